This design comes from an exercise in tuning for small area, a short achievable clock period and few clock cycles per item on the open sky130 flow, not from production work.
The RTL was checked by simulation tests, not by an equivalence proof against the original design.
Order is by start time. A run may have started before the one above it ended, and the first run may already hold edits.
The series may have gaps, and a smaller design here may also do less where the tests do not look.

==> design.v <==
package rsa_pkg;
    localparam int PRIME_WIDTH = 8;                 
    localparam int WORD_WIDTH  = 16;                
    localparam int PROD_WIDTH  = 2 * WORD_WIDTH;    
    localparam int COEF_WIDTH  = WORD_WIDTH + 1;    
    localparam logic [WORD_WIDTH-1:0] FIRST_E = WORD_WIDTH'(3);
    localparam logic [WORD_WIDTH-1:0] E_STEP  = WORD_WIDTH'(2);   
    localparam logic [1:0] KG_IDLE   = 2'd0;   
    localparam logic [1:0] KG_INIT   = 2'd1;   
    localparam logic [1:0] KG_EUCLID = 2'd2;   
    localparam logic [1:0] KG_CHECK  = 2'd3;   
    localparam logic [1:0] EX_IDLE = 2'd0;   
    localparam logic [1:0] EX_RUN  = 2'd1;   
    localparam logic [1:0] EX_DONE = 2'd2;   
endpackage
`timescale 1ns/1ps
module restoring_divider #(
    parameter int dividend_width = 16,
    parameter int divisor_width  = 16
) (
    input  logic [dividend_width-1:0] dividend,
    input  logic [divisor_width-1:0]  divisor,
    output logic [dividend_width-1:0] quotient,
    output logic [divisor_width-1:0]  remainder
);
    logic [divisor_width:0] partial;
    logic [divisor_width:0] trial;
    always_comb begin
        partial  = '0;
        trial    = '0;
        quotient = '0;
        for (int i = dividend_width - 1; i >= 0; i--) begin
            partial = {partial[divisor_width-1:0], dividend[i]};
            trial   = partial - {1'b0, divisor};   
            if (trial[divisor_width]) begin
                quotient[i] = 1'b0;   
            end else begin
                partial     = trial;   
                quotient[i] = 1'b1;
            end
        end
        remainder = partial[divisor_width-1:0];
    end
endmodule
`timescale 1ns/1ps
import rsa_pkg::*;
module key_generator (
    input  logic                   clk,
    input  logic                   reset,
    input  logic                   key_valid,
    output logic                   key_ready,
    input  logic [PRIME_WIDTH-1:0] p,
    input  logic [PRIME_WIDTH-1:0] q,
    output logic                   keygen_busy,
    output logic                   keys_done,
    output logic [WORD_WIDTH-1:0]  modulus,
    output logic [WORD_WIDTH-1:0]  e_found,
    output logic [WORD_WIDTH-1:0]  d_found
);
    logic [1:0]                   state;
    logic [PRIME_WIDTH-1:0]       p_reg, q_reg;   
    logic [WORD_WIDTH-1:0]        totient;
    logic [WORD_WIDTH-1:0]        e_cand;         
    logic [WORD_WIDTH-1:0]        a_reg, b_reg;   
    logic signed [COEF_WIDTH-1:0] x_prev;         
    logic signed [COEF_WIDTH-1:0] x_curr;         
    logic signed [COEF_WIDTH-1:0] x_next;
    logic signed [COEF_WIDTH-1:0] d_adj;
    logic [WORD_WIDTH-1:0]        euclid_q, euclid_r;
    assign modulus = WORD_WIDTH'(p_reg) * WORD_WIDTH'(q_reg);
    assign totient = WORD_WIDTH'(p_reg - 1'b1) * WORD_WIDTH'(q_reg - 1'b1);
    restoring_divider #(
        .dividend_width(WORD_WIDTH),
        .divisor_width (WORD_WIDTH)
    ) euclid_div (
        .dividend (a_reg),
        .divisor  (b_reg),
        .quotient (euclid_q),
        .remainder(euclid_r)
    );
    assign x_next = x_prev - x_curr * $signed({1'b0, euclid_q});
    assign d_adj   = x_prev + $signed({1'b0, totient});
    assign d_found = x_prev[COEF_WIDTH-1] ? d_adj[WORD_WIDTH-1:0] : x_prev[WORD_WIDTH-1:0];
    assign e_found = e_cand;
    assign key_ready   = (state == KG_IDLE);
    assign keygen_busy = (state != KG_IDLE);
    assign keys_done   = (state == KG_CHECK) && (a_reg == WORD_WIDTH'(1));   
    always_ff @(posedge clk or posedge reset) begin
        if (reset) begin
            state <= KG_IDLE;
        end else begin
            case (state)
                KG_IDLE:   if (key_valid) state <= KG_INIT;
                KG_INIT:   state <= KG_EUCLID;
                KG_EUCLID: if (b_reg == '0) state <= KG_CHECK;   
                KG_CHECK:  state <= keys_done ? KG_IDLE : KG_INIT;
                default:   state <= KG_IDLE;
            endcase
        end
    end
    always_ff @(posedge clk) begin
        case (state)
            KG_IDLE: begin
                if (key_valid) begin
                    p_reg  <= p;
                    q_reg  <= q;
                    e_cand <= FIRST_E;
                end
            end
            KG_INIT: begin
                a_reg  <= totient;   
                b_reg  <= e_cand;
                x_prev <= '0;
                x_curr <= COEF_WIDTH'(1);
            end
            KG_EUCLID: begin
                if (b_reg != '0) begin
                    a_reg  <= b_reg;
                    b_reg  <= euclid_r;
                    x_prev <= x_curr;
                    x_curr <= x_next;
                end
            end
            KG_CHECK: if (!keys_done) e_cand <= e_cand + E_STEP;   
            default: ;
        endcase
    end
endmodule
`timescale 1ns/1ps
import rsa_pkg::*;
module key_store (
    input  logic                  clk,
    input  logic                  reset,
    input  logic                  keygen_busy,
    input  logic                  keys_done,
    input  logic [WORD_WIDTH-1:0] modulus,
    input  logic [WORD_WIDTH-1:0] e_found,
    input  logic [WORD_WIDTH-1:0] d_found,
    input  logic                  encrypt,
    output logic                  keys_ready,
    output logic [WORD_WIDTH-1:0] modulus_out,
    output logic [WORD_WIDTH-1:0] public_e,
    output logic [WORD_WIDTH-1:0] exponent_sel
);
    logic [WORD_WIDTH-1:0] n_reg;
    logic [WORD_WIDTH-1:0] e_reg;
    logic [WORD_WIDTH-1:0] d_reg;    
    logic                  loaded;   
    always_ff @(posedge clk) begin
        if (keys_done) begin
            n_reg <= modulus;
            e_reg <= e_found;
            d_reg <= d_found;
        end
    end
    always_ff @(posedge clk or posedge reset) begin
        if (reset) begin
            loaded <= 1'b0;
        end else if (keys_done) begin
            loaded <= 1'b1;
        end
    end
    assign keys_ready = loaded && !keygen_busy;
    assign modulus_out  = n_reg;
    assign public_e     = e_reg;
    assign exponent_sel = encrypt ? e_reg : d_reg;
endmodule
`timescale 1ns/1ps
import rsa_pkg::*;
module mod_exp_engine (
    input  logic                  clk,
    input  logic                  reset,
    input  logic                  keys_ready,
    input  logic                  msg_valid,
    output logic                  msg_ready,
    input  logic [WORD_WIDTH-1:0] msg,
    input  logic [WORD_WIDTH-1:0] modulus_in,
    input  logic [WORD_WIDTH-1:0] exponent_in,
    output logic                  result_valid,
    input  logic                  result_ready,
    output logic [WORD_WIDTH-1:0] result
);
    logic [1:0]            state;
    logic [WORD_WIDTH-1:0] base_reg;     
    logic [WORD_WIDTH-1:0] mod_reg;      
    logic [WORD_WIDTH-1:0] exp_reg;      
    logic [WORD_WIDTH-1:0] result_reg;   
    logic [PROD_WIDTH-1:0] square_full;
    logic [PROD_WIDTH-1:0] multiply_full;
    logic [WORD_WIDTH-1:0] square_mod;
    logic [WORD_WIDTH-1:0] multiply_mod;
    logic                  msg_fire;
    assign msg_ready    = (state == EX_IDLE) && keys_ready;
    assign msg_fire     = msg_valid && msg_ready;
    assign result_valid = (state == EX_DONE);
    assign result       = result_reg;
    assign square_full   = PROD_WIDTH'(base_reg) * PROD_WIDTH'(base_reg);
    assign multiply_full = PROD_WIDTH'(result_reg) * PROD_WIDTH'(base_reg);
    restoring_divider #(
        .dividend_width(PROD_WIDTH),
        .divisor_width (WORD_WIDTH)
    ) square_div (
        .dividend (square_full),
        .divisor  (mod_reg),
        .quotient (),
        .remainder(square_mod)
    );
    restoring_divider #(
        .dividend_width(PROD_WIDTH),
        .divisor_width (WORD_WIDTH)
    ) multiply_div (
        .dividend (multiply_full),
        .divisor  (mod_reg),
        .quotient (),
        .remainder(multiply_mod)
    );
    always_ff @(posedge clk or posedge reset) begin
        if (reset) begin
            state <= EX_IDLE;
        end else begin
            case (state)
                EX_IDLE: if (msg_fire) state <= EX_RUN;
                EX_RUN:  if (exp_reg == '0) state <= EX_DONE;   
                EX_DONE: if (result_ready) state <= EX_IDLE;    
                default: state <= EX_IDLE;
            endcase
        end
    end
    always_ff @(posedge clk) begin
        if (state == EX_IDLE && msg_fire) begin
            base_reg   <= msg;   
            mod_reg    <= modulus_in;
            exp_reg    <= exponent_in;
            result_reg <= WORD_WIDTH'(1);
        end else if (state == EX_RUN && exp_reg != '0) begin
            if (exp_reg[0]) result_reg <= multiply_mod;   
            base_reg <= square_mod;
            exp_reg  <= exp_reg >> 1;
        end
    end
endmodule
`timescale 1ns/1ps
import rsa_pkg::*;
module rsa_core (
    input  logic                   clk,
    input  logic                   reset,
    input  logic                   key_valid,
    output logic                   key_ready,
    input  logic [PRIME_WIDTH-1:0] p,
    input  logic [PRIME_WIDTH-1:0] q,
    output logic                   keys_ready,
    output logic [WORD_WIDTH-1:0]  modulus_out,
    output logic [WORD_WIDTH-1:0]  public_e,
    input  logic                   msg_valid,
    output logic                   msg_ready,
    input  logic [WORD_WIDTH-1:0]  msg,
    input  logic                   encrypt,
    output logic                   result_valid,
    input  logic                   result_ready,
    output logic [WORD_WIDTH-1:0]  result
);
    logic                  keygen_busy;
    logic                  keys_done;
    logic [WORD_WIDTH-1:0] modulus;
    logic [WORD_WIDTH-1:0] e_found;
    logic [WORD_WIDTH-1:0] d_found;
    logic [WORD_WIDTH-1:0] exponent_sel;   
    key_generator key_generator_inst (
        .clk        (clk),
        .reset      (reset),
        .key_valid  (key_valid),
        .key_ready  (key_ready),
        .p          (p),
        .q          (q),
        .keygen_busy(keygen_busy),
        .keys_done  (keys_done),
        .modulus    (modulus),
        .e_found    (e_found),
        .d_found    (d_found)
    );
    key_store key_store_inst (
        .clk         (clk),
        .reset       (reset),
        .keygen_busy (keygen_busy),
        .keys_done   (keys_done),
        .modulus     (modulus),
        .e_found     (e_found),
        .d_found     (d_found),
        .encrypt     (encrypt),
        .keys_ready  (keys_ready),
        .modulus_out (modulus_out),
        .public_e    (public_e),
        .exponent_sel(exponent_sel)
    );
    mod_exp_engine mod_exp_engine_inst (
        .clk         (clk),
        .reset       (reset),
        .keys_ready  (keys_ready),
        .msg_valid   (msg_valid),
        .msg_ready   (msg_ready),
        .msg         (msg),
        .modulus_in  (modulus_out),
        .exponent_in (exponent_sel),
        .result_valid(result_valid),
        .result_ready(result_ready),
        .result      (result)
    );
endmodule
==> run.sh <==
#!/bin/bash
# synth_recipe.tcl (not shown) runs the flow's synth.tcl, then flattens the netlist and writes it again
# the make line also repeats each setting of config.mk as NAME=value (left out here)
make -C /OpenROAD-flow-scripts/flow DESIGN_CONFIG=/design/flow/config.mk WORK_HOME=/design/flow/orfs CLKGATE_MAP_FILE= SYNTH_SCRIPT=/design/flow/synth_recipe.tcl finish
==> config.mk <==
export PLATFORM = sky130hd
export DESIGN_NAME = rsa_core
export DESIGN_NICKNAME = rsa_core
export VERILOG_FILES = /design/flow/design.v
export SDC_FILE = /design/flow/constraint.sdc
export NUM_CORES = 4
export LEC_CHECK = 0
export CAP_MARGIN = 20
export CORE_MARGIN = 2
export CORE_UTILIZATION = 40
export SLEW_MARGIN = 20
==> constraint.sdc <==
create_clock -name core_clock -period 110.0 [get_ports {clk}]
set_input_delay 22.0000 -clock core_clock [delete_from_list [all_inputs] [get_ports {clk}]]
set_output_delay 22.0000 -clock core_clock [all_outputs]
set_load 0.01 [all_outputs]
==> out/qor.yml, run 1 <==
setup_path:
  r2r-start: "mod_exp_engine_inst.base_reg[5]"
  crit_path_top_delay_cell: "fa_1"
  cp.arrival_ps: 105500
  cp_num_cells: 603
  required_ps: 110490
  cp_num_buf_inv: 40
  slowest_delay_ps: 560
  startpoint: "mod_exp_engine_inst.base_reg[5]"
  r2r_cells: 603
  cp-end-kind: "flop"
  rrSetupSlack_ps: 4990
  endpoint: "mod_exp_engine_inst.result_reg[4]"
  crit_family: "compound AO/OA/AOI/OAI gates"
  cp_max_fo: 7
  crit_type: "reg2reg"
  path_common_cell: "a21o_1"
  worstSetupStartpointType: "flop"
  r2r_end: "mod_exp_engine_inst.result_reg[4]"
synthesis:
  synth_top_area_share: 0.201
  synth-edff-count: 192
  synth_ff_type: "edfxtp_1"
  seq_area_frac_synth: 0.0618
  ys_seq_elements: 213
  synth_area_per_cell_um2: 8.08
  synth_top_area_cell: "ha_1"
  ys_top_cells_by_area: "ha_1, fa_1, a21o_1"
  synth_area_mm2: 0.100
  synth_cell_types: 144
  async_reset_ff_frac: 0.0235
  syn_inst: 12400
  ys_warn_count: 5
timing:
  tightest_slew_ps: 1120
  finalCritPeriodShare: 0.955
  period_needed_ps: 105010
  setup_viol_count_final: 0
  hold_viol: 0
  timing.final.max_slew_violations: 0
  slew_headroom: 0.249
  fmax_ghz: 0.00952
  setup_ws_ps: 4990
  finalClockSkew_ps: 28.7
floorplan:
  die-area_mm2: 0.255
  start_util: 0.401
  core_area_mm2: 0.250
  io_pins: 90
  die_x_um: 505
  num_rows: 184
  die_y_um: 505
place:
  pre_cts_ws_ps: -2180
  dpl_cell_area_mm2: 0.120
  io_buffers: 88
  dp_hpwl_um: 250000
  dp.cells: 17500
  gp_congestion: 0.918
final_layout:
  drive_gt1_frac: 0.238
  n_antenna_cell: 0
  final_nets: 16800
  final_util: 0.507
  area_growth_pct: 26.4
  finalInstanceArea_mm2: 0.127
  stdcell_count: 17900
global_routing:
  grt_antenna_before_repair: 3
  grt_max_degree: 86
  grt_pass1_wl_um: 499000
  overflow: 0
  grt_usage: 0.237
  first_global_vias: 93500
routing:
  wl_per_cell_um: 17.4
  first_pass_iters: 10
  vias_per_cell: 5.32
  antenna_left: 0
  drt-initial-drc-count: 5270
  drc: 0
  routed_wirelength_um: 312000
  num_vias: 95200
worst_hold_path:
  worstHoldStart: "key_store_inst.loaded"
  hold_path_class: "reg2reg"
  hold-path-endpoint: "key_store_inst.loaded"
  hold_depth: 1
run_status:
  status: "finished clean"
cts:
  clk_pin_slew_ps: 60
  cts_buffers: 29
  cts_sinks: 213
  cts_root_buf: "clkbuf_16"
  cts.htree.levels: 1
  insertion_delay_ps: 660
  cts_hold_buf: 0
  cts_tree: "done"
  clk_path_buf_depth: 3
job:
  drv_cap: 0
## kinds of logic (layout without fill, tap and decap cells)
| kind of cell | after synthesis | count (layout) | synth area share |
|---|---|---|---|
| buffers and inverters | 1537 | 3631 | 0.0593 |
| adder cells (fa/ha/maj) | 2272 | 2272 | 0.332 |
| AO/OA/AOI/OAI | 3393 | 3397 | 0.227 |
| flip-flops | 213 | 213 | 0.0618 |
| XOR/XNOR | 1126 | 1126 | 0.0991 |
| other | 2 | 22 | 0.0000747 |
| multiplexers | 518 | 518 | 0.0560 |
| AND/OR/NAND/NOR | 3379 | 3382 | 0.165 |
## cells in the mapped netlist (all sizes together) (19+ instances only)
master	count
o21a	81
mux2	322
nor4	33
o31ai	113
buf	101
nor3	125
nand4	27
a221oi	19
a31oi	81
nand2b	309
nor2	864
xor2	453
nor2b	266
or2	46
xnor2	672
ha	1611
nor3b	28
nand2	949
and3	64
o21bai	79
o21ai	736
mux2i	196
a22oi	37
nand3b	36
and2	373
a221o	34
nand3	149
a211o	21
o211ai	45
a21oi	649
a21boi	128
or3	58
inv	1212
o221ai	37
fa	657
edfxtp	192
clkbuf	222
a211oi	59
a21o	1084
## final cells by class
type                    count  area [um2]
clock buffers              36         772
clock inverters            18         175
fillers                 24300      123000
inverters                1213        4580
multi-input cells       10700       92600
flip-flops and latches    213        6220
well taps                3348        4190
repair buffers           2364       18500
## placed cells by master (no fill, tap or decap), types with 95 or more instances in the layout
cell type,count
nor3_1,110
and2_1,355
nor2_1,819
nand2b_1,308
o21ai_0,533
buf_4,2204
edfxtp_1,192
mux2i_1,151
xor2_1,439
a21o_1,1079
o21ai_1,114
o31ai_1,95
ha_1,1551
mux2_2,296
xnor2_1,641
fa_1,625
nand3_1,139
inv_1,1175
a21oi_1,547
nor2b_1,251
nand2_1,921
## through the flow
step	TNS (ps)	hold WS, ps
2_1_floorplan	0	430
3_3_place_gp	-36120	451
3_5_place_dp	-62390	444
4_1_cts	0	469
5_1_grt	-21650	487
6_report	0	474
## timing repair
item	in CTS	in global routing
setup endpoints to repair	33	33
setup buffers	43	262
pin swaps	80	690
cloned	3	6
resized for setup	131	737
## per-layer routing
| metal | global-route usage | wire (um) | part of all wire | vias to the layer above |
|---|---|---|---|---|
| met5 | 0 | 14 | 0.000045 | - |
| met2 | 0.401 | 144000 | 0.46 | 1797 |
| li1 | - | - | - | 47800 |
| met1 | 0.328 | 148000 | 0.47 | 45300 |
| met3 | 0.0214 | 13400 | 0.043 | 348 |
| met4 | 0.0472 | 7350 | 0.024 | 4 |
Testbench counts, summed over its fixed seeds: cycles 11,399, items 1,024.
Power of run 1 is not shown: the default activity estimate is doubtful for this run.
==> run 2, diff against run 1 <==
==> design.v (replaced) <==
package rsa_pkg;
    localparam int PRIME_WIDTH = 8;            
    localparam int WORD_WIDTH  = 16;           
    localparam int MONT_WIDTH  = 17;           
    localparam int MONT_ROWS   = 18;           
    localparam int E_WIDTH     = 5;
    localparam logic [1:0] KG_IDLE = 2'd0;   
    localparam logic [1:0] KG_WAIT = 2'd1;   
    localparam logic [1:0] KG_RUN  = 2'd2;   
    localparam logic [4:0] KC_RED_INIT  = 5'd7;    
    localparam logic [4:0] KC_RED_FIRST = 5'd8;    
    localparam logic [4:0] KC_RED_LAST  = 5'd28;   
    localparam logic [4:0] KC_SQR       = 5'd29;   
    localparam logic [4:0] KC_R2        = 5'd30;   
    localparam logic [4:0] KC_END       = 5'd31;   
    localparam logic [1:0] EX_IDLE = 2'd0;   
    localparam logic [1:0] EX_CONV = 2'd1;   
    localparam logic [1:0] EX_SQR  = 2'd2;   
    localparam logic [1:0] EX_MUL  = 2'd3;   
endpackage
`timescale 1ns/1ps
import rsa_pkg::*;
module mont_mul (
    input  logic [MONT_WIDTH-1:0] a,
    input  logic [MONT_WIDTH-1:0] b,
    input  logic [WORD_WIDTH-1:0] n,
    output logic [MONT_WIDTH-1:0] r
);
    localparam int W = MONT_WIDTH + 2;
    logic [W-1:0] s, c;
    logic [W-1:0] total;
    always_comb begin
        logic q_bit;
        s     = '0;
        c     = '0;
        q_bit = a[0] & b[0];
        for (int i = 0; i < MONT_ROWS; i++) begin
            logic [W-1:0] x, y, s1, c1, s2, c2;
            logic         a_bit, a_next;
            a_bit  = (i < MONT_WIDTH) ? a[i] : 1'b0;
            a_next = (i + 1 < MONT_WIDTH) ? a[i+1] : 1'b0;
            x      = a_bit ? W'(b) : '0;
            s1     = s ^ c ^ x;
            c1     = ((s & c) | (s & x) | (c & x)) << 1;
            y      = q_bit ? W'(n) : '0;
            s2     = s1 ^ c1 ^ y;
            c2     = ((s1 & c1) | (s1 & y) | (c1 & y)) << 1;
            s      = s2 >> 1;   
            c      = c2 >> 1;   
            q_bit  = s1[1] ^ c1[1] ^ (q_bit & ~n[1]) ^ (a_next & b[0]);
        end
        total = s + c;
    end
    assign r = total[MONT_WIDTH-1:0];
endmodule
`timescale 1ns/1ps
import rsa_pkg::*;
module rsa_core (
    input  logic                   clk,
    input  logic                   reset,
    input  logic                   key_valid,
    output logic                   key_ready,
    input  logic [PRIME_WIDTH-1:0] p,
    input  logic [PRIME_WIDTH-1:0] q,
    output logic                   keys_ready,
    output logic [WORD_WIDTH-1:0]  modulus_out,
    output logic [WORD_WIDTH-1:0]  public_e,
    input  logic                   msg_valid,
    output logic                   msg_ready,
    input  logic [WORD_WIDTH-1:0]  msg,
    input  logic                   encrypt,
    output logic                   result_valid,
    input  logic                   result_ready,
    output logic [WORD_WIDTH-1:0]  result
);
    logic [WORD_WIDTH-1:0]  n_reg;     
    logic [E_WIDTH-1:0]     e_reg;
    logic [WORD_WIDTH-1:0]  d_reg;
    logic [MONT_WIDTH-1:0]  r2_reg;    
    logic                   loaded;
    logic [MONT_WIDTH-1:0]  a_reg;     
    logic [MONT_WIDTH-1:0]  x_reg;     
    logic [WORD_WIDTH-1:0]  m_reg;     
    logic [WORD_WIDTH-1:0]  res_reg;
    logic [1:0]             ex_state;
    logic [3:0]             bit_idx;   
    logic                   enc_reg;
    logic                   fix_pend;  
    logic                   res_valid;
    logic [1:0]             kg_state;
    logic [4:0]             kc;        
    logic [PRIME_WIDTH-1:0] p_reg, q_reg;
    logic [2:0]             cand;      
    logic                   e_chk;     
    logic                   e_found;
    logic [4:0]             k_acc;     
    logic [4:0]             k_val;
    logic                   k_found;
    logic [4:0]             d_step;
    logic                   d_done;
    logic signed [5:0]      d_g;       
    logic [3:0]             t_hist;    
    logic eng_idle, kg_idle, last_op;
    assign kg_idle      = (kg_state == KG_IDLE);
    assign eng_idle     = (ex_state == EX_IDLE) && !fix_pend;
    assign last_op      = (ex_state == EX_MUL) && (bit_idx == 4'd0);
    assign key_ready    = kg_idle;
    assign keys_ready   = loaded && kg_idle;
    assign msg_ready    = keys_ready && (eng_idle || (last_op && !res_valid));
    assign result_valid = res_valid;
    assign result       = res_reg;
    assign modulus_out  = n_reg;
    assign public_e     = WORD_WIDTH'(e_reg);
    logic msg_fire, key_fire;
    assign msg_fire = msg_valid && msg_ready;
    assign key_fire = key_valid && key_ready;
    logic [WORD_WIDTH-1:0] exp_val;
    logic [3:0]            exp_top;
    logic                  exp_bit;
    assign exp_val = enc_reg ? WORD_WIDTH'(e_reg) : d_reg;
    assign exp_bit = exp_val[bit_idx];
    always_comb begin
        logic [3:0] idx;
        exp_top = 4'd0;
        idx     = 4'd0;
        for (int i = 0; i < WORD_WIDTH; i++) begin
            if (exp_val[i]) exp_top = idx;
            idx = idx + 4'd1;
        end
    end
    logic kg_run, kg_start;
    logic mul_phase, red_phase, res_op, kg_sqr, kg_r2, kg_end;
    assign kg_run    = (kg_state == KG_RUN);
    assign kg_start  = (key_fire && eng_idle && !msg_fire) || ((kg_state == KG_WAIT) && eng_idle);
    assign mul_phase = kg_run && (kc < 5'd8);
    assign red_phase = kg_run && (kc >= KC_RED_FIRST) && (kc <= KC_RED_LAST);
    assign res_op    = kg_run && (kc >= 5'd7) && !e_found && !e_chk;
    assign kg_sqr    = kg_run && (kc == KC_SQR) && k_found;
    assign kg_r2     = kg_run && (kc == KC_R2);
    assign kg_end    = kg_run && (kc == KC_END) && d_done;
    logic [4:0] cand_e, cand_b;
    always_comb begin
        case (cand)
            3'd0:    begin cand_e = 5'd3;  cand_b = 5'd1;  end
            3'd1:    begin cand_e = 5'd5;  cand_b = 5'd1;  end
            3'd2:    begin cand_e = 5'd7;  cand_b = 5'd4;  end
            3'd3:    begin cand_e = 5'd11; cand_b = 5'd1;  end
            3'd4:    begin cand_e = 5'd13; cand_b = 5'd9;  end
            default: begin cand_e = 5'd17; cand_b = 5'd16; end
        endcase
    end
    logic [MONT_WIDTH-1:0] mm_a, mm_b, mm_r;
    logic [WORD_WIDTH-1:0] mm_n;
    always_comb begin
        mm_n = n_reg;
        if (kg_run) begin
            if (kg_sqr) begin                 
                mm_a = MONT_WIDTH'(m_reg);
                mm_b = MONT_WIDTH'(m_reg);
            end else if (kg_r2) begin         
                mm_a = a_reg;
                mm_b = MONT_WIDTH'(m_reg);
            end else begin                    
                mm_a = MONT_WIDTH'(cand_b);
                mm_b = x_reg;
                mm_n = WORD_WIDTH'(cand_e);
            end
        end else begin
            case (ex_state)
                EX_CONV: begin
                    mm_a = MONT_WIDTH'(m_reg);
                    mm_b = r2_reg;
                end
                EX_SQR: begin
                    mm_a = a_reg;
                    mm_b = a_reg;
                end
                default: begin
                    mm_a = a_reg;
                    mm_b = (bit_idx == 4'd0) ? MONT_WIDTH'(m_reg) : x_reg;
                end
            endcase
        end
    end
    mont_mul mont_mul_inst (
        .a(mm_a),
        .b(mm_b),
        .n(mm_n),
        .r(mm_r)
    );
    logic [MONT_WIDTH:0] a_minus_n;
    assign a_minus_n = {1'b0, a_reg} - {2'b0, n_reg};
    always_ff @(posedge clk or posedge reset) begin
        if (reset) begin
            ex_state  <= EX_IDLE;
            fix_pend  <= 1'b0;
            res_valid <= 1'b0;
        end else begin
            case (ex_state)
                EX_IDLE: if (msg_fire) ex_state <= EX_CONV;
                EX_CONV: ex_state <= EX_SQR;
                EX_SQR:  if (exp_bit) ex_state <= EX_MUL;
                default: begin
                    if (bit_idx == 4'd0) ex_state <= msg_fire ? EX_CONV : EX_IDLE;
                    else                 ex_state <= EX_SQR;
                end
            endcase
            if (last_op) begin
                fix_pend <= 1'b1;
            end else if (fix_pend && (!res_valid || result_ready)) begin
                fix_pend <= 1'b0;
            end
            if (fix_pend && (!res_valid || result_ready)) begin
                res_valid <= 1'b1;
            end else if (result_ready) begin
                res_valid <= 1'b0;
            end
        end
    end
    always_ff @(posedge clk) begin
        if (fix_pend && (!res_valid || result_ready)) begin
            res_reg <= a_minus_n[MONT_WIDTH] ? a_reg[WORD_WIDTH-1:0] : a_minus_n[WORD_WIDTH-1:0];
        end
        case (ex_state)
            EX_CONV: bit_idx <= exp_top - 4'd1;
            EX_MUL:  bit_idx <= bit_idx - 4'd1;
            EX_SQR:  if (!exp_bit) bit_idx <= bit_idx - 4'd1;
            default: ;
        endcase
        if (msg_fire) enc_reg <= encrypt;
    end
    always_ff @(posedge clk or posedge reset) begin
        if (reset) begin
            kg_state <= KG_IDLE;
            loaded   <= 1'b0;
        end else begin
            if (kg_start)         kg_state <= KG_RUN;
            else if (key_fire)    kg_state <= KG_WAIT;
            else if (kg_end)      kg_state <= KG_IDLE;
            if (kg_end) loaded <= 1'b1;
        end
    end
    logic [8:0] n_sum;      
    logic [7:0] t_sum;      
    logic [4:0] k_next;
    logic [5:0] k_sum;
    logic [5:0] k_diff;
    logic [4:0] x_win;      
    logic [2:0] x_val;      
    logic       d_bit;
    logic [7:0] g_sum;
    logic [WORD_WIDTH:0] dbl_sub;
    assign n_sum   = {1'b0, n_reg[15:8]} + (q_reg[0] ? {1'b0, p_reg} : 9'd0);
    assign t_sum   = {1'b0, x_reg[13:7]} + (q_reg[1] ? {1'b0, p_reg[7:1]} : 8'd0);
    assign k_sum   = {1'b0, k_acc} + {1'b0, a_reg[4:0]};
    assign k_diff  = k_sum - {1'b0, e_reg};
    assign k_next  = k_diff[5] ? k_sum[4:0] : k_diff[4:0];
    assign x_win   = {t_hist, (d_step >= 5'd2) ? x_reg[0] : 1'b0};
    always_comb begin
        x_val = (d_step == 5'd0) ? 3'd1 : 3'd0;
        for (int j = 0; j < 5; j++) begin
            x_val = x_val + ((k_val[j] && x_win[j]) ? 3'd1 : 3'd0);
        end
    end
    assign d_bit   = d_g[0] ^ x_val[0];
    assign g_sum   = {{2{d_g[5]}}, d_g} + (d_bit ? {3'b0, e_reg} : 8'd0) - {5'b0, x_val};
    assign dbl_sub = {m_reg, 1'b0} - {1'b0, n_reg};
    always_ff @(posedge clk) begin
        if (key_fire) begin
            p_reg <= p;
            q_reg <= q;
        end
        if (kg_start) begin
            n_reg   <= '0;
            x_reg   <= '0;
            cand    <= 3'd0;
            e_chk   <= 1'b0;
            e_found <= 1'b0;
            k_found <= 1'b0;
            d_done  <= 1'b0;
            kc      <= 5'd0;
        end else if (kg_run) begin
            if (kc != KC_SQR && kc != KC_END) kc <= kc + 5'd1;
            else if (kc == KC_SQR && k_found)     kc <= kc + 5'd1;
            if (mul_phase) begin
                n_reg <= {n_sum, n_reg[7:1]};
                q_reg <= q_reg >> 1;
                if (kc < 5'd7) x_reg[13:0] <= {t_sum, x_reg[6:1]};
            end
            if (kc == KC_RED_INIT) m_reg <= 16'd8;
            if (red_phase) m_reg <= dbl_sub[WORD_WIDTH] ? {m_reg[14:0], 1'b0} : dbl_sub[15:0];
            if (res_op) begin
                e_chk <= 1'b1;
            end else if (e_chk) begin
                e_chk <= 1'b0;
                if (a_reg[4:0] == 5'd0 || a_reg[4:0] == cand_e) begin
                    cand <= cand + 3'd1;
                end else begin
                    e_found <= 1'b1;
                    e_reg   <= cand_e;
                    k_acc   <= 5'd1;
                    k_val   <= 5'd0;
                    d_step  <= 5'd0;
                    d_g     <= '0;
                    t_hist  <= '0;
                end
            end
            if (e_found && !k_found) begin
                k_acc <= k_next;
                k_val <= k_val + 5'd1;
                if (k_next == 5'd0) k_found <= 1'b1;
            end
            if (k_found && !d_done) begin
                d_reg  <= {d_bit, d_reg[15:1]};
                d_g    <= g_sum[6:1];   
                t_hist <= x_win[3:0];
                if (d_step >= 5'd2) x_reg <= x_reg >> 1;
                d_step <= d_step + 5'd1;
                if (d_step == 5'd15) d_done <= 1'b1;
            end
            if (res_op || kg_sqr) a_reg <= mm_r;
            if (kg_r2) r2_reg <= mm_r;
        end
        if (msg_fire) m_reg <= msg;
        if (!kg_run) begin
            case (ex_state)
                EX_CONV: begin
                    a_reg <= mm_r;
                    x_reg <= mm_r;
                end
                EX_SQR, EX_MUL: a_reg <= mm_r;
                default: ;
            endcase
        end
    end
endmodule
==> run 2 against run 1 <==
  * Synthesized area decreased by 71%
  * Synthesized cell count shrank 75%
  * Worst hold slack lost 13 ps
  * Critical path depth decreased by 522
  * Core utilization fell by 7.1 points
  * Sequential cell count is 29 lower
==> out/qor.yml, run 2 <==
run_status:
  status: "finished clean"
final_layout:
  area_growth_pct: 8.27
  final_cell_mix: "fa_1, nand2_1, inv_1"
  drive_gt1_frac: 0.0553  # -0.183
  multi_input_area_mm2: 0.0225  # -76%
  final_util: 0.437  # -0.0706
  final_common_cell: "fa_1"
  nFillCells: 7155  # -71%
  finalInstanceArea_mm2: 0.0318  # -75%
  final_nets: 3839  # -77%
  seq_area_mm2: 0.00479  # -23%
  n_antenna_cell: 0  # unchanged
floorplan:
  io_pins: 90  # unchanged
  die_y_um: 275  # -46%
  die_x_um: 275  # -46%
  core_area_mm2: 0.0728  # -71%
  num_rows: 99  # -46%
  start_util: 0.403  # +0.00203
  die-area_mm2: 0.0756  # -70%
place:
  dpl_cell_area_mm2: 0.0312  # -74%
  pre_cts_ws_ps: 82870  # +85050 ps
  io_buffers: 77  # -13%
  dp_hpwl_um: 68000  # -73%
  gp_congestion: 0.920  # +0.15%
timing:
  slew_headroom: 0.268  # +0.0183
  setup_viol_count_final: 0  # unchanged
  finalCritPeriodShare: 0.242  # -0.713
  hold_viol: 0  # unchanged
  tightest_slew_ps: 1100  # -20.6 ps
  finalClockSkew_ps: 24.1  # -4.51 ps
  period_needed_ps: 26580  # -78440 ps
  fmax_ghz: 0.0376  # +300%
  timing.final.max_slew_violations: 0  # unchanged
  setup_ws_ps: 83420  # +78440 ps
  rsz0062_at_grt: "no"
  finalSetupTns_ps: 0  # unchanged
worst_hold_path:
  hold-path-endpoint: "q_reg[4]"
  worstHoldStart: "q_reg[5]"
  hold_path_class: "reg2reg"
  hold_depth: 2  # +1
global_routing:
  overflow: 0  # unchanged
  grt_antenna_before_repair: 4  # +1
  grt_usage: 0.237  # about the same
  first_global_vias: 23300  # -75%
  grt_pass1_wl_um: 135000  # -73%
  grt_max_degree: 49  # -43%
synthesis:
  async_reset_ff_frac: 0.0380  # +0.0146
  synth_area_mm2: 0.0294  # -71%
  synth_ff_type: "edfxtp_1"
  synth_area_per_cell_um2: 9.52  # +18%
  ys_top_cells_by_count: "fa_1, nand2_1, inv_1"
  synth-edff-count: 107  # -44%
  ys_warn_count: 2  # -3
  synth_top_area_cell: "fa_1"
  synth_cell_types: 94  # -35%
  ys_seq_elements: 184  # -14%
  synth_top_area_share: 0.368  # +0.168
  seq_area_frac_synth: 0.163  # +0.101
  synth_most_common_cell: "fa_1"
  ys_top_cells_by_area: "fa_1, edfxtp_1, ha_1"
  syn_inst: 3084  # -75%
setup_path:
  crit_type: "reg2reg"
  cp-end-kind: "flop"
  crit_family: "adder cells"
  cp_num_buf_inv: 8  # -80%
  r2r_cells: 81  # -87%
  r2r_end: "a_reg[16]"
  slowest_delay_ps: 850  # +290 ps
  worstSetupStartpointType: "flop"
  r2r-start: "kc[1]"
  rrSetupSlack_ps: 83420  # +78440 ps
  crit_path_top_delay_cell: "nor2_2"
  path_common_cell: "fa_1"
  cp_max_fo: 17  # +10
  required_ps: 110380  # -110 ps
  cp.arrival_ps: 26960  # -78540 ps
cts:
  cts_resized: 0  # -100%
  clk_pin_slew_ps: 70  # about the same
  cts_setup_buffers: 0  # -100%
  cts_sinks: 184  # -14%
  cts_buffers: 17  # -41%
  insertion_delay_ps: 450  # -210 ps
  cts_hold_buf: 0  # unchanged
  cts.htree.levels: 4  # +3
  cts_root_buf: "clkbuf_16"
  clk_path_buf_depth: 2  # -1
  cts_tree: "done"
routing:
  num_vias: 22200  # -77%
  vias_per_cell: 5.45  # +2.4%
  antenna_left: 0  # unchanged
  wl_per_cell_um: 21.3  # +22%
  routed_wirelength_um: 86600  # -72%
  first_pass_iters: 5  # -5
  drc: 0  # unchanged
  drt-initial-drc-count: 1734  # -67%
job:
  drv_cap: 0  # unchanged
run 2: cell count changes after synthesis, sizes merged, moves of 293 or more:
cell   delta
a21o   -1041
xnor2   -607
xor2    -412
nor2    -553
inv     -811
nand2   -527
a21oi   -563
ha     -1447
mux2    -293
o21ai   -643
and2    -326
run 2: per-stage QoR:
| stage | instances | hold WS [ps] |
|---|---|---|
| after floorplan | 3094 | 424 |
| after global placement | 4035 | 443 |
| after detailed placement | 4035 | 445 |
| after CTS | 4067 | 462 |
| after global routing | 4069 | 484 |
| final | 4069 | 461 |
run 2: final cells by class:
cell class,instances,share of cell area
sequential,184,0.151
clock inverter,15,0.00515
timing repair buffer,132,0.0372
tap,959,0.0377
inverter,401,0.0473
clock buffer,17,0.0134
multi-input combinational,2361,0.709
run 2: metal layers:
layer  track usage  wire length [um]
met4        0.0710              2710
met2         0.378             40200
met5             0                 7
met1         0.323             37100
met3        0.0532              6620
run 2: tightest hold or removal path, stage by stage, from the launching register on:
cell,delay [ps]
dfxtp_1,330
nand2_1,50
o21ai_0,50
run 2: worst max path at each step:
stage	slack, ps	start	to	depth (start not counted)
after floorplan	86700	bit_idx[2]	a_reg[15]	86
after global placement	83540	kc[0]	a_reg[15]	78
after detailed placement	82870	kc[0]	a_reg[16]	78
after CTS	82740	kc[1]	a_reg[16]	78
after global routing	81610	kc[1]	a_reg[16]	81
final	83420	kc[1]	a_reg[16]	81
run 2: kinds of logic after synthesis:
kind of cell	count (synthesis)	share of synthesized area
compound gates	384	0.0888
xor+xnor	115	0.0385
fa+ha+maj	704	0.438
buf+inv	549	0.0736
flops	184	0.163
mux	107	0.0387
other cells	2	0.000256
simple gates	1039	0.159
Testbench counts for the RTL of run 2, summed over its fixed seeds: cycles 13,369, items 1,024.
Power of run 2 is not shown: default switching activity piles up to over one toggle a cycle in this logic, so the estimate is an artifact.
==> run 3, diff against run 2 <==
--- a/design.v
+++ b/design.v
@@ -20,6 +20,17 @@
 endpackage
 `timescale 1ns/1ps
 import rsa_pkg::*;
+module mont_qbit (
+    input  logic s1_1,     
+    input  logic c1_1,     
+    input  logic q,        
+    input  logic n_1,      
+    input  logic a_next,   
+    input  logic b_0,      
+    output logic q_next
+);
+    assign q_next = s1_1 ^ c1_1 ^ (q & ~n_1) ^ (a_next & b_0);
+endmodule
 module mont_mul (
     input  logic [MONT_WIDTH-1:0] a,
     input  logic [MONT_WIDTH-1:0] b,
@@ -27,30 +38,38 @@
     output logic [MONT_WIDTH-1:0] r
 );
     localparam int W = MONT_WIDTH + 2;
-    logic [W-1:0] s, c;
     logic [W-1:0] total;
-    always_comb begin
-        logic q_bit;
-        s     = '0;
-        c     = '0;
-        q_bit = a[0] & b[0];
-        for (int i = 0; i < MONT_ROWS; i++) begin
-            logic [W-1:0] x, y, s1, c1, s2, c2;
-            logic         a_bit, a_next;
-            a_bit  = (i < MONT_WIDTH) ? a[i] : 1'b0;
-            a_next = (i + 1 < MONT_WIDTH) ? a[i+1] : 1'b0;
-            x      = a_bit ? W'(b) : '0;
-            s1     = s ^ c ^ x;
-            c1     = ((s & c) | (s & x) | (c & x)) << 1;
-            y      = q_bit ? W'(n) : '0;
-            s2     = s1 ^ c1 ^ y;
-            c2     = ((s1 & c1) | (s1 & y) | (c1 & y)) << 1;
-            s      = s2 >> 1;   
-            c      = c2 >> 1;   
-            q_bit  = s1[1] ^ c1[1] ^ (q_bit & ~n[1]) ^ (a_next & b[0]);
-        end
-        total = s + c;
+    logic [W-1:0] rs [0:MONT_ROWS];   
+    logic [W-1:0] rc [0:MONT_ROWS];   
+    logic         rq [0:MONT_ROWS];   
+    logic [W-1:0] a_ext, b_ext, n_ext;
+    assign a_ext = W'(a);
+    assign b_ext = W'(b);
+    assign n_ext = W'(n);
+    assign rs[0] = '0;
+    assign rc[0] = '0;
+    assign rq[0] = a[0] & b[0];
+    for (genvar i = 0; i < MONT_ROWS; i++) begin : g_row
+        logic [W-1:0] x, y, s1, c1, s2, c2;
+        assign x  = a_ext[i] ? b_ext : '0;
+        assign s1 = rs[i] ^ rc[i] ^ x;
+        assign c1 = ((rs[i] & rc[i]) | (rs[i] & x) | (rc[i] & x)) << 1;
+        assign y  = rq[i] ? n_ext : '0;
+        assign s2 = s1 ^ c1 ^ y;
+        assign c2 = ((s1 & c1) | (s1 & y) | (c1 & y)) << 1;
+        assign rs[i+1] = s2 >> 1;   
+        assign rc[i+1] = c2 >> 1;   
+        mont_qbit qbit (
+            .s1_1  (s1[1]),
+            .c1_1  (c1[1]),
+            .q     (rq[i]),
+            .n_1   (n[1]),
+            .a_next(a_ext[i+1]),
+            .b_0   (b[0]),
+            .q_next(rq[i+1])
+        );
     end
+    assign total = rs[MONT_ROWS] + rc[MONT_ROWS];
     assign r = total[MONT_WIDTH-1:0];
 endmodule
 `timescale 1ns/1ps
@@ -100,20 +119,20 @@
     logic                   d_done;
     logic signed [5:0]      d_g;       
     logic [3:0]             t_hist;    
-    logic eng_idle, kg_idle, last_op;
-    assign kg_idle      = (kg_state == KG_IDLE);
-    assign eng_idle     = (ex_state == EX_IDLE) && !fix_pend;
-    assign last_op      = (ex_state == EX_MUL) && (bit_idx == 4'd0);
-    assign key_ready    = kg_idle;
-    assign keys_ready   = loaded && kg_idle;
-    assign msg_ready    = keys_ready && (eng_idle || (last_op && !res_valid));
+    logic                   key_ready_q, keys_ready_q, msg_ready_q;
+    logic                   sel_a_m, sel_a_c;                   
+    logic                   sel_b_r2, sel_b_a, sel_b_x, sel_b_m;  
+    logic                   sel_n_c;                            
+    assign key_ready    = key_ready_q;
+    assign keys_ready   = keys_ready_q;
+    assign msg_ready    = msg_ready_q;
     assign result_valid = res_valid;
     assign result       = res_reg;
     assign modulus_out  = n_reg;
     assign public_e     = WORD_WIDTH'(e_reg);
     logic msg_fire, key_fire;
-    assign msg_fire = msg_valid && msg_ready;
-    assign key_fire = key_valid && key_ready;
+    assign msg_fire = msg_valid && msg_ready_q;
+    assign key_fire = key_valid && key_ready_q;
     logic [WORD_WIDTH-1:0] exp_val;
     logic [3:0]            exp_top;
     logic                  exp_bit;
@@ -128,16 +147,126 @@
             idx = idx + 4'd1;
         end
     end
-    logic kg_run, kg_start;
-    logic mul_phase, red_phase, res_op, kg_sqr, kg_r2, kg_end;
-    assign kg_run    = (kg_state == KG_RUN);
-    assign kg_start  = (key_fire && eng_idle && !msg_fire) || ((kg_state == KG_WAIT) && eng_idle);
-    assign mul_phase = kg_run && (kc < 5'd8);
-    assign red_phase = kg_run && (kc >= KC_RED_FIRST) && (kc <= KC_RED_LAST);
-    assign res_op    = kg_run && (kc >= 5'd7) && !e_found && !e_chk;
-    assign kg_sqr    = kg_run && (kc == KC_SQR) && k_found;
-    assign kg_r2     = kg_run && (kc == KC_R2);
-    assign kg_end    = kg_run && (kc == KC_END) && d_done;
+    logic kg_run, last_op, fix_now, eng_free;
+    logic res_op, kg_sqr, kg_r2, kg_end;
+    assign kg_run   = (kg_state == KG_RUN);
+    assign last_op  = (ex_state == EX_MUL) && (bit_idx == 4'd0);
+    assign fix_now  = fix_pend && (!res_valid || result_ready);
+    assign eng_free = (ex_state == EX_IDLE) && (!fix_pend || !res_valid);
+    assign res_op   = kg_run && (kc >= 5'd7) && !e_found && !e_chk;
+    assign kg_sqr   = kg_run && (kc == KC_SQR) && k_found;
+    assign kg_r2    = kg_run && (kc == KC_R2);
+    assign kg_end   = kg_run && (kc >= KC_R2) && d_done;
+    logic [1:0] ex_next, kg_next;
+    logic [3:0] bit_next;
+    logic       fix_next, valid_next, loaded_next;
+    logic [4:0] kc_next;
+    logic       k_found_next;
+    always_comb begin
+        ex_next  = ex_state;
+        bit_next = bit_idx;
+        case (ex_state)
+            EX_IDLE: if (msg_fire) ex_next = EX_CONV;
+            EX_CONV: begin
+                ex_next  = EX_SQR;
+                bit_next = exp_top - 4'd1;
+            end
+            EX_SQR: begin
+                if (exp_bit) ex_next = EX_MUL;
+                else         bit_next = bit_idx - 4'd1;
+            end
+            default: begin
+                bit_next = bit_idx - 4'd1;
+                if (bit_idx == 4'd0) ex_next = msg_fire ? EX_CONV : EX_IDLE;
+                else                 ex_next = EX_SQR;
+            end
+        endcase
+        fix_next = fix_pend;
+        if (last_op)      fix_next = 1'b1;
+        else if (fix_now) fix_next = 1'b0;
+        valid_next = res_valid;
+        if (fix_now)           valid_next = 1'b1;
+        else if (result_ready) valid_next = 1'b0;
+        kg_next     = kg_state;
+        loaded_next = loaded;
+        case (kg_state)
+            KG_IDLE: if (key_fire) kg_next = KG_WAIT;
+            KG_WAIT: if (eng_free) kg_next = KG_RUN;
+            default: if (kg_end) begin
+                kg_next     = KG_IDLE;
+                loaded_next = 1'b1;
+            end
+        endcase
+        kc_next = kc;
+        if (kg_state == KG_WAIT) begin
+            kc_next = 5'd0;
+        end else if (kg_run) begin
+            if (kc != KC_SQR && kc != KC_END) kc_next = kc + 5'd1;
+            else if (kc == KC_SQR && k_found) kc_next = kc + 5'd1;
+        end
+    end
+    logic kg_run_next, keys_ready_next;
+    assign kg_run_next     = (kg_next == KG_RUN);
+    assign keys_ready_next = loaded_next && (kg_next == KG_IDLE);
+    always_ff @(posedge clk or posedge reset) begin
+        if (reset) begin
+            ex_state     <= EX_IDLE;
+            fix_pend     <= 1'b0;
+            res_valid    <= 1'b0;
+            kg_state     <= KG_IDLE;
+            loaded       <= 1'b0;
+            key_ready_q  <= 1'b1;
+            keys_ready_q <= 1'b0;
+            msg_ready_q  <= 1'b0;
+        end else begin
+            ex_state     <= ex_next;
+            fix_pend     <= fix_next;
+            res_valid    <= valid_next;
+            kg_state     <= kg_next;
+            loaded       <= loaded_next;
+            key_ready_q  <= (kg_next == KG_IDLE);
+            keys_ready_q <= keys_ready_next;
+            msg_ready_q  <= keys_ready_next &&
+                            (((ex_next == EX_IDLE) && !fix_next) ||
+                             ((ex_next == EX_MUL) && (bit_next == 4'd0) && !valid_next));
+        end
+    end
+    always_ff @(posedge clk) begin
+        bit_idx <= bit_next;
+        kc      <= kc_next;
+        if (msg_fire) enc_reg <= encrypt;
+        sel_a_m  <= 1'b0;
+        sel_a_c  <= 1'b0;
+        sel_b_r2 <= 1'b0;
+        sel_b_a  <= 1'b0;
+        sel_b_x  <= 1'b0;
+        sel_b_m  <= 1'b0;
+        sel_n_c  <= 1'b0;
+        if (kg_run_next) begin
+            if (kc_next == KC_SQR) begin             
+                sel_a_m <= 1'b1;
+                sel_b_m <= 1'b1;
+            end else if (kc_next == KC_R2) begin     
+                sel_b_m <= 1'b1;
+            end else begin                           
+                sel_a_c <= 1'b1;
+                sel_b_x <= 1'b1;
+                sel_n_c <= 1'b1;
+            end
+        end else begin
+            case (ex_next)
+                EX_CONV: begin
+                    sel_a_m  <= 1'b1;
+                    sel_b_r2 <= 1'b1;
+                end
+                EX_SQR:  sel_b_a <= 1'b1;
+                default: begin
+                    if (bit_next == 4'd0) sel_b_m <= 1'b1;
+                    else                  sel_b_x <= 1'b1;
+                end
+            endcase
+        end
+    end
     logic [4:0] cand_e, cand_b;
     always_comb begin
         case (cand)
@@ -151,37 +280,14 @@
     end
     logic [MONT_WIDTH-1:0] mm_a, mm_b, mm_r;
     logic [WORD_WIDTH-1:0] mm_n;
-    always_comb begin
-        mm_n = n_reg;
-        if (kg_run) begin
-            if (kg_sqr) begin                 
-                mm_a = MONT_WIDTH'(m_reg);
-                mm_b = MONT_WIDTH'(m_reg);
-            end else if (kg_r2) begin         
-                mm_a = a_reg;
-                mm_b = MONT_WIDTH'(m_reg);
-            end else begin                    
-                mm_a = MONT_WIDTH'(cand_b);
-                mm_b = x_reg;
-                mm_n = WORD_WIDTH'(cand_e);
-            end
-        end else begin
-            case (ex_state)
-                EX_CONV: begin
-                    mm_a = MONT_WIDTH'(m_reg);
-                    mm_b = r2_reg;
-                end
-                EX_SQR: begin
-                    mm_a = a_reg;
-                    mm_b = a_reg;
-                end
-                default: begin
-                    mm_a = a_reg;
-                    mm_b = (bit_idx == 4'd0) ? MONT_WIDTH'(m_reg) : x_reg;
-                end
-            endcase
-        end
-    end
+    assign mm_a = ({MONT_WIDTH{sel_a_m}} & MONT_WIDTH'(m_reg)) |
+                  ({MONT_WIDTH{sel_a_c}} & MONT_WIDTH'(cand_b)) |
+                  ({MONT_WIDTH{!sel_a_m && !sel_a_c}} & a_reg);
+    assign mm_b = ({MONT_WIDTH{sel_b_r2}} & r2_reg) |
+                  ({MONT_WIDTH{sel_b_a}}  & a_reg) |
+                  ({MONT_WIDTH{sel_b_x}}  & x_reg) |
+                  ({MONT_WIDTH{sel_b_m}}  & MONT_WIDTH'(m_reg));
+    assign mm_n = sel_n_c ? WORD_WIDTH'(cand_e) : n_reg;
     mont_mul mont_mul_inst (
         .a(mm_a),
         .b(mm_b),
@@ -190,56 +296,12 @@
     );
     logic [MONT_WIDTH:0] a_minus_n;
     assign a_minus_n = {1'b0, a_reg} - {2'b0, n_reg};
-    always_ff @(posedge clk or posedge reset) begin
-        if (reset) begin
-            ex_state  <= EX_IDLE;
-            fix_pend  <= 1'b0;
-            res_valid <= 1'b0;
-        end else begin
-            case (ex_state)
-                EX_IDLE: if (msg_fire) ex_state <= EX_CONV;
-                EX_CONV: ex_state <= EX_SQR;
-                EX_SQR:  if (exp_bit) ex_state <= EX_MUL;
-                default: begin
-                    if (bit_idx == 4'd0) ex_state <= msg_fire ? EX_CONV : EX_IDLE;
-                    else                 ex_state <= EX_SQR;
-                end
-            endcase
-            if (last_op) begin
-                fix_pend <= 1'b1;
-            end else if (fix_pend && (!res_valid || result_ready)) begin
-                fix_pend <= 1'b0;
-            end
-            if (fix_pend && (!res_valid || result_ready)) begin
-                res_valid <= 1'b1;
-            end else if (result_ready) begin
-                res_valid <= 1'b0;
-            end
-        end
-    end
     always_ff @(posedge clk) begin
-        if (fix_pend && (!res_valid || result_ready)) begin
+        if (fix_now) begin
             res_reg <= a_minus_n[MONT_WIDTH] ? a_reg[WORD_WIDTH-1:0] : a_minus_n[WORD_WIDTH-1:0];
         end
-        case (ex_state)
-            EX_CONV: bit_idx <= exp_top - 4'd1;
-            EX_MUL:  bit_idx <= bit_idx - 4'd1;
-            EX_SQR:  if (!exp_bit) bit_idx <= bit_idx - 4'd1;
-            default: ;
-        endcase
-        if (msg_fire) enc_reg <= encrypt;
-    end
-    always_ff @(posedge clk or posedge reset) begin
-        if (reset) begin
-            kg_state <= KG_IDLE;
-            loaded   <= 1'b0;
-        end else begin
-            if (kg_start)         kg_state <= KG_RUN;
-            else if (key_fire)    kg_state <= KG_WAIT;
-            else if (kg_end)      kg_state <= KG_IDLE;
-            if (kg_end) loaded <= 1'b1;
-        end
     end
+    logic       kg_start;
     logic [8:0] n_sum;      
     logic [7:0] t_sum;      
     logic [4:0] k_next;
@@ -250,6 +312,7 @@
     logic       d_bit;
     logic [7:0] g_sum;
     logic [WORD_WIDTH:0] dbl_sub;
+    assign kg_start = (kg_state == KG_WAIT) && eng_free;
     assign n_sum   = {1'b0, n_reg[15:8]} + (q_reg[0] ? {1'b0, p_reg} : 9'd0);
     assign t_sum   = {1'b0, x_reg[13:7]} + (q_reg[1] ? {1'b0, p_reg[7:1]} : 8'd0);
     assign k_sum   = {1'b0, k_acc} + {1'b0, a_reg[4:0]};
@@ -278,17 +341,16 @@
             e_found <= 1'b0;
             k_found <= 1'b0;
             d_done  <= 1'b0;
-            kc      <= 5'd0;
         end else if (kg_run) begin
-            if (kc != KC_SQR && kc != KC_END) kc <= kc + 5'd1;
-            else if (kc == KC_SQR && k_found)     kc <= kc + 5'd1;
-            if (mul_phase) begin
+            if (kc < 5'd8) begin
                 n_reg <= {n_sum, n_reg[7:1]};
                 q_reg <= q_reg >> 1;
                 if (kc < 5'd7) x_reg[13:0] <= {t_sum, x_reg[6:1]};
             end
             if (kc == KC_RED_INIT) m_reg <= 16'd8;
-            if (red_phase) m_reg <= dbl_sub[WORD_WIDTH] ? {m_reg[14:0], 1'b0} : dbl_sub[15:0];
+            if (kc >= KC_RED_FIRST && kc <= KC_RED_LAST) begin
+                m_reg <= dbl_sub[WORD_WIDTH] ? {m_reg[14:0], 1'b0} : dbl_sub[15:0];
+            end
             if (res_op) begin
                 e_chk <= 1'b1;
             end else if (e_chk) begin
--- a/config.mk
+++ b/config.mk
@@ -9,3 +9,5 @@
 export CORE_MARGIN = 2
 export CORE_UTILIZATION = 40
 export SLEW_MARGIN = 20
+export SYNTH_HIERARCHICAL = 1
+export SYNTH_MINIMUM_KEEP_SIZE = 0
==> run 3 against run 2 <==
  * Die area decreased by 2.1%
  * Still clean on timing, DRC and antenna
  * First-iteration DRC count is 36% lower
  * Sequential share of layout area up 0.88 points
  * Final cell count decreased by 2.8%
==> out/qor.yml, run 3 <==
timing:
  slew_headroom: 0.267  # -0.000941
  timing.final.max_slew_violations: 0  # unchanged
  fmax_ghz: 0.0418  # +11%
  setup_viol_count_final: 0  # unchanged
  finalCritPeriodShare: 0.217  # -0.0243
  setup_ws_ps: 86100  # +2670 ps
  period_needed_ps: 23900  # -2670 ps
  tightest_slew_ps: 1090  # -5.78 ps
  rsz0062_at_grt: "no"
  finalClockSkew_ps: 13.6  # -10.6 ps
  hold_viol: 0  # unchanged
  finalSetupTns_ps: 0  # unchanged
synthesis:
  synth_most_common_cell: "nand2_1"
  synth-edff-count: 103  # -3.7%
  synth_cell_types: 86  # -8.5%
  async_reset_ff_frac: 0.0518  # +0.0138
  seq_area_frac_synth: 0.172  # +0.00896
  syn_inst: 3009  # -2.4%
  ys_top_cells_by_area: "fa_1, edfxtp_1, nand2_1"
  synth_top_area_share: 0.376  # +0.00795
  synth_area_per_cell_um2: 9.55  # +0.33%
  ys_seq_elements: 193  # +4.9%
  ys_top_cells_by_count: "nand2_1, fa_1, inv_1"
  synth_area_mm2: 0.0287  # -2.1%
  synth_ff_type: "edfxtp_1"
  ys_warn_count: 14  # +12
  synth_top_area_cell: "fa_1"
floorplan:
  die_x_um: 272  # -1.0%
  io_pins: 90  # unchanged
  die-area_mm2: 0.0740  # -2.1%
  core_area_mm2: 0.0714  # -2.0%
  start_util: 0.403  # about the same
  die_y_um: 272  # -1.0%
  num_rows: 98  # -1.0%
cts:
  cts_hold_buf: 0  # unchanged
  cts_sinks: 193  # +4.9%
  clk_path_buf_depth: 2  # unchanged
  cts_buffers: 17  # unchanged
  cts_root_buf: "clkbuf_16"
  cts_setup_buffers: 0  # unchanged
  insertion_delay_ps: 470  # +20 ps
  cts_tree: "done"
  cts_resized: 0  # unchanged
  clk_pin_slew_ps: 80  # about the same
  cts.htree.levels: 4  # unchanged
setup_path:
  cp-end-kind: "flop"
  worstSetupStartpointType: "input port"
  crit_type: "in2reg"
  required_ps: 110370  # about the same
  cp_max_fo: 22  # +5
  cp.arrival_ps: 24270  # -2690 ps
routing:
  routed_wirelength_um: 62500  # -28%
  wl_per_cell_um: 15.8  # -26%
  drt-initial-drc-count: 1110  # -36%
  num_vias: 20100  # -9.2%
  first_pass_iters: 7  # +2
  antenna_left: 0  # unchanged
  drc: 0  # unchanged
  vias_per_cell: 5.09  # -6.5%
place:
  pre_cts_ws_ps: 85620  # +2750 ps
  io_buffers: 77  # unchanged
  dp_hpwl_um: 52700  # -23%
  gp_congestion: 0.850  # -7.5%
run_status:
  status: "finished clean"
final_layout:
  drive_gt1_frac: 0.0483  # -0.00700
  final_cell_mix: "nand2_1, fa_1, inv_1"
  multi_input_area_mm2: 0.0219  # -2.9%
  area_growth_pct: 7.89
  final_nets: 3720  # -3.1%
  final_common_cell: "nand2_1"
  nFillCells: 7106  # -0.68%
  seq_area_mm2: 0.00495  # +3.3%
global_routing:
  overflow: 0  # unchanged
  first_global_vias: 19900  # -15%
  grt_max_degree: 51  # +4.1%
  grt_usage: 0.177  # -0.0600
  grt_antenna_before_repair: 5  # +1
  grt_pass1_wl_um: 106000  # -21%
job:
  drv_cap: 0  # unchanged
worst_hold_path:
  hold_path_class: "reg2reg"
-- run 3: cell count changes after synthesis, sizes merged, moves of 18 or more --
cell    before  now
inv        401  335
a22oi        9   36
mux2i       76   28
and2        47  111
nor2       311  120
buf         47   21
clkbuf     101  156
a221oi      21    3
xnor2       65   45
nand2      422  654
nor3        53   21
or3         38   12
a21o        43   22
-- run 3: cells by family after synthesis --
family                   after synthesis  synth area share
XOR/XNOR                              99            0.0383
buffers and inverters                512            0.0692
AND/OR/NAND/NOR                     1096             0.171
other                                  3          0.000392
adder cells (fa/ha/maj)              693             0.443
AO/OA/AOI/OAI                        347            0.0807
flip-flops                           193             0.172
multiplexers                          66            0.0262
-- run 3: final timing paths --
path | startpoint | end | slack [ps] | cells past startpoint
max | msg_valid | sel_b_m | 86100 | 7
min | q_reg[7] | q_reg[6] | 460 | 2
max reg2reg | sel_a_c | a_reg[14] | 86580 | 66
min reg2reg | q_reg[7] | q_reg[6] | 460 | 2
max in group asynchronous | reset | key_ready_q | 87890 | 2
min in group asynchronous | reset | ex_state[0] | 21810 | 2
-- run 3: worst max-delay path, cell delays in order --
cell,delay (ps)
clkdlybuf4s50_1,440
and2_1,780
o22ai_1,140
a22o_1,290
ha_1,290
nand2b_1,160
o32ai_1,160
-- run 3: per-stage QoR --
stage	instance area, um2	utilization	hold slack [ps]	std cells
detailed placement	30400	0.426	441	3920
CTS	31000	0.435	460	3952
global route	31000	0.435	465	3952
finish	31000	0.435	456	3954
global placement	30400	0.426	433	3920
floorplan	28800	-	422	3020
-- run 3: Yosys stat by module (local to each module, per instance) --
module / cells / times used / flops+latches / cell area [um2]
mont_mul: 1635 / 1 / 0 / 15800
mont_qbit: 4 / 17 / 0 / 41.3
rsa_core: 1306 / 1 / 193 / 12200
-- run 3: cell type report --
type                       count  share of cell area
inverter                     335              0.0405
antenna                        2            0.000161
clock buffer                  18              0.0140
multi-input combinational   2315               0.705
clock inverter                14             0.00516
tap                          950              0.0383
timing repair buffer         127              0.0370
sequential                   193               0.159
-- run 3: layer usage --
| metal | vias up | wire (um) | track usage |
|---|---|---|---|
| li1 | 9551 | - | - |
| met1 | 10200 | 30300 | 0.262 |
| met2 | 282 | 29300 | 0.283 |
| met3 | 47 | 2040 | 0.0208 |
| met4 | 2 | 835 | 0.0324 |
| met5 | - | 18 | 0 |
Testbench counts for the RTL of run 3, summed over its fixed seeds: cycles 13,334, items 1,024.
Power of run 3 is left out for the same reason.
==> run 4, diff against run 3 <==
--- a/config.mk
+++ b/config.mk
@@ -7,7 +7,8 @@
 export LEC_CHECK = 0
 export CAP_MARGIN = 20
 export CORE_MARGIN = 2
-export CORE_UTILIZATION = 40
+export CORE_UTILIZATION = 70
+export PLACE_DENSITY = 0.8
 export SLEW_MARGIN = 20
 export SYNTH_HIERARCHICAL = 1
 export SYNTH_MINIMUM_KEEP_SIZE = 0
==> run 4 against run 3 <==
  * Still clean on timing, DRC and antenna
  * Final cell count is 11% lower
  * Core utilization rose by 31 points
  * First-iteration DRC count is 34% higher
  * Critical path depth rose by 60
  * Global-route usage is 14 points higher
  * Worst setup slack got worse by 280 ps
  * Sequential cell count unchanged
  * Sequential share of layout area increased by 0.31 points
  * Critical path type is now reg2reg
  * Critical endpoint is now a_reg[16]
  * Largest cell class unchanged
==> out/qor.yml, run 4 <==
setup_path:
  r2r_cells: 67  # +1.5%
  r2r_end: "a_reg[16]"
  slowest_delay_ps: 800  # +20 ps
  endpoint: "a_reg[16]"
  cp_max_fo: 37  # +68%
  crit_path_top_delay_cell: "xnor3_1"
  r2r-start: "sel_a_c"
  required_ps: 110350  # -20 ps
  cp.arrival_ps: 24530  # +260 ps
  rrSetupSlack_ps: 85810  # -770 ps
  path_common_cell: "fa_1"
  worstSetupStartpointType: "flop"
  cp-end-kind: "flop"
  startpoint: "sel_a_c"
  crit_type: "reg2reg"
timing:
  finalSetupTns_ps: 0  # unchanged
  period_needed_ps: 24190  # +283 ps
  setup_viol_count_final: 0  # unchanged
  fmax_ghz: 0.0413  # -1.2%
  hold_viol: 0  # unchanged
  slew_headroom: 0.292  # +0.0248
  finalCritPeriodShare: 0.220  # +0.00257
  timing.final.max_slew_violations: 0  # unchanged
  finalClockSkew_ps: 8.68  # -4.90 ps
  rsz0062_at_grt: "no"
  tightest_slew_ps: 1060  # -28.8 ps
routing:
  wl_per_cell_um: 17.8  # +13%
  drc: 0  # unchanged
  num_vias: 21000  # +4.2%
  first_pass_iters: 9  # +2
  routed_wirelength_um: 62900  # +0.65%
  vias_per_cell: 5.95  # +17%
  drt-initial-drc-count: 1488  # +34%
  antenna_left: 0  # unchanged
final_layout:
  nFillCells: 2934  # -59%
  final_nets: 3715  # -0.13%
  final_cell_mix: "nand2_1, fa_1, inv_1"
  final_util: 0.749  # +0.314
  area_growth_pct: 5.83
  final_common_cell: "nand2_1"
  finalInstanceArea_mm2: 0.0304  # -1.9%
  n_antenna_cell: 0  # -2
  drive_gt1_frac: 0.0460  # -0.00226
synthesis:
  synth_area_mm2: 0.0287  # unchanged
  synth_ff_type: "edfxtp_1"
  syn_inst: 3009  # unchanged
  ys_top_cells_by_count: "nand2_1, fa_1, inv_1"
  synth_top_area_share: 0.376  # unchanged
  synth_cell_types: 86  # unchanged
  async_reset_ff_frac: 0.0518  # unchanged
  ys_seq_elements: 193  # unchanged
  ys_warn_count: 14  # unchanged
  synth_top_area_cell: "fa_1"
  synth_area_per_cell_um2: 9.55  # unchanged
  ys_top_cells_by_area: "fa_1, edfxtp_1, nand2_1"
  synth-edff-count: 103  # unchanged
  seq_area_frac_synth: 0.172  # unchanged
  synth_most_common_cell: "nand2_1"
floorplan:
  num_rows: 74  # -24%
  io_pins: 90  # unchanged
  core_area_mm2: 0.0406  # -43%
  start_util: 0.707  # +0.304
  die_x_um: 207  # -24%
  die-area_mm2: 0.0427  # -42%
  die_y_um: 207  # -24%
global_routing:
  overflow: 0  # unchanged
  grt_max_degree: 51  # unchanged
  first_global_vias: 21300  # +7.3%
  grt_antenna_before_repair: 0  # -5
  grt_usage: 0.320  # +0.143
  grt_pass1_wl_um: 108000  # +1.6%
place:
  dpl_cell_area_mm2: 0.0299  # -1.9%
  dp_hpwl_um: 51100  # -3.1%
  gp_congestion: 0.956  # +12%
  io_buffers: 77  # unchanged
cts:
  cts_setup_buffers: 0  # unchanged
  cts_hold_buf: 0  # unchanged
  cts_sinks: 193  # unchanged
  cts_buffers: 17  # unchanged
  clk_path_buf_depth: 2  # unchanged
  cts_root_buf: "clkbuf_16"
  cts.htree.levels: 4  # unchanged
  insertion_delay_ps: 460  # about the same
  clk_pin_slew_ps: 70  # about the same
  cts_resized: 0  # unchanged
  cts_tree: "done"
run_status:
  status: "finished clean"
worst_hold_path:
  hold_path_class: "reg2reg"
job:
  drv_cap: 0  # unchanged
==> run 4: cells by family (layout without fill, tap and decap cells) <==
kind of cell,count (synthesis),count (layout),synth area share
AO/OA/AOI/OAI,347,347,0.0807
buffers and inverters,512,489,0.0692
XOR/XNOR,99,99,0.0383
adder cells (fa/ha/maj),693,693,0.443
AND/OR/NAND/NOR,1096,1096,0.171
multiplexers,66,66,0.0262
other,3,14,0.000392
flip-flops,193,193,0.172
==> run 4: per-module statistics from Yosys (local to each module, per instance) <==
module | cells | flip-flops and latches
mont_mul | 1635 | 0
mont_qbit | 4 | 0
rsa_core | 1306 | 193
==> run 4: worst min-delay path by stage <==
stage | start | end | slack (ps) | cells past startpoint
finish | q_reg[6] | q_reg[5] | 460 | 2
global route | loaded | loaded | 470 | 1
CTS | q_reg[6] | q_reg[5] | 460 | 2
detailed placement | q_reg[6] | q_reg[5] | 440 | 2
global placement | q_reg[5] | q_reg[4] | 440 | 2
floorplan | loaded | loaded | 420 | 1
==> run 4: cell type report <==
| class | instances | area (um2) | area share |
|---|---|---|---|
| clock buffers | 23 | 504 | 0.0166 |
| multi-input cells | 2315 | 21900 | 0.719 |
| flip-flops and latches | 193 | 4950 | 0.163 |
| repair buffers | 122 | 1110 | 0.0364 |
| well taps | 532 | 666 | 0.0219 |
| clock inverters | 9 | 55.1 | 0.00181 |
| inverters | 335 | 1260 | 0.0413 |
==> run 4: per-layer routing <==
metal | vias to the layer above | routed length (um) | global-route usage
li1 | 9532 | - | -
met1 | 10700 | 27400 | 0.470
met2 | 649 | 30200 | 0.509
met3 | 111 | 3700 | 0.0433
met4 | 0 | 1540 | 0.0862
met5 | - | 0 | 0
==> run 4: through the flow <==
| step | hold slack, ps | setup slack, ps | cells |
|---|---|---|---|
| after detailed placement | 445 | 85440 | 3497 |
| after floorplan | 422 | 86590 | 3020 |
| after CTS | 462 | 85920 | 3529 |
| after global placement | 436 | 85550 | 3497 |
| final | 458 | 85810 | 3529 |
| after global routing | 471 | 84270 | 3529 |
==> run 4: worst max-delay path, delay by kind of cell, from the launching register on <==
family                   cells  cell delay (ps)
buffers and inverters       11             1410
AO/OA/AOI/OAI                4             1070
multiplexers                 1              300
AND/OR/NAND/NOR             13             3050
flip-flops                   1              310
XOR/XNOR                    19             8600
adder cells (fa/ha/maj)     19             9230
Power of run 4 is left out for the same reason.
==> run 5, diff against run 4 <==
==> config.mk (replaced) <==
export PLATFORM = sky130hd
export DESIGN_NAME = rsa_core
export DESIGN_NICKNAME = rsa_core
export VERILOG_FILES = /design/flow/design.v
export SDC_FILE = /design/flow/constraint.sdc
export NUM_CORES = 4
export LEC_CHECK = 0
export CAP_MARGIN = 50
export CORE_MARGIN = 2
export CORE_UTILIZATION = 40
export SLEW_MARGIN = 70
export SYNTH_HIERARCHICAL = 1
export SYNTH_MINIMUM_KEEP_SIZE = 0
==> run 5 against run 4 <==
  * Routed wire length down 0.53%
  * Clock skew up 1.7 ps
  * First-iteration DRC count shrank 33%
  * Core utilization shrank 31 points
  * Die area rose by 73%
  * Global-route usage decreased by 14 points
  * Worst hold slack worse by 5.5 ps
  * Synthesized cell count unchanged
  * Sequential cell count is the same
  * Largest cell class unchanged
  * Highest routed layer is now met5
==> out/qor.yml, run 5 <==
run_status:
  status: "finished clean"
synthesis:
  syn_inst: 3009  # unchanged
  ys_warn_count: 14  # unchanged
  async_reset_ff_frac: 0.0518  # unchanged
  ys_top_cells_by_count: "nand2_1, fa_1, inv_1"
  ys_seq_elements: 193  # unchanged
  synth_cell_types: 86  # unchanged
  synth_top_area_share: 0.376  # unchanged
  synth-edff-count: 103  # unchanged
  ys_top_cells_by_area: "fa_1, edfxtp_1, nand2_1"
  synth_top_area_cell: "fa_1"
  seq_area_frac_synth: 0.172  # unchanged
  synth_most_common_cell: "nand2_1"
  synth_area_per_cell_um2: 9.55  # unchanged
  synth_area_mm2: 0.0287  # unchanged
  synth_ff_type: "edfxtp_1"
final_layout:
  multi_input_area_mm2: 0.0221  # +1.1%
  drive_gt1_frac: 0.0720  # +0.0260
  final_cell_mix: "nand2_1, fa_1, inv_1"
  area_growth_pct: 8.94
  final_nets: 3730  # +0.40%
  final_common_cell: "nand2_1"
  final_util: 0.439  # -0.310
  n_antenna_cell: 0  # unchanged
  nFillCells: 7079  # +140%
  seq_area_mm2: 0.00496  # +0.30%
floorplan:
  start_util: 0.403  # -0.304
  die-area_mm2: 0.0740  # +73%
  die_y_um: 272  # +32%
  num_rows: 98  # +32%
  core_area_mm2: 0.0714  # +76%
  io_pins: 90  # unchanged
  die_x_um: 272  # +32%
cts:
  cts_tree: "done"
  cts_setup_buffers: 0  # unchanged
  clk_pin_slew_ps: 80  # about the same
  insertion_delay_ps: 460  # about the same
  cts_buffers: 17  # unchanged
  cts_resized: 0  # unchanged
  cts_sinks: 193  # unchanged
  clk_path_buf_depth: 2  # unchanged
  cts_hold_buf: 0  # unchanged
  cts.htree.levels: 4  # unchanged
  cts_root_buf: "clkbuf_16"
routing:
  num_vias: 20200  # -3.7%
  routed_wirelength_um: 62600  # -0.53%
  first_pass_iters: 5  # -4
  drc: 0  # unchanged
  antenna_left: 0  # unchanged
  vias_per_cell: 5.10  # -14%
  wl_per_cell_um: 15.8  # -11%
  drt-initial-drc-count: 992  # -33%
timing:
  finalClockSkew_ps: 10.3  # +1.65 ps
  fmax_ghz: 0.0423  # +2.2%
  setup_viol_count_final: 0  # unchanged
  finalSetupTns_ps: 0  # unchanged
  setup_ws_ps: 86330  # +517 ps
  timing.final.max_slew_violations: 0  # unchanged
  finalCritPeriodShare: 0.215  # -0.00470
  period_needed_ps: 23670  # -517 ps
  hold_viol: 0  # unchanged
  rsz0062_at_grt: "no"
setup_path:
  cp_num_buf_inv: 1  # -10
  required_ps: 88000  # -22350 ps
  rrSetupSlack_ps: 88770  # +2960 ps
  r2r-start: "cand[0]"
  cp_max_fo: 7  # -81%
  r2r_cells: 78  # +16%
  slowest_delay_ps: 630  # -170 ps
  cp-end-kind: "primary output"
  crit_path_top_delay_cell: "clkdlybuf4s50_1"
  crit_chain: "clkdlybuf4s50_1"
  worstSetupStartpointType: "flop"
  r2r_end: "a_reg[16]"
  crit_type: "reg2out"
  cp.arrival_ps: 1670  # -22860 ps
  crit_family: "buffers and inverters"
global_routing:
  first_global_vias: 19900  # -6.9%
  grt_pass1_wl_um: 107000  # -1.3%
  overflow: 0  # unchanged
  grt_max_degree: 51  # unchanged
  grt_antenna_before_repair: 3  # +3
  grt_usage: 0.177  # -0.143
place:
  gp_congestion: 0.850  # -11%
  pre_cts_ws_ps: 86130  # +692 ps
  io_buffers: 77  # unchanged
  dp_hpwl_um: 52900  # +3.6%
worst_hold_path:
  worstHoldStart: "loaded"
  hold_path_class: "reg2reg"
  hold_depth: 1  # -1
  hold-path-endpoint: "loaded"
job:
  drv_cap: 0  # unchanged
## run 5: how the worst max path moves through the flow
stage / from / end / slack (ps) / depth (start not counted)
after floorplan: msg_valid / sel_b_x / 86590 / 8
after global placement: msg_valid / m_reg[2] / 85640 / 5
after detailed placement: msg_valid / sel_b_m / 86130 / 7
after CTS: n_reg[0] / modulus_out[0] / 86290 / 1
after global routing: n_reg[0] / modulus_out[0] / 86270 / 1
final: n_reg[0] / modulus_out[0] / 86330 / 1
## run 5: cell families after synthesis
group                      count (synthesis)  synth area share
AOI/OAI and AO/OA                        347            0.0807
xor gates and xnor gates                  99            0.0383
adders and majority gates                693             0.443
buffers and inverters                    512            0.0692
DFF                                      193             0.172
muxes                                     66            0.0262
other                                      3          0.000392
and+or+nand+nor                         1096             0.171
## run 5: stage by stage
stage / cell area, um2 / hold WS [ps] / cells
after floorplan: 28800 / 422 / 3020
after global placement: 30400 / 433 / 3920
after detailed placement: 30700 / 437 / 3927
after CTS: 31200 / 455 / 3959
after global routing: 31300 / 483 / 3962
final: 31300 / 453 / 3962
## run 5: Yosys stat by module, one instance, submodules excluded
| module | area (um2) | times used | flops+latches |
|---|---|---|---|
| mont_mul | 15800 | 1 | 0 |
| rsa_core | 12200 | 1 | 193 |
| mont_qbit | 41.3 | 17 | 0 |
## run 5: final cells by class
type                       instances  area share
multi-input combinational       2315       0.706
sequential                       193       0.158
inverter                         335      0.0402
timing repair buffer             137      0.0388
tap                              950      0.0380
clock buffer                      18      0.0138
clock inverter                    14     0.00463
## run 5: layer usage
layer  global-route usage  share of wire  wire (um)  vias up
met5                    0        0.00029         18        -
met4               0.0234         0.0069        431        2
met3               0.0184          0.038       2350       32
met1                0.262           0.48      29800    10300
met2                0.289           0.48      29900      297
li1                     -              -          -     9583
Power of run 5 is left out for the same reason.
==> run 6, diff against run 5 <==
--- a/design.v
+++ b/design.v
@@ -37,7 +37,7 @@
     input  logic [WORD_WIDTH-1:0] n,
     output logic [MONT_WIDTH-1:0] r
 );
-    localparam int W = MONT_WIDTH + 2;
+    localparam int W = MONT_WIDTH + 1;   
     logic [W-1:0] total;
     logic [W-1:0] rs [0:MONT_ROWS];   
     logic [W-1:0] rc [0:MONT_ROWS];   
@@ -151,36 +151,36 @@
     logic res_op, kg_sqr, kg_r2, kg_end;
     assign kg_run   = (kg_state == KG_RUN);
     assign last_op  = (ex_state == EX_MUL) && (bit_idx == 4'd0);
-    assign fix_now  = fix_pend && (!res_valid || result_ready);
-    assign eng_free = (ex_state == EX_IDLE) && (!fix_pend || !res_valid);
+    assign fix_now  = fix_pend && !res_valid;
+    assign eng_free = (ex_state == EX_IDLE) && (!fix_pend || fix_now);
     assign res_op   = kg_run && (kc >= 5'd7) && !e_found && !e_chk;
     assign kg_sqr   = kg_run && (kc == KC_SQR) && k_found;
     assign kg_r2    = kg_run && (kc == KC_R2);
     assign kg_end   = kg_run && (kc >= KC_R2) && d_done;
-    logic [1:0] ex_next, kg_next;
+    logic [1:0] ex_next, ex_hold, kg_next;   
     logic [3:0] bit_next;
     logic       fix_next, valid_next, loaded_next;
     logic [4:0] kc_next;
     logic       k_found_next;
     always_comb begin
-        ex_next  = ex_state;
+        ex_hold  = ex_state;
         bit_next = bit_idx;
         case (ex_state)
-            EX_IDLE: if (msg_fire) ex_next = EX_CONV;
+            EX_IDLE: ;
             EX_CONV: begin
-                ex_next  = EX_SQR;
+                ex_hold  = EX_SQR;
                 bit_next = exp_top - 4'd1;
             end
             EX_SQR: begin
-                if (exp_bit) ex_next = EX_MUL;
+                if (exp_bit) ex_hold = EX_MUL;
                 else         bit_next = bit_idx - 4'd1;
             end
             default: begin
                 bit_next = bit_idx - 4'd1;
-                if (bit_idx == 4'd0) ex_next = msg_fire ? EX_CONV : EX_IDLE;
-                else                 ex_next = EX_SQR;
+                ex_hold  = (bit_idx == 4'd0) ? EX_IDLE : EX_SQR;
             end
         endcase
+        ex_next = msg_fire ? EX_CONV : ex_hold;
         fix_next = fix_pend;
         if (last_op)      fix_next = 1'b1;
         else if (fix_now) fix_next = 1'b0;
@@ -206,6 +206,7 @@
         end
     end
     logic kg_run_next, keys_ready_next;
+    logic [6:0] sel_hold;
     assign kg_run_next     = (kg_next == KG_RUN);
     assign keys_ready_next = loaded_next && (kg_next == KG_IDLE);
     always_ff @(posedge clk or posedge reset) begin
@@ -226,44 +227,34 @@
             loaded       <= loaded_next;
             key_ready_q  <= (kg_next == KG_IDLE);
             keys_ready_q <= keys_ready_next;
-            msg_ready_q  <= keys_ready_next &&
-                            (((ex_next == EX_IDLE) && !fix_next) ||
-                             ((ex_next == EX_MUL) && (bit_next == 4'd0) && !valid_next));
+            msg_ready_q  <= !msg_fire && keys_ready_next &&
+                            (((ex_hold == EX_IDLE) && !fix_next) ||
+                             ((ex_hold == EX_MUL) && (bit_next == 4'd0) && !valid_next));
         end
     end
     always_ff @(posedge clk) begin
         bit_idx <= bit_next;
         kc      <= kc_next;
-        if (msg_fire) enc_reg <= encrypt;
-        sel_a_m  <= 1'b0;
-        sel_a_c  <= 1'b0;
-        sel_b_r2 <= 1'b0;
-        sel_b_a  <= 1'b0;
-        sel_b_x  <= 1'b0;
-        sel_b_m  <= 1'b0;
-        sel_n_c  <= 1'b0;
+        if (msg_ready_q) enc_reg <= encrypt;
+        sel_a_m  <= msg_fire || sel_hold[6];
+        sel_a_c  <= !msg_fire && sel_hold[5];
+        sel_b_r2 <= msg_fire;
+        sel_b_a  <= !msg_fire && sel_hold[3];
+        sel_b_x  <= !msg_fire && sel_hold[2];
+        sel_b_m  <= !msg_fire && sel_hold[1];
+        sel_n_c  <= !msg_fire && sel_hold[0];
+    end
+    always_comb begin
+        sel_hold = '0;
         if (kg_run_next) begin
-            if (kc_next == KC_SQR) begin             
-                sel_a_m <= 1'b1;
-                sel_b_m <= 1'b1;
-            end else if (kc_next == KC_R2) begin     
-                sel_b_m <= 1'b1;
-            end else begin                           
-                sel_a_c <= 1'b1;
-                sel_b_x <= 1'b1;
-                sel_n_c <= 1'b1;
-            end
+            if (kc_next == KC_SQR)     sel_hold = 7'b1000010;   
+            else if (kc_next == KC_R2) sel_hold = 7'b0000010;   
+            else                       sel_hold = 7'b0100101;   
         end else begin
-            case (ex_next)
-                EX_CONV: begin
-                    sel_a_m  <= 1'b1;
-                    sel_b_r2 <= 1'b1;
-                end
-                EX_SQR:  sel_b_a <= 1'b1;
-                default: begin
-                    if (bit_next == 4'd0) sel_b_m <= 1'b1;
-                    else                  sel_b_x <= 1'b1;
-                end
+            case (ex_hold)
+                EX_SQR:  sel_hold = 7'b0001000;
+                EX_MUL:  sel_hold = (bit_next == 4'd0) ? 7'b0000010 : 7'b0000100;
+                default: sel_hold = '0;
             endcase
         end
     end
@@ -294,12 +285,14 @@
         .n(mm_n),
         .r(mm_r)
     );
-    logic [MONT_WIDTH:0] a_minus_n;
-    assign a_minus_n = {1'b0, a_reg} - {2'b0, n_reg};
+    logic [MONT_WIDTH-1:0] sub_in;
+    logic [MONT_WIDTH:0]   sub_out;
+    logic [WORD_WIDTH-1:0] sub_red;    
+    assign sub_in  = kg_run ? {m_reg, 1'b0} : a_reg;
+    assign sub_out = {1'b0, sub_in} - {2'b0, n_reg};
+    assign sub_red = sub_out[MONT_WIDTH] ? sub_in[WORD_WIDTH-1:0] : sub_out[WORD_WIDTH-1:0];
     always_ff @(posedge clk) begin
-        if (fix_now) begin
-            res_reg <= a_minus_n[MONT_WIDTH] ? a_reg[WORD_WIDTH-1:0] : a_minus_n[WORD_WIDTH-1:0];
-        end
+        if (fix_now) res_reg <= sub_red;
     end
     logic       kg_start;
     logic [8:0] n_sum;      
@@ -311,7 +304,6 @@
     logic [2:0] x_val;      
     logic       d_bit;
     logic [7:0] g_sum;
-    logic [WORD_WIDTH:0] dbl_sub;
     assign kg_start = (kg_state == KG_WAIT) && eng_free;
     assign n_sum   = {1'b0, n_reg[15:8]} + (q_reg[0] ? {1'b0, p_reg} : 9'd0);
     assign t_sum   = {1'b0, x_reg[13:7]} + (q_reg[1] ? {1'b0, p_reg[7:1]} : 8'd0);
@@ -327,9 +319,8 @@
     end
     assign d_bit   = d_g[0] ^ x_val[0];
     assign g_sum   = {{2{d_g[5]}}, d_g} + (d_bit ? {3'b0, e_reg} : 8'd0) - {5'b0, x_val};
-    assign dbl_sub = {m_reg, 1'b0} - {1'b0, n_reg};
     always_ff @(posedge clk) begin
-        if (key_fire) begin
+        if (key_ready_q) begin
             p_reg <= p;
             q_reg <= q;
         end
@@ -349,7 +340,7 @@
             end
             if (kc == KC_RED_INIT) m_reg <= 16'd8;
             if (kc >= KC_RED_FIRST && kc <= KC_RED_LAST) begin
-                m_reg <= dbl_sub[WORD_WIDTH] ? {m_reg[14:0], 1'b0} : dbl_sub[15:0];
+                m_reg <= sub_red;
             end
             if (res_op) begin
                 e_chk <= 1'b1;
@@ -383,7 +374,7 @@
             if (res_op || kg_sqr) a_reg <= mm_r;
             if (kg_r2) r2_reg <= mm_r;
         end
-        if (msg_fire) m_reg <= msg;
+        if (msg_ready_q) m_reg <= msg;
         if (!kg_run) begin
             case (ex_state)
                 EX_CONV: begin
--- a/config.mk
+++ b/config.mk
@@ -5,9 +5,9 @@
 export SDC_FILE = /design/flow/constraint.sdc
 export NUM_CORES = 4
 export LEC_CHECK = 0
-export CAP_MARGIN = 50
+export CAP_MARGIN = 20
 export CORE_MARGIN = 2
 export CORE_UTILIZATION = 40
-export SLEW_MARGIN = 70
+export SLEW_MARGIN = 20
 export SYNTH_HIERARCHICAL = 1
 export SYNTH_MINIMUM_KEEP_SIZE = 0
==> run 6 against run 5 <==
  * Synthesized cell count shrank 2.6%
  * Sequential cell count did not move
  * Die area shrank 2.2%
  * Synthesized area shrank 2.2%
  * Critical path type unchanged
  * Critical path depth did not move
  * Worst setup slack got worse by 360 ps
  * Still clean
  * Clock skew down 0.82 ps
  * Via count shrank 1.6%
  * Clock-buffer cell count grew 6
  * First-iteration DRC count is 12% higher
==> out/qor.yml, run 6 <==
routing:
  first_pass_iters: 5  # unchanged
  drc: 0  # unchanged
  num_vias: 19900  # -1.6%
  vias_per_cell: 5.16  # +1.1%
  antenna_left: 0  # unchanged
  drt-initial-drc-count: 1109  # +12%
  wl_per_cell_um: 15.9  # +0.47%
  routed_wirelength_um: 61200  # -2.2%
global_routing:
  first_global_vias: 20600  # +3.9%
  grt_pass1_wl_um: 106000  # -0.63%
  overflow: 0  # unchanged
  grt_max_degree: 51  # unchanged
  grt_usage: 0.181  # +0.00364
  grt_antenna_before_repair: 1  # -2
synthesis:
  ys_top_cells_by_area: "fa_1, edfxtp_1, nand2_1"
  synth_cell_types: 78  # -9.3%
  synth_area_mm2: 0.0281  # -2.2%
  synth_top_area_share: 0.384  # +0.00791
  seq_area_frac_synth: 0.176  # +0.00394
  synth_ff_type: "edfxtp_1"
  synth-edff-count: 103  # unchanged
  ys_seq_elements: 193  # unchanged
  syn_inst: 2930  # -2.6%
  ys_warn_count: 16  # +2
  synth_area_per_cell_um2: 9.59  # +0.39%
  ys_top_cells_by_count: "nand2_1, fa_1, inv_1"
  synth_top_area_cell: "fa_1"
  async_reset_ff_frac: 0.0518  # unchanged
  synth_most_common_cell: "nand2_1"
floorplan:
  num_rows: 97  # -1.0%
  die_y_um: 269  # -1.1%
  core_area_mm2: 0.0698  # -2.2%
  io_pins: 90  # unchanged
  die_x_um: 269  # -1.1%
  start_util: 0.403  # about the same
  die-area_mm2: 0.0724  # -2.2%
timing:
  timing.final.max_slew_violations: 0  # unchanged
  tightest_slew_ps: 1070
  setup_viol_count_final: 0  # unchanged
  fmax_ghz: 0.0416  # -1.5%
  slew_headroom: 0.287
  finalClockSkew_ps: 9.51  # -0.822 ps
  period_needed_ps: 24030  # +362 ps
  finalCritPeriodShare: 0.218  # +0.00329
  finalSetupTns_ps: 0  # unchanged
  hold_viol: 0  # unchanged
  rsz0062_at_grt: "no"
cts:
  clk_pin_slew_ps: 70  # about the same
  cts_resized: 0  # unchanged
  cts_root_buf: "clkbuf_16"
  cts_sinks: 193  # unchanged
  cts_hold_buf: 0  # unchanged
  cts_buffers: 17  # unchanged
  clk_path_buf_depth: 2  # unchanged
  cts_tree: "done"
  cts_setup_buffers: 0  # unchanged
  insertion_delay_ps: 450  # about the same
  cts.htree.levels: 4  # unchanged
final_layout:
  drive_gt1_frac: 0.0473  # -0.0247
  final_common_cell: "nand2_1"
  nFillCells: 6803  # -3.9%
  area_growth_pct: 7.81
  final_cell_mix: "nand2_1, fa_1, inv_1"
  final_nets: 3612  # -3.2%
setup_path:
  endpoint: "msg_ready"
  crit_type: "reg2out"
  startpoint: "msg_ready_q"
  cp_max_fo: 22  # +15
  r2r-start: "sel_a_c"
  rrSetupSlack_ps: 86490  # -2280 ps
  crit_path_top_delay_cell: "dfrtp_1"
  r2r_end: "a_reg[16]"
  worstSetupStartpointType: "flop"
  required_ps: 88000  # about the same
  slowest_delay_ps: 900  # +270 ps
  crit_chain: "clkdlybuf4s50_1"
  cp_num_buf_inv: 1  # unchanged
  crit_family: "flip-flops"
  cp-end-kind: "primary output"
  cp.arrival_ps: 2030  # +360 ps
  r2r_cells: 67  # -14%
  cp_num_cells: 1  # unchanged
place:
  dp_hpwl_um: 51600  # -2.4%
  gp_congestion: 0.892  # +4.8%
  io_buffers: 77  # unchanged
job:
  drv_cap: 0  # unchanged
worst_hold_path:
  hold_depth: 1  # unchanged
  hold_path_class: "reg2reg"
run_status:
  status: "finished clean"
[run 6: cell count changes in the layout (fill, tap and decap cells not counted), moves of 9 or more]
cell	change
ha_1	-19
nand2_1	+17
xnor3_1	+17
xnor3_2	-17
a22o_1	+15
o211ai_1	-14
nand4_1	-11
mux2i_1	+10
o21ai_0	+9
xnor2_1	-9
[run 6: worst min path at each step]
stage / start / endpoint
after floorplan: loaded / loaded
after global placement: q_reg[5] / q_reg[4]
after detailed placement: q_reg[2] / q_reg[1]
after CTS: q_reg[2] / q_reg[1]
after global routing: loaded / loaded
final: loaded / loaded
[run 6: per-module statistics from Yosys, one instance, submodules excluded]
module | times used | cells inside | flops+latches | cell area (um2)
mont_mul | 1 | 1635 | 0 | 15800
rsa_core | 1 | 1227 | 193 | 11600
mont_qbit | 17 | 4 | 0 | 41.3
[run 6: cells by family after synthesis]
logic type	synth area share
other	0.000401
flip-flops	0.176
adder cells (fa/ha/maj)	0.443
AO/OA/AOI/OAI	0.0797
multiplexers	0.0292
XOR/XNOR	0.0351
AND/OR/NAND/NOR	0.165
buffers and inverters	0.0709
[run 6: stage by stage]
stage	cell area [um2]	worst slack, ps	utilization	instances	hold slack, ps
finish	30300	85970	0.434	3856	470
global route	30300	84450	0.434	3856	490
floorplan	28100	87100	-	2941	422
detailed placement	29700	86440	0.426	3823	459
CTS	30300	85990	0.434	3855	476
global placement	29700	86500	0.426	3823	438
[run 6: layout make-up]
| cell class | count | area (um2) | area share |
|---|---|---|---|
| Sequential cell | 193 | 4950 | 0.163 |
| Timing Repair Buffer | 123 | 1120 | 0.0368 |
| Clock inverter | 8 | 52.6 | 0.00173 |
| Multi-Input combinational cell | 2232 | 21200 | 0.701 |
| Inverter | 335 | 1260 | 0.0415 |
| Tap cell | 940 | 1180 | 0.0388 |
| Clock buffer | 24 | 504 | 0.0166 |
| Antenna cell | 1 | 2.50 | 0.0000826 |
[run 6: worst reg2reg max path: cells and delay by family (launching register included)]
| kind | cells | cell delay (ps) |
|---|---|---|
| mux | 1 | 290 |
| xor+xnor | 18 | 8120 |
| compound gates | 4 | 1120 |
| simple gates | 14 | 3090 |
| buf+inv | 11 | 1390 |
| flops | 1 | 320 |
| fa+ha+maj | 19 | 9110 |
[run 6: routing by layer]
metal | global-route usage | vias up | wire length, um
li1 | - | 9217 | -
met5 | 0 | - | 0
met4 | 0.0371 | 0 | 976
met2 | 0.307 | 334 | 30400
met1 | 0.253 | 10300 | 28100
met3 | 0.0168 | 58 | 1750
Testbench counts for the RTL of run 6, summed over its fixed seeds: cycles 13,334, items 1,024.
Power of run 6 is left out for the same reason.
==> run 7, diff against run 6 <==
==> flow/run.sh (new file) <==
#!/bin/bash
# The standard layout (standard.sh, standard synthesis included), with
# the timing repair steps asked to leave extra setup slack, so that they work
# on the paths that set the achieved period. Constraints are unchanged.
set -euo pipefail
bash standard.sh SETUP_SLACK_MARGIN=86.5 finish > standard.log 2>&1
==> standard.sh (new file) <==
#!/bin/bash
# synth_recipe.tcl (not shown) runs the flow's synth.tcl, then flattens the netlist and writes it again
# the make line also repeats each setting of config.mk as NAME=value (left out here)
make -C /OpenROAD-flow-scripts/flow DESIGN_CONFIG=/design/flow/config.mk WORK_HOME=/design/flow/orfs CLKGATE_MAP_FILE= SYNTH_SCRIPT=/design/flow/synth_recipe.tcl "${@:-finish}"
removed: run.sh
==> run 7 against run 6 <==
  * Still clean on timing, DRC and antenna
  * Global-route usage is 0.10 points higher
  * Sequential cell count stayed put
  * Sequential share of layout area about the same
==> out/qor.yml, run 7 <==
run_status:
  status: "finished clean"
timing:
  slew_headroom: 0.299  # +0.0118
  rsz0062_at_grt: "yes"
  fmax_ghz: 0.0426  # +2.5%
  tightest_slew_ps: 1050  # -17.7 ps
  finalCritPeriodShare: 0.213  # -0.00525
  timing.final.max_slew_violations: 0  # unchanged
  finalSetupTns_ps: 0  # unchanged
  hold_viol: 0  # unchanged
  setup_viol_count_final: 0  # unchanged
  period_needed_ps: 23450  # -577 ps
  finalClockSkew_ps: 12.6  # +3.06 ps
global_routing:
  grt_antenna_before_repair: 2  # +1
  grt_pass1_wl_um: 106000  # +0.43%
  first_global_vias: 20700  # +0.17%
  grt_max_degree: 51  # unchanged
  overflow: 0  # unchanged
  grt_usage: 0.182  # +0.00102
cts:
  cts_root_buf: "clkbuf_16"
  clk_path_buf_depth: 2  # unchanged
  cts.htree.levels: 4  # unchanged
  clk_pin_slew_ps: 70  # about the same
  cts_tree: "done"
  cts_buffers: 17  # unchanged
  cts_sinks: 193  # unchanged
  cts_hold_buf: 0  # unchanged
  insertion_delay_ps: 450  # about the same
setup_path:
  cp_max_fo: 4  # -82%
  cp_num_buf_inv: 1  # unchanged
  required_ps: 88000  # about the same
  crit_type: "reg2out"
  cp-end-kind: "primary output"
  r2r_cells: 74  # +10%
  worstSetupStartpointType: "flop"
  slowest_delay_ps: 620  # -280 ps
  rrSetupSlack_ps: 87860  # +1370 ps
  cp.arrival_ps: 1450  # -580 ps
  crit_family: "buffers and inverters"
  crit_chain: "clkdlybuf4s50_1"
  crit_path_top_delay_cell: "clkdlybuf4s50_1"
  r2r-start: "cand[0]"
  r2r_end: "a_reg[16]"
synthesis:
  synth_ff_type: "edfxtp_1"
  synth_top_area_cell: "fa_1"
  ys_seq_elements: 193  # unchanged
  synth_most_common_cell: "nand2_1"
  async_reset_ff_frac: 0.0518  # unchanged
  ys_top_cells_by_count: "nand2_1, fa_1, inv_1"
  ys_warn_count: 16  # unchanged
  synth_area_per_cell_um2: 9.59  # unchanged
  seq_area_frac_synth: 0.176  # unchanged
  synth-edff-count: 103  # unchanged
  synth_area_mm2: 0.0281  # unchanged
  ys_top_cells_by_area: "fa_1, edfxtp_1, nand2_1"
  syn_inst: 2930  # unchanged
  synth_cell_types: 78  # unchanged
  synth_top_area_share: 0.384  # unchanged
final_layout:
  drive_gt1_frac: 0.0554  # +0.00810
  final_cell_mix: "nand2_1, fa_1, inv_1"
  area_growth_pct: 8.09
  final_common_cell: "nand2_1"
  final_nets: 3619  # +0.19%
floorplan:
  die_y_um: 269  # unchanged
  io_pins: 90  # unchanged
  num_rows: 97  # unchanged
  start_util: 0.403  # unchanged
  die-area_mm2: 0.0724  # unchanged
  die_x_um: 269  # unchanged
  core_area_mm2: 0.0698  # unchanged
worst_hold_path:
  worstHoldStart: "loaded"
  hold_path_class: "reg2reg"
  hold_depth: 1  # unchanged
  hold-path-endpoint: "loaded"
routing:
  drt-initial-drc-count: 1054  # -5.0%
  drc: 0  # unchanged
  num_vias: 19900  # -0.12%
  antenna_left: 0  # unchanged
  vias_per_cell: 5.14  # -0.30%
  first_pass_iters: 7  # +2
  routed_wirelength_um: 61600  # +0.68%
  wl_per_cell_um: 15.9  # +0.50%
job:
  drv_cap: 0  # unchanged
place:
  gp_congestion: 0.892  # unchanged
  io_buffers: 77  # unchanged
  dp_hpwl_um: 51600  # unchanged
-- run 7: cell counts after synthesis --
Identical to the previous run, type by type.
-- run 7: layout make-up --
cell class | count | area (um2)
antenna | 1 | 2.50
clock buffer | 24 | 504
clock inverter | 8 | 52.6
fill | 6807 | 39400
inverter | 335 | 1260
multi-input combinational | 2232 | 21300
sequential | 193 | 4950
tap | 940 | 1180
timing repair buffer | 130 | 1170
-- run 7: metrics by stage --
step | hold slack [ps] | util | setup WS (ps) | instances | instance area (um2)
floorplan | 422 | - | 87100 | 2941 | 28100
global placement | 438 | 0.426 | 86500 | 3823 | 29700
detailed placement | 459 | 0.426 | 86440 | 3823 | 29700
CTS | 476 | 0.435 | 86430 | 3861 | 30300
global route | 490 | 0.435 | 86490 | 3863 | 30400
finish | 469 | 0.435 | 86550 | 3863 | 30400
-- run 7: timing repair --
action,4_1_cts,5_1_grt
setup buffers,6,1
endpoints found under the hold margin,0,0
resized for setup,6,15
endpoints found under the setup margin,10,49
-- run 7: kinds of logic after synthesis --
logic type / Yosys count / share of synthesized area
multiplexers: 74 / 0.0292
adder cells (fa/ha/maj): 672 / 0.443
AO/OA/AOI/OAI: 333 / 0.0797
AND/OR/NAND/NOR: 1053 / 0.165
buffers and inverters: 516 / 0.0709
XOR/XNOR: 86 / 0.0351
flip-flops: 193 / 0.176
other: 3 / 0.000401
-- run 7: Yosys stat by module (local to each module, per instance) --
module	times used	flip-flops and latches	cells	cell area [um2]
rsa_core	1	193	1227	11600
mont_qbit	17	0	4	41.3
mont_mul	1	0	1635	15800
-- run 7: worst max path at each step --
stage	startpoint	to	slack [ps]	cells past startpoint
2_1_floorplan	msg_valid	sel_b_m	87100	5
3_3_place_gp	msg_ready_q	msg_ready	86500	1
3_5_place_dp	sel_a_c	x_reg[13]	86440	66
4_1_cts	msg_ready_q	msg_ready	86430	1
5_1_grt	cand[0]	a_reg[16]	86490	76
6_report	n_reg[14]	modulus_out[14]	86550	1
-- run 7: routing by layer --
metal	global-route usage	wire, um	part of all wire	up-vias
met5	0	0	0	-
met3	0.0168	1840	0.030	54
met1	0.255	28300	0.46	10300
li1	-	-	-	9226
met2	0.309	30600	0.50	337
met4	0.0371	928	0.015	0
Power of run 7 is left out for the same reason.
==> run 8, diff against run 7 <==
==> flow/run.sh (replaced) <==
#!/bin/bash
# The standard layout (standard.sh, standard synthesis included), with
# a plain buffer on every port and the timing repair steps asked to leave
# extra setup slack, so that they work on the paths that set the achieved
# period. Constraints are unchanged.
set -euo pipefail
bash standard.sh SETUP_SLACK_MARGIN=87 "BUFFER_PORTS_ARGS=-buffer_cell sky130_fd_sc_hd__buf_2" finish > standard.log 2>&1
==> run 8 against run 7 <==
  * Still clean on timing, DRC and antenna
  * Clock-buffer cell count grew 2
  * Die area unchanged
  * Global-route usage is 0.085 points higher
  * Synthesized area is the same
  * Non-clock buffer count increased by 5
  * Final area decreased by 0.59%
  * Core utilization down 0.26 points
  * Sequential cell count did not move
  * Worst hold slack worse by 4.7 ps
  * Clock skew fell by 3.3 ps
  * Routed wire length fell by 0.42%
  * Via count down 0.65%
  * Highest routed layer is now met5
==> out/qor.yml, run 8 <==
worst_hold_path:
  hold_path_class: "reg2reg"
timing:
  tightest_slew_ps: 1080  # +31.7 ps
  timing.final.max_slew_violations: 0  # unchanged
  finalSetupTns_ps: 0  # unchanged
  finalClockSkew_ps: 9.23  # -3.34 ps
  setup_viol_count_final: 0  # unchanged
  rsz0062_at_grt: "yes"
  slew_headroom: 0.278  # -0.0211
  fmax_ghz: 0.0431  # +0.99%
  finalCritPeriodShare: 0.211  # -0.00209
  fin_hold_ws_ps: 464  # -4.70 ps
  period_needed_ps: 23220  # -230 ps
  setup_ws_ps: 86780  # +230 ps
  hold_viol: 0  # unchanged
cts:
  cts_tree: "done"
  cts.htree.levels: 4  # unchanged
  clk_path_buf_depth: 2  # unchanged
  insertion_delay_ps: 460  # about the same
  cts_hold_buf: 0  # unchanged
  cts_root_buf: "clkbuf_16"
  clk_pin_slew_ps: 70  # about the same
  cts_buffers: 17  # unchanged
  cts_sinks: 193  # unchanged
routing:
  antenna_left: 0  # unchanged
  wl_per_cell_um: 15.9  # -0.55%
  drt-initial-drc-count: 1086  # +3.0%
  first_pass_iters: 5  # -2
  vias_per_cell: 5.10  # -0.78%
  num_vias: 19700  # -0.65%
  routed_wirelength_um: 61300  # -0.42%
  drc: 0  # unchanged
global_routing:
  grt_max_degree: 51  # unchanged
  grt_usage: 0.183  # +0.000854
  overflow: 0  # unchanged
  grt_antenna_before_repair: 1  # -1
  grt_pass1_wl_um: 106000  # about the same
  first_global_vias: 20400  # -1.4%
setup_path:
  required_ps: 88000  # about the same
  crit_family: "flip-flops"
  crit_path_top_delay_cell: "dfstp_4"
  crit_chain: "buf_6"
  cp_max_fo: 2  # -2
  cp-end-kind: "primary output"
  cp_num_buf_inv: 1  # unchanged
  worstSetupStartpointType: "flop"
  rrSetupSlack_ps: 88480  # +620 ps
  crit_type: "reg2out"
  cp.arrival_ps: 1220  # -230 ps
  slowest_delay_ps: 660  # +40 ps
floorplan:
  die_y_um: 269  # unchanged
  die_x_um: 269  # unchanged
  start_util: 0.403  # unchanged
  num_rows: 97  # unchanged
  die-area_mm2: 0.0724  # unchanged
  io_pins: 90  # unchanged
  core_area_mm2: 0.0698  # unchanged
synthesis:
  async_reset_ff_frac: 0.0518  # unchanged
  synth_cell_types: 78  # unchanged
  seq_area_frac_synth: 0.176  # unchanged
  synth_top_area_cell: "fa_1"
  synth_ff_type: "edfxtp_1"
  synth_top_area_share: 0.384  # unchanged
  ys_top_cells_by_area: "fa_1, edfxtp_1, nand2_1"
  synth_area_per_cell_um2: 9.59  # unchanged
  syn_inst: 2930  # unchanged
  synth_area_mm2: 0.0281  # unchanged
  synth-edff-count: 103  # unchanged
  ys_top_cells_by_count: "nand2_1, fa_1, inv_1"
  synth_most_common_cell: "nand2_1"
  ys_warn_count: 16  # unchanged
  ys_seq_elements: 193  # unchanged
place:
  gp_congestion: 0.868  # -2.6%
  io_buffers: 77  # unchanged
  dp_hpwl_um: 50200  # -2.7%
  pre_cts_ws_ps: 86500  # +60.9 ps
final_layout:
  drive_gt1_frac: 0.0916  # +0.0361
  final_common_cell: "nand2_1"
  final_util: 0.433  # -0.00258
  final_nets: 3624  # +0.14%
  area_growth_pct: 7.45
  final_cell_mix: "nand2_1, fa_1, inv_1"
job:
  drv_cap: 0  # unchanged
run_status:
  status: "finished clean"
## run 8: cell types whose count changed in the layout (fill, tap and decap cells not counted), sizes merged, moves of 2 or more
cell	previous run	this run
buf	53	134
bufinv	0	2
clkbuf	24	26
clkdlybuf4s50	75	0
clkinv	7	3
dlygate4sd2	2	0
## run 8: layout make-up
class | count | area (um2)
Fill cell | 6934 | 39600
Multi-Input combinational cell | 2232 | 21300
Sequential cell | 193 | 4990
Inverter | 335 | 1260
Tap cell | 940 | 1180
Timing Repair Buffer | 135 | 881
Clock buffer | 26 | 532
Clock inverter | 6 | 91.3
Antenna cell | 1 | 2.50
## run 8: cell families (layout without fill, tap and decap cells)
kind of cell             Yosys count  count (layout)  share of synthesized area
multiplexers                      74              74                     0.0292
XOR/XNOR                          86              86                     0.0351
AO/OA/AOI/OAI                    333             333                     0.0797
other                              3              15                   0.000401
adder cells (fa/ha/maj)          672             672                      0.443
buffers and inverters            516             502                     0.0709
AND/OR/NAND/NOR                 1053            1053                      0.165
flip-flops                       193             193                      0.176
## run 8: Yosys stat by module, one instance, submodules excluded
module / cell area (um2) / flip-flops and latches / cells
mont_mul: 15800 / 0 / 1635
mont_qbit: 41.3 / 0 / 4
rsa_core: 11600 / 193 / 1227
## run 8: stage by stage
step | cells | instance area (um2)
6_report | 3868 | 30200
5_1_grt | 3867 | 30200
4_1_cts | 3863 | 30100
3_5_place_dp | 3822 | 29300
3_3_place_gp | 3822 | 29300
2_1_floorplan | 2941 | 28100
## run 8: final timing paths
kind | startpoint | to | depth (start not counted)
worst max register to register | cand[0] | x_reg[13] | 74
worst max-delay path | key_ready_q | key_ready | 1
worst min-delay path | loaded | loaded | 1
max in group asynchronous | reset | key_ready_q | 2
min in group asynchronous | reset | msg_ready_q | 2
worst min register to register | loaded | loaded | 1
## run 8: metal layers
layer  share of wire  vias up  wire [um]  global-route usage
met4           0.013        4        781              0.0303
met2            0.49      255      30300               0.305
li1                -     9241          -                   -
met5         0.00052        -         32                   0
met3           0.031       48       1870              0.0209
met1            0.46    10200      28400               0.260
## run 8: repair_timing
action / 4_1_cts / 5_1_grt
setup endpoints to repair: 63 / 78
setup buffers: 8 / 4
endpoints found under the hold margin: 0 / 0
pin swaps: 0 / 0
gates resized for setup: 29 / 27
cloned: 1 / 0
Power of run 8 is left out for the same reason.
==> run 9, diff against run 8 <==
--- a/design.v
+++ b/design.v
@@ -108,7 +108,6 @@
     logic                   res_valid;
     logic [1:0]             kg_state;
     logic [4:0]             kc;        
-    logic [PRIME_WIDTH-1:0] p_reg, q_reg;
     logic [2:0]             cand;      
     logic                   e_chk;     
     logic                   e_found;
@@ -119,10 +118,12 @@
     logic                   d_done;
     logic signed [5:0]      d_g;       
     logic [3:0]             t_hist;    
-    logic                   key_ready_q, keys_ready_q, msg_ready_q;
+    logic                   key_busy_q, keys_ready_q, msg_ready_q;   
+    logic                   key_ready_q;
     logic                   sel_a_m, sel_a_c;                   
     logic                   sel_b_r2, sel_b_a, sel_b_x, sel_b_m;  
     logic                   sel_n_c;                            
+    assign key_ready_q  = !key_busy_q;   
     assign key_ready    = key_ready_q;
     assign keys_ready   = keys_ready_q;
     assign msg_ready    = msg_ready_q;
@@ -206,6 +207,13 @@
         end
     end
     logic kg_run_next, keys_ready_next;
+    logic key_may, msg_may, key_waits;
+    logic key_turn;
+    assign key_may   = (kg_next == KG_IDLE);
+    assign msg_may   = !msg_fire && keys_ready_next &&
+                       (((ex_hold == EX_IDLE) && !fix_next) ||
+                        ((ex_hold == EX_MUL) && (bit_next == 4'd0) && !valid_next));
+    assign key_waits = key_valid && !key_ready_q;
     logic [6:0] sel_hold;
     assign kg_run_next     = (kg_next == KG_RUN);
     assign keys_ready_next = loaded_next && (kg_next == KG_IDLE);
@@ -216,20 +224,20 @@
             res_valid    <= 1'b0;
             kg_state     <= KG_IDLE;
             loaded       <= 1'b0;
-            key_ready_q  <= 1'b1;
+            key_busy_q   <= 1'b0;
             keys_ready_q <= 1'b0;
             msg_ready_q  <= 1'b0;
+            key_turn     <= 1'b1;
         end else begin
             ex_state     <= ex_next;
             fix_pend     <= fix_next;
             res_valid    <= valid_next;
             kg_state     <= kg_next;
             loaded       <= loaded_next;
-            key_ready_q  <= (kg_next == KG_IDLE);
             keys_ready_q <= keys_ready_next;
-            msg_ready_q  <= !msg_fire && keys_ready_next &&
-                            (((ex_hold == EX_IDLE) && !fix_next) ||
-                             ((ex_hold == EX_MUL) && (bit_next == 4'd0) && !valid_next));
+            key_busy_q   <= !(key_may && (!msg_may || (key_waits && key_turn)));
+            msg_ready_q  <= msg_may && !(key_may && key_waits && key_turn);
+            if (key_may && msg_may && key_waits) key_turn <= !key_turn;
         end
     end
     always_ff @(posedge clk) begin
@@ -305,8 +313,8 @@
     logic       d_bit;
     logic [7:0] g_sum;
     assign kg_start = (kg_state == KG_WAIT) && eng_free;
-    assign n_sum   = {1'b0, n_reg[15:8]} + (q_reg[0] ? {1'b0, p_reg} : 9'd0);
-    assign t_sum   = {1'b0, x_reg[13:7]} + (q_reg[1] ? {1'b0, p_reg[7:1]} : 8'd0);
+    assign n_sum   = {1'b0, n_reg[15:8]} + (r2_reg[0] ? {1'b0, r2_reg[15:8]} : 9'd0);
+    assign t_sum   = {1'b0, x_reg[13:7]} + (r2_reg[1] ? {1'b0, r2_reg[15:9]} : 8'd0);
     assign k_sum   = {1'b0, k_acc} + {1'b0, a_reg[4:0]};
     assign k_diff  = k_sum - {1'b0, e_reg};
     assign k_next  = k_diff[5] ? k_sum[4:0] : k_diff[4:0];
@@ -320,10 +328,7 @@
     assign d_bit   = d_g[0] ^ x_val[0];
     assign g_sum   = {{2{d_g[5]}}, d_g} + (d_bit ? {3'b0, e_reg} : 8'd0) - {5'b0, x_val};
     always_ff @(posedge clk) begin
-        if (key_ready_q) begin
-            p_reg <= p;
-            q_reg <= q;
-        end
+        if (key_fire) r2_reg <= {1'b0, p, q};
         if (kg_start) begin
             n_reg   <= '0;
             x_reg   <= '0;
@@ -335,7 +340,7 @@
         end else if (kg_run) begin
             if (kc < 5'd8) begin
                 n_reg <= {n_sum, n_reg[7:1]};
-                q_reg <= q_reg >> 1;
+                r2_reg[7:0] <= r2_reg[7:0] >> 1;
                 if (kc < 5'd7) x_reg[13:0] <= {t_sum, x_reg[6:1]};
             end
             if (kc == KC_RED_INIT) m_reg <= 16'd8;
==> run 9 against run 8 <==
  * Global-route usage is 1.2 points higher
  * Routed wire length is 6.6% higher
  * Sequential share of layout area down 1.6 points
  * Critical path depth unchanged
  * Core utilization hardly changed
  * Via count is 1.6% higher
  * First-iteration DRC count up 7.0%
  * Non-clock buffer count increased by 6
  * Register-to-register slack worse by 180 ps
  * Fmax is 0.61% higher
  * Still clean
  * Clock-buffer cell count is the same
==> out/qor.yml, run 9 <==
routing:
  routed_wirelength_um: 65400  # +6.6%
  drc: 0  # unchanged
  antenna_left: 0  # unchanged
  num_vias: 20100  # +1.6%
  first_pass_iters: 6  # +1
  vias_per_cell: 5.27  # +3.2%
  wl_per_cell_um: 17.2  # +8.4%
  drt-initial-drc-count: 1162  # +7.0%
synthesis:
  seq_area_frac_synth: 0.159  # -0.0165
  synth_top_area_cell: "fa_1"
  ys_seq_elements: 178  # -7.8%
  synth_top_area_share: 0.391  # +0.00705
  synth-edff-count: 78  # -24%
  synth_area_per_cell_um2: 9.46  # -1.4%
  ys_top_cells_by_area: "fa_1, nand2_1, edfxtp_1"
  ys_warn_count: 16  # unchanged
  synth_most_common_cell: "nand2_1"
  syn_inst: 2917  # -0.44%
  synth_cell_types: 83  # +6.4%
  synth_ff_type: "dfxtp_1"
  synth_area_mm2: 0.0276  # -1.8%
  async_reset_ff_frac: 0.0618  # +0.00998
  ys_top_cells_by_count: "nand2_1, fa_1, inv_1"
floorplan:
  die_x_um: 267  # -0.89%
  io_pins: 90  # unchanged
  start_util: 0.403  # about the same
  die-area_mm2: 0.0711  # -1.8%
  num_rows: 96  # -1.0%
  die_y_um: 267  # -0.89%
  core_area_mm2: 0.0685  # -1.9%
setup_path:
  slowest_delay_ps: 500  # -160 ps
  cp-end-kind: "primary output"
  crit_type: "reg2out"
  cp_max_fo: 4  # +2
  crit_family: "flip-flops"
  cp_num_buf_inv: 1  # unchanged
  crit_chain: "buf_6"
  required_ps: 88000  # about the same
  worstSetupStartpointType: "flop"
  crit_path_top_delay_cell: "dfrtp_4"
  cp.arrival_ps: 1080  # -140 ps
global_routing:
  grt_antenna_before_repair: 0  # -1
  grt_usage: 0.195  # +0.0122
  first_global_vias: 20600  # +0.93%
  grt_pass1_wl_um: 111000  # +4.1%
  grt_max_degree: 51  # unchanged
  overflow: 0  # unchanged
worst_hold_path:
  hold_path_class: "reg2reg"
timing:
  fin_hold_ws_ps: 477  # +12.2 ps
  finalClockSkew_ps: 7.96  # -1.27 ps
  timing.final.max_slew_violations: 0  # unchanged
  setup_ws_ps: 86920  # +140 ps
  finalSetupTns_ps: 0  # unchanged
  slew_headroom: 0.321  # +0.0431
  period_needed_ps: 23080  # -140 ps
  rsz0062_at_grt: "yes"
  fmax_ghz: 0.0433  # +0.61%
  finalCritPeriodShare: 0.210  # -0.00127
  tightest_slew_ps: 1020  # -64.7 ps
  setup_viol_count_final: 0  # unchanged
  hold_viol: 0  # unchanged
cts:
  cts_root_buf: "clkbuf_16"
  cts_sinks: 178  # -7.8%
  clk_path_buf_depth: 2  # unchanged
  clk_pin_slew_ps: 70  # about the same
  cts_tree: "done"
  cts_buffers: 17  # unchanged
  cts.htree.levels: 4  # unchanged
  insertion_delay_ps: 450  # about the same
final_layout:
  final_common_cell: "nand2_1"
  n_antenna_cell: 0  # -1
  final_nets: 3620  # -0.11%
  final_cell_mix: "nand2_1, fa_1, inv_1"
  finalInstanceArea_mm2: 0.0297  # -1.8%
  drive_gt1_frac: 0.0951  # +0.00355
  area_growth_pct: 7.44  # about the same
place:
  gp_congestion: 0.894  # +2.9%
  io_buffers: 77  # unchanged
  dp_hpwl_um: 54100  # +7.7%
  pre_cts_ws_ps: 86270  # -223 ps
  dpl_cell_area_mm2: 0.0288  # -1.8%
run_status:
  status: "finished clean"
job:
  drv_cap: 0  # unchanged
==> run 9: cell types whose count changed after synthesis, moves of 4 or more <==
cell      previous run  this run
edfxtp_1           103        78
dfxtp_1             80        89
a31oi_1             10         5
nor3b_1              4         0
a211oi_1             7        14
a22oi_1             36        40
nor2_1             110       104
mux2i_1             38        32
==> run 9: area by class of cell <==
class                      count  area, um2
multi-input combinational   2238      21300
fill                        6813      38800
clock buffer                  26        554
timing repair buffer         141        882
sequential                   178       4440
inverter                     334       1250
tap                          882       1100
clock inverter                 6       86.3
==> run 9: layer usage <==
layer	up-vias	part of all wire	track usage
li1	9199	-	-
met1	10300	0.46	0.283
met2	446	0.48	0.316
met3	74	0.043	0.0215
met4	0	0.019	0.0404
met5	-	0	0
==> run 9: worst paths after layout <==
path,depth (start not counted),slack [ps],end,start
min in group asynchronous,2,21540,msg_ready_q,reset
hold / removal,2,480,n_reg[12],n_reg[12]
hold reg to reg,2,480,n_reg[12],n_reg[12]
setup reg to reg,75,88300,x_reg[13],cand[0]
setup / recovery,1,86920,msg_ready,msg_ready_q
max in group asynchronous,2,88120,msg_ready_q,reset
==> run 9: cells by family after synthesis <==
group | synth area share
AND/OR/NAND/NOR | 0.169
multiplexers | 0.0285
buffers and inverters | 0.0716
AO/OA/AOI/OAI | 0.0826
flip-flops | 0.159
XOR/XNOR | 0.0370
other | 0.000408
adder cells (fa/ha/maj) | 0.451
==> run 9: modules after synthesis (local to each module, per instance) <==
| module | cells inside | copies in the design | area [um2] |
|---|---|---|---|
| mont_mul | 1635 | 1 | 15800 |
| rsa_core | 1214 | 1 | 11100 |
| mont_qbit | 4 | 17 | 41.3 |
==> run 9: what timing repair did <==
item	CTS	global route
setup buffers	10	4
resized for setup	30	19
pin swaps	0	0
setup endpoints to repair	63	68
hold buffers	0	0
==> run 9: per-stage QoR <==
step / instances / utilization
2_1_floorplan: 2928 / -
3_3_place_gp: 3759 / 0.421
3_5_place_dp: 3759 / 0.421
4_1_cts: 3801 / 0.432
5_1_grt: 3805 / 0.433
6_report: 3805 / 0.433
Testbench counts for the RTL of run 9, summed over its fixed seeds: cycles 13,334, items 1,024.
Power of run 9 is left out for the same reason.
==> run 10, diff against run 9 <==
==> flow/run.sh (replaced) <==
#!/bin/bash
# The standard layout (standard.sh, standard synthesis included), with
# a plain buffer on every port and the timing repair steps asked to leave
# extra setup slack, so that they work on the paths that set the achieved
# period. Constraints are unchanged.
set -euo pipefail
bash standard.sh SETUP_SLACK_MARGIN=87.4 "BUFFER_PORTS_ARGS=-buffer_cell sky130_fd_sc_hd__buf_2" finish > standard.log 2>&1
==> run 10 against run 9 <==
  * Routed wire length up 0.18%
  * Synthesized area unchanged
  * Register-to-register slack better by 390 ps
  * Sequential cell count unchanged
  * Fmax about the same
  * Final cell count up 0.60%
  * Global-route usage about the same
  * Sequential share of layout area down 0.099 points
  * Worst setup slack better by 16 ps
==> out/qor.yml, run 10 <==
global_routing:
  grt_antenna_before_repair: 1  # +1
  first_global_vias: 20900  # +1.4%
  overflow: 0  # unchanged
  grt_pass1_wl_um: 111000  # +0.36%
  grt_max_degree: 51  # unchanged
  grt_usage: 0.195  # about the same
timing:
  timing.final.max_slew_violations: 0  # unchanged
  finalSetupTns_ps: 0  # unchanged
  setup_viol_count_final: 0  # unchanged
  fmax_ghz: 0.0434  # about the same
  finalCritPeriodShare: 0.210  # about the same
  finalClockSkew_ps: 14.7  # +6.74 ps
  hold_viol: 0  # unchanged
  rsz0062_at_grt: "yes"
  period_needed_ps: 23070  # -16.5 ps
  slew_headroom: 0.314  # -0.00683
  tightest_slew_ps: 1030  # +10.2 ps
routing:
  num_vias: 20100  # +0.38%
  vias_per_cell: 5.26  # -0.22%
  drc: 0  # unchanged
  antenna_left: 0  # unchanged
  routed_wirelength_um: 65500  # +0.18%
  drt-initial-drc-count: 1280  # +10%
  first_pass_iters: 6  # unchanged
  wl_per_cell_um: 17.1  # -0.42%
synthesis:
  ys_top_cells_by_count: "nand2_1, fa_1, inv_1"
  synth-edff-count: 78  # unchanged
  synth_area_mm2: 0.0276  # unchanged
  synth_ff_type: "dfxtp_1"
  ys_top_cells_by_area: "fa_1, nand2_1, edfxtp_1"
  async_reset_ff_frac: 0.0618  # unchanged
  synth_most_common_cell: "nand2_1"
  synth_top_area_cell: "fa_1"
  synth_area_per_cell_um2: 9.46  # unchanged
  synth_cell_types: 83  # unchanged
  ys_seq_elements: 178  # unchanged
  syn_inst: 2917  # unchanged
  ys_warn_count: 16  # unchanged
  seq_area_frac_synth: 0.159  # unchanged
  synth_top_area_share: 0.391  # unchanged
setup_path:
  required_ps: 88000  # about the same
  crit_family: "flip-flops"
  cp.arrival_ps: 1070  # about the same
  cp-end-kind: "primary output"
  crit_path_top_delay_cell: "dfrtp_4"
  crit_type: "reg2out"
  cp_max_fo: 2  # -2
  slowest_delay_ps: 490  # about the same
  worstSetupStartpointType: "flop"
  cp_num_buf_inv: 1  # unchanged
  crit_chain: "buf_6"
job:
  drv_cap: 0  # unchanged
run_status:
  status: "finished clean"
floorplan:
  io_pins: 90  # unchanged
  die-area_mm2: 0.0711  # unchanged
  start_util: 0.403  # unchanged
  die_y_um: 267  # unchanged
  num_rows: 96  # unchanged
  core_area_mm2: 0.0685  # unchanged
  die_x_um: 267  # unchanged
place:
  gp_congestion: 0.888  # -0.70%
  io_buffers: 77  # unchanged
  dp_hpwl_um: 54300  # +0.50%
cts:
  clk_path_buf_depth: 2  # unchanged
  insertion_delay_ps: 450  # about the same
  cts_buffers: 17  # unchanged
  cts_sinks: 178  # unchanged
  clk_pin_slew_ps: 80  # about the same
  cts_root_buf: "clkbuf_16"
  cts.htree.levels: 4  # unchanged
  cts_tree: "done"
final_layout:
  nFillCells: 6798  # -0.22%
  final_common_cell: "nand2_1"
  final_cell_mix: "nand2_1, fa_1, inv_1"
  area_growth_pct: 8.40
  drive_gt1_frac: 0.105  # +0.00948
  final_nets: 3642  # +0.61%
worst_hold_path:
  hold_path_class: "reg2reg"
==> run 10: cell count changes in the layout (fill, tap and decap cells not counted), moves of 4 or more <==
cell,change
clkbuf_16,-4
inv_6,+4
dfxtp_4,+4
o21ai_1,+7
o21ai_0,-9
clkbuf_1,-4
buf_4,+17
buf_6,+22
buf_2,-17
==> run 10: path summary, 6_finish.rpt <==
path | from | to | slack (ps) | cells past startpoint
max | msg_ready_q | msg_ready | 86930 | 1
min reg2reg | loaded | loaded | 480 | 1
min in group asynchronous | reset | msg_ready_q | 21530 | 2
min | loaded | loaded | 480 | 1
max reg2reg | cand[0] | a_reg[16] | 88690 | 76
max in group asynchronous | reset | msg_ready_q | 88140 | 2
==> run 10: area by class of cell <==
type	instances	area [um2]	share of cell area
multi-input combinational	2238	21400	0.715
sequential	178	4450	0.149
inverter	334	1250	0.0419
timing repair buffer	163	1170	0.0392
tap	882	1100	0.0369
clock buffer	17	425	0.0142
clock inverter	15	130	0.00435
antenna	1	2.50	0.0000837
==> run 10: cells by family after synthesis <==
kind of cell / count (synthesis) / synth area share
XOR/XNOR: 90 / 0.0370
adder cells (fa/ha/maj): 672 / 0.451
buffers and inverters: 512 / 0.0716
flip-flops: 178 / 0.159
other: 3 / 0.000408
AO/OA/AOI/OAI: 338 / 0.0826
multiplexers: 70 / 0.0285
AND/OR/NAND/NOR: 1054 / 0.169
==> run 10: modules after synthesis (local to each module, per instance) <==
module / cells / area [um2] / flip-flops and latches / times used
rsa_core: 1214 / 11100 / 178 / 1
mont_mul: 1635 / 15800 / 0 / 1
mont_qbit: 4 / 41.3 / 0 / 17
==> run 10: repair_timing <==
item / in CTS / in global routing
endpoints found under the hold margin: 0 / 0
setup buffers: 30 / 6
pin swaps: 6 / 5
setup endpoints to repair: 93 / 95
resized for setup: 66 / 23
hold buffers: 0 / 0
==> run 10: routing by layer <==
layer	share of wire	GRT usage	up-vias	routed length (um)
li1	-	-	9252	-
met1	0.46	0.278	10400	29800
met2	0.49	0.326	392	32100
met3	0.037	0.0184	75	2440
met4	0.017	0.0363	0	1100
met5	0	0	-	0
==> run 10: metrics by stage <==
step / cell area (um2) / setup slack, ps / instances / hold WS [ps] / utilization
2_1_floorplan: 27700 / 86810 / 2928 / 434 / -
3_3_place_gp: 28800 / 86300 / 3759 / 452 / 0.421
3_5_place_dp: 28800 / 86270 / 3759 / 455 / 0.421
4_1_cts: 29800 / 86930 / 3821 / 472 / 0.435
5_1_grt: 29900 / 86910 / 3827 / 501 / 0.437
6_report: 29900 / 86930 / 3828 / 482 / 0.437
Power of run 10 is left out for the same reason.
==> run 11, diff against run 10 <==
==> flow/run.sh (replaced) <==
#!/bin/bash
# The standard layout (standard.sh, standard synthesis included), with
# a plain buffer on every port and the timing repair steps asked to leave
# extra setup slack, so that they work on the paths that set the achieved
# period. Constraints are unchanged.
set -euo pipefail
bash standard.sh SETUP_SLACK_MARGIN=87 "BUFFER_PORTS_ARGS=-buffer_cell sky130_fd_sc_hd__buf_1" finish > standard.log 2>&1
==> run 11 against run 10 <==
  * Fmax is 0.11% lower
  * Sequential cell count stayed put
  * First-iteration DRC count is 7.3% lower
  * Worst hold slack worse by 14 ps
  * Largest cell class unchanged
  * Critical endpoint unchanged
  * Routed wire length is 5.5% lower
  * Worst setup slack worse by 26 ps
  * Core utilization is 0.53 points lower
==> out/qor.yml, run 11 <==
setup_path:
  cp.arrival_ps: 1090  # +20 ps
  crit_path_top_delay_cell: "dfrtp_4"
  crit_chain: "buf_6"
  crit_family: "flip-flops"
  rrSetupSlack_ps: 88420  # -270 ps
  crit_type: "reg2out"
  slowest_delay_ps: 510  # +20 ps
  cp-end-kind: "primary output"
  cp_max_fo: 5  # +3
  required_ps: 88000  # about the same
  worstSetupStartpointType: "flop"
  cp_num_buf_inv: 1  # unchanged
global_routing:
  grt_usage: 0.185  # -0.0103
  overflow: 0  # unchanged
  grt_pass1_wl_um: 105000  # -5.6%
  grt_max_degree: 51  # unchanged
  first_global_vias: 19500  # -6.3%
  grt_antenna_before_repair: 4  # +3
synthesis:
  syn_inst: 2917  # unchanged
  synth_ff_type: "dfxtp_1"
  ys_top_cells_by_area: "fa_1, nand2_1, edfxtp_1"
  synth_top_area_cell: "fa_1"
  synth-edff-count: 78  # unchanged
  synth_area_per_cell_um2: 9.46  # unchanged
  synth_area_mm2: 0.0276  # unchanged
  synth_most_common_cell: "nand2_1"
  synth_top_area_share: 0.391  # unchanged
  async_reset_ff_frac: 0.0618  # unchanged
  ys_warn_count: 16  # unchanged
  ys_top_cells_by_count: "nand2_1, fa_1, inv_1"
  seq_area_frac_synth: 0.159  # unchanged
  synth_cell_types: 83  # unchanged
  ys_seq_elements: 178  # unchanged
worst_hold_path:
  hold_path_class: "reg2reg"
floorplan:
  core_area_mm2: 0.0685  # unchanged
  io_pins: 90  # unchanged
  start_util: 0.403  # unchanged
  die-area_mm2: 0.0711  # unchanged
  num_rows: 96  # unchanged
  die_y_um: 267  # unchanged
  die_x_um: 267  # unchanged
timing:
  finalClockSkew_ps: 9.29  # -5.42 ps
  slew_headroom: 0.334  # +0.0199
  finalCritPeriodShare: 0.210  # +0.000241
  finalSetupTns_ps: 0  # unchanged
  setup_ws_ps: 86910  # -26.5 ps
  setup_viol_count_final: 0  # unchanged
  timing.final.max_slew_violations: 0  # unchanged
  period_needed_ps: 23090  # +26.5 ps
  rsz0062_at_grt: "yes"
  hold_viol: 0  # unchanged
  tightest_slew_ps: 999  # -30.1 ps
  fmax_ghz: 0.0433  # -0.11%
final_layout:
  area_growth_pct: 7.08
  final_cell_mix: "nand2_1, fa_1, inv_1"
  final_common_cell: "nand2_1"
  final_nets: 3620  # -0.60%
  stdcell_count: 3807  # -0.55%
  drive_gt1_frac: 0.0794  # -0.0252
  multi_input_area_mm2: 0.0213  # -0.22%
  nFillCells: 6847  # +0.72%
  seq_area_mm2: 0.00444  # -0.22%
cts:
  insertion_delay_ps: 450  # about the same
  cts_buffers: 17  # unchanged
  cts.htree.levels: 4  # unchanged
  cts_root_buf: "clkbuf_16"
  clk_path_buf_depth: 2  # unchanged
  clk_pin_slew_ps: 70  # about the same
  cts_sinks: 178  # unchanged
  cts_tree: "done"
routing:
  first_pass_iters: 6  # unchanged
  routed_wirelength_um: 61900  # -5.5%
  vias_per_cell: 5.15  # -2.0%
  drt-initial-drc-count: 1186  # -7.3%
  wl_per_cell_um: 16.3  # -5.0%
  antenna_left: 0  # unchanged
  num_vias: 19600  # -2.5%
  drc: 0  # unchanged
job:
  drv_cap: 0  # unchanged
place:
  dp_hpwl_um: 51200  # -5.7%
  dp.cells: 3757  # -0.053%
  pre_cts_ws_ps: 86250  # -19.7 ps
  io_buffers: 77  # unchanged
  gp_congestion: 0.892  # +0.52%
run_status:
  status: "finished clean"
[run 11: cell types whose count changed in the layout (fill, tap and decap cells not counted), sizes merged]
cell / before / now
clkinv: 6 / 2
buf: 163 / 126
diode: 1 / 2
clkbuf: 17 / 40
inv: 341 / 336
clkinvlp: 1 / 2
[run 11: worst paths after layout]
kind | start | end | cells after the start
min in group asynchronous | reset | kg_state[1] | 2
worst max-delay path | msg_ready_q | msg_ready | 1
worst min register to register | loaded | loaded | 1
worst max register to register | cand[0] | a_reg[16] | 77
max in group asynchronous | reset | msg_ready_q | 2
worst min-delay path | loaded | loaded | 1
[run 11: area by class of cell]
cell class | count | area share
multi-input combinational | 2238 | 0.722
timing repair buffer | 141 | 0.0281
clock inverter | 7 | 0.00229
tap | 882 | 0.0373
inverter | 334 | 0.0424
antenna | 2 | 0.000169
sequential | 178 | 0.150
clock buffer | 25 | 0.0176
[run 11: kinds of logic after synthesis]
logic type	Yosys count	share of synthesized area
other cells	3	0.000408
flops	178	0.159
mux	70	0.0285
compound gates	338	0.0826
buf+inv	512	0.0716
xor+xnor	90	0.0370
fa+ha+maj	672	0.451
simple gates	1054	0.169
[run 11: metal layers]
| layer | vias up | part of all wire | global-route usage |
|---|---|---|---|
| met4 | 0 | 0.020 | 0.0383 |
| met1 | 9959 | 0.46 | 0.272 |
| met3 | 60 | 0.056 | 0.0269 |
| met2 | 398 | 0.47 | 0.290 |
| met5 | - | 0 | 0 |
| li1 | 9201 | - | - |
[run 11: per-stage QoR]
stage | cell area [um2] | hold WS (ps) | util
after floorplan | 27700 | 434 | -
after global placement | 28700 | 450 | 0.419
after detailed placement | 28700 | 454 | 0.419
after CTS | 29400 | 470 | 0.430
after global routing | 29500 | 493 | 0.432
final | 29600 | 468 | 0.432
[run 11: timing repair]
action / CTS / global route
setup buffers: 10 / 6
resized for setup: 37 / 42
setup endpoints to repair: 59 / 74
hold buffers: 0 / 0
[run 11: modules after synthesis (local to each module, per instance)]
module	area, um2	copies in the design
mont_mul	15800	1
mont_qbit	41.3	17
rsa_core	11100	1
Power of run 11 is left out for the same reason.
==> run 12, diff against run 11 <==
==> flow/run.sh (replaced) <==
#!/bin/bash
# The standard layout (standard.sh, standard synthesis included), with
# a plain buffer on every port and the timing repair steps asked to leave
# extra setup slack, so that they work on the paths that set the achieved
# period. Constraints are unchanged.
set -euo pipefail
bash standard.sh SETUP_SLACK_MARGIN=87 "BUFFER_PORTS_ARGS=-buffer_cell sky130_fd_sc_hd__buf_2" finish > standard.log 2>&1
--- a/config.mk
+++ b/config.mk
@@ -8,6 +8,7 @@
 export CAP_MARGIN = 20
 export CORE_MARGIN = 2
 export CORE_UTILIZATION = 40
+export CTS_BUF_LIST = sky130_fd_sc_hd__clkbuf_4 sky130_fd_sc_hd__clkbuf_8
 export SLEW_MARGIN = 20
 export SYNTH_HIERARCHICAL = 1
 export SYNTH_MINIMUM_KEEP_SIZE = 0
==> run 12 against run 11 <==
  * Via count up 2.1%
  * First-iteration DRC count shrank 4.1%
  * Highest routed layer unchanged
  * Synthesized area is the same
  * Largest cell class unchanged
  * Non-clock buffer count is 15 higher
  * Final area is 0.42% higher
  * Sequential cell count unchanged
  * Still clean
  * Fmax shrank 0.15%
  * Global-route usage is 1.1 points higher
  * Register-to-register slack worse by 120 ps
==> out/qor.yml, run 12 <==
run_status:
  status: "finished clean"
synthesis:
  ys_top_cells_by_area: "fa_1, nand2_1, edfxtp_1"
  ys_warn_count: 16  # unchanged
  synth_area_mm2: 0.0276  # unchanged
  async_reset_ff_frac: 0.0618  # unchanged
  ys_seq_elements: 178  # unchanged
  synth_most_common_cell: "nand2_1"
  synth_ff_type: "dfxtp_1"
  seq_area_frac_synth: 0.159  # unchanged
  synth_area_per_cell_um2: 9.46  # unchanged
  synth_top_area_share: 0.391  # unchanged
  ys_top_cells_by_count: "nand2_1, fa_1, inv_1"
  synth-edff-count: 78  # unchanged
  synth_top_area_cell: "fa_1"
  synth_cell_types: 83  # unchanged
  syn_inst: 2917  # unchanged
global_routing:
  grt_pass1_wl_um: 111000  # +6.0%
  grt_max_degree: 51  # unchanged
  grt_usage: 0.196  # +0.0110
  first_global_vias: 20700  # +5.7%
  overflow: 0  # unchanged
  grt_antenna_before_repair: 0  # -4
final_layout:
  nFillCells: 6822  # -0.37%
  area_growth_pct: 7.54
  n_antenna_cell: 0  # -2
  drive_gt1_frac: 0.101  # +0.0217
  final_util: 0.433  # +0.00183
  final_common_cell: "nand2_1"
  final_nets: 3635  # +0.41%
  final_cell_mix: "nand2_1, fa_1, inv_1"
timing:
  finalClockSkew_ps: 16.0  # +6.76 ps
  tightest_slew_ps: 1000  # +4.45 ps
  period_needed_ps: 23130  # +34.0 ps
  hold_viol: 0  # unchanged
  fin_hold_ws_ps: 506  # +37.7 ps
  timing.final.max_slew_violations: 0  # unchanged
  rsz0062_at_grt: "yes"
  setup_viol_count_final: 0  # unchanged
  slew_headroom: 0.331  # -0.00279
  fmax_ghz: 0.0432  # -0.15%
  finalSetupTns_ps: 0  # unchanged
  finalCritPeriodShare: 0.210  # +0.000309
place:
  io_buffers: 77  # unchanged
  gp_congestion: 0.894  # +0.19%
  dp_hpwl_um: 54100  # +5.5%
cts:
  cts.htree.levels: 4  # unchanged
  clk_pin_slew_ps: 100  # +30 ps
  insertion_delay_ps: 500  # +50 ps
  cts_root_buf: "clkbuf_8"
  cts_buffers: 17  # unchanged
  cts_tree: "done"
  clk_path_buf_depth: 2  # unchanged
  cts_sinks: 178  # unchanged
setup_path:
  cp.arrival_ps: 1130  # +40 ps
  crit_path_top_delay_cell: "dfrtp_4"
  cp_num_buf_inv: 1  # unchanged
  crit_type: "reg2out"
  slowest_delay_ps: 500  # about the same
  crit_family: "flip-flops"
  crit_chain: "buf_6"
  cp_max_fo: 2  # -3
  cp-end-kind: "primary output"
  worstSetupStartpointType: "flop"
  required_ps: 88000  # about the same
routing:
  routed_wirelength_um: 65600  # +6.0%
  vias_per_cell: 5.24  # +1.7%
  num_vias: 20000  # +2.1%
  drc: 0  # unchanged
  drt-initial-drc-count: 1137  # -4.1%
  wl_per_cell_um: 17.2  # +5.6%
  first_pass_iters: 6  # unchanged
  antenna_left: 0  # unchanged
floorplan:
  die_y_um: 267  # unchanged
  die_x_um: 267  # unchanged
  start_util: 0.403  # unchanged
  io_pins: 90  # unchanged
  die-area_mm2: 0.0711  # unchanged
  num_rows: 96  # unchanged
  core_area_mm2: 0.0685  # unchanged
job:
  drv_cap: 0  # unchanged
worst_hold_path:
  hold_path_class: "reg2reg"
==> run 12: cell count changes in the layout (fill, tap and decap cells not counted), moves of 5 or more <==
cell       delta
buf_4        +16
buf_6        +12
bufinv_16     +5
buf_1        -46
buf_2        +49
clkbuf_16    -19
clkbuf_2     -16
clkbuf_8     +16
==> run 12: path summary, 6_finish.rpt <==
check | startpoint | end | slack [ps] | cells after the start
setup reg to reg | cand[0] | a_reg[16] | 88300 | 76
hold / removal | d_reg[1] | d_reg[0] | 510 | 0
hold reg to reg | d_reg[1] | d_reg[0] | 510 | 0
max in group asynchronous | reset | key_busy_q | 88180 | 2
min in group asynchronous | reset | msg_ready_q | 21470 | 2
setup / recovery | msg_ready_q | msg_ready | 86870 | 1
==> run 12: routing by layer <==
metal,global-route usage,vias up,wire length [um]
met4,0.0408,0,1200
met5,0,-,0
met3,0.0196,57,2580
met2,0.319,399,31400
met1,0.283,10300,30400
li1,-,9225,-
==> run 12: per-stage QoR <==
step           setup slack [ps]  area (um2)  std cells
2_1_floorplan             86810       27700       2928
3_3_place_gp              86300       28800       3759
3_5_place_dp              86270       28800       3759
4_1_cts                   86850       29600       3817
5_1_grt                   86860       29700       3820
6_report                  86870       29700       3820
==> run 12: modules after synthesis, one instance, submodules excluded <==
| module | times used | cell area, um2 | flip-flops and latches | cells |
|---|---|---|---|---|
| rsa_core | 1 | 11100 | 178 | 1214 |
| mont_qbit | 17 | 41.3 | 0 | 4 |
| mont_mul | 1 | 15800 | 0 | 1635 |
==> run 12: worst register-to-register path, delay by kind of cell, from the launching register on <==
kind                       cells  cell delay, ps
adders and majority gates     24            9910
AOI/OAI and AO/OA              6            1620
DFF                            1             460
and+or+nand+nor               11            2190
muxes                          1             290
buffers and inverters         19            1860
xor gates and xnor gates      15            5290
==> run 12: what timing repair did <==
| action | CTS | global route |
|---|---|---|
| resized for setup | 39 | 22 |
| pin swaps | 0 | 0 |
| setup buffers | 26 | 3 |
| hold buffers | 0 | 0 |
| setup endpoints to repair | 76 | 80 |
==> run 12: kinds of logic (layout without fill, tap and decap cells) <==
kind of cell,count (synthesis),after routing,share of synthesized area
and+or+nand+nor,1054,1054,0.169
adders and majority gates,672,672,0.451
buffers and inverters,512,522,0.0716
AOI/OAI and AO/OA,338,338,0.0826
DFF,178,178,0.159
xor gates and xnor gates,90,90,0.0370
muxes,70,70,0.0285
other,3,14,0.000408
==> run 12: area by class of cell <==
class,count,area [um2],share of cell area
Clock buffer,22,278,0.00936
Clock inverter,10,206,0.00696
Inverter,334,1250,0.0422
Multi-Input combinational cell,2238,21300,0.719
Sequential cell,178,4440,0.150
Tap cell,882,1100,0.0372
Timing Repair Buffer,156,1060,0.0358
Power of run 12 is left out for the same reason.
==> run 13, diff against run 12 <==
--- a/design.v
+++ b/design.v
@@ -118,6 +118,7 @@
     logic                   d_done;
     logic signed [5:0]      d_g;       
     logic [3:0]             t_hist;    
+    logic [1:0]             dred_s;    
     logic                   key_busy_q, keys_ready_q, msg_ready_q;   
     logic                   key_ready_q;
     logic                   sel_a_m, sel_a_c;                   
@@ -268,13 +269,29 @@
     end
     logic [4:0] cand_e, cand_b;
     always_comb begin
-        case (cand)
-            3'd0:    begin cand_e = 5'd3;  cand_b = 5'd1;  end
-            3'd1:    begin cand_e = 5'd5;  cand_b = 5'd1;  end
-            3'd2:    begin cand_e = 5'd7;  cand_b = 5'd4;  end
-            3'd3:    begin cand_e = 5'd11; cand_b = 5'd1;  end
-            3'd4:    begin cand_e = 5'd13; cand_b = 5'd9;  end
-            default: begin cand_e = 5'd17; cand_b = 5'd16; end
+        case ({cand, dred_s})
+            5'b000_00: begin cand_e = 5'd3;  cand_b = 5'd1;  end
+            5'b000_01: begin cand_e = 5'd3;  cand_b = 5'd2;  end
+            5'b000_10: begin cand_e = 5'd3;  cand_b = 5'd1;  end
+            5'b001_00: begin cand_e = 5'd5;  cand_b = 5'd1;  end
+            5'b001_01: begin cand_e = 5'd5;  cand_b = 5'd3;  end
+            5'b001_10: begin cand_e = 5'd5;  cand_b = 5'd4;  end
+            5'b010_00: begin cand_e = 5'd7;  cand_b = 5'd4;  end
+            5'b010_01: begin cand_e = 5'd7;  cand_b = 5'd2;  end
+            5'b010_10: begin cand_e = 5'd7;  cand_b = 5'd1;  end
+            5'b011_00: begin cand_e = 5'd11; cand_b = 5'd1;  end
+            5'b011_01: begin cand_e = 5'd11; cand_b = 5'd6;  end
+            5'b011_10: begin cand_e = 5'd11; cand_b = 5'd3;  end
+            5'b100_00: begin cand_e = 5'd13; cand_b = 5'd9;  end
+            5'b100_01: begin cand_e = 5'd13; cand_b = 5'd11; end
+            5'b100_10: begin cand_e = 5'd13; cand_b = 5'd12; end
+            5'b101_00,
+            5'b110_00,
+            5'b111_00: begin cand_e = 5'd17; cand_b = 5'd16; end
+            5'b101_01,
+            5'b110_01,
+            5'b111_01: begin cand_e = 5'd17; cand_b = 5'd8;  end
+            default:   begin cand_e = 5'd17; cand_b = 5'd4;  end
         endcase
     end
     logic [MONT_WIDTH-1:0] mm_a, mm_b, mm_r;
@@ -302,7 +319,26 @@
     always_ff @(posedge clk) begin
         if (fix_now) res_reg <= sub_red;
     end
+    function automatic logic odd_prime(input logic [6:0] h);
+        case (h)
+            7'd1, 7'd2, 7'd3, 7'd5, 7'd6, 7'd8,
+            7'd9, 7'd11, 7'd14, 7'd15, 7'd18, 7'd20,
+            7'd21, 7'd23, 7'd26, 7'd29, 7'd30, 7'd33,
+            7'd35, 7'd36, 7'd39, 7'd41, 7'd44, 7'd48,
+            7'd50, 7'd51, 7'd53, 7'd54, 7'd56, 7'd63,
+            7'd65, 7'd68, 7'd69, 7'd74, 7'd75, 7'd78,
+            7'd81, 7'd83, 7'd86, 7'd89, 7'd90, 7'd95,
+            7'd96, 7'd98, 7'd99, 7'd105, 7'd111, 7'd113,
+            7'd114, 7'd116, 7'd119, 7'd120, 7'd125:
+                     odd_prime = 1'b1;
+            default: odd_prime = 1'b0;
+        endcase
+    endfunction
     logic       kg_start;
+    logic [6:0] prime_in;
+    logic       prime_out;
+    assign prime_in  = (kg_state == KG_WAIT) ? r2_reg[7:1] : r2_reg[15:9];
+    assign prime_out = odd_prime(prime_in);
     logic [8:0] n_sum;      
     logic [7:0] t_sum;      
     logic [4:0] k_next;
@@ -318,7 +354,9 @@
     assign k_sum   = {1'b0, k_acc} + {1'b0, a_reg[4:0]};
     assign k_diff  = k_sum - {1'b0, e_reg};
     assign k_next  = k_diff[5] ? k_sum[4:0] : k_diff[4:0];
-    assign x_win   = {t_hist, (d_step >= 5'd2) ? x_reg[0] : 1'b0};
+    logic t_from_x;
+    assign t_from_x = ({1'b0, d_step} + {4'b0, dred_s}) >= 6'd2;
+    assign x_win   = {t_hist, t_from_x ? x_reg[0] : 1'b0};
     always_comb begin
         x_val = (d_step == 5'd0) ? 3'd1 : 3'd0;
         for (int j = 0; j < 5; j++) begin
@@ -329,6 +367,13 @@
     assign g_sum   = {{2{d_g[5]}}, d_g} + (d_bit ? {3'b0, e_reg} : 8'd0) - {5'b0, x_val};
     always_ff @(posedge clk) begin
         if (key_fire) r2_reg <= {1'b0, p, q};
+        if (kg_state == KG_WAIT) begin
+            dred_s <= {1'b0, prime_out && (r2_reg[15:8] != r2_reg[7:0])};
+        end else if (kg_run && kc == 5'd0) begin
+            if (!(dred_s[0] && prime_out)) dred_s <= 2'd0;
+            else if (!r2_reg[9] && !r2_reg[1]) dred_s <= 2'd2;   
+            else dred_s <= 2'd1;
+        end
         if (kg_start) begin
             n_reg   <= '0;
             x_reg   <= '0;
@@ -372,7 +417,7 @@
                 d_reg  <= {d_bit, d_reg[15:1]};
                 d_g    <= g_sum[6:1];   
                 t_hist <= x_win[3:0];
-                if (d_step >= 5'd2) x_reg <= x_reg >> 1;
+                if (t_from_x) x_reg <= x_reg >> 1;
                 d_step <= d_step + 5'd1;
                 if (d_step == 5'd15) d_done <= 1'b1;
             end
==> flow/run.sh (replaced) <==
#!/bin/bash
# The standard layout (standard.sh, standard synthesis included), with
# a small plain buffer on every port and the timing repair steps asked to leave
# extra setup slack, so that they work on the paths that set the achieved
# period. Constraints are unchanged.
set -euo pipefail
bash standard.sh SETUP_SLACK_MARGIN=87 "BUFFER_PORTS_ARGS=-buffer_cell sky130_fd_sc_hd__buf_1" finish > standard.log 2>&1
--- a/config.mk
+++ b/config.mk
@@ -8,7 +8,6 @@
 export CAP_MARGIN = 20
 export CORE_MARGIN = 2
 export CORE_UTILIZATION = 40
-export CTS_BUF_LIST = sky130_fd_sc_hd__clkbuf_4 sky130_fd_sc_hd__clkbuf_8
 export SLEW_MARGIN = 20
 export SYNTH_HIERARCHICAL = 1
 export SYNTH_MINIMUM_KEEP_SIZE = 0
==> run 13 against run 12 <==
  * Still clean
  * First-iteration DRC count rose by 2.2%
  * Fmax barely moved
  * Critical path depth grew 1
  * Non-clock buffer count decreased by 9
  * Sequential share of layout area is 0.33 points lower
  * Synthesized cell count is 5.1% higher
  * Clock skew shrank 2.8 ps
  * Routed wire length rose by 0.45%
  * Critical path type unchanged
  * Critical endpoint unchanged
==> out/qor.yml, run 13 <==
cts:
  clk_path_buf_depth: 2  # unchanged
  cts.htree.levels: 4  # unchanged
  insertion_delay_ps: 460  # -40 ps
  cts_sinks: 180  # +1.1%
  cts_tree: "done"
  cts_buffers: 17  # unchanged
  cts_root_buf: "clkbuf_16"
  clk_pin_slew_ps: 70  # -30 ps
final_layout:
  final_cell_mix: "nand2_1, fa_1, inv_1"
  n_antenna_cell: 0  # unchanged
  stdcell_count: 4006  # +4.9%
  final_nets: 3773  # +3.8%
  final_common_cell: "nand2_1"
  drive_gt1_frac: 0.0766  # -0.0244
  area_growth_pct: 7.32
  nFillCells: 7039  # +3.2%
global_routing:
  overflow: 0  # unchanged
  grt_pass1_wl_um: 111000  # +0.20%
  first_global_vias: 20900  # +1.4%
  grt_max_degree: 51  # unchanged
  grt_antenna_before_repair: 0  # unchanged
  grt_usage: 0.187  # -0.00843
timing:
  rsz0062_at_grt: "yes"
  finalCritPeriodShare: 0.210  # about the same
  slew_headroom: 0.300  # -0.0315
  period_needed_ps: 23120  # -3.30 ps
  tightest_slew_ps: 1040  # +36.2 ps
  finalSetupTns_ps: 0  # unchanged
  setup_viol_count_final: 0  # unchanged
  fmax_ghz: 0.0432  # about the same
  finalClockSkew_ps: 13.2  # -2.80 ps
  hold_viol: 0  # unchanged
  timing.final.max_slew_violations: 0  # unchanged
synthesis:
  ys_top_cells_by_count: "nand2_1, fa_1, inv_1"
  synth_most_common_cell: "nand2_1"
  synth_top_area_share: 0.378  # -0.0125
  synth_top_area_cell: "fa_1"
  synth-edff-count: 79  # +1.3%
  ys_warn_count: 16  # unchanged
  async_reset_ff_frac: 0.0611  # -0.000687
  syn_inst: 3067  # +5.1%
  ys_seq_elements: 180  # +1.1%
  synth_area_per_cell_um2: 9.31  # -1.6%
  synth_area_mm2: 0.0286  # +3.5%
  synth_ff_type: "dfxtp_1"
  synth_cell_types: 94  # +13%
  seq_area_frac_synth: 0.156  # -0.00365
  ys_top_cells_by_area: "fa_1, nand2_1, edfxtp_1"
floorplan:
  num_rows: 97  # +1.0%
  io_pins: 90  # unchanged
  core_area_mm2: 0.0704  # +2.8%
  start_util: 0.406  # +0.00271
  die_x_um: 271  # +1.7%
  die-area_mm2: 0.0736  # +3.5%
  die_y_um: 271  # +1.7%
place:
  dp.cells: 3959  # +5.3%
  gp_congestion: 0.943  # +5.5%
  dp_hpwl_um: 54100  # about the same
  io_buffers: 77  # unchanged
setup_path:
  crit_type: "reg2out"
  worstSetupStartpointType: "flop"
  startpoint: "msg_ready_q"
  cp_max_fo: 2  # unchanged
  cp-end-kind: "primary output"
  required_ps: 88000  # about the same
  cp.arrival_ps: 1120  # about the same
  r2r-start: "dred_s[0]"
routing:
  first_pass_iters: 7  # +1
  vias_per_cell: 5.20  # -0.87%
  wl_per_cell_um: 16.4  # -4.2%
  routed_wirelength_um: 65900  # +0.45%
  drt-initial-drc-count: 1162  # +2.2%
  num_vias: 20800  # +4.0%
  antenna_left: 0  # unchanged
  drc: 0  # unchanged
worst_hold_path:
  hold_path_class: "reg2reg"
  worstHoldStart: "n_reg[1]"
run_status:
  status: "finished clean"
job:
  drv_cap: 0  # unchanged
## run 13: changes by cell type after synthesis, sizes merged, moves of 6 or more
cell	before	now
nand2	665	680
mux2	35	25
nor3	18	24
ha	133	142
o21ai	78	91
buf	16	25
o211ai	5	20
inv	334	352
a22oi	40	46
nand3	24	34
a21oi	79	118
## run 13: final timing paths
kind                          endpoint  slack [ps]  cells after the start
max                          msg_ready       86880                      2
min                           n_reg[1]         470                      2
max reg2reg                 r2_reg[16]       88650                     77
min reg2reg                   n_reg[1]         470                      2
max in group asynchronous     key_turn       88150                      2
min in group asynchronous  kg_state[1]       21520                      2
## run 13: stage by stage
| stage | hold WS, ps | area [um2] | setup slack [ps] | util |
|---|---|---|---|---|
| detailed placement | 462 | 29700 | 86510 | 0.422 |
| global placement | 453 | 29700 | 86510 | 0.422 |
| CTS | 475 | 30600 | 86870 | 0.434 |
| finish | 471 | 30700 | 86880 | 0.435 |
| floorplan | 434 | 28600 | 87010 | - |
| global route | 491 | 30700 | 86850 | 0.435 |
## run 13: modules after synthesis, one instance, submodules excluded
| module | cells | area, um2 |
|---|---|---|
| mont_mul | 1635 | 15800 |
| rsa_core | 1364 | 12000 |
| mont_qbit | 4 | 41.3 |
## run 13: repair_timing
action / 4_1_cts / 5_1_grt
endpoints found under the setup margin: 59 / 76
pin swaps: 0 / 1
hold buffers: 0 / 0
resized for setup: 48 / 32
cloned: 1 / 0
hold endpoints to repair: 0 / 0
setup buffers: 10 / 4
## run 13: cell families (layout without fill, tap and decap cells)
logic type               Yosys count  in the layout  synth area share
flip-flops                       180            180             0.156
XOR/XNOR                          97             97            0.0379
multiplexers                      68             68            0.0279
adder cells (fa/ha/maj)          682            682             0.441
AND/OR/NAND/NOR                 1084           1084             0.169
other                              3             14          0.000394
AO/OA/AOI/OAI                    410            410            0.0947
buffers and inverters            543            531            0.0736
## run 13: final cells by class
type / instances / area (um2) / share of cell area
Sequential cell: 180 / 4490 / 0.146
Tap cell: 940 / 1180 / 0.0384
Timing Repair Buffer: 147 / 911 / 0.0297
Inverter: 352 / 1320 / 0.0431
Multi-Input combinational cell: 2355 / 22100 / 0.722
Clock inverter: 13 / 150 / 0.00490
Clock buffer: 19 / 475 / 0.0155
## run 13: layer usage
layer	part of all wire	global-route usage
met4	0.020	0.0390
met5	0	0
met2	0.48	0.308
met3	0.053	0.0291
met1	0.45	0.262
## run 13: critical path: stages, from the launching register on
cell	delay, ps
dfrtp_2	430
buf_12	130
buf_6	110
Testbench counts for the RTL of run 13, summed over its fixed seeds: cycles 12,710, items 1,024.
Power of run 13 is left out for the same reason.
==> run 14, diff against run 13 <==
--- a/design.v
+++ b/design.v
@@ -269,29 +269,13 @@
     end
     logic [4:0] cand_e, cand_b;
     always_comb begin
-        case ({cand, dred_s})
-            5'b000_00: begin cand_e = 5'd3;  cand_b = 5'd1;  end
-            5'b000_01: begin cand_e = 5'd3;  cand_b = 5'd2;  end
-            5'b000_10: begin cand_e = 5'd3;  cand_b = 5'd1;  end
-            5'b001_00: begin cand_e = 5'd5;  cand_b = 5'd1;  end
-            5'b001_01: begin cand_e = 5'd5;  cand_b = 5'd3;  end
-            5'b001_10: begin cand_e = 5'd5;  cand_b = 5'd4;  end
-            5'b010_00: begin cand_e = 5'd7;  cand_b = 5'd4;  end
-            5'b010_01: begin cand_e = 5'd7;  cand_b = 5'd2;  end
-            5'b010_10: begin cand_e = 5'd7;  cand_b = 5'd1;  end
-            5'b011_00: begin cand_e = 5'd11; cand_b = 5'd1;  end
-            5'b011_01: begin cand_e = 5'd11; cand_b = 5'd6;  end
-            5'b011_10: begin cand_e = 5'd11; cand_b = 5'd3;  end
-            5'b100_00: begin cand_e = 5'd13; cand_b = 5'd9;  end
-            5'b100_01: begin cand_e = 5'd13; cand_b = 5'd11; end
-            5'b100_10: begin cand_e = 5'd13; cand_b = 5'd12; end
-            5'b101_00,
-            5'b110_00,
-            5'b111_00: begin cand_e = 5'd17; cand_b = 5'd16; end
-            5'b101_01,
-            5'b110_01,
-            5'b111_01: begin cand_e = 5'd17; cand_b = 5'd8;  end
-            default:   begin cand_e = 5'd17; cand_b = 5'd4;  end
+        case (cand)
+            3'd0:    begin cand_e = 5'd3;  cand_b = 5'd1;  end
+            3'd1:    begin cand_e = 5'd5;  cand_b = 5'd1;  end
+            3'd2:    begin cand_e = 5'd7;  cand_b = 5'd4;  end
+            3'd3:    begin cand_e = 5'd11; cand_b = 5'd1;  end
+            3'd4:    begin cand_e = 5'd13; cand_b = 5'd9;  end
+            default: begin cand_e = 5'd17; cand_b = 5'd16; end
         endcase
     end
     logic [MONT_WIDTH-1:0] mm_a, mm_b, mm_r;
@@ -401,7 +385,11 @@
                 end else begin
                     e_found <= 1'b1;
                     e_reg   <= cand_e;
-                    k_acc   <= 5'd1;
+                    case (dred_s)
+                        2'd0:    k_acc <= 5'd1;
+                        2'd1:    k_acc <= 5'd2;
+                        default: k_acc <= (cand == 3'd0) ? 5'd1 : 5'd4;
+                    endcase
                     k_val   <= 5'd0;
                     d_step  <= 5'd0;
                     d_g     <= '0;
==> run 14 against run 13 <==
  * Critical endpoint unchanged
  * Global-route usage increased by 0.12 points
  * Still clean on timing, DRC and antenna
  * Final cell count fell by 0.60%
  * Clock-buffer cell count is 2 lower
  * Register-to-register slack got worse by 200 ps
  * Highest routed layer unchanged
==> out/qor.yml, run 14 <==
synthesis:
  synth_top_area_share: 0.381  # +0.00217
  ys_seq_elements: 180  # unchanged
  synth_area_mm2: 0.0284  # -0.57%
  synth_most_common_cell: "nand2_1"
  synth_area_per_cell_um2: 9.35  # +0.41%
  synth_top_area_cell: "fa_1"
  synth-edff-count: 79  # unchanged
  seq_area_frac_synth: 0.157  # +0.000892
  synth_ff_type: "dfxtp_1"
  synth_cell_types: 85  # -9.6%
  ys_top_cells_by_count: "nand2_1, fa_1, inv_1"
  ys_top_cells_by_area: "fa_1, nand2_1, edfxtp_1"
  syn_inst: 3037  # -0.98%
  async_reset_ff_frac: 0.0611  # unchanged
  ys_warn_count: 16  # unchanged
setup_path:
  r2r-start: "cand[0]"
  worstSetupStartpointType: "flop"
  cp-end-kind: "primary output"
  crit_type: "reg2out"
  rrSetupSlack_ps: 88450  # -200 ps
  r2r_cells: 75  # -2.6%
  cp_max_fo: 2  # unchanged
  cp.arrival_ps: 1100  # -20 ps
  required_ps: 88000  # about the same
  r2r_end: "a_reg[16]"
timing:
  fmax_ghz: 0.0433  # +0.10%
  timing.final.max_slew_violations: 0  # unchanged
  tightest_slew_ps: 985  # -53.9 ps
  finalClockSkew_ps: 19.0  # +5.77 ps
  period_needed_ps: 23100  # -24.1 ps
  finalSetupTns_ps: 0  # unchanged
  slew_headroom: 0.343  # +0.0433
  hold_viol: 0  # unchanged
  rsz0062_at_grt: "yes"
  finalCritPeriodShare: 0.210  # -0.000219
  setup_viol_count_final: 0  # unchanged
routing:
  routed-wl-met3_um: 3670  # +5.3%
  met1Wirelength_um: 29400  # -0.10%
  top_layer_used: "met4"
  vias_per_cell: 5.21  # +0.20%
  wl_met2_um: 31400  # -0.85%
  drt-initial-drc-count: 1290  # +11%
  antenna_left: 0  # unchanged
  routed_wirelength_um: 65800  # about the same
  drc: 0  # unchanged
  first_pass_iters: 6  # -1
  wl_per_cell_um: 16.5  # +0.55%
  num_vias: 20700  # -0.40%
cts:
  clk_pin_slew_ps: 80  # about the same
  insertion_delay_ps: 460  # about the same
  cts.htree.levels: 4  # unchanged
  cts_root_buf: "clkbuf_16"
  cts_hold_buf: 0  # unchanged
  cts_sinks: 180  # unchanged
  cts_tree: "done"
  cts_buffers: 17  # unchanged
  clk_path_buf_depth: 2  # unchanged
floorplan:
  die-area_mm2: 0.0731  # -0.56%
  start_util: 0.405  # -0.000915
  num_rows: 97  # unchanged
  die_x_um: 270  # -0.28%
  die_y_um: 270  # -0.28%
  core_area_mm2: 0.0701  # -0.34%
  io_pins: 90  # unchanged
worst_hold_path:
  hold-path-endpoint: "n_reg[4]"
  hold_depth: 2  # unchanged
  hold_path_class: "reg2reg"
  worstHoldStart: "n_reg[5]"
run_status:
  status: "finished clean"
global_routing:
  grt_pass1_wl_um: 112000  # +0.12%
  first_global_vias: 20800  # -0.69%
  grt_usage: 0.188  # +0.00118
  grt_antenna_before_repair: 1  # +1
  grt_max_degree: 51  # unchanged
  overflow: 0  # unchanged
place:
  gp_congestion: 0.886  # -6.1%
  dp_hpwl_um: 54000  # -0.18%
  io_buffers: 77  # unchanged
final_layout:
  drive_gt1_frac: 0.0779  # +0.00129
  final_util: 0.435  # -0.000705
  final_common_cell: "nand2_1"
  final_nets: 3747  # -0.69%
  nFillCells: 7184  # +2.1%
  area_growth_pct: 7.39  # about the same
  final_cell_mix: "nand2_1, fa_1, inv_1"
job:
  drv_cap: 0  # unchanged
## run 14: cell types whose count changed after synthesis, sizes merged, moves of 5 or more
| cell | change |
|---|---|
| a221oi | -5 |
| a21oi | -22 |
| nor2 | +6 |
| buf | -7 |
| nand3 | -5 |
| nor3 | -8 |
| nand3b | +5 |
| clkbuf | +5 |
| inv | -8 |
| nand2b | +5 |
| mux2i | +13 |
## run 14: kinds of logic (layout without fill, tap and decap cells)
kind of cell,Yosys count,after routing,synth area share
xor+xnor,96,96,0.0378
flops,180,180,0.157
other cells,3,15,0.000396
simple gates,1078,1078,0.169
mux,83,83,0.0328
buf+inv,533,526,0.0724
fa+ha+maj,681,681,0.443
compound gates,383,383,0.0885
## run 14: repair_timing
action | 4_1_cts | 5_1_grt
resized for setup | 49 | 34
pin swaps | 0 | 1
cloned | 1 | 0
setup buffers | 11 | 4
endpoints found under the setup margin | 64 | 77
## run 14: how the worst max path moves through the flow
| stage | startpoint | to | slack [ps] | cells after the start |
|---|---|---|---|---|
| detailed placement | key_valid | r2_reg[7] | 86330 | 4 |
| global route | msg_ready_q | msg_ready | 86870 | 2 |
| floorplan | key_valid | sel_b_x | 86990 | 6 |
| global placement | key_valid | r2_reg[13] | 86350 | 4 |
| finish | msg_ready_q | msg_ready | 86900 | 2 |
| CTS | msg_ready_q | msg_ready | 86880 | 2 |
## run 14: metal layers
| metal | up-vias | global-route usage |
|---|---|---|
| met5 | - | 0 |
| met4 | 0 | 0.0433 |
| met3 | 67 | 0.0259 |
| met2 | 443 | 0.306 |
| met1 | 10600 | 0.268 |
| li1 | 9634 | - |
## run 14: modules after synthesis, one instance, submodules excluded
module / times used / cell area (um2) / cells
mont_mul: 1 / 15800 / 1635
rsa_core: 1 / 11900 / 1334
mont_qbit: 17 / 41.3 / 4
## run 14: layout make-up
class,count,area [um2],share of cell area
Inverter,344,1290,0.0423
Timing Repair Buffer,150,941,0.0308
Multi-Input combinational cell,2335,22000,0.722
Sequential cell,180,4480,0.147
Clock inverter,15,149,0.00488
Antenna cell,1,2.50,0.0000820
Tap cell,940,1180,0.0386
Clock buffer,17,425,0.0139
## run 14: critical path, stage by stage (launching register included)
cell and delay, ps:
dfrtp_2 420, buf_12 130, buf_6 110
## run 14: metrics by stage
stage	setup WS, ps	area [um2]	instances	hold WS (ps)
after global placement	86350	29600	3933	451
after floorplan	86990	28500	3048	435
after global routing	86870	30500	3981	501
after CTS	86880	30400	3977	478
after detailed placement	86330	29600	3933	462
final	86900	30500	3982	475
Testbench counts for the RTL of run 14, summed over its fixed seeds: cycles 12,710, items 1,024.
Power of run 14 is left out for the same reason.
==> run 15, diff against run 14 <==
--- a/design.v
+++ b/design.v
@@ -208,16 +208,21 @@
         end
     end
     logic kg_run_next, keys_ready_next;
-    logic key_may, msg_may, key_waits;
+    logic key_may, msg_may, key_waits, msg_waits, key_grant;
     logic key_turn;
     assign key_may   = (kg_next == KG_IDLE);
     assign msg_may   = !msg_fire && keys_ready_next &&
                        (((ex_hold == EX_IDLE) && !fix_next) ||
                         ((ex_hold == EX_MUL) && (bit_next == 4'd0) && !valid_next));
     assign key_waits = key_valid && !key_ready_q;
+    assign msg_waits = msg_valid && !msg_ready_q;
+    assign key_grant = (key_waits == msg_waits) ? key_turn : key_waits;
     logic [6:0] sel_hold;
     assign kg_run_next     = (kg_next == KG_RUN);
-    assign keys_ready_next = loaded_next && (kg_next == KG_IDLE);
+    logic d_done_next, keys_early;
+    assign d_done_next     = d_done || (k_found && (d_step == 5'd15));
+    assign keys_early      = (kg_next == KG_RUN) && (kc_next == KC_R2) && d_done_next;
+    assign keys_ready_next = (loaded_next && (kg_next == KG_IDLE)) || keys_early;
     always_ff @(posedge clk or posedge reset) begin
         if (reset) begin
             ex_state     <= EX_IDLE;
@@ -236,9 +241,9 @@
             kg_state     <= kg_next;
             loaded       <= loaded_next;
             keys_ready_q <= keys_ready_next;
-            key_busy_q   <= !(key_may && (!msg_may || (key_waits && key_turn)));
-            msg_ready_q  <= msg_may && !(key_may && key_waits && key_turn);
-            if (key_may && msg_may && key_waits) key_turn <= !key_turn;
+            key_busy_q   <= !(key_may && (!msg_may || key_grant));
+            msg_ready_q  <= msg_may && !(key_may && key_grant);
+            if (key_may && msg_may) key_turn <= !key_turn;
         end
     end
     always_ff @(posedge clk) begin
==> run 15 against run 14 <==
  * Clock skew decreased by 5.3 ps
  * Clock-buffer cell count stayed put
  * Synthesized cell count rose by 0.72%
  * Via count rose by 0.97%
  * Routed wire length grew 1.3%
  * Worst setup slack gained 8.4 ps
  * Core utilization hardly changed
  * Global-route usage is essentially flat
  * Sequential share of layout area barely moved
  * Fmax is essentially flat
  * Largest cell class unchanged
==> out/qor.yml, run 15 <==
setup_path:
  required_ps: 88000  # about the same
  cp_num_buf_inv: 1  # -1
  crit_chain: "clkbuf_2"
  crit_path_top_delay_cell: "dfrtp_4"
  worstSetupStartpointType: "flop"
  cp_max_fo: 4  # +2
  slowest_delay_ps: 500  # +80 ps
  cp-end-kind: "primary output"
  crit_family: "flip-flops"
  cp.arrival_ps: 1090  # about the same
  crit_type: "reg2out"
floorplan:
  die_y_um: 271  # +0.22%
  num_rows: 97  # unchanged
  io_pins: 90  # unchanged
  die_x_um: 271  # +0.22%
  start_util: 0.406  # +0.00108
  core_area_mm2: 0.0703  # +0.17%
  die-area_mm2: 0.0735  # +0.44%
synthesis:
  synthAdderAreaFrac: 0.441  # -0.00194
  ys_top_cells_by_area: "fa_1, nand2_1, edfxtp_1"
  synthSimpleGateAreaFrac: 0.169  # +0.000182
  synth_top_area_share: 0.379  # -0.00167
  synth_area_mm2: 0.0285  # +0.44%
  synth_most_common_cell: "nand2_1"
  synth_comb_area_leader: "adder cells"
  synth_compound_area_frac: 0.0926  # +0.00409
  synthMuxAreaShare: 0.0322  # -0.000626
  seq_area_frac_synth: 0.156  # -0.000687
  synth_ff_type: "dfxtp_1"
  synth_area_per_cell_um2: 9.33  # -0.28%
  synth_top_area_cell: "fa_1"
  ys_seq_elements: 180  # unchanged
  synthXorXnorAreaFrac: 0.0364  # -0.00139
  synth-edff-count: 79  # unchanged
  async_reset_ff_frac: 0.0611  # unchanged
  ys_top_cells_by_count: "nand2_1, fa_1, inv_1"
  syn_inst: 3059  # +0.72%
  synth_cell_types: 83  # -2.4%
  ys_warn_count: 16  # unchanged
final_layout:
  final_common_cell: "nand2_1"
  drive_gt1_frac: 0.0769  # -0.00104
  area_growth_pct: 6.98
  final_cell_mix: "nand2_1, fa_1, inv_1"
  final_nets: 3762  # +0.40%
  n_antenna_cell: 0  # -1
cts:
  cts.htree.levels: 4  # unchanged
  cts_hold_buf: 0  # unchanged
  cts_tree: "done"
  insertion_delay_ps: 470  # about the same
  clk_pin_slew_ps: 80  # about the same
  clk_path_buf_depth: 2  # unchanged
  cts_sinks: 180  # unchanged
  cts_root_buf: "clkbuf_16"
  cts_buffers: 17  # unchanged
routing:
  wl_per_cell_um: 16.7  # +0.99%
  drt-initial-drc-count: 1424  # +10%
  num_vias: 20900  # +0.97%
  drc: 0  # unchanged
  first_pass_iters: 6  # unchanged
  antenna_left: 0  # unchanged
  routed_wirelength_um: 66700  # +1.3%
  vias_per_cell: 5.24  # +0.62%
timing:
  fin_hold_ws_ps: 474  # -0.932 ps
  slew_headroom: 0.306  # -0.0366
  setup_viol_count_final: 0  # unchanged
  finalCritPeriodShare: 0.210  # about the same
  hold_viol: 0  # unchanged
  period_needed_ps: 23090  # -8.40 ps
  setup_ws_ps: 86910  # +8.40 ps
  finalSetupTns_ps: 0  # unchanged
  timing.final.max_slew_violations: 0  # unchanged
  rsz0062_at_grt: "yes"
  tightest_slew_ps: 1040  # +52.8 ps
  finalClockSkew_ps: 13.7  # -5.33 ps
  fmax_ghz: 0.0433  # about the same
place:
  io_buffers: 77  # unchanged
  dp_hpwl_um: 54700  # +1.3%
  pre_cts_ws_ps: 86170  # -157 ps
  gp_congestion: 0.935  # +5.5%
global_routing:
  grt_pass1_wl_um: 112000  # about the same
  overflow: 0  # unchanged
  grt_antenna_before_repair: 0  # -1
  grt_usage: 0.189  # +0.000241
  grt_max_degree: 51  # unchanged
  first_global_vias: 20700  # -0.31%
run_status:
  status: "finished clean"
worst_hold_path:
  hold_path_class: "reg2reg"
job:
  drv_cap: 0  # unchanged
==> run 15: per-module statistics from Yosys, one instance, submodules excluded <==
module	flip-flops and latches	area (um2)	copies in the design	cells inside
mont_mul	0	15800	1	1635
rsa_core	180	12000	1	1356
mont_qbit	0	41.3	17	4
==> run 15: path summary, 6_finish.rpt <==
kind	cells after the start	start	to	slack, ps
setup / recovery	1	msg_ready_q	msg_ready	86910
hold / removal	2	n_reg[4]	n_reg[3]	470
setup reg to reg	75	cand[0]	a_reg[16]	88410
hold reg to reg	2	n_reg[4]	n_reg[3]	470
max in group asynchronous	2	reset	key_turn	88180
min in group asynchronous	2	reset	keys_ready_q	21490
==> run 15: cell type report <==
type,instances,area [um2]
fill,7003,39800
multi-input combinational,2355,22100
sequential,180,4490
inverter,343,1290
tap,940,1180
timing repair buffer,146,870
clock buffer,17,425
clock inverter,15,141
==> run 15: through the flow <==
step / instances / utilization / cell area (um2)
2_1_floorplan: 3070 / - / 28600
3_5_place_dp: 3946 / 0.422 / 29700
3_3_place_gp: 3946 / 0.422 / 29700
4_1_cts: 3991 / 0.433 / 30400
6_report: 3996 / 0.434 / 30500
5_1_grt: 3996 / 0.434 / 30500
==> run 15: logic make-up after synthesis <==
| family | count (synthesis) |
|---|---|
| other cells | 3 |
| compound gates | 401 |
| simple gates | 1083 |
| flops | 180 |
| mux | 83 |
| xor+xnor | 92 |
| buf+inv | 536 |
| fa+ha+maj | 681 |
==> run 15: what timing repair did <==
action | in CTS | in global routing
setup endpoints to repair | 70 | 72
setup buffers | 12 | 5
cloned | 1 | 0
resized for setup | 54 | 31
==> run 15: layer usage <==
metal  up-vias  routed length (um)  global-route usage  part of all wire
met4         0                1050              0.0361             0.016
met5         -                   0                   0                 0
met2       493               31600               0.306              0.47
li1       9717                   -                   -                 -
met3        66                4100              0.0332             0.061
met1     10700               29900               0.266              0.45
Testbench counts for the RTL of run 15, summed over its fixed seeds: cycles 12,694, items 1,024.
Power of run 15 is left out for the same reason.
==> run 16, diff against run 15 <==
--- a/config.mk
+++ b/config.mk
@@ -8,6 +8,7 @@
 export CAP_MARGIN = 20
 export CORE_MARGIN = 2
 export CORE_UTILIZATION = 40
+export CTS_CLUSTER_SIZE = 30
 export SLEW_MARGIN = 20
 export SYNTH_HIERARCHICAL = 1
 export SYNTH_MINIMUM_KEEP_SIZE = 0
==> run 16 against run 15 <==
  * Core utilization is the same
  * Clock-buffer cell count is the same
  * Still clean
  * Largest cell class unchanged
  * Clock skew is the same
  * Register-to-register slack is essentially flat
  * Global-route usage is the same
  * Worst hold slack is the same
==> out/qor.yml, run 16 <==
run_status:
  status: "finished clean"
place:
  io_buffers: 77  # unchanged
  gp_congestion: 0.935  # unchanged
  dp_hpwl_um: 54700  # unchanged
  dp.cells: 3946  # unchanged
  dpl_cell_area_mm2: 0.0297  # unchanged
setup_path:
  crit_family: "flip-flops"
  crit_type: "reg2out"
  cp-end-kind: "primary output"
  r2r_end: "a_reg[16]"
  crit_path_top_delay_cell: "dfrtp_4"
  r2r-start: "cand[0]"
  crit_chain: "clkbuf_2"
  slowest_delay_ps: 500  # about the same
  worstSetupStartpointType: "flop"
  rrSetupSlack_ps: 88410  # about the same
  cp_num_buf_inv: 1  # unchanged
  cp.arrival_ps: 1090  # about the same
  cp_max_fo: 4  # unchanged
  r2r_cells: 75  # unchanged
  required_ps: 88000  # about the same
synthesis:
  synth-edff-count: 79  # unchanged
  syn_inst: 3059  # unchanged
  async_reset_ff_frac: 0.0611  # unchanged
  synth_top_area_cell: "fa_1"
  synth_most_common_cell: "nand2_1"
  synth_area_per_cell_um2: 9.33  # unchanged
  seq_area_frac_synth: 0.156  # unchanged
  ys_seq_elements: 180  # unchanged
  synth_ff_type: "dfxtp_1"
  ys_warn_count: 16  # unchanged
  synth_area_mm2: 0.0285  # unchanged
  synth_cell_types: 83  # unchanged
  ys_top_cells_by_count: "nand2_1, fa_1, inv_1"
  synth_top_area_share: 0.379  # unchanged
  ys_top_cells_by_area: "fa_1, nand2_1, edfxtp_1"
global_routing:
  grt_max_degree: 51  # unchanged
  overflow: 0  # unchanged
  first_global_vias: 20700  # unchanged
  grt_antenna_before_repair: 0  # unchanged
  grt_usage: 0.189  # unchanged
  grt_pass1_wl_um: 112000  # unchanged
cts:
  clk_path_buf_depth: 2  # unchanged
  cts_root_buf: "clkbuf_16"
  clk_pin_slew_ps: 80  # about the same
  cts_buffers: 17  # unchanged
  cts.htree.levels: 4  # unchanged
  cts_sinks: 180  # unchanged
  insertion_delay_ps: 470  # about the same
  cts_hold_buf: 0  # unchanged
  cts_tree: "done"
routing:
  first_pass_iters: 6  # unchanged
  num_vias: 20900  # unchanged
  drt-initial-drc-count: 1424  # unchanged
  wl_per_cell_um: 16.7  # unchanged
  routed_wirelength_um: 66700  # unchanged
  drc: 0  # unchanged
  antenna_left: 0  # unchanged
  vias_per_cell: 5.24  # unchanged
worst_hold_path:
  hold_path_class: "reg2reg"
  hold_depth: 2  # unchanged
  worstHoldStart: "n_reg[4]"
  hold-path-endpoint: "n_reg[3]"
floorplan:
  start_util: 0.406  # unchanged
  die_y_um: 271  # unchanged
  die-area_mm2: 0.0735  # unchanged
  io_pins: 90  # unchanged
  die_x_um: 271  # unchanged
  num_rows: 97  # unchanged
  core_area_mm2: 0.0703  # unchanged
timing:
  finalSetupTns_ps: 0  # unchanged
  rsz0062_at_grt: "yes"
  tightest_slew_ps: 1040  # unchanged
  period_needed_ps: 23090  # unchanged
  hold_viol: 0  # unchanged
  finalClockSkew_ps: 13.7  # unchanged
  finalCritPeriodShare: 0.210  # unchanged
  fmax_ghz: 0.0433  # unchanged
  setup_viol_count_final: 0  # unchanged
  timing.final.max_slew_violations: 0  # unchanged
  slew_headroom: 0.306  # unchanged
job:
  drv_cap: 0  # unchanged
final_layout:
  final_common_cell: "nand2_1"
  final_cell_mix: "nand2_1, fa_1, inv_1"
  drive_gt1_frac: 0.0769  # unchanged
  area_growth_pct: 6.98  # unchanged
  n_antenna_cell: 0  # unchanged
  stdcell_count: 3996  # unchanged
  finalInstanceArea_mm2: 0.0305  # unchanged
  final_nets: 3762  # unchanged
  nFillCells: 7003  # unchanged
run 16: cell counts in the layout (fill, tap and decap cells not counted):
No cell type changed its count.
run 16: how the worst max path moves through the flow:
stage,to,cells past startpoint,slack [ps],start
2_1_floorplan,key_turn,6,86910,result_ready
3_3_place_gp,key_turn,7,85790,key_valid
3_5_place_dp,key_turn,7,86170,key_valid
4_1_cts,msg_ready,1,86770,msg_ready_q
5_1_grt,msg_ready,1,86880,msg_ready_q
6_report,msg_ready,1,86910,msg_ready_q
run 16: stage by stage:
stage	worst slack (ps)	hold slack, ps	utilization
final	86910	474	0.434
after global routing	86880	489	0.434
after floorplan	86910	431	-
after global placement	85790	463	0.422
after detailed placement	86170	468	0.422
after CTS	86770	475	0.433
run 16: cells by family (layout without fill, tap and decap cells):
| logic type | count (synthesis) | in the layout | share of synthesized area |
|---|---|---|---|
| AOI/OAI and AO/OA | 401 | 401 | 0.0926 |
| xor gates and xnor gates | 92 | 92 | 0.0364 |
| adders and majority gates | 681 | 681 | 0.441 |
| buffers and inverters | 536 | 521 | 0.0728 |
| DFF | 180 | 180 | 0.156 |
| muxes | 83 | 83 | 0.0322 |
| other | 3 | 14 | 0.000395 |
| and+or+nand+nor | 1083 | 1084 | 0.169 |
run 16: area by class of cell:
cell class,count,area (um2),share of cell area
clock buffer,17,425,0.0139
sequential,180,4490,0.147
clock inverter,15,141,0.00463
multi-input combinational,2355,22100,0.725
timing repair buffer,146,870,0.0285
tap,940,1180,0.0385
inverter,343,1290,0.0422
run 16: what timing repair did:
action	in CTS	in global routing
gates resized for setup	54	31
setup buffers	12	5
setup endpoints to repair	70	72
cloned	1	0
run 16: per-module statistics from Yosys (local to each module, per instance):
| module | flops+latches | area [um2] |
|---|---|---|
| mont_qbit | 0 | 41.3 |
| mont_mul | 0 | 15800 |
| rsa_core | 180 | 12000 |
run 16: metal layers:
layer | vias up | track usage | part of all wire
met1 | 10700 | 0.266 | 0.45
met3 | 66 | 0.0332 | 0.061
met5 | - | 0 | 0
li1 | 9717 | - | -
met4 | 0 | 0.0361 | 0.016
met2 | 493 | 0.306 | 0.47
Power of run 16 is left out for the same reason.
==> run 17, diff against run 16 <==
--- a/design.v
+++ b/design.v
@@ -119,6 +119,9 @@
     logic signed [5:0]      d_g;       
     logic [3:0]             t_hist;    
     logic [1:0]             dred_s;    
+    logic                   dred3;     
+    logic                   div3_y;    
+    logic                   div3_c;    
     logic                   key_busy_q, keys_ready_q, msg_ready_q;   
     logic                   key_ready_q;
     logic                   sel_a_m, sel_a_c;                   
@@ -324,6 +327,16 @@
         endcase
     endfunction
     logic       kg_start;
+    logic       h_mod3_zero;
+    logic [2:0] h_even, h_odd;
+    assign h_even = {2'b0, prime_in[0]} + {2'b0, prime_in[2]} + {2'b0, prime_in[4]} + {2'b0, prime_in[6]};
+    assign h_odd  = {2'b0, prime_in[1]} + {2'b0, prime_in[3]} + {2'b0, prime_in[5]};
+    always_comb begin
+        case ({h_even, h_odd})
+            6'o00, 6'o11, 6'o22, 6'o33, 6'o30, 6'o03, 6'o41: h_mod3_zero = 1'b1;
+            default:                                         h_mod3_zero = 1'b0;
+        endcase
+    end
     logic [6:0] prime_in;
     logic       prime_out;
     assign prime_in  = (kg_state == KG_WAIT) ? r2_reg[7:1] : r2_reg[15:9];
@@ -345,7 +358,10 @@
     assign k_next  = k_diff[5] ? k_sum[4:0] : k_diff[4:0];
     logic t_from_x;
     assign t_from_x = ({1'b0, d_step} + {4'b0, dred_s}) >= 6'd2;
-    assign x_win   = {t_hist, t_from_x ? x_reg[0] : 1'b0};
+    logic t_raw, t_div3;
+    assign t_raw   = t_from_x ? x_reg[0] : 1'b0;
+    assign t_div3  = t_raw ^ div3_y ^ div3_c;
+    assign x_win   = {t_hist, dred3 ? t_div3 : t_raw};
     always_comb begin
         x_val = (d_step == 5'd0) ? 3'd1 : 3'd0;
         for (int j = 0; j < 5; j++) begin
@@ -358,7 +374,9 @@
         if (key_fire) r2_reg <= {1'b0, p, q};
         if (kg_state == KG_WAIT) begin
             dred_s <= {1'b0, prime_out && (r2_reg[15:8] != r2_reg[7:0])};
+            dred3  <= h_mod3_zero;   
         end else if (kg_run && kc == 5'd0) begin
+            dred3 <= dred3 && h_mod3_zero && dred_s[0] && prime_out;   
             if (!(dred_s[0] && prime_out)) dred_s <= 2'd0;
             else if (!r2_reg[9] && !r2_reg[1]) dred_s <= 2'd2;   
             else dred_s <= 2'd1;
@@ -390,15 +408,27 @@
                 end else begin
                     e_found <= 1'b1;
                     e_reg   <= cand_e;
-                    case (dred_s)
-                        2'd0:    k_acc <= 5'd1;
-                        2'd1:    k_acc <= 5'd2;
-                        default: k_acc <= (cand == 3'd0) ? 5'd1 : 5'd4;
+                    case ({dred3, dred_s})
+                        3'b0_00: k_acc <= 5'd1;
+                        3'b0_01: k_acc <= 5'd2;
+                        3'b0_10,
+                        3'b0_11: k_acc <= (cand == 3'd0) ? 5'd1 : 5'd4;
+                        3'b1_01: k_acc <= (cand == 3'd1) ? 5'd1 : 5'd6;
+                        default: begin
+                            case (cand)
+                                3'd1:    k_acc <= 5'd2;    
+                                3'd2:    k_acc <= 5'd5;    
+                                3'd3:    k_acc <= 5'd1;    
+                                default: k_acc <= 5'd12;   
+                            endcase
+                        end
                     endcase
                     k_val   <= 5'd0;
                     d_step  <= 5'd0;
                     d_g     <= '0;
                     t_hist  <= '0;
+                    div3_y  <= 1'b0;
+                    div3_c  <= 1'b0;
                 end
             end
             if (e_found && !k_found) begin
@@ -410,6 +440,8 @@
                 d_reg  <= {d_bit, d_reg[15:1]};
                 d_g    <= g_sum[6:1];   
                 t_hist <= x_win[3:0];
+                div3_y <= t_div3;
+                div3_c <= (t_div3 & div3_y) | (t_div3 & div3_c) | (div3_y & div3_c);
                 if (t_from_x) x_reg <= x_reg >> 1;
                 d_step <= d_step + 5'd1;
                 if (d_step == 5'd15) d_done <= 1'b1;
--- a/config.mk
+++ b/config.mk
@@ -8,7 +8,6 @@
 export CAP_MARGIN = 20
 export CORE_MARGIN = 2
 export CORE_UTILIZATION = 40
-export CTS_CLUSTER_SIZE = 30
 export SLEW_MARGIN = 20
 export SYNTH_HIERARCHICAL = 1
 export SYNTH_MINIMUM_KEEP_SIZE = 0
==> run 17 against run 16 <==
  * Sequential cell count rose by 3
  * Global-route usage is 0.074 points lower
  * First-iteration DRC count up 2.6%
  * Final cell count is 0.93% higher
  * Clock skew grew 3.2 ps
  * Sequential share of layout area up 0.12 points
  * Largest cell class unchanged
==> out/qor.yml, run 17 <==
global_routing:
  grt_antenna_before_repair: 0  # unchanged
  use_met2: 0.298  # -0.00779
  use_met3: 0.0226  # -0.0106
  grt_use_met1: 0.281  # +0.0150
  overflow: 0  # unchanged
  grt_usage: 0.188  # -0.000744
  grt_pass1_wl_um: 113000  # +0.84%
  grt_busiest_layer: "met2"
  first_global_vias: 20600  # -0.70%
  grt_max_degree: 51  # unchanged
timing:
  rsz0062_at_grt: "yes"
  finalCritPeriodShare: 0.209  # -0.000484
  setup_ws_ps: 86960  # +53.2 ps
  setup_viol_count_final: 0  # unchanged
  fmax_ghz: 0.0434  # +0.23%
  slew_headroom: 0.411  # +0.104
  tightest_slew_ps: 881  # -157 ps
  timing.final.max_slew_violations: 0  # unchanged
  period_needed_ps: 23040  # -53.2 ps
  finalSetupTns_ps: 0  # unchanged
  finalClockSkew_ps: 16.8  # +3.17 ps
  hold_viol: 0  # unchanged
place:
  io_buffers: 77  # unchanged
  gp_congestion: 0.899  # -3.8%
  pre_cts_ws_ps: 86500  # +324 ps
  dp_hpwl_um: 55400  # +1.2%
setup_path:
  rrSetupSlack_ps: 88560  # +150 ps
  r2r_end: "r2_reg[16]"
  slowest_delay_ps: 450  # -50 ps
  r2r_cells: 74  # -1.3%
  worstSetupStartpointType: "flop"
  crit_family: "flip-flops"
  crit_chain: "buf_6"
  required_ps: 88000  # about the same
  crit_path_top_delay_cell: "dfrtp_2"
  cp-end-kind: "primary output"
  r2r-start: "cand[2]"
  cp.arrival_ps: 1040  # -50 ps
  startpoint: "msg_ready_q"
  cp_num_buf_inv: 1  # unchanged
  cp_max_fo: 2  # -2
  crit_type: "reg2out"
routing:
  drc: 0  # unchanged
  vias_per_cell: 5.22  # -0.36%
  routed_wirelength_um: 66600  # -0.12%
  wl_per_cell_um: 16.5  # -1.0%
  first_pass_iters: 6  # unchanged
  num_vias: 21100  # +0.56%
  antenna_left: 0  # unchanged
  drt-initial-drc-count: 1461  # +2.6%
synthesis:
  synth_top_area_cell: "fa_1"
  synth-edff-count: 82  # +3.8%
  async_reset_ff_frac: 0.0601  # -0.00100
  seq_area_frac_synth: 0.158  # +0.00151
  synth_area_per_cell_um2: 9.35  # +0.26%
  syn_inst: 3083  # +0.78%
  synth_most_common_cell: "nand2_1"
  synth_top_area_share: 0.376  # -0.00254
  ys_seq_elements: 183  # +1.7%
  ys_top_cells_by_count: "nand2_1, fa_1, inv_1"
  synth_ff_type: "dfxtp_1"
  synth_cell_types: 85  # +2.4%
  ys_top_cells_by_area: "fa_1, nand2_1, edfxtp_1"
  synth_area_mm2: 0.0288  # +1.0%
  ys_warn_count: 16  # unchanged
cts:
  clk_pin_slew_ps: 70  # about the same
  cts_tree: "done"
  cts_root_buf: "clkbuf_16"
  cts_hold_buf: 0  # unchanged
  clk_path_buf_depth: 2  # unchanged
  cts_buffers: 17  # unchanged
  insertion_delay_ps: 460  # about the same
  cts_sinks: 183  # +1.7%
  cts.htree.levels: 4  # unchanged
floorplan:
  num_rows: 98  # +1.0%
  die_x_um: 272  # +0.51%
  io_pins: 90  # unchanged
  start_util: 0.404  # -0.00202
  die_y_um: 272  # +0.51%
  die-area_mm2: 0.0742  # +1.0%
  core_area_mm2: 0.0714  # +1.6%
worst_hold_path:
  hold_depth: 1  # -1
  worstHoldStart: "loaded"
  hold-path-endpoint: "loaded"
  hold_path_class: "reg2reg"
job:
  drv_cap: 0  # unchanged
final_layout:
  final_cell_mix: "nand2_1, fa_1, inv_1"
  drive_gt1_frac: 0.0778  # +0.000948
  final_common_cell: "nand2_1"
  final_nets: 3795  # +0.88%
  area_growth_pct: 7.03  # about the same
  n_antenna_cell: 0  # unchanged
  final_util: 0.432  # -0.00197
run_status:
  status: "finished clean"
-- run 17: changes by cell type after synthesis, moves of 7 or more --
cell      change
nor2_1       +37
o21ai_0      -17
nand2_1      -13
nor3_1       -13
o22ai_1      +10
o21bai_1      +8
a21oi_1       +7
a22oi_1       +7
-- run 17: per-module statistics from Yosys (local to each module, per instance) --
module,copies in the design,cells inside
mont_mul,1,1635
rsa_core,1,1380
mont_qbit,17,4
-- run 17: per-layer routing --
layer | part of all wire | routed length (um)
met1 | 0.47 | 31200
met2 | 0.47 | 31300
met3 | 0.053 | 3520
met4 | 0.010 | 665
met5 | 0 | 0
-- run 17: kinds of logic after synthesis --
logic type / after synthesis / synth area share
xor+xnor: 103 / 0.0394
buf+inv: 540 / 0.0725
compound gates: 384 / 0.0872
flops: 183 / 0.158
fa+ha+maj: 687 / 0.439
other cells: 3 / 0.000391
mux: 91 / 0.0357
simple gates: 1092 / 0.168
-- run 17: timing repair --
action	in CTS	in global routing
hold endpoints to repair	0	0
gates resized for setup	46	40
pin swaps	0	1
setup buffers	9	7
setup endpoints to repair	53	81
-- run 17: per-stage QoR --
step	hold slack, ps	instances	instance area [um2]
after floorplan	426	3094	28900
after global placement	447	3983	30000
after detailed placement	446	3985	30000
after CTS	466	4026	30700
after global routing	469	4033	30900
final	471	4033	30900
-- run 17: worst max path at each step --
stage / end / slack [ps] / cells after the start
final: msg_ready / 86960 / 1
after global placement: key_turn / 86510 / 8
after floorplan: key_turn / 87000 / 6
after detailed placement: key_turn / 86500 / 8
after CTS: key_ready / 86940 / 2
after global routing: key_ready / 86910 / 2
-- run 17: cell type report --
cell class | instances | area (um2)
repair buffers | 146 | 873
well taps | 950 | 1190
fillers | 7206 | 40500
clock inverters | 14 | 150
clock buffers | 18 | 439
inverters | 351 | 1320
flip-flops and latches | 183 | 4580
multi-input cells | 2371 | 22300
Testbench counts for the RTL of run 17, summed over its fixed seeds: cycles 12,475, items 1,024.
Power of run 17 is left out for the same reason.
==> run 18, diff against run 17 <==
--- a/config.mk
+++ b/config.mk
@@ -7,7 +7,7 @@
 export LEC_CHECK = 0
 export CAP_MARGIN = 20
 export CORE_MARGIN = 2
-export CORE_UTILIZATION = 40
+export CORE_UTILIZATION = 55
 export SLEW_MARGIN = 20
 export SYNTH_HIERARCHICAL = 1
 export SYNTH_MINIMUM_KEEP_SIZE = 0
==> run 18 against run 17 <==
  * Still clean
  * Final cell count decreased by 6.7%
  * Worst hold slack improved by 2.7 ps
  * Non-clock buffer count unchanged
  * Global-route usage increased by 7.7 points
  * Via count increased by 0.23%
  * First-iteration DRC count decreased by 19%
  * Largest cell class unchanged
==> out/qor.yml, run 18 <==
setup_path:
  rrSetupSlack_ps: 88380  # -180 ps
  cp_num_buf_inv: 2  # +1
  crit_chain: "buf_12 -> buf_6"
  cp-end-kind: "primary output"
  crit_type: "reg2out"
  slowest_delay_ps: 420  # -30 ps
  startpoint: "msg_ready_q"
  worstSetupStartpointType: "flop"
  required_ps: 88000  # about the same
  cp.arrival_ps: 1110  # +70 ps
  cp_max_fo: 2  # unchanged
  crit_family: "flip-flops"
  r2r-start: "sel_b_x"
  crit_path_top_delay_cell: "dfrtp_2"
synthesis:
  ys_top_cells_by_area: "fa_1, nand2_1, edfxtp_1"
  ys_warn_count: 16  # unchanged
  synth_cell_types: 85  # unchanged
  async_reset_ff_frac: 0.0601  # unchanged
  synth_ff_type: "dfxtp_1"
  synth_area_per_cell_um2: 9.35  # unchanged
  synth_top_area_share: 0.376  # unchanged
  ys_top_cells_by_count: "nand2_1, fa_1, inv_1"
  synth-edff-count: 82  # unchanged
  ys_seq_elements: 183  # unchanged
  syn_inst: 3083  # unchanged
  synth_top_area_cell: "fa_1"
  synth_most_common_cell: "nand2_1"
  synth_area_mm2: 0.0288  # unchanged
  seq_area_frac_synth: 0.158  # unchanged
global_routing:
  first_global_vias: 21300  # +3.5%
  grt_max_degree: 50  # -2.0%
  overflow: 0  # unchanged
  grt_antenna_before_repair: 2  # +2
  grt_usage: 0.265  # +0.0769
  grt_pass1_wl_um: 113000  # +0.72%
timing:
  finalCritPeriodShare: 0.210  # +0.000691
  finalClockSkew_ps: 15.9  # -0.990 ps
  fmax_ghz: 0.0433  # -0.33%
  slew_headroom: 0.362  # -0.0481
  finalSetupTns_ps: 0  # unchanged
  tightest_slew_ps: 956  # +75.4 ps
  setup_viol_count_final: 0  # unchanged
  hold_viol: 0  # unchanged
  rsz0062_at_grt: "yes"
  period_needed_ps: 23110  # +76.0 ps
  timing.final.max_slew_violations: 0  # unchanged
final_layout:
  drive_gt1_frac: 0.0759  # -0.00195
  final_common_cell: "nand2_1"
  nFillCells: 4655  # -35%
  final_cell_mix: "nand2_1, fa_1, inv_1"
  area_growth_pct: 6.03
  n_antenna_cell: 0  # unchanged
  final_nets: 3795  # unchanged
cts:
  cts_tree: "done"
  cts.htree.levels: 4  # unchanged
  cts_sinks: 183  # unchanged
  insertion_delay_ps: 460  # about the same
  clk_pin_slew_ps: 70  # about the same
  clk_path_buf_depth: 2  # unchanged
  cts_buffers: 17  # unchanged
  cts_root_buf: "clkbuf_16"
routing:
  drt-initial-drc-count: 1180  # -19%
  antenna_left: 0  # unchanged
  first_pass_iters: 5  # -1
  routed_wirelength_um: 66600  # about the same
  drc: 0  # unchanged
  vias_per_cell: 5.61  # +7.4%
  wl_per_cell_um: 17.7  # +7.1%
  num_vias: 21100  # +0.23%
place:
  dp_hpwl_um: 55400  # +0.10%
  gp_congestion: 0.942  # +4.7%
  io_buffers: 77  # unchanged
run_status:
  status: "finished clean"
floorplan:
  die_y_um: 233  # -15%
  start_util: 0.558  # +0.155
  die-area_mm2: 0.0543  # -27%
  io_pins: 90  # unchanged
  die_x_um: 233  # -15%
  core_area_mm2: 0.0516  # -28%
  num_rows: 83  # -15%
worst_hold_path:
  worstHoldStart: "loaded"
  hold_path_class: "reg2reg"
job:
  drv_cap: 0  # unchanged
run 18: worst reg2reg max path, delay by kind of cell (launching register included):
| kind | cells | cell delay [ps] |
|---|---|---|
| simple gates | 11 | 2590 |
| flops | 1 | 820 |
| fa+ha+maj | 21 | 8680 |
| buf+inv | 19 | 1960 |
| xor+xnor | 16 | 6210 |
| compound gates | 4 | 960 |
| mux | 1 | 290 |
run 18: modules after synthesis (local to each module, per instance):
module     flip-flops and latches  cell area, um2  cells inside  times used
rsa_core                      183           12300          1380           1
mont_qbit                       0            41.3             4          17
mont_mul                        0           15800          1635           1
run 18: repair_timing:
| item | 4_1_cts | 5_1_grt |
|---|---|---|
| cloned | 1 | 1 |
| setup buffers | 12 | 3 |
| gates resized for setup | 49 | 30 |
| setup endpoints to repair | 54 | 67 |
| pin swaps | 0 | 1 |
| hold buffers | 0 | 0 |
run 18: cell type report:
cell class / instances / area [um2] / area share
clock buffers: 18 / 439 / 0.0144
clock inverters: 14 / 153 / 0.00499
inverters: 351 / 1320 / 0.0431
multi-input cells: 2371 / 22300 / 0.730
flip-flops and latches: 183 / 4580 / 0.150
well taps: 680 / 851 / 0.0278
repair buffers: 146 / 921 / 0.0301
run 18: cells by family after synthesis:
kind of cell / count (synthesis) / synth area share
AOI/OAI and AO/OA: 384 / 0.0872
xor gates and xnor gates: 103 / 0.0394
adders and majority gates: 687 / 0.439
buffers and inverters: 540 / 0.0725
DFF: 183 / 0.158
muxes: 91 / 0.0357
other: 3 / 0.000391
and+or+nand+nor: 1092 / 0.168
run 18: stage by stage:
step                      cells   util  area [um2]  hold WS, ps  setup slack (ps)
after floorplan            3094      -       28900          426             87000
after global placement     3714  0.574       29600          449             86450
final                      3763  0.592       30600          473             86890
after CTS                  3759  0.590       30500          474             86870
after global routing       3763  0.592       30600          500             86860
after detailed placement   3714  0.575       29700          454             86430
run 18: worst paths after layout:
check	end	cells after the start
worst min-delay path	loaded	1
worst max-delay path	msg_ready	2
worst max register to register	r2_reg[16]	72
max in group asynchronous	key_turn	2
min in group asynchronous	res_valid	2
worst min register to register	loaded	1
run 18: metal layers:
layer  vias to the layer above  track usage  wire (um)
li1                       9771            -          -
met1                     10800        0.398      31300
met2                       464        0.412      30600
met3                        81       0.0322       3520
met4                         0       0.0621       1270
met5                         -            0          0
Power of run 18 is left out for the same reason.
==> run 19, diff against run 18 <==
==> flow/run.sh (replaced) <==
#!/bin/bash
# The standard layout (standard.sh, standard synthesis included), with
# a small plain buffer on every port and the timing repair steps asked to leave
# extra setup slack, so that they work on the paths that set the achieved
# period. Constraints are unchanged.
set -euo pipefail
bash standard.sh SETUP_SLACK_MARGIN=86.9 "BUFFER_PORTS_ARGS=-buffer_cell sky130_fd_sc_hd__buf_1" finish > standard.log 2>&1
--- a/config.mk
+++ b/config.mk
@@ -7,7 +7,7 @@
 export LEC_CHECK = 0
 export CAP_MARGIN = 20
 export CORE_MARGIN = 2
-export CORE_UTILIZATION = 55
+export CORE_UTILIZATION = 40
 export SLEW_MARGIN = 20
 export SYNTH_HIERARCHICAL = 1
 export SYNTH_MINIMUM_KEEP_SIZE = 0
==> run 19 against run 18 <==
  * Critical endpoint is now modulus_out[7]
  * Synthesized area stayed put
  * Largest cell class unchanged
  * Critical path depth is 1 lower
  * Non-clock buffer count is 11 lower
  * Highest routed layer unchanged
==> out/qor.yml, run 19 <==
timing:
  hold_viol: 0  # unchanged
  finalSetupTns_ps: 0  # unchanged
  period_needed_ps: 23080  # -33.4 ps
  tightest_slew_ps: 1040  # +84.6 ps
  fmax_ghz: 0.0433  # +0.14%
  timing.final.max_slew_violations: 0  # unchanged
  fin_hold_ws_ps: 467  # -6.33 ps
  finalClockSkew_ps: 16.7  # +0.894 ps
  slew_headroom: 0.299  # -0.0637
  finalCritPeriodShare: 0.210  # -0.000304
  setup_viol_count_final: 0  # unchanged
  rsz0062_at_grt: "no"
  setup_ws_ps: 86920  # +33.4 ps
routing:
  drc: 0  # unchanged
  antenna_left: 0  # unchanged
  drt-initial-drc-count: 1418  # +20%
  num_vias: 20900  # -0.87%
  vias_per_cell: 5.20  # -7.3%
  wl_per_cell_um: 16.5  # -6.8%
  first_pass_iters: 6  # +1
  routed_wirelength_um: 66400  # -0.37%
floorplan:
  num_rows: 98  # +18%
  die_y_um: 272  # +17%
  core_area_mm2: 0.0714  # +38%
  die_x_um: 272  # +17%
  die-area_mm2: 0.0742  # +37%
  start_util: 0.404  # -0.155
  io_pins: 90  # unchanged
cts:
  cts_buffers: 17  # unchanged
  cts_hold_buf: 0  # unchanged
  clk_pin_slew_ps: 80  # about the same
  cts.htree.levels: 4  # unchanged
  insertion_delay_ps: 470  # about the same
  cts_tree: "done"
  cts_root_buf: "clkbuf_16"
  cts_sinks: 183  # unchanged
  clk_path_buf_depth: 2  # unchanged
setup_path:
  cp-end-kind: "primary output"
  cp_num_buf_inv: 1  # -1
  crit_path_top_delay_cell: "dfxtp_1"
  worstSetupStartpointType: "flop"
  r2r_cells: 74  # +2.8%
  cp.arrival_ps: 1080  # -30 ps
  crit_type: "reg2out"
  cp_max_fo: 4  # +2
  crit_family: "flip-flops"
  required_ps: 88000  # about the same
  crit_chain: "buf_1"
  slowest_delay_ps: 390  # -30 ps
  rrSetupSlack_ps: 88350  # -30 ps
  r2r_end: "r2_reg[16]"
  r2r-start: "cand[2]"
synthesis:
  synth_cell_types: 85  # unchanged
  syn_inst: 3083  # unchanged
  synth_top_area_cell: "fa_1"
  synth_most_common_cell: "nand2_1"
  ys_top_cells_by_count: "nand2_1, fa_1, inv_1"
  synthMuxAreaShare: 0.0357  # unchanged
  synth_area_mm2: 0.0288  # unchanged
  ys_seq_elements: 183  # unchanged
  synth-edff-count: 82  # unchanged
  synth_compound_area_frac: 0.0872  # unchanged
  synth_comb_area_leader: "adder cells"
  synthSimpleGateAreaFrac: 0.168  # unchanged
  async_reset_ff_frac: 0.0601  # unchanged
  synthXorXnorAreaFrac: 0.0394  # unchanged
  synth_area_per_cell_um2: 9.35  # unchanged
  synthAdderAreaFrac: 0.439  # unchanged
  ys_top_cells_by_area: "fa_1, nand2_1, edfxtp_1"
  synth_ff_type: "dfxtp_1"
  seq_area_frac_synth: 0.158  # unchanged
  synth_top_area_share: 0.376  # unchanged
  ys_warn_count: 16  # unchanged
place:
  io_buffers: 77  # unchanged
  gp_congestion: 0.915  # -2.8%
  pre_cts_ws_ps: 86330  # -92.1 ps
  dp_hpwl_um: 55300  # -0.16%
final_layout:
  multi_input_area_mm2: 0.0223  # about the same
  area_growth_pct: 6.40
  final_cell_mix: "nand2_1, fa_1, inv_1"
  final_common_cell: "nand2_1"
  seq_area_mm2: 0.00455  # -0.57%
  drive_gt1_frac: 0.0618  # -0.0141
  nFillCells: 7170  # +54%
  n_antenna_cell: 0  # unchanged
  final_nets: 3784  # -0.29%
  final_util: 0.430  # -0.162
global_routing:
  grt_max_degree: 51  # +2.0%
  first_global_vias: 20900  # -2.1%
  overflow: 0  # unchanged
  grt_usage: 0.189  # -0.0758
  grt_pass1_wl_um: 113000  # about the same
  grt_antenna_before_repair: 0  # -2
run_status:
  status: "finished clean"
worst_hold_path:
  hold-path-endpoint: "loaded"
  hold_path_class: "reg2reg"
  worstHoldStart: "loaded"
  hold_depth: 1  # unchanged
job:
  drv_cap: 0  # unchanged
## run 19: how the worst max path moves through the flow
| stage | start | endpoint | slack (ps) | cells past startpoint |
|---|---|---|---|---|
| final | n_reg[7] | modulus_out[7] | 86920 | 1 |
| after global routing | key_valid | key_turn | 86890 | 9 |
| after CTS | res_valid | result_valid | 86900 | 1 |
| after detailed placement | key_valid | key_turn | 86330 | 8 |
| after global placement | key_valid | key_turn | 86380 | 8 |
| after floorplan | key_valid | key_turn | 86920 | 6 |
## run 19: kinds of logic after synthesis
kind of cell	count (synthesis)
AOI/OAI and AO/OA	384
xor gates and xnor gates	103
adders and majority gates	687
buffers and inverters	540
DFF	183
muxes	91
other	3
and+or+nand+nor	1092
## run 19: repair_timing
| action | CTS | global route |
|---|---|---|
| gates resized for setup | 13 | 21 |
| setup buffers | 3 | 2 |
| endpoints found under the setup margin | 37 | 60 |
## run 19: per-module statistics from Yosys (local to each module, per instance)
module / cells / copies in the design
rsa_core: 1380 / 1
mont_mul: 1635 / 1
mont_qbit: 4 / 17
## run 19: layout make-up
class / instances / area share
multi-input combinational: 2371 / 0.727
sequential: 183 / 0.148
inverter: 351 / 0.0430
tap: 950 / 0.0388
timing repair buffer: 135 / 0.0240
clock buffer: 17 / 0.0139
clock inverter: 15 / 0.00539
## run 19: stage by stage
step                      cells  area, um2
after floorplan            3094      28900
after global placement     3985      30000
after detailed placement   3985      30000
after CTS                  4020      30600
after global routing       4022      30700
final                      4022      30700
## run 19: metal layers
layer / wire length, um / part of all wire / vias to the layer above / GRT usage
met2: 31300 / 0.47 / 393 / 0.304
met3: 3200 / 0.048 / 40 / 0.0199
met5: 0 / 0 / - / 0
li1: - / - / 9747 / -
met4: 505 / 0.0076 / 0 / 0.0223
met1: 31400 / 0.47 / 10700 / 0.283
Power of run 19 is left out for the same reason.
==> run 20, diff against run 19 <==
==> flow/run.sh (replaced) <==
#!/bin/bash
# The standard layout (standard.sh, standard synthesis included), with
# a small plain buffer on every port and the timing repair steps asked to leave
# extra setup slack, so that they work on the paths that set the achieved
# period. Constraints are unchanged.
set -euo pipefail
bash standard.sh SETUP_SLACK_MARGIN=86.8 "BUFFER_PORTS_ARGS=-buffer_cell sky130_fd_sc_hd__buf_1" finish > standard.log 2>&1
==> run 20 against run 19 <==
  * Fmax shrank 0.24%
  * Via count about the same
  * Final area fell by 0.20%
  * Clock skew fell by 1.8 ps
  * Worst hold slack got worse by 1.2 ps
  * Sequential cell count did not move
  * Synthesized area is the same
  * Die area did not move
  * Global-route usage hardly changed
  * Clock-buffer cell count stayed put
  * Non-clock buffer count is 5 lower
  * Worst setup slack worse by 56 ps
  * Highest routed layer unchanged
==> out/qor.yml, run 20 <==
run_status:
  status: "finished clean"
routing:
  first_pass_iters: 6  # unchanged
  wl_per_cell_um: 16.5  # +0.12%
  num_vias: 20900  # +0.033%
  antenna_left: 0  # unchanged
  vias_per_cell: 5.21  # +0.16%
  drt-initial-drc-count: 1409  # -0.63%
  routed_wirelength_um: 66400  # about the same
  drc: 0  # unchanged
setup_path:
  slowest_delay_ps: 420  # +30 ps
  cp_num_buf_inv: 1  # unchanged
  required_ps: 88000  # about the same
  cp.arrival_ps: 1140  # +60 ps
  worstSetupStartpointType: "flop"
  cp_max_fo: 4  # unchanged
  crit_family: "flip-flops"
  cp-end-kind: "primary output"
  crit_chain: "buf_1"
  crit_type: "reg2out"
  crit_path_top_delay_cell: "dfxtp_1"
cts:
  insertion_delay_ps: 470  # about the same
  cts_root_buf: "clkbuf_16"
  cts_tree: "done"
  clk_pin_slew_ps: 80  # about the same
  clk_path_buf_depth: 2  # unchanged
  cts_sinks: 183  # unchanged
  cts.htree.levels: 4  # unchanged
  cts_setup_buffers: 0  # -3
  cts_buffers: 17  # unchanged
final_layout:
  final_cell_mix: "nand2_1, fa_1, inv_1"
  final_common_cell: "nand2_1"
  drive_gt1_frac: 0.0551  # -0.00675
  n_antenna_cell: 0  # unchanged
  stdcell_count: 4017  # -0.12%
  final_nets: 3779  # -0.13%
  area_growth_pct: 6.19
  final_util: 0.429  # -0.000842
floorplan:
  die_x_um: 272  # unchanged
  num_rows: 98  # unchanged
  core_area_mm2: 0.0714  # unchanged
  die_y_um: 272  # unchanged
  start_util: 0.404  # unchanged
  io_pins: 90  # unchanged
  die-area_mm2: 0.0742  # unchanged
synthesis:
  ys_top_cells_by_area: "fa_1, nand2_1, edfxtp_1"
  seq_area_frac_synth: 0.158  # unchanged
  synth_most_common_cell: "nand2_1"
  async_reset_ff_frac: 0.0601  # unchanged
  synth-edff-count: 82  # unchanged
  synthSimpleGateAreaFrac: 0.168  # unchanged
  synth_area_mm2: 0.0288  # unchanged
  synthXorXnorAreaFrac: 0.0394  # unchanged
  synth_ff_type: "dfxtp_1"
  ys_seq_elements: 183  # unchanged
  synthAdderAreaFrac: 0.439  # unchanged
  synth_cell_types: 85  # unchanged
  synth_top_area_share: 0.376  # unchanged
  synth_top_area_cell: "fa_1"
  synthMuxAreaShare: 0.0357  # unchanged
  synth_comb_area_leader: "adder cells"
  ys_warn_count: 16  # unchanged
  synth_area_per_cell_um2: 9.35  # unchanged
  synth_compound_area_frac: 0.0872  # unchanged
  syn_inst: 3083  # unchanged
  ys_top_cells_by_count: "nand2_1, fa_1, inv_1"
global_routing:
  grt_pass1_wl_um: 113000  # about the same
  grt_usage: 0.189  # about the same
  grt_antenna_before_repair: 0  # unchanged
  overflow: 0  # unchanged
  first_global_vias: 20900  # -0.086%
  grt_max_degree: 51  # unchanged
timing:
  hold_viol: 0  # unchanged
  setup_viol_count_final: 0  # unchanged
  finalSetupTns_ps: 0  # unchanged
  rsz0062_at_grt: "no"
  timing.final.max_slew_violations: 0  # unchanged
  tightest_slew_ps: 1060  # +14.7 ps
  fmax_ghz: 0.0432  # -0.24%
  finalClockSkew_ps: 14.9  # -1.84 ps
  finalCritPeriodShare: 0.210  # +0.000509
  slew_headroom: 0.289  # -0.00990
  period_needed_ps: 23140  # +56.0 ps
place:
  dp_hpwl_um: 55300  # unchanged
  io_buffers: 77  # unchanged
  dp.cells: 3985  # unchanged
  gp_congestion: 0.915  # unchanged
worst_hold_path:
  hold_path_class: "reg2reg"
job:
  drv_cap: 0  # unchanged
## run 20: changes by cell type in the layout (fill, tap and decap cells not counted), moves of 3 or more
cell / delta
buf_2: -6
clkbuf_2: -3
buf_4: -5
dfxtp_1: +5
buf_1: +9
dfxtp_2: -5
## run 20: layout make-up
cell class	count	area, um2
fill	7175	40800
multi-input combinational	2371	22300
sequential	183	4540
inverter	351	1320
tap	950	1190
timing repair buffer	130	687
clock buffer	17	425
clock inverter	15	165
## run 20: metrics by stage
stage,setup slack [ps],hold WS (ps),instance area (um2)
5_1_grt,86810,490,30600
6_report,86860,466,30600
2_1_floorplan,86920,426,28900
4_1_cts,86800,467,30600
3_5_place_dp,86330,449,30000
3_3_place_gp,86380,448,30000
## run 20: per-module statistics from Yosys, one instance, submodules excluded
module | cells inside | flops+latches | cell area [um2]
mont_qbit | 4 | 0 | 41.3
mont_mul | 1635 | 0 | 15800
rsa_core | 1380 | 183 | 12300
## run 20: kinds of logic after synthesis
| group | after synthesis |
|---|---|
| buf+inv | 540 |
| mux | 91 |
| simple gates | 1092 |
| flops | 183 |
| xor+xnor | 103 |
| other cells | 3 |
| fa+ha+maj | 687 |
| compound gates | 384 |
## run 20: timing repair
action,in CTS,in global routing
resized for setup,2,16
hold buffers,0,0
setup endpoints to repair,13,51
## run 20: worst paths after layout
| check | startpoint | slack [ps] | cells after the start | end |
|---|---|---|---|---|
| min in group asynchronous | reset | 21490 | 2 | res_valid |
| max | n_reg[10] | 86860 | 1 | modulus_out[10] |
| max in group asynchronous | reset | 88180 | 2 | key_turn |
| min reg2reg | loaded | 470 | 1 | loaded |
| min | loaded | 470 | 1 | loaded |
| max reg2reg | cand[2] | 88380 | 74 | r2_reg[16] |
## run 20: metal layers
metal | GRT usage | vias up | wire [um]
met5 | 0 | - | 0
met4 | 0.0223 | 0 | 456
met3 | 0.0199 | 36 | 3090
met2 | 0.304 | 401 | 31300
met1 | 0.282 | 10700 | 31500
li1 | - | 9748 | -
Power of run 20 is left out for the same reason.
==> run 21, diff against run 20 <==
--- a/design.v
+++ b/design.v
@@ -105,6 +105,7 @@
     logic [3:0]             bit_idx;   
     logic                   enc_reg;
     logic                   fix_pend;  
+    logic                   move_pend;  
     logic                   res_valid;
     logic [1:0]             kg_state;
     logic [4:0]             kc;        
@@ -152,19 +153,21 @@
             idx = idx + 4'd1;
         end
     end
-    logic kg_run, last_op, fix_now, eng_free;
+    logic kg_run, last_op, fix_now, fix_out, move_now, eng_free;
     logic res_op, kg_sqr, kg_r2, kg_end;
     assign kg_run   = (kg_state == KG_RUN);
     assign last_op  = (ex_state == EX_MUL) && (bit_idx == 4'd0);
-    assign fix_now  = fix_pend && !res_valid;
-    assign eng_free = (ex_state == EX_IDLE) && (!fix_pend || fix_now);
+    assign fix_now  = fix_pend;
+    assign fix_out  = fix_pend && !res_valid;
+    assign move_now = move_pend && !res_valid;
+    assign eng_free = (ex_state == EX_IDLE);
     assign res_op   = kg_run && (kc >= 5'd7) && !e_found && !e_chk;
     assign kg_sqr   = kg_run && (kc == KC_SQR) && k_found;
     assign kg_r2    = kg_run && (kc == KC_R2);
     assign kg_end   = kg_run && (kc >= KC_R2) && d_done;
     logic [1:0] ex_next, ex_hold, kg_next;   
     logic [3:0] bit_next;
-    logic       fix_next, valid_next, loaded_next;
+    logic       fix_next, move_next, valid_next, loaded_next;
     logic [4:0] kc_next;
     logic       k_found_next;
     always_comb begin
@@ -186,12 +189,13 @@
             end
         endcase
         ex_next = msg_fire ? EX_CONV : ex_hold;
-        fix_next = fix_pend;
-        if (last_op)      fix_next = 1'b1;
-        else if (fix_now) fix_next = 1'b0;
+        fix_next = last_op;
+        move_next = move_pend;
+        if (fix_now && !fix_out) move_next = 1'b1;
+        else if (move_now)       move_next = 1'b0;
         valid_next = res_valid;
-        if (fix_now)           valid_next = 1'b1;
-        else if (result_ready) valid_next = 1'b0;
+        if (fix_out || move_now) valid_next = 1'b1;
+        else if (result_ready)   valid_next = 1'b0;
         kg_next     = kg_state;
         loaded_next = loaded;
         case (kg_state)
@@ -214,9 +218,9 @@
     logic key_may, msg_may, key_waits, msg_waits, key_grant;
     logic key_turn;
     assign key_may   = (kg_next == KG_IDLE);
-    assign msg_may   = !msg_fire && keys_ready_next &&
+    assign msg_may   = !msg_fire && keys_ready_next && !valid_next && !move_next &&
                        (((ex_hold == EX_IDLE) && !fix_next) ||
-                        ((ex_hold == EX_MUL) && (bit_next == 4'd0) && !valid_next));
+                        ((ex_hold == EX_MUL) && (bit_next == 4'd0)));
     assign key_waits = key_valid && !key_ready_q;
     assign msg_waits = msg_valid && !msg_ready_q;
     assign key_grant = (key_waits == msg_waits) ? key_turn : key_waits;
@@ -230,6 +234,7 @@
         if (reset) begin
             ex_state     <= EX_IDLE;
             fix_pend     <= 1'b0;
+            move_pend    <= 1'b0;
             res_valid    <= 1'b0;
             kg_state     <= KG_IDLE;
             loaded       <= 1'b0;
@@ -240,6 +245,7 @@
         end else begin
             ex_state     <= ex_next;
             fix_pend     <= fix_next;
+            move_pend    <= move_next;
             res_valid    <= valid_next;
             kg_state     <= kg_next;
             loaded       <= loaded_next;
@@ -255,7 +261,7 @@
         if (msg_ready_q) enc_reg <= encrypt;
         sel_a_m  <= msg_fire || sel_hold[6];
         sel_a_c  <= !msg_fire && sel_hold[5];
-        sel_b_r2 <= msg_fire;
+        sel_b_r2 <= msg_fire || sel_hold[4];
         sel_b_a  <= !msg_fire && sel_hold[3];
         sel_b_x  <= !msg_fire && sel_hold[2];
         sel_b_m  <= !msg_fire && sel_hold[1];
@@ -265,7 +271,7 @@
         sel_hold = '0;
         if (kg_run_next) begin
             if (kc_next == KC_SQR)     sel_hold = 7'b1000010;   
-            else if (kc_next == KC_R2) sel_hold = 7'b0000010;   
+            else if (kc_next == KC_R2) sel_hold = 7'b1010000;   
             else                       sel_hold = 7'b0100101;   
         end else begin
             case (ex_hold)
@@ -309,7 +315,8 @@
     assign sub_out = {1'b0, sub_in} - {2'b0, n_reg};
     assign sub_red = sub_out[MONT_WIDTH] ? sub_in[WORD_WIDTH-1:0] : sub_out[WORD_WIDTH-1:0];
     always_ff @(posedge clk) begin
-        if (fix_now) res_reg <= sub_red;
+        if (fix_out)       res_reg <= sub_red;
+        else if (move_now) res_reg <= a_reg[WORD_WIDTH-1:0];
     end
     function automatic logic odd_prime(input logic [6:0] h);
         case (h)
@@ -353,7 +360,7 @@
     assign kg_start = (kg_state == KG_WAIT) && eng_free;
     assign n_sum   = {1'b0, n_reg[15:8]} + (r2_reg[0] ? {1'b0, r2_reg[15:8]} : 9'd0);
     assign t_sum   = {1'b0, x_reg[13:7]} + (r2_reg[1] ? {1'b0, r2_reg[15:9]} : 8'd0);
-    assign k_sum   = {1'b0, k_acc} + {1'b0, a_reg[4:0]};
+    assign k_sum   = {1'b0, k_acc} + {1'b0, r2_reg[4:0]};
     assign k_diff  = k_sum - {1'b0, e_reg};
     assign k_next  = k_diff[5] ? k_sum[4:0] : k_diff[4:0];
     logic t_from_x;
@@ -403,7 +410,7 @@
                 e_chk <= 1'b1;
             end else if (e_chk) begin
                 e_chk <= 1'b0;
-                if (a_reg[4:0] == 5'd0 || a_reg[4:0] == cand_e) begin
+                if (r2_reg[4:0] == 5'd0 || r2_reg[4:0] == cand_e) begin
                     cand <= cand + 3'd1;
                 end else begin
                     e_found <= 1'b1;
@@ -446,8 +453,7 @@
                 d_step <= d_step + 5'd1;
                 if (d_step == 5'd15) d_done <= 1'b1;
             end
-            if (res_op || kg_sqr) a_reg <= mm_r;
-            if (kg_r2) r2_reg <= mm_r;
+            if (res_op || kg_sqr || kg_r2) r2_reg <= mm_r;
         end
         if (msg_ready_q) m_reg <= msg;
         if (!kg_run) begin
@@ -460,5 +466,6 @@
                 default: ;
             endcase
         end
+        if (fix_now && !fix_out) a_reg <= MONT_WIDTH'(sub_red);
     end
 endmodule
==> flow/run.sh (replaced) <==
#!/bin/bash
# The standard layout (standard.sh, standard synthesis included), with
# a small plain buffer on every port and the timing repair steps asked to leave
# extra setup slack, so that they work on the paths that set the achieved
# period. Constraints are unchanged.
set -euo pipefail
bash standard.sh SETUP_SLACK_MARGIN=86.9 "BUFFER_PORTS_ARGS=-buffer_cell sky130_fd_sc_hd__buf_1" finish > standard.log 2>&1
==> run 21 against run 20 <==
  * Still clean on timing, DRC and antenna
  * Final area increased by 2.9%
  * Sequential share of layout area increased by 0.24 points
  * Highest routed layer unchanged
  * First-iteration DRC count increased by 39%
==> out/qor.yml, run 21 <==
final_layout:
  drive_gt1_frac: 0.0561  # +0.00101
  seq_area_mm2: 0.00475  # +4.5%
  multi_input_area_mm2: 0.0228  # +2.5%
  nFillCells: 7207  # +0.45%
  final_nets: 3921  # +3.8%
  final_cell_mix: "nand2_1, fa_1, inv_1"
  n_antenna_cell: 0  # unchanged
  area_growth_pct: 6.69
  final_common_cell: "nand2_1"
synthesis:
  ys_warn_count: 16  # unchanged
  synth-edff-count: 98  # +20%
  synthXorXnorAreaFrac: 0.0364  # -0.00299
  synth_compound_area_frac: 0.0963  # +0.00916
  synth_ff_type: "edfxtp_1"
  syn_inst: 3221  # +4.5%
  synth_comb_area_leader: "adder cells"
  synth_most_common_cell: "nand2_1"
  synth_area_per_cell_um2: 9.16  # -2.0%
  synth_area_mm2: 0.0295  # +2.4%
  ys_top_cells_by_area: "fa_1, edfxtp_1, nand2_1"
  ys_seq_elements: 184  # +0.55%
  synthAdderAreaFrac: 0.430  # -0.00980
  synthMuxAreaShare: 0.0277  # -0.00800
  ys_top_cells_by_count: "nand2_1, fa_1, inv_1"
  synth_top_area_cell: "fa_1"
  synth_top_area_share: 0.368  # -0.00876
  seq_area_frac_synth: 0.160  # +0.00261
  synthSimpleGateAreaFrac: 0.178  # +0.0103
  synth_cell_types: 84  # -1.2%
  async_reset_ff_frac: 0.0652  # +0.00511
floorplan:
  num_rows: 99  # +1.0%
  io_pins: 90  # unchanged
  die-area_mm2: 0.0760  # +2.3%
  die_y_um: 276  # +1.2%
  die_x_um: 276  # +1.2%
  start_util: 0.405  # +0.000583
  core_area_mm2: 0.0730  # +2.2%
timing:
  period_needed_ps: 23110  # -28.6 ps
  setup_viol_count_final: 0  # unchanged
  rsz0062_at_grt: "yes"
  slew_headroom: 0.275  # -0.0135
  hold_viol: 0  # unchanged
  tightest_slew_ps: 1080  # +22.2 ps
  finalSetupTns_ps: 0  # unchanged
  timing.final.max_slew_violations: 0  # unchanged
  fmax_ghz: 0.0433  # +0.12%
  finalCritPeriodShare: 0.210  # -0.000260
  finalClockSkew_ps: 15.7  # +0.814 ps
routing:
  num_vias: 22200  # +6.3%
  routed_wirelength_um: 74500  # +12%
  drc: 0  # unchanged
  antenna_left: 0  # unchanged
  wl_per_cell_um: 17.9  # +8.2%
  drt-initial-drc-count: 1952  # +39%
  first_pass_iters: 5  # -1
  vias_per_cell: 5.34  # +2.5%
place:
  io_buffers: 77  # unchanged
  dp_hpwl_um: 61000  # +10%
  gp_congestion: 0.922  # +0.70%
global_routing:
  overflow: 0  # unchanged
  grt_antenna_before_repair: 0  # unchanged
  first_global_vias: 21700  # +4.1%
  grt_pass1_wl_um: 123000  # +8.8%
  grt_max_degree: 51  # unchanged
  grt_usage: 0.206  # +0.0175
setup_path:
  startpoint: "e_reg[2]"
  cp_max_fo: 4  # unchanged
  crit_path_top_delay_cell: "edfxtp_1"
  crit_type: "reg2out"
  crit_chain: "buf_1"
  cp-end-kind: "primary output"
  required_ps: 88000  # about the same
  slowest_delay_ps: 480  # +60 ps
  cp_num_buf_inv: 1  # unchanged
  cp.arrival_ps: 1110  # -30 ps
  worstSetupStartpointType: "flop"
  crit_family: "flip-flops"
  r2r-start: "cand[0]"
cts:
  cts_buffers: 17  # unchanged
  clk_path_buf_depth: 2  # unchanged
  clk_pin_slew_ps: 80  # about the same
  cts_tree: "done"
  cts_root_buf: "clkbuf_16"
  insertion_delay_ps: 460  # about the same
  cts.htree.levels: 4  # unchanged
  cts_sinks: 184  # +0.55%
worst_hold_path:
  worstHoldStart: "d_reg[1]"
  hold_path_class: "reg2reg"
job:
  drv_cap: 0  # unchanged
run_status:
  status: "finished clean"
run 21: cell count changes after synthesis, sizes merged, moves of 7 or more:
cell,change
mux2i,+7
clkbuf,+10
a22o,-12
nor2,+10
o211ai,+7
mux2,-27
nand2,+50
inv,-9
o21ai,+59
o21a,+10
nor3,+9
dfxtp,-16
edfxtp,+16
run 21: worst paths after layout:
kind	endpoint	slack, ps	cells past startpoint
worst max-delay path	public_e[2]	86890	1
worst max register to register	a_reg[16]	88230	77
max in group asynchronous	msg_ready_q	88090	2
min in group asynchronous	msg_ready_q	21540	2
worst min register to register	d_reg[0]	490	0
worst min-delay path	d_reg[0]	490	0
run 21: kinds of logic (layout without fill, tap and decap cells):
family                   after synthesis  after routing
other                                  3             14
flip-flops                           184            184
AND/OR/NAND/NOR                     1188           1188
XOR/XNOR                              96             96
adder cells (fa/ha/maj)              688            688
buffers and inverters                541            517
AO/OA/AOI/OAI                        449            449
multiplexers                          72             72
run 21: per-layer routing:
metal | track usage | part of all wire
met1 | 0.320 | 0.47
met5 | 0 | 0
met3 | 0.0299 | 0.070
met2 | 0.312 | 0.45
met4 | 0.0286 | 0.010
run 21: cell type report:
type,instances,share of cell area
tap,959,0.0381
clock inverter,13,0.00453
clock buffer,19,0.0137
multi-input combinational,2507,0.726
timing repair buffer,143,0.0265
sequential,184,0.151
inverter,342,0.0408
run 21: repair_timing:
action,in CTS,in global routing
pin swaps,0,2
hold buffers,0,0
gates resized for setup,27,26
setup endpoints to repair,48,60
gates cloned,0,1
setup buffers,7,2
run 21: stage by stage:
| stage | hold WS, ps | cells | cell area, um2 | worst slack (ps) | util |
|---|---|---|---|---|---|
| after global routing | 506 | 4167 | 31500 | 86870 | 0.432 |
| after CTS | 488 | 4163 | 31400 | 86880 | 0.430 |
| after floorplan | 426 | 3232 | 29600 | 86830 | - |
| after detailed placement | 461 | 4124 | 30700 | 86300 | 0.421 |
| after global placement | 459 | 4124 | 30700 | 86350 | 0.421 |
| final | 486 | 4167 | 31500 | 86890 | 0.432 |
run 21: modules after synthesis, one instance, submodules excluded:
module / copies in the design / flops+latches / cells inside
mont_mul: 1 / 0 / 1635
rsa_core: 1 / 184 / 1518
mont_qbit: 17 / 0 / 4
Testbench counts for the RTL of run 21, summed over its fixed seeds: cycles 12,475, items 1,024.
Power of run 21 is left out for the same reason.
==> run 22, diff against run 21 <==
--- a/design.v
+++ b/design.v
@@ -159,7 +159,7 @@
     assign last_op  = (ex_state == EX_MUL) && (bit_idx == 4'd0);
     assign fix_now  = fix_pend;
     assign fix_out  = fix_pend && !res_valid;
-    assign move_now = move_pend && !res_valid;
+    assign move_now = move_pend && !res_valid && !kg_run;
     assign eng_free = (ex_state == EX_IDLE);
     assign res_op   = kg_run && (kc >= 5'd7) && !e_found && !e_chk;
     assign kg_sqr   = kg_run && (kc == KC_SQR) && k_found;
@@ -313,10 +313,9 @@
     logic [WORD_WIDTH-1:0] sub_red;    
     assign sub_in  = kg_run ? {m_reg, 1'b0} : a_reg;
     assign sub_out = {1'b0, sub_in} - {2'b0, n_reg};
-    assign sub_red = sub_out[MONT_WIDTH] ? sub_in[WORD_WIDTH-1:0] : sub_out[WORD_WIDTH-1:0];
+    assign sub_red = (sub_out[MONT_WIDTH] || move_now) ? sub_in[WORD_WIDTH-1:0] : sub_out[WORD_WIDTH-1:0];
     always_ff @(posedge clk) begin
-        if (fix_out)       res_reg <= sub_red;
-        else if (move_now) res_reg <= a_reg[WORD_WIDTH-1:0];
+        if (fix_out || move_now) res_reg <= sub_red;
     end
     function automatic logic odd_prime(input logic [6:0] h);
         case (h)
==> run 22 against run 21 <==
  * Register-to-register slack better by 100 ps
  * Synthesized area down 1.0%
  * Routed wire length down 5.8%
  * Final cell count down 2.3%
  * Fmax down 0.15%
  * Still clean on timing, DRC and antenna
  * Global-route usage down 0.80 points
  * Worst hold slack better by 0.88 ps
  * Critical path type unchanged
  * Die area down 1.0%
  * Via count down 4.2%
==> out/qor.yml, run 22 <==
timing:
  finalClockSkew_ps: 18.9  # +3.16 ps
  fmax_ghz: 0.0432  # -0.15%
  tightest_slew_ps: 989  # -89.0 ps
  timing.final.max_slew_violations: 0  # unchanged
  finalCritPeriodShare: 0.210  # +0.000324
  finalSetupTns_ps: 0  # unchanged
  hold_viol: 0  # unchanged
  period_needed_ps: 23140  # +35.6 ps
  slew_headroom: 0.339  # +0.0639
  rsz0062_at_grt: "yes"
  setup_viol_count_final: 0  # unchanged
setup_path:
  slowest_delay_ps: 510  # +30 ps
  crit_family: "flip-flops"
  crit_chain: "clkbuf_2"
  worstSetupStartpointType: "flop"
  crit_path_top_delay_cell: "edfxtp_1"
  cp_num_buf_inv: 1  # unchanged
  cp_max_fo: 1  # -3
  cp-end-kind: "primary output"
  crit_type: "reg2out"
  required_ps: 88000  # about the same
  cp.arrival_ps: 1140  # +30 ps
synthesis:
  ys_seq_elements: 184  # unchanged
  synth_ff_type: "edfxtp_1"
  seq_area_frac_synth: 0.162  # +0.00165
  ys_top_cells_by_count: "nand2_1, fa_1, inv_1"
  synth-edff-count: 98  # unchanged
  ys_warn_count: 16  # unchanged
  synth_area_per_cell_um2: 9.31  # +1.6%
  synth_area_mm2: 0.0292  # -1.0%
  ys_top_cells_by_area: "fa_1, edfxtp_1, nand2_1"
  synth_top_area_cell: "fa_1"
  async_reset_ff_frac: 0.0652  # unchanged
  synth_most_common_cell: "nand2_1"
  synth_top_area_share: 0.371  # +0.00380
  syn_inst: 3137  # -2.6%
  synth_cell_types: 82  # -2.4%
floorplan:
  die_x_um: 274  # -0.50%
  core_area_mm2: 0.0726  # -0.51%
  die_y_um: 274  # -0.50%
  io_pins: 90  # unchanged
  start_util: 0.402  # -0.00208
  num_rows: 99  # unchanged
  die-area_mm2: 0.0752  # -1.0%
cts:
  clk_pin_slew_ps: 80  # about the same
  cts_buffers: 17  # unchanged
  insertion_delay_ps: 460  # about the same
  cts_tree: "done"
  cts_root_buf: "clkbuf_16"
  cts.htree.levels: 4  # unchanged
  cts_sinks: 184  # unchanged
  clk_path_buf_depth: 2  # unchanged
global_routing:
  overflow: 0  # unchanged
  first_global_vias: 21700  # -0.30%
  grt_pass1_wl_um: 119000  # -3.7%
  grt_antenna_before_repair: 2  # +2
  grt_max_degree: 51  # unchanged
  grt_usage: 0.198  # -0.00804
routing:
  drt-initial-drc-count: 1132  # -42%
  num_vias: 21300  # -4.2%
  drc: 0  # unchanged
  antenna_left: 0  # unchanged
  wl_per_cell_um: 17.2  # -3.7%
  first_pass_iters: 7  # +2
  routed_wirelength_um: 70100  # -5.8%
  vias_per_cell: 5.23  # -2.0%
final_layout:
  n_antenna_cell: 0  # unchanged
  final_nets: 3827  # -2.4%
  drive_gt1_frac: 0.0642  # +0.00812
  final_cell_mix: "nand2_1, fa_1, inv_1"
  area_growth_pct: 6.41
  final_common_cell: "nand2_1"
job:
  drv_cap: 0  # unchanged
place:
  io_buffers: 77  # unchanged
  gp_congestion: 0.916  # -0.63%
  dp_hpwl_um: 57100  # -6.4%
worst_hold_path:
  hold_path_class: "reg2reg"
run_status:
  status: "finished clean"
==> run 22: cell count changes in the layout (fill, tap and decap cells not counted), moves of 11 or more <==
cell	previous run	this run
mux2_2	9	34
or3_1	12	1
nand3_1	37	25
nor2_1	130	118
nand2_1	725	689
a22o_1	2	16
o21ai_0	112	83
==> run 22: cell families (layout without fill, tap and decap cells) <==
logic type / count (synthesis) / after routing / share of synthesized area
simple gates: 1121 / 1122 / 0.171
buf+inv: 538 / 503 / 0.0711
mux: 87 / 87 / 0.0327
other cells: 3 / 14 / 0.000385
fa+ha+maj: 688 / 688 / 0.434
xor+xnor: 101 / 101 / 0.0383
flops: 184 / 184 / 0.162
compound gates: 415 / 415 / 0.0911
==> run 22: path summary, 6_finish.rpt <==
kind	from	to	slack [ps]	cells past startpoint
min in group asynchronous	reset	loaded	21520	2
worst min register to register	r2_reg[16]	r2_reg[16]	490	2
worst max-delay path	res_reg[7]	result[7]	86860	1
worst min-delay path	r2_reg[16]	r2_reg[16]	490	2
worst max register to register	cand[0]	a_reg[13]	88330	75
max in group asynchronous	reset	key_busy_q	88130	2
==> run 22: modules after synthesis, one instance, submodules excluded <==
module	cells inside	flip-flops and latches	copies in the design	cell area, um2
mont_mul	1635	0	1	15800
rsa_core	1434	184	1	12700
mont_qbit	4	0	17	41.3
==> run 22: worst register-to-register path: cells and delay by family, from the launching register on <==
kind	cells	cell delay, ps
AOI/OAI and AO/OA	5	1410
adders and majority gates	21	8820
buffers and inverters	19	1930
and+or+nand+nor	12	2330
DFF	1	370
muxes	2	570
xor gates and xnor gates	16	6020
==> run 22: per-stage QoR <==
stage               cell area [um2]  instances  hold WS, ps  worst slack (ps)  utilization
global route                  31100       4073          510             86810        0.428
CTS                           31000       4073          478             86830        0.428
floorplan                     29300       3148          434             86890            -
finish                        31100       4073          487             86860        0.428
detailed placement            30400       4033          457             86040        0.418
global placement              30300       4033          453             86110        0.418
==> run 22: cell type report <==
| cell class | instances | area (um2) |
|---|---|---|
| clock buffers | 17 | 425 |
| multi-input cells | 2427 | 22600 |
| clock inverters | 15 | 174 |
| flip-flops and latches | 184 | 4750 |
| fillers | 7319 | 41500 |
| repair buffers | 131 | 703 |
| inverters | 340 | 1280 |
| well taps | 959 | 1200 |
==> run 22: repair_timing <==
action                                  4_1_cts  5_1_grt
endpoints found under the setup margin       66       60
setup buffers                                 7        0
cloned                                        1        0
pin swaps                                     0        1
hold buffers                                  0        0
gates resized for setup                      26       19
==> run 22: routing by layer <==
metal  vias up  routed length (um)  global-route usage
met5         -                  13                   0
li1       9946                   -                   -
met1     10800               32500               0.289
met2       466               31900               0.307
met4         2                1480              0.0453
met3        64                4270              0.0350
Testbench counts for the RTL of run 22, summed over its fixed seeds: cycles 12,475, items 1,024.
Power of run 22 is left out for the same reason.
==> run 23, diff against run 22 <==
==> flow/run.sh (replaced) <==
#!/bin/bash
# The standard layout (standard.sh, standard synthesis included), with
# a small plain buffer on every port and the timing repair steps asked to leave
# extra setup slack, so that they work on the paths that set the achieved
# period. Constraints are unchanged.
set -euo pipefail
bash standard.sh SETUP_SLACK_MARGIN=86.8 "BUFFER_PORTS_ARGS=-buffer_cell sky130_fd_sc_hd__buf_1" finish > standard.log 2>&1
==> run 23 against run 22 <==
  * Still clean on timing, DRC and antenna
  * Worst hold slack worse by 13 ps
  * Final area down 0.19%
  * Sequential share of layout area is essentially flat
  * Fmax is essentially flat
  * Core utilization is 0.083 points lower
  * Clock-buffer cell count is the same
  * Highest routed layer is now met4
==> out/qor.yml, run 23 <==
cts:
  cts_sinks: 184  # unchanged
  cts_tree: "done"
  cts_hold_buf: 0  # unchanged
  cts_root_buf: "clkbuf_16"
  insertion_delay_ps: 460  # about the same
  cts_buffers: 17  # unchanged
  clk_path_buf_depth: 2  # unchanged
  clk_pin_slew_ps: 80  # about the same
  cts.htree.levels: 4  # unchanged
setup_path:
  cp_max_fo: 11  # +10
  cp.arrival_ps: 23550  # +22410 ps
  cp-end-kind: "flop"
  worstSetupStartpointType: "input port"
  required_ps: 110390  # +22390 ps
  crit_type: "in2reg"
final_layout:
  final_common_cell: "nand2_1"
  n_antenna_cell: 0  # unchanged
  drive_gt1_frac: 0.0572  # -0.00703
  final_util: 0.427  # -0.000827
  final_cell_mix: "nand2_1, fa_1, inv_1"
  final_nets: 3825  # -0.052%
  area_growth_pct: 6.20
run_status:
  status: "finished clean"
synthesis:
  synth_most_common_cell: "nand2_1"
  seq_area_frac_synth: 0.162  # unchanged
  synth_cell_types: 82  # unchanged
  ys_top_cells_by_count: "nand2_1, fa_1, inv_1"
  ys_warn_count: 16  # unchanged
  ys_seq_elements: 184  # unchanged
  async_reset_ff_frac: 0.0652  # unchanged
  synth-edff-count: 98  # unchanged
  synth_top_area_cell: "fa_1"
  syn_inst: 3137  # unchanged
  synth_area_mm2: 0.0292  # unchanged
  synth_ff_type: "edfxtp_1"
  synth_top_area_share: 0.371  # unchanged
  ys_top_cells_by_area: "fa_1, edfxtp_1, nand2_1"
  synth_area_per_cell_um2: 9.31  # unchanged
floorplan:
  die_y_um: 274  # unchanged
  num_rows: 99  # unchanged
  core_area_mm2: 0.0726  # unchanged
  start_util: 0.402  # unchanged
  die-area_mm2: 0.0752  # unchanged
  die_x_um: 274  # unchanged
  io_pins: 90  # unchanged
global_routing:
  grt_max_degree: 51  # unchanged
  grt_usage: 0.196  # -0.00202
  grt_antenna_before_repair: 0  # -2
  grt_pass1_wl_um: 118000  # -0.61%
  first_global_vias: 21700  # -0.051%
  overflow: 0  # unchanged
place:
  dp_hpwl_um: 57200  # +0.19%
  io_buffers: 77  # unchanged
  gp_congestion: 0.915  # about the same
routing:
  num_vias: 21400  # +0.53%
  wl_per_cell_um: 17.1  # -0.47%
  first_pass_iters: 5  # -2
  routed_wirelength_um: 69800  # -0.52%
  antenna_left: 0  # unchanged
  drt-initial-drc-count: 1270  # +12%
  drc: 0  # unchanged
  vias_per_cell: 5.26  # +0.57%
timing:
  period_needed_ps: 23160  # +17.6 ps
  rsz0062_at_grt: "no"
  tightest_slew_ps: 1090  # +105 ps
  hold_viol: 0  # unchanged
  finalCritPeriodShare: 0.211  # about the same
  finalSetupTns_ps: 0  # unchanged
  timing.final.max_slew_violations: 0  # unchanged
  fmax_ghz: 0.0432  # about the same
  setup_viol_count_final: 0  # unchanged
  finalClockSkew_ps: 14.9  # -3.97 ps
  slew_headroom: 0.268  # -0.0708
  fin_hold_ws_ps: 474  # -12.5 ps
job:
  drv_cap: 0  # unchanged
worst_hold_path:
  hold_path_class: "reg2reg"
[run 23: modules after synthesis (local to each module, per instance)]
module	area [um2]	flip-flops and latches	cells inside
mont_mul	15800	0	1635
rsa_core	12700	184	1434
mont_qbit	41.3	0	4
[run 23: final timing paths]
path                            from    endpoint  slack [ps]  cells past startpoint
max                        key_valid    key_turn       86840                     10
min                         d_reg[1]    d_reg[0]         470                      0
min reg2reg                 d_reg[1]    d_reg[0]         470                      0
max in group asynchronous      reset   res_valid       88130                      2
min in group asynchronous      reset  key_busy_q       21520                      2
max reg2reg                  cand[0]   a_reg[13]       88310                     74
[run 23: repair_timing]
action,4_1_cts,5_1_grt
setup buffers,0,1
pin swaps,0,0
setup endpoints to repair,36,56
gates cloned,0,1
gates resized for setup,13,16
[run 23: cell type report]
type / count / area (um2)
Tap cell: 959 / 1200
Clock buffer: 17 / 425
Sequential cell: 184 / 4730
Timing Repair Buffer: 130 / 722
Clock inverter: 15 / 133
Multi-Input combinational cell: 2426 / 22500
Fill cell: 7349 / 41600
Inverter: 340 / 1280
[run 23: metal layers]
| layer | GRT usage | routed length [um] |
|---|---|---|
| met1 | 0.285 | 32600 |
| met2 | 0.313 | 32300 |
| met3 | 0.0274 | 3580 |
| met4 | 0.0402 | 1270 |
| met5 | 0 | 0 |
[run 23: logic make-up after synthesis]
group / share of synthesized area
DFF: 0.162
and+or+nand+nor: 0.171
adders and majority gates: 0.434
other: 0.000385
buffers and inverters: 0.0711
muxes: 0.0327
AOI/OAI and AO/OA: 0.0911
xor gates and xnor gates: 0.0383
[run 23: worst max-delay path: stages]
cell and delay [ps]:
buf_1 120, nor2b_4 210, buf_12 170, a21oi_2 90
nor2_2 160, a21oi_2 60, a32o_1 280, and3_1 200
o211ai_1 110, xnor2_1 140
[run 23: stage by stage]
| step | setup slack [ps] | std cells | area (um2) |
|---|---|---|---|
| after floorplan | 86800 | 3148 | 29300 |
| after global placement | 86240 | 4036 | 30400 |
| after detailed placement | 86170 | 4037 | 30400 |
| after CTS | 86810 | 4069 | 31000 |
| after global routing | 86770 | 4071 | 31000 |
| final | 86840 | 4071 | 31000 |
Power of run 23 is left out for the same reason.
==> run 24, diff against run 23 <==
==> flow/run.sh (replaced) <==
#!/bin/bash
# The standard layout (standard.sh, standard synthesis included), with
# a small plain buffer on every port and the timing repair steps asked to leave
# extra setup slack, so that they work on the paths that set the achieved
# period. Constraints are unchanged.
set -euo pipefail
bash standard.sh SETUP_SLACK_MARGIN=87 "BUFFER_PORTS_ARGS=-buffer_cell sky130_fd_sc_hd__buf_1" finish > standard.log 2>&1
==> run 24 against run 23 <==
  * Core utilization grew 0.54 points
  * Worst hold slack lost 7.8 ps
  * Sequential share of layout area is essentially flat
  * Synthesized cell count is the same
  * Sequential cell count is the same
  * Final area grew 1.3%
  * Worst setup slack gained 27 ps
  * Clock skew grew 0.55 ps
==> out/qor.yml, run 24 <==
run_status:
  status: "finished clean"
cts:
  cts.htree.levels: 4  # unchanged
  clk_pin_slew_ps: 80  # about the same
  cts_sinks: 184  # unchanged
  cts_tree: "done"
  insertion_delay_ps: 470  # about the same
  cts_hold_buf: 0  # unchanged
  clk_path_buf_depth: 2  # unchanged
  cts_root_buf: "clkbuf_16"
  cts_buffers: 17  # unchanged
timing:
  finalSetupTns_ps: 0  # unchanged
  period_needed_ps: 23140  # -26.9 ps
  hold_viol: 0  # unchanged
  tightest_slew_ps: 1030  # -67.7 ps
  fmax_ghz: 0.0432  # +0.12%
  timing.final.max_slew_violations: 0  # unchanged
  finalClockSkew_ps: 15.5  # +0.546 ps
  setup_viol_count_final: 0  # unchanged
  slew_headroom: 0.315  # +0.0462
  setup_ws_ps: 86860  # +26.9 ps
  finalCritPeriodShare: 0.210  # -0.000245
  rsz0062_at_grt: "yes"
global_routing:
  grt_antenna_before_repair: 2  # +2
  overflow: 0  # unchanged
  grt_pass1_wl_um: 118000  # about the same
  first_global_vias: 21500  # -0.63%
  grt_usage: 0.198  # +0.00153
  grt_max_degree: 51  # unchanged
floorplan:
  die_y_um: 274  # unchanged
  num_rows: 99  # unchanged
  start_util: 0.402  # unchanged
  io_pins: 90  # unchanged
  die-area_mm2: 0.0752  # unchanged
  core_area_mm2: 0.0726  # unchanged
  die_x_um: 274  # unchanged
final_layout:
  stdcell_count: 4097  # +0.64%
  final_common_cell: "nand2_1"
  final_cell_mix: "nand2_1, fa_1, inv_1"
  drive_gt1_frac: 0.0813  # +0.0241
  final_nets: 3850  # +0.65%
  area_growth_pct: 7.55
  finalInstanceArea_mm2: 0.0314  # +1.3%
synthesis:
  synth_area_mm2: 0.0292  # unchanged
  ys_top_cells_by_count: "nand2_1, fa_1, inv_1"
  ys_warn_count: 16  # unchanged
  ys_top_cells_by_area: "fa_1, edfxtp_1, nand2_1"
  ys_seq_elements: 184  # unchanged
  synth_area_per_cell_um2: 9.31  # unchanged
  synth_cell_types: 82  # unchanged
  seq_area_frac_synth: 0.162  # unchanged
  synth_ff_type: "edfxtp_1"
  syn_inst: 3137  # unchanged
  async_reset_ff_frac: 0.0652  # unchanged
  synth-edff-count: 98  # unchanged
  synth_top_area_share: 0.371  # unchanged
  synth_top_area_cell: "fa_1"
  synth_most_common_cell: "nand2_1"
place:
  dpl_cell_area_mm2: 0.0304  # about the same
  io_buffers: 77  # unchanged
  pre_cts_ws_ps: 85960  # -210 ps
  gp_congestion: 0.903  # -1.3%
  dp_hpwl_um: 57000  # -0.36%
  dp.cells: 4036  # -0.025%
routing:
  routed_wirelength_um: 70600  # +1.2%
  drt-initial-drc-count: 1031  # -19%
  antenna_left: 0  # unchanged
  vias_per_cell: 5.25  # -0.31%
  drc: 0  # unchanged
  first_pass_iters: 5  # unchanged
  num_vias: 21500  # +0.33%
  wl_per_cell_um: 17.2  # +0.56%
setup_path:
  required_ps: 88000  # -22390 ps
  crit_chain: "buf_1"
  slowest_delay_ps: 500  # +220 ps
  crit_type: "reg2out"
  crit_family: "flip-flops"
  worstSetupStartpointType: "flop"
  cp_max_fo: 1  # -10
  cp-end-kind: "primary output"
  cp.arrival_ps: 1140  # -22410 ps
  cp_num_buf_inv: 1  # -1
  crit_path_top_delay_cell: "edfxtp_1"
job:
  drv_cap: 0  # unchanged
worst_hold_path:
  hold_path_class: "reg2reg"
==> run 24: cell counts after synthesis <==
Identical to the previous run, type by type.
==> run 24: final timing paths <==
path / to / slack [ps] / depth (start not counted) / start
worst max-delay path: result[7] / 86860 / 1 / res_reg[7]
worst min-delay path: n_reg[9] / 470 / 2 / n_reg[9]
worst max register to register: a_reg[16] / 88400 / 79 / cand[1]
worst min register to register: n_reg[9] / 470 / 2 / n_reg[9]
max in group asynchronous: msg_ready_q / 88100 / 2 / reset
min in group asynchronous: kg_state[1] / 21520 / 2 / reset
==> run 24: final cells by class <==
cell class	instances	area (um2)
flip-flops and latches	184	4780
inverters	340	1280
clock inverters	14	149
clock buffers	18	450
fillers	7368	41200
diodes	1	2.50
repair buffers	154	983
multi-input cells	2427	22600
well taps	959	1200
==> run 24: timing repair <==
action	4_1_cts	5_1_grt
cloned	1	0
gates resized for setup	67	40
pin swaps	0	5
setup buffers	15	11
endpoints found under the setup margin	84	81
==> run 24: layer usage <==
layer / global-route usage / vias up / routed length (um)
met1: 0.285 / 11000 / 32400
met2: 0.313 / 444 / 32800
met4: 0.0372 / 0 / 1060
met3: 0.0377 / 61 / 4390
li1: - / 9994 / -
met5: 0 / - / 0
==> run 24: cell families (layout without fill, tap and decap cells) <==
family | count (synthesis) | count (layout) | share of synthesized area
and+or+nand+nor | 1121 | 1122 | 0.171
adders and majority gates | 688 | 688 | 0.434
buffers and inverters | 538 | 526 | 0.0711
AOI/OAI and AO/OA | 415 | 415 | 0.0911
DFF | 184 | 184 | 0.162
xor gates and xnor gates | 101 | 101 | 0.0383
muxes | 87 | 87 | 0.0327
other | 3 | 15 | 0.000385
==> run 24: metrics by stage <==
step / utilization / hold WS [ps]
after floorplan: - / 434
after global placement: 0.418 / 455
after detailed placement: 0.418 / 459
after CTS: 0.430 / 469
after global routing: 0.433 / 481
final: 0.433 / 466
==> run 24: Yosys stat by module, one instance, submodules excluded <==
| module | times used | flip-flops and latches | area [um2] |
|---|---|---|---|
| mont_mul | 1 | 0 | 15800 |
| rsa_core | 1 | 184 | 12700 |
| mont_qbit | 17 | 0 | 41.3 |
Power of run 24 is left out for the same reason.

separate check: timing with driven ports:
The flow's constraints put no driver on any port. The routed layouts listed below were extracted and timed again, unchanged, in two steps. Step 1: set_driving_cell puts a clkbuf_16 on clk and a buf_2 on each other input, an assumption about the parent block. Step 2 adds t to the input delays and takes it off the output delays; t is the mean of the earliest and latest rising clock arrival at the registers after step 1. Input paths then give back, and output paths get back, about the clock's delay inside the block. Three values: ideal, step 1, step 2; two values: the first two.
run	t, ns	setup slack, ns	worst setup path at the end	clock arrival spread, ns
run 1	0.732	4.985 / 4.985 / 4.985	register to register	0.029 / 0.029
run 2	0.494	83.423 / 83.423 / 83.423	register to register	0.027 / 0.027
run 3	0.508	86.098 / 86.114 / 85.607	input to register	0.014 / 0.013
run 4	0.505	85.815 / 85.815 / 85.501	input to register	0.009 / 0.008
run 5	0.507	86.332 / 86.283 / 86.095	input to register	0.011 / 0.010
run 6	0.488	85.969 / 85.924 / 86.412	register to output	0.010 / 0.009
run 7	0.492	86.547 / 86.500 / 86.530	input to register	0.012 / 0.013
run 8	0.502	86.776 / 86.728 / 86.817	input to register	0.010 / 0.010
run 9	0.492	86.916 / 86.870 / 86.703	input to register	0.008 / 0.008
run 10	0.489	86.933 / 86.886 / 86.608	input to register	0.015 / 0.015
run 11	0.495	86.906 / 86.861 / 86.609	input to register	0.010 / 0.010
run 12	0.530	86.872 / 86.830 / 86.723	input to register	0.021 / 0.021
run 13	0.495	86.876 / 86.830 / 86.640	input to register	0.013 / 0.013
run 14	0.496	86.900 / 86.851 / 86.678	input to register	0.019 / 0.019
run 15	0.508	86.908 / 86.861 / 86.603	input to register	0.013 / 0.013
run 16	0.508	86.908 / 86.861 / 86.603	input to register	0.013 / 0.013
run 17	0.507	86.961 / 86.905 / 86.571	input to register	0.017 / 0.018
run 18	0.502	86.885 / 86.836 / 86.677	input to register	0.017 / 0.018
run 19	0.518	86.919 / 86.860 / 86.514	input to register	0.017 / 0.017
run 20	0.519	86.863 / 86.804 / 86.449	input to register	0.015 / 0.016
run 21	0.506	86.891 / 86.841 / 86.461	input to register	0.015 / 0.016
run 22	0.498	86.856 / 86.809 / 86.547	input to register	0.019 / 0.019
run 23	0.510	86.838 / 86.793 / 86.351	input to register	0.015 / 0.015
run 24	0.510	86.865 / 86.818 / 86.557	input to register	0.015 / 0.015
After both steps every run listed still meets setup and hold. The setup slack of run 3, which loses most, moves by +0.016 ns with the drivers and by -0.491 ns with both steps.
